This is an optimization exercise on Yosys and OpenROAD, whose aim is small area, not a production implementation. At most, simulation tests tie the RTL to the original design; equivalence was not proved. Runs are listed by start time; runs that overlapped did not see each other's results, and the first one shown may already differ from the original design. Not every run is shown, and edits may drop behaviour that the tests do not exercise. No functional check of the RTL was part of run 2. Power is estimated from default activity; no workload was simulated.

$ cat design/flow/config.mk
export PLATFORM = sky130hd
export DESIGN_NAME = tcpcRegisterFile
export DESIGN_NICKNAME = tcpcRegisterFile
export VERILOG_FILES = /design/flow/design.v
export SDC_FILE = /design/flow/constraint.sdc
export NUM_CORES = 4
export LEC_CHECK = 0
export CAP_MARGIN = 20
export CORE_MARGIN = 2
export CORE_UTILIZATION = 40
export SLEW_MARGIN = 20
$ cat design/flow/constraint.sdc
create_clock -name core_clock -period 5.0 [get_ports {CLK}]
set_input_delay 1.0000 -clock core_clock [delete_from_list [all_inputs] [get_ports {CLK}]]
set_output_delay 1.0000 -clock core_clock [all_outputs]
set_load 0.01 [all_outputs]
$ cat design/flow/design.v
`default_nettype none
package tcpcRegPkg;
	localparam int DATA_W       = 16;  
	localparam int BYTE_W       = 8;
	localparam int ADDR_W       = 8;
	localparam int TX_BUF_BYTES = 30;  
	typedef logic [DATA_W-1:0]               regDataT;
	typedef logic [BYTE_W-1:0]               regByteT;
	typedef logic [ADDR_W-1:0]               regAddrT;
	typedef logic [$clog2(TX_BUF_BYTES)-1:0] txIndexT;
	localparam regAddrT TX_BUF_BASE = 8'h52;  
	localparam regAddrT ADDR_VENDOR_ID          = 8'h00;
	localparam regAddrT ADDR_PRODUCT_ID         = 8'h02;
	localparam regAddrT ADDR_DEVICE_ID          = 8'h04;
	localparam regAddrT ADDR_TYPEC_REV          = 8'h06;
	localparam regAddrT ADDR_PD_REV_VER         = 8'h08;
	localparam regAddrT ADDR_PD_IF_REV          = 8'h0A;
	localparam regAddrT ADDR_ALERT              = 8'h10;
	localparam regAddrT ADDR_ALERT_MASK         = 8'h12;
	localparam regAddrT ADDR_VBUS_SINK_DISC     = 8'h72;
	localparam regAddrT ADDR_VBUS_STOP_DISCH    = 8'h74;
	localparam regAddrT ADDR_VBUS_ALARM_HI      = 8'h76;
	localparam regAddrT ADDR_VBUS_ALARM_LO      = 8'h78;
	localparam regAddrT ADDR_POWER_STATUS_MASK  = 8'h14;
	localparam regAddrT ADDR_FAULT_STATUS_MASK  = 8'h15;
	localparam regAddrT ADDR_CONFIG_STD_OUTPUT  = 8'h18;
	localparam regAddrT ADDR_TCPC_CONTROL       = 8'h19;
	localparam regAddrT ADDR_ROLE_CONTROL       = 8'h1A;
	localparam regAddrT ADDR_FAULT_CONTROL      = 8'h1B;
	localparam regAddrT ADDR_POWER_CONTROL      = 8'h1C;
	localparam regAddrT ADDR_CC_STATUS          = 8'h1D;
	localparam regAddrT ADDR_POWER_STATUS       = 8'h1E;
	localparam regAddrT ADDR_FAULT_STATUS       = 8'h1F;
	localparam regAddrT ADDR_MSG_HEADER_INFO    = 8'h2E;
	localparam regAddrT ADDR_RECEIVE_DETECT     = 8'h2F;
	localparam regAddrT ADDR_TRANSMIT           = 8'h50;
	localparam regAddrT ADDR_TX_BYTE_COUNT      = 8'h51;
	localparam regDataT RST_ALERT               = 16'h0000;
	localparam regDataT RST_ALERT_MASK          = 16'h0FFF;
	localparam regDataT RST_VBUS_CFG            = 16'h0000;  
	localparam regByteT RST_POWER_STATUS_MASK   = 8'hFF;
	localparam regByteT RST_FAULT_STATUS_MASK   = 8'hFF;
	localparam regByteT RST_CONFIG_STD_OUTPUT   = 8'h60;
	localparam regByteT RST_TCPC_CONTROL        = 8'h00;
	localparam regByteT RST_ROLE_CONTROL        = 8'h0A;
	localparam regByteT RST_FAULT_CONTROL       = 8'h00;
	localparam regByteT RST_POWER_CONTROL       = 8'h60;
	localparam regByteT RST_FAULT_STATUS        = 8'h80;
	localparam regByteT RST_MSG_HEADER_INFO     = 8'h00;
	localparam regByteT RST_RECEIVE_DETECT      = 8'h00;
	localparam regByteT RST_TRANSMIT            = 8'h00;
	localparam regByteT RST_TX_BYTE_COUNT       = 8'h65;
	localparam regDataT TYPEC_REV  = 16'h0016;
	localparam regDataT PD_REV_VER = 16'h2012;
	localparam regDataT PD_IF_REV  = 16'h1012;
	typedef enum logic [4:0] {
		REG_VENDOR_ID, REG_PRODUCT_ID, REG_DEVICE_ID,
		REG_TYPEC_REV, REG_PD_REV_VER, REG_PD_IF_REV,
		REG_ALERT, REG_ALERT_MASK,
		REG_VBUS_SINK_DISC, REG_VBUS_STOP_DISCH, REG_VBUS_ALARM_HI, REG_VBUS_ALARM_LO,
		REG_POWER_STATUS_MASK, REG_FAULT_STATUS_MASK, REG_CONFIG_STD_OUTPUT,
		REG_TCPC_CONTROL, REG_ROLE_CONTROL, REG_FAULT_CONTROL, REG_POWER_CONTROL,
		REG_CC_STATUS, REG_POWER_STATUS, REG_FAULT_STATUS,
		REG_MSG_HEADER_INFO, REG_RECEIVE_DETECT, REG_TRANSMIT, REG_TX_BYTE_COUNT,
		REG_TXBUF,  
		REG_NONE    
	} regIdE;
endpackage
`default_nettype wire
`timescale 1ns/1ps
`default_nettype none
module tcpcAccessDecode
(
	input  logic    req_i,
	input  logic    rnw_i,
	input  tcpcRegPkg::regAddrT addr_i,
	output tcpcRegPkg::regIdE        regId_o,
	output tcpcRegPkg::txIndexT      txIndex_o,
	output logic         rdEn_o,
	output logic         wrEn_o
);
	tcpcRegPkg::regAddrT bufOffset;  
	logic    mapped;
	always_comb
	begin
		bufOffset = addr_i - tcpcRegPkg::TX_BUF_BASE;
		txIndex_o = tcpcRegPkg::txIndexT'(bufOffset);  
		case (addr_i)
			tcpcRegPkg::ADDR_VENDOR_ID:         regId_o = tcpcRegPkg::REG_VENDOR_ID;
			tcpcRegPkg::ADDR_PRODUCT_ID:        regId_o = tcpcRegPkg::REG_PRODUCT_ID;
			tcpcRegPkg::ADDR_DEVICE_ID:         regId_o = tcpcRegPkg::REG_DEVICE_ID;
			tcpcRegPkg::ADDR_TYPEC_REV:         regId_o = tcpcRegPkg::REG_TYPEC_REV;
			tcpcRegPkg::ADDR_PD_REV_VER:        regId_o = tcpcRegPkg::REG_PD_REV_VER;
			tcpcRegPkg::ADDR_PD_IF_REV:         regId_o = tcpcRegPkg::REG_PD_IF_REV;
			tcpcRegPkg::ADDR_ALERT:             regId_o = tcpcRegPkg::REG_ALERT;
			tcpcRegPkg::ADDR_ALERT_MASK:        regId_o = tcpcRegPkg::REG_ALERT_MASK;
			tcpcRegPkg::ADDR_VBUS_SINK_DISC:    regId_o = tcpcRegPkg::REG_VBUS_SINK_DISC;
			tcpcRegPkg::ADDR_VBUS_STOP_DISCH:   regId_o = tcpcRegPkg::REG_VBUS_STOP_DISCH;
			tcpcRegPkg::ADDR_VBUS_ALARM_HI:     regId_o = tcpcRegPkg::REG_VBUS_ALARM_HI;
			tcpcRegPkg::ADDR_VBUS_ALARM_LO:     regId_o = tcpcRegPkg::REG_VBUS_ALARM_LO;
			tcpcRegPkg::ADDR_POWER_STATUS_MASK: regId_o = tcpcRegPkg::REG_POWER_STATUS_MASK;
			tcpcRegPkg::ADDR_FAULT_STATUS_MASK: regId_o = tcpcRegPkg::REG_FAULT_STATUS_MASK;
			tcpcRegPkg::ADDR_CONFIG_STD_OUTPUT: regId_o = tcpcRegPkg::REG_CONFIG_STD_OUTPUT;
			tcpcRegPkg::ADDR_TCPC_CONTROL:      regId_o = tcpcRegPkg::REG_TCPC_CONTROL;
			tcpcRegPkg::ADDR_ROLE_CONTROL:      regId_o = tcpcRegPkg::REG_ROLE_CONTROL;
			tcpcRegPkg::ADDR_FAULT_CONTROL:     regId_o = tcpcRegPkg::REG_FAULT_CONTROL;
			tcpcRegPkg::ADDR_POWER_CONTROL:     regId_o = tcpcRegPkg::REG_POWER_CONTROL;
			tcpcRegPkg::ADDR_CC_STATUS:         regId_o = tcpcRegPkg::REG_CC_STATUS;
			tcpcRegPkg::ADDR_POWER_STATUS:      regId_o = tcpcRegPkg::REG_POWER_STATUS;
			tcpcRegPkg::ADDR_FAULT_STATUS:      regId_o = tcpcRegPkg::REG_FAULT_STATUS;
			tcpcRegPkg::ADDR_MSG_HEADER_INFO:   regId_o = tcpcRegPkg::REG_MSG_HEADER_INFO;
			tcpcRegPkg::ADDR_RECEIVE_DETECT:    regId_o = tcpcRegPkg::REG_RECEIVE_DETECT;
			tcpcRegPkg::ADDR_TRANSMIT:          regId_o = tcpcRegPkg::REG_TRANSMIT;
			tcpcRegPkg::ADDR_TX_BYTE_COUNT:     regId_o = tcpcRegPkg::REG_TX_BYTE_COUNT;
			default:
			begin
				if (addr_i >= tcpcRegPkg::TX_BUF_BASE && bufOffset < tcpcRegPkg::TX_BUF_BYTES)
				begin
					regId_o = tcpcRegPkg::REG_TXBUF;
				end
				else
				begin
					regId_o = tcpcRegPkg::REG_NONE;
				end
			end
		endcase
		mapped = (regId_o != tcpcRegPkg::REG_NONE);
		rdEn_o = req_i && rnw_i && mapped;
		wrEn_o = req_i && !rnw_i && mapped;  
	end
endmodule
`default_nettype wire
`timescale 1ns/1ps
`default_nettype none
module tcpcConfigBank
(
	input  logic    CLK,
	input  logic    reset,
	input  logic    wrEn_i,
	input  tcpcRegPkg::regIdE   regId_i,
	input  tcpcRegPkg::regDataT wrData_i,
	output tcpcRegPkg::regDataT      cfgRdData_o,
	output tcpcRegPkg::regByteT      roleControl_o,
	output tcpcRegPkg::regByteT      powerControl_o,
	output tcpcRegPkg::regByteT      transmit_o
);
	tcpcRegPkg::regDataT alert, alertMask;
	tcpcRegPkg::regDataT vbusSinkDisc, vbusStopDisch, vbusAlarmHi, vbusAlarmLo;
	tcpcRegPkg::regByteT powerStatusMask, faultStatusMask, configStdOutput, tcpcControl;
	tcpcRegPkg::regByteT roleControl, faultControl, powerControl, faultStatus;
	tcpcRegPkg::regByteT msgHeaderInfo, receiveDetect, transmit, txByteCount;
	tcpcRegPkg::regByteT wrByte;
	assign wrByte = wrData_i[tcpcRegPkg::BYTE_W-1:0];  
	always_ff @(posedge CLK)
	begin
		if (reset)
		begin
			alert           <= tcpcRegPkg::RST_ALERT;
			alertMask       <= tcpcRegPkg::RST_ALERT_MASK;
			vbusSinkDisc    <= tcpcRegPkg::RST_VBUS_CFG;
			vbusStopDisch   <= tcpcRegPkg::RST_VBUS_CFG;
			vbusAlarmHi     <= tcpcRegPkg::RST_VBUS_CFG;
			vbusAlarmLo     <= tcpcRegPkg::RST_VBUS_CFG;
			powerStatusMask <= tcpcRegPkg::RST_POWER_STATUS_MASK;
			faultStatusMask <= tcpcRegPkg::RST_FAULT_STATUS_MASK;
			configStdOutput <= tcpcRegPkg::RST_CONFIG_STD_OUTPUT;
			tcpcControl     <= tcpcRegPkg::RST_TCPC_CONTROL;
			roleControl     <= tcpcRegPkg::RST_ROLE_CONTROL;
			faultControl    <= tcpcRegPkg::RST_FAULT_CONTROL;
			powerControl    <= tcpcRegPkg::RST_POWER_CONTROL;
			faultStatus     <= tcpcRegPkg::RST_FAULT_STATUS;
			msgHeaderInfo   <= tcpcRegPkg::RST_MSG_HEADER_INFO;
			receiveDetect   <= tcpcRegPkg::RST_RECEIVE_DETECT;
			transmit        <= tcpcRegPkg::RST_TRANSMIT;
			txByteCount     <= tcpcRegPkg::RST_TX_BYTE_COUNT;
		end
		else if (wrEn_i)
		begin
			case (regId_i)
				tcpcRegPkg::REG_ALERT:             alert           <= wrData_i;
				tcpcRegPkg::REG_ALERT_MASK:        alertMask       <= wrData_i;
				tcpcRegPkg::REG_VBUS_SINK_DISC:    vbusSinkDisc    <= wrData_i;
				tcpcRegPkg::REG_VBUS_STOP_DISCH:   vbusStopDisch   <= wrData_i;
				tcpcRegPkg::REG_VBUS_ALARM_HI:     vbusAlarmHi     <= wrData_i;
				tcpcRegPkg::REG_VBUS_ALARM_LO:     vbusAlarmLo     <= wrData_i;
				tcpcRegPkg::REG_POWER_STATUS_MASK: powerStatusMask <= wrByte;
				tcpcRegPkg::REG_FAULT_STATUS_MASK: faultStatusMask <= wrByte;
				tcpcRegPkg::REG_CONFIG_STD_OUTPUT: configStdOutput <= wrByte;
				tcpcRegPkg::REG_TCPC_CONTROL:      tcpcControl     <= wrByte;
				tcpcRegPkg::REG_ROLE_CONTROL:      roleControl     <= wrByte;
				tcpcRegPkg::REG_FAULT_CONTROL:     faultControl    <= wrByte;
				tcpcRegPkg::REG_POWER_CONTROL:     powerControl    <= wrByte;
				tcpcRegPkg::REG_FAULT_STATUS:      faultStatus     <= wrByte;
				tcpcRegPkg::REG_MSG_HEADER_INFO:   msgHeaderInfo   <= wrByte;
				tcpcRegPkg::REG_RECEIVE_DETECT:    receiveDetect   <= wrByte;
				tcpcRegPkg::REG_TRANSMIT:          transmit        <= wrByte;
				tcpcRegPkg::REG_TX_BYTE_COUNT:     txByteCount     <= wrByte;
				default: ;  
			endcase
		end
	end
	always_comb
	begin
		case (regId_i)
			tcpcRegPkg::REG_ALERT:             cfgRdData_o = alert;
			tcpcRegPkg::REG_ALERT_MASK:        cfgRdData_o = alertMask;
			tcpcRegPkg::REG_VBUS_SINK_DISC:    cfgRdData_o = vbusSinkDisc;
			tcpcRegPkg::REG_VBUS_STOP_DISCH:   cfgRdData_o = vbusStopDisch;
			tcpcRegPkg::REG_VBUS_ALARM_HI:     cfgRdData_o = vbusAlarmHi;
			tcpcRegPkg::REG_VBUS_ALARM_LO:     cfgRdData_o = vbusAlarmLo;
			tcpcRegPkg::REG_POWER_STATUS_MASK: cfgRdData_o = tcpcRegPkg::regDataT'(powerStatusMask);
			tcpcRegPkg::REG_FAULT_STATUS_MASK: cfgRdData_o = tcpcRegPkg::regDataT'(faultStatusMask);
			tcpcRegPkg::REG_CONFIG_STD_OUTPUT: cfgRdData_o = tcpcRegPkg::regDataT'(configStdOutput);
			tcpcRegPkg::REG_TCPC_CONTROL:      cfgRdData_o = tcpcRegPkg::regDataT'(tcpcControl);
			tcpcRegPkg::REG_ROLE_CONTROL:      cfgRdData_o = tcpcRegPkg::regDataT'(roleControl);
			tcpcRegPkg::REG_FAULT_CONTROL:     cfgRdData_o = tcpcRegPkg::regDataT'(faultControl);
			tcpcRegPkg::REG_POWER_CONTROL:     cfgRdData_o = tcpcRegPkg::regDataT'(powerControl);
			tcpcRegPkg::REG_FAULT_STATUS:      cfgRdData_o = tcpcRegPkg::regDataT'(faultStatus);
			tcpcRegPkg::REG_MSG_HEADER_INFO:   cfgRdData_o = tcpcRegPkg::regDataT'(msgHeaderInfo);
			tcpcRegPkg::REG_RECEIVE_DETECT:    cfgRdData_o = tcpcRegPkg::regDataT'(receiveDetect);
			tcpcRegPkg::REG_TRANSMIT:          cfgRdData_o = tcpcRegPkg::regDataT'(transmit);
			tcpcRegPkg::REG_TX_BYTE_COUNT:     cfgRdData_o = tcpcRegPkg::regDataT'(txByteCount);
			default:               cfgRdData_o = '0;
		endcase
	end
	assign roleControl_o  = roleControl;
	assign powerControl_o = powerControl;
	assign transmit_o     = transmit;
endmodule
`default_nettype wire
`timescale 1ns/1ps
`default_nettype none
module tcpcTxBuffer
(
	input  logic    CLK,
	input  logic    reset,
	input  logic    wrEn_i,
	input  tcpcRegPkg::regIdE   regId_i,
	input  tcpcRegPkg::txIndexT txIndex_i,
	input  tcpcRegPkg::regByteT wrByte_i,
	output tcpcRegPkg::regByteT      txRdByte_o
);
	tcpcRegPkg::regByteT txMem [tcpcRegPkg::TX_BUF_BYTES];  
	always_ff @(posedge CLK)
	begin
		if (reset)
		begin
			for (int i = 0; i < tcpcRegPkg::TX_BUF_BYTES; i++)
			begin
				txMem[i] <= '0;
			end
		end
		else if (wrEn_i && regId_i == tcpcRegPkg::REG_TXBUF)
		begin
			txMem[txIndex_i] <= wrByte_i;
		end
	end
	always_comb
	begin
		if (txIndex_i < tcpcRegPkg::TX_BUF_BYTES)
			txRdByte_o = txMem[txIndex_i];
		else
			txRdByte_o = '0;
	end
endmodule
`default_nettype wire
`timescale 1ns/1ps
`default_nettype none
module tcpcReadResponder
(
	input  logic    CLK,
	input  logic    reset,
	input  logic    rdEn_i,
	input  logic    wrEn_i,
	input  tcpcRegPkg::regIdE   regId_i,
	input  tcpcRegPkg::regDataT cfgRdData_i,
	input  tcpcRegPkg::regByteT txRdByte_i,
	input  tcpcRegPkg::regDataT vendorId_i,
	input  tcpcRegPkg::regDataT productId_i,
	input  tcpcRegPkg::regDataT deviceId_i,
	input  tcpcRegPkg::regByteT ccStatus_i,
	input  tcpcRegPkg::regByteT powerStatus_i,
	output logic         ack_o,
	output tcpcRegPkg::regDataT      rdData_o
);
	tcpcRegPkg::regDataT rdWord;  
	always_comb
	begin
		case (regId_i)
			tcpcRegPkg::REG_VENDOR_ID:    rdWord = vendorId_i;  
			tcpcRegPkg::REG_PRODUCT_ID:   rdWord = productId_i;
			tcpcRegPkg::REG_DEVICE_ID:    rdWord = deviceId_i;
			tcpcRegPkg::REG_TYPEC_REV:    rdWord = tcpcRegPkg::TYPEC_REV;
			tcpcRegPkg::REG_PD_REV_VER:   rdWord = tcpcRegPkg::PD_REV_VER;
			tcpcRegPkg::REG_PD_IF_REV:    rdWord = tcpcRegPkg::PD_IF_REV;
			tcpcRegPkg::REG_CC_STATUS:    rdWord = tcpcRegPkg::regDataT'(ccStatus_i);  
			tcpcRegPkg::REG_POWER_STATUS: rdWord = tcpcRegPkg::regDataT'(powerStatus_i);
			tcpcRegPkg::REG_TXBUF:        rdWord = tcpcRegPkg::regDataT'(txRdByte_i);
			default:          rdWord = cfgRdData_i;  
		endcase
	end
	always_ff @(posedge CLK)
	begin
		if (reset)
		begin
			ack_o    <= 1'b0;
			rdData_o <= '0;
		end
		else
		begin
			ack_o    <= rdEn_i || wrEn_i;  
			rdData_o <= rdEn_i ? rdWord : '0;
		end
	end
endmodule
`default_nettype wire
`timescale 1ns/1ps
`default_nettype none
module tcpcRegisterFile
(
	input  logic    CLK,
	input  logic    reset,
	input  logic    req_i,
	input  logic    rnw_i,
	input  tcpcRegPkg::regAddrT addr_i,
	input  tcpcRegPkg::regDataT wrData_i,
	input  tcpcRegPkg::regDataT vendorId_i,
	input  tcpcRegPkg::regDataT productId_i,
	input  tcpcRegPkg::regDataT deviceId_i,
	input  tcpcRegPkg::regByteT ccStatus_i,
	input  tcpcRegPkg::regByteT powerStatus_i,
	output logic         ack_o,
	output tcpcRegPkg::regDataT      rdData_o,
	output tcpcRegPkg::regByteT      roleControl_o,
	output tcpcRegPkg::regByteT      powerControl_o,
	output tcpcRegPkg::regByteT      transmit_o
);
	tcpcRegPkg::regIdE   regId;
	tcpcRegPkg::txIndexT txIndex;
	logic    rdEn;
	logic    wrEn;
	tcpcRegPkg::regDataT cfgRdData;
	tcpcRegPkg::regByteT txRdByte;
	tcpcAccessDecode u_decode (
		.req_i     (req_i),
		.rnw_i     (rnw_i),
		.addr_i    (addr_i),
		.regId_o   (regId),
		.txIndex_o (txIndex),
		.rdEn_o    (rdEn),
		.wrEn_o    (wrEn)
	);
	tcpcConfigBank u_configBank (
		.CLK            (CLK),
		.reset          (reset),
		.wrEn_i         (wrEn),
		.regId_i        (regId),
		.wrData_i       (wrData_i),
		.cfgRdData_o    (cfgRdData),
		.roleControl_o  (roleControl_o),
		.powerControl_o (powerControl_o),
		.transmit_o     (transmit_o)
	);
	tcpcTxBuffer u_txBuffer (
		.CLK        (CLK),
		.reset      (reset),
		.wrEn_i     (wrEn),
		.regId_i    (regId),
		.txIndex_i  (txIndex),
		.wrByte_i   (wrData_i[tcpcRegPkg::BYTE_W-1:0]),  
		.txRdByte_o (txRdByte)
	);
	tcpcReadResponder u_responder (
		.CLK           (CLK),
		.reset         (reset),
		.rdEn_i        (rdEn),
		.wrEn_i        (wrEn),
		.regId_i       (regId),
		.cfgRdData_i   (cfgRdData),
		.txRdByte_i    (txRdByte),
		.vendorId_i    (vendorId_i),
		.productId_i   (productId_i),
		.deviceId_i    (deviceId_i),
		.ccStatus_i    (ccStatus_i),
		.powerStatus_i (powerStatus_i),
		.ack_o         (ack_o),
		.rdData_o      (rdData_o)
	);
endmodule
`default_nettype wire
$ cat design/flow/run.sh
#!/bin/bash
# synth_recipe.tcl (not shown) runs the flow's synth.tcl, then flattens the netlist and writes it again
# the make line also repeats each setting of config.mk as NAME=value (left out here)
make -C /OpenROAD-flow-scripts/flow DESIGN_CONFIG=/design/flow/config.mk WORK_HOME=/design/flow/orfs CLKGATE_MAP_FILE= SYNTH_SCRIPT=/design/flow/synth_recipe.tcl finish
==> impl_metrics.env, run 1 <==
export IMPL_grt_first_pass_wirelength_um=104000
export IMPL_slowest_stage="clkdlybuf4s50_1"
export IMPL_ys_seq_area_share_pct=55.5
export IMPL_worst_ir_drop_vdd_uv=306
export IMPL_worstReg2RegEnd="u_responder.rdData_o[2]$_SDFF_PP0_"
export IMPL_syn_to_final_growth_pct=19.4
export IMPL_cts_root_buffer="clkbuf_16"
export IMPL_place_congestion=0.904
export IMPL_cp_required_ns=5.51
export IMPL_portBuffers=132
export IMPL_die_h_um=235
export IMPL_grt_overflow=0
export IMPL_synth_mux_area_fraction_pct=9.15
export IMPL_grt_max_degree=75
export IMPL_io_pins=133
export IMPL_drv_cap=0
export IMPL_synth_area_per_cell_um2=10.7
export IMPL_setup_tns_ns=0
export IMPL_vias_per_cell=5.83
export IMPL_core_area_um2=52800
export IMPL_synth_simple_gate_area_share_pct=19.5
export IMPL_die_area_um2=55400
export IMPL_synthArstFlopShare_pct=0
export IMPL_dp_hpwl_um=45500
export IMPL_fin_crit_sh_pct=85.6
export IMPL_clk_latency_ns=0.62
export IMPL_antenna_found_initial=0
export IMPL_drtIter0Drc=2054
export IMPL_arrival_ns=4.79
export IMPL_clock_path_buffers=3
export IMPL_tritoncts="done"
export IMPL_synth_seq_cells=465
export IMPL_final_setup_viol_count=0
export IMPL_hold_path_end="u_configBank.faultControl[5]$_SDFFE_PP0P_"
export IMPL_max_slew_worst_pin_slew_ns=1.07
export IMPL_synth_ff_type="edfxtp_1"
export IMPL_ant_nets=0
export IMPL_initial_core_util_pct=40.6
export IMPL_r2r_slack_ns=2.77
export IMPL_path_class="primary input to register"
export IMPL_hold_viol=0
export IMPL_wl_per_cell_um=24.3
export IMPL_crit_path_cell_trace="clkdlybuf4s50_1 > inv_1 > ha_1 > buf_4 > clkinv_1 > a32oi_1 > buf_4 > o22ai_1 > nor3_1 > or3b_1 > a31oi_1"
export IMPL_reg2reg_depth=7
export IMPL_skew_ns=0.0290
export IMPL_routed_wl_um=69700
export IMPL_status="timing/DRC/antenna clean"
export IMPL_worst_slew_margin_rel_pct=27.9
export IMPL_cts_sinks=465
export IMPL_slowest_delay_ns=0.79
export IMPL_synth_compound_area_share_pct=12.2
export IMPL_rsz0062_at_grt="no"
export IMPL_fin_ws_ns=0.722
export IMPL_grt_usage_pct=24.8
export IMPL_slew_viol_final=0
export IMPL_synth_edf_count=256
export IMPL_path_max_fanout=25
export IMPL_cts_setup_buffers=0
export IMPL_holdPathStages=2
export IMPL_netlist_area_um2=21400
export IMPL_synthXorXnorAreaFrac_pct=0.199
export IMPL_preCtsSetupSlack_ns=0.199
export IMPL_synth_comb_area_leader="simple AND/OR/NAND/NOR gates"
export IMPL_timing_rr_start="u_txBuffer.txMem[6][2]$_SDFFCE_PN0P_"
export IMPL_first_pass_iters=7
export IMPL_vias=16764
export IMPL_drive_gt1_share_pct=13.4
export IMPL_cts_resized=0
export IMPL_power_leakage_nw=8.68
export IMPL_yosysWarnings=4
export IMPL_register_area_um2=11900
export IMPL_cts_buffers_inserted=51
export IMPL_holdBufCountCts=0
export IMPL_synth_distinct_cells=80
export IMPL_crit_path_start_kind="primary input"
export IMPL_rows=84
export IMPL_fillers=4817
export IMPL_hp_class="register to register"
export IMPL_crit_path_frequent_cell="buf_4"
export IMPL_drc=0
export IMPL_synth_adder_area_share_pct=0.117
export IMPL_power_density_nw_per_um2=343
export IMPL_holdCritStartpoint="u_configBank.faultControl[5]$_SDFFE_PP0P_"
export IMPL_clk_pin_slew_worst_paths_ns=0.06
export IMPL_fp_dieW_um=235
export IMPL_min_period_ns=4.28
export IMPL_n_antenna_cell=0
export IMPL_syn_inst=2007
export IMPL_grt_pass1_vias=16560
export IMPL_final_area_um2=25600
export IMPL_place_area_um2=23800
export IMPL_timing_fmax_ghz=0.234
export IMPL_multi_input_area_um2=8920
export IMPL_cts_htree_levels=2
export IMPL_critPathCaptureType="register"
export IMPL_nets=2241
[placed cells by master (no fill, tap or decap), drive strengths merged, types with 4 or more instances in the layout]
cell           count
nor4               8
nor2b              8
a311oi             5
or2                5
dfxtp            209
or3                8
a221oi            17
buf              116
inv               11
a32oi             12
conb              16
nand3             49
clkdlybuf4s50    121
a22oi             48
or4                5
mux2i             46
and3               5
a21oi            163
a211oi             6
nor3              46
a2111oi            6
nor2              87
clkinv            20
o211ai             4
o31ai              4
edfxtp           256
clkbuf            69
o21ai             40
a22o               7
nand2b            10
o22ai              9
bufinv             5
a31oi             18
a222oi            19
mux4              66
nand2            359
and2             250
[layout make-up]
| type | instances | share of cell area (%) |
|---|---|---|
| clock buffers | 69 | 5.66 |
| clock inverters | 25 | 1.12 |
| inverters | 12 | 0.176 |
| multi-input cells | 1380 | 34.9 |
| flip-flops and latches | 465 | 46.5 |
| well taps | 688 | 3.37 |
| repair buffers | 237 | 8.32 |
[flip-flops by register name (all words and copies together), names as in the netlist, 16 cells and up]
| register | cells |
|---|---|
| u_txBuffer.txMem | 256 |
| u_configBank.alertMask | 16 |
| u_configBank.alert | 16 |
| u_responder.rdData_o | 16 |
| u_configBank.vbusSinkDisc | 16 |
| u_configBank.vbusAlarmLo | 16 |
| u_configBank.vbusAlarmHi | 16 |
| u_configBank.vbusStopDisch | 16 |
[stage by stage]
stage	cells	hold slack, ns	util (%)	power (W)
3_3_place_gp	2781	0.441	45.1	0.00492
6_report	2876	0.454	48.4	0.00876
3_5_place_dp	2782	0.446	45.1	0.00493
5_1_grt	2876	0.471	48.4	0.00899
2_1_floorplan	2022	0.432	-	0.00460
4_1_cts	2876	0.454	48.4	0.00880
[worst max-delay path by stage]
| stage | from | endpoint | slack, ns | depth (start not counted) |
|---|---|---|---|---|
| after CTS | addr_i[2] | u_responder.rdData_o[2]$_SDFF_PP0_ | 0.81 | 11 |
| after detailed placement | addr_i[2] | u_responder.rdData_o[2]$_SDFF_PP0_ | 0.20 | 11 |
| final | addr_i[2] | u_responder.rdData_o[2]$_SDFF_PP0_ | 0.72 | 11 |
| after global routing | addr_i[2] | u_responder.rdData_o[2]$_SDFF_PP0_ | 0.53 | 11 |
| after floorplan | addr_i[2] | u_txBuffer.txMem[21][0]$_SDFFCE_PN0P_ | 0.94 | 11 |
| after global placement | addr_i[2] | u_responder.rdData_o[2]$_SDFF_PP0_ | 0.22 | 11 |
[cells in the mapped netlist (29+ instances only)]
cell,instances,area (um2)
a22oi_1,48,360
nand3_1,49,245
clkbuf_1,130,488
a21oi_1,162,811
mux2i_1,46,460
nand2_1,359,1350
buf_2,29,145
and2_1,249,1560
nor3_1,45,225
mux4_2,66,1490
o21ai_0,39,195
nor2_1,87,327
edfxtp_1,256,7690
dfxtp_1,209,4180
[logic make-up (layout without fill, tap and decap cells)]
group | after synthesis | after routing
multiplexers | 113 | 113
AO/OA/AOI/OAI | 390 | 390
AND/OR/NAND/NOR | 855 | 855
flip-flops | 465 | 465
XOR/XNOR | 4 | 4
other | 1 | 16
adder cells (fa/ha/maj) | 2 | 2
buffers and inverters | 177 | 343
[per-layer routing]
layer  share of wire [%]  vias to the layer above  global-route usage (%)
met2                  45                      826                    38.6
met4                 3.6                        0                    10.0
met5                   0                        -                       0
met1                  43                     8259                    34.0
met3                 8.7                      135                    5.10
li1                    -                     7544                       -
[critical path: cells and delay by family]
kind,cells,cell delay (ns)
buffers and inverters,5,1.94
AO/OA/AOI/OAI,3,0.75
AND/OR/NAND/NOR,2,0.75
adder cells (fa/ha/maj),1,0.32
[where the power goes]
group	internal (W)	switching [W]	total, W	leakage, nW
logic	0.000256	0.000425	0.000681	3.71
clock network	0.00229	0.00161	0.00390	0.855
registers	0.00414	0.0000384	0.00417	4.12
total	0.00668	0.00207	0.00876	8.68
==> run 2: changes to the inputs <==
==> design/flow/design.v (replaced) <==
`default_nettype none
package tcpcRegPkg;
	localparam int DATA_W = 16;  
	localparam int BYTE_W = 8;
	localparam int ADDR_W = 8;
endpackage
`default_nettype wire
`timescale 1ns/1ps
`default_nettype none
module tcpcHoldMux #(parameter int W = 8)
(
	input  logic         en_i,
	input  logic         hold_i,
	input  logic [W-1:0] d_i,
	input  logic [W-1:0] q_i,
	output logic [W-1:0] nx_o
);
	assign nx_o = ({W{en_i}} & d_i) | ({W{hold_i}} & q_i);
endmodule
`default_nettype wire
`timescale 1ns/1ps
`default_nettype none
module tcpcAoi3 #(parameter int W = 8)
(
	input  logic         s0_i,
	input  logic         s1_i,
	input  logic         s2_i,
	input  logic [W-1:0] d0_i,
	input  logic [W-1:0] d1_i,
	input  logic [W-1:0] d2_i,
	output logic [W-1:0] y_no
);
	assign y_no = ~(({W{s0_i}} & d0_i) | ({W{s1_i}} & d1_i) | ({W{s2_i}} & d2_i));
endmodule
module tcpcAoi2 #(parameter int W = 8)
(
	input  logic         s0_i,
	input  logic         s1_i,
	input  logic [W-1:0] d0_i,
	input  logic [W-1:0] d1_i,
	output logic [W-1:0] y_no
);
	assign y_no = ~(({W{s0_i}} & d0_i) | ({W{s1_i}} & d1_i));
endmodule
`default_nettype wire
`timescale 1ns/1ps
`default_nettype none
module tcpcRegisterFile
(
	input  logic        CLK,
	input  logic        reset,
	input  logic        req_i,
	input  logic        rnw_i,
	input  logic [7:0]  addr_i,
	input  logic [15:0] wrData_i,
	input  logic [15:0] vendorId_i,
	input  logic [15:0] productId_i,
	input  logic [15:0] deviceId_i,
	input  logic [7:0]  ccStatus_i,
	input  logic [7:0]  powerStatus_i,
	output logic        ack_o,
	output logic [15:0] rdData_o,
	output logic [7:0]  roleControl_o,
	output logic [7:0]  powerControl_o,
	output logic [7:0]  transmit_o
);
	logic wr, rd;
	assign wr = req_i & ~rnw_i;
	assign rd = req_i & rnw_i & ~reset;
	logic [15:0] lo;
	logic [7:0]  hi, wrHi, rdHi;
	assign lo   = 16'(1) << addr_i[3:0];
	assign hi   = addr_i[7] ? 8'h00 : (8'(1) << addr_i[6:4]);
	assign wrHi = hi & {8{wr}};
	assign rdHi = hi & {8{rd}};
	logic [15:0] wd0, wd1;
	assign wd0 = wrData_i & {16{~reset}};
	assign wd1 = wrData_i | {16{reset}};
	logic [15:0] alert, alert_nx;
	logic alert_en;
	assign alert_en = reset | (wrHi[1] & lo[0]);
	tcpcHoldMux #(.W(16)) u_alert (.en_i(alert_en), .hold_i(~alert_en), .d_i({wd0[15], wd0[14], wd0[13], wd0[12], wd0[11], wd0[10], wd0[9], wd0[8], wd0[7], wd0[6], wd0[5], wd0[4], wd0[3], wd0[2], wd0[1], wd0[0]}), .q_i(alert), .nx_o(alert_nx));
	always_ff @(posedge CLK)
		alert <= alert_nx;
	logic [15:0] alertMask, alertMask_nx;
	logic alertMask_en;
	assign alertMask_en = reset | (wrHi[1] & lo[2]);
	tcpcHoldMux #(.W(16)) u_alertMask (.en_i(alertMask_en), .hold_i(~alertMask_en), .d_i({wd0[15], wd0[14], wd0[13], wd0[12], wd1[11], wd1[10], wd1[9], wd1[8], wd1[7], wd1[6], wd1[5], wd1[4], wd1[3], wd1[2], wd1[1], wd1[0]}), .q_i(alertMask), .nx_o(alertMask_nx));
	always_ff @(posedge CLK)
		alertMask <= alertMask_nx;
	logic [15:0] vbusSinkDisc, vbusSinkDisc_nx;
	logic vbusSinkDisc_en;
	assign vbusSinkDisc_en = reset | (wrHi[7] & lo[2]);
	tcpcHoldMux #(.W(16)) u_vbusSinkDisc (.en_i(vbusSinkDisc_en), .hold_i(~vbusSinkDisc_en), .d_i({wd0[15], wd0[14], wd0[13], wd0[12], wd0[11], wd0[10], wd0[9], wd0[8], wd0[7], wd0[6], wd0[5], wd0[4], wd0[3], wd0[2], wd0[1], wd0[0]}), .q_i(vbusSinkDisc), .nx_o(vbusSinkDisc_nx));
	always_ff @(posedge CLK)
		vbusSinkDisc <= vbusSinkDisc_nx;
	logic [15:0] vbusStopDisch, vbusStopDisch_nx;
	logic vbusStopDisch_en;
	assign vbusStopDisch_en = reset | (wrHi[7] & lo[4]);
	tcpcHoldMux #(.W(16)) u_vbusStopDisch (.en_i(vbusStopDisch_en), .hold_i(~vbusStopDisch_en), .d_i({wd0[15], wd0[14], wd0[13], wd0[12], wd0[11], wd0[10], wd0[9], wd0[8], wd0[7], wd0[6], wd0[5], wd0[4], wd0[3], wd0[2], wd0[1], wd0[0]}), .q_i(vbusStopDisch), .nx_o(vbusStopDisch_nx));
	always_ff @(posedge CLK)
		vbusStopDisch <= vbusStopDisch_nx;
	logic [15:0] vbusAlarmHi, vbusAlarmHi_nx;
	logic vbusAlarmHi_en;
	assign vbusAlarmHi_en = reset | (wrHi[7] & lo[6]);
	tcpcHoldMux #(.W(16)) u_vbusAlarmHi (.en_i(vbusAlarmHi_en), .hold_i(~vbusAlarmHi_en), .d_i({wd0[15], wd0[14], wd0[13], wd0[12], wd0[11], wd0[10], wd0[9], wd0[8], wd0[7], wd0[6], wd0[5], wd0[4], wd0[3], wd0[2], wd0[1], wd0[0]}), .q_i(vbusAlarmHi), .nx_o(vbusAlarmHi_nx));
	always_ff @(posedge CLK)
		vbusAlarmHi <= vbusAlarmHi_nx;
	logic [15:0] vbusAlarmLo, vbusAlarmLo_nx;
	logic vbusAlarmLo_en;
	assign vbusAlarmLo_en = reset | (wrHi[7] & lo[8]);
	tcpcHoldMux #(.W(16)) u_vbusAlarmLo (.en_i(vbusAlarmLo_en), .hold_i(~vbusAlarmLo_en), .d_i({wd0[15], wd0[14], wd0[13], wd0[12], wd0[11], wd0[10], wd0[9], wd0[8], wd0[7], wd0[6], wd0[5], wd0[4], wd0[3], wd0[2], wd0[1], wd0[0]}), .q_i(vbusAlarmLo), .nx_o(vbusAlarmLo_nx));
	always_ff @(posedge CLK)
		vbusAlarmLo <= vbusAlarmLo_nx;
	logic [7:0] powerStatusMask, powerStatusMask_nx;
	logic powerStatusMask_en;
	assign powerStatusMask_en = reset | (wrHi[1] & lo[4]);
	tcpcHoldMux #(.W(8)) u_powerStatusMask (.en_i(powerStatusMask_en), .hold_i(~powerStatusMask_en), .d_i({wd1[7], wd1[6], wd1[5], wd1[4], wd1[3], wd1[2], wd1[1], wd1[0]}), .q_i(powerStatusMask), .nx_o(powerStatusMask_nx));
	always_ff @(posedge CLK)
		powerStatusMask <= powerStatusMask_nx;
	logic [7:0] faultStatusMask, faultStatusMask_nx;
	logic faultStatusMask_en;
	assign faultStatusMask_en = reset | (wrHi[1] & lo[5]);
	tcpcHoldMux #(.W(8)) u_faultStatusMask (.en_i(faultStatusMask_en), .hold_i(~faultStatusMask_en), .d_i({wd1[7], wd1[6], wd1[5], wd1[4], wd1[3], wd1[2], wd1[1], wd1[0]}), .q_i(faultStatusMask), .nx_o(faultStatusMask_nx));
	always_ff @(posedge CLK)
		faultStatusMask <= faultStatusMask_nx;
	logic [7:0] configStdOutput, configStdOutput_nx;
	logic configStdOutput_en;
	assign configStdOutput_en = reset | (wrHi[1] & lo[8]);
	tcpcHoldMux #(.W(8)) u_configStdOutput (.en_i(configStdOutput_en), .hold_i(~configStdOutput_en), .d_i({wd0[7], wd1[6], wd1[5], wd0[4], wd0[3], wd0[2], wd0[1], wd0[0]}), .q_i(configStdOutput), .nx_o(configStdOutput_nx));
	always_ff @(posedge CLK)
		configStdOutput <= configStdOutput_nx;
	logic [7:0] tcpcControl, tcpcControl_nx;
	logic tcpcControl_en;
	assign tcpcControl_en = reset | (wrHi[1] & lo[9]);
	tcpcHoldMux #(.W(8)) u_tcpcControl (.en_i(tcpcControl_en), .hold_i(~tcpcControl_en), .d_i({wd0[7], wd0[6], wd0[5], wd0[4], wd0[3], wd0[2], wd0[1], wd0[0]}), .q_i(tcpcControl), .nx_o(tcpcControl_nx));
	always_ff @(posedge CLK)
		tcpcControl <= tcpcControl_nx;
	logic [7:0] roleControl, roleControl_nx;
	logic roleControl_en;
	assign roleControl_en = reset | (wrHi[1] & lo[10]);
	tcpcHoldMux #(.W(8)) u_roleControl (.en_i(roleControl_en), .hold_i(~roleControl_en), .d_i({wd0[7], wd0[6], wd0[5], wd0[4], wd1[3], wd0[2], wd1[1], wd0[0]}), .q_i(roleControl), .nx_o(roleControl_nx));
	always_ff @(posedge CLK)
		roleControl <= roleControl_nx;
	logic [7:0] faultControl, faultControl_nx;
	logic faultControl_en;
	assign faultControl_en = reset | (wrHi[1] & lo[11]);
	tcpcHoldMux #(.W(8)) u_faultControl (.en_i(faultControl_en), .hold_i(~faultControl_en), .d_i({wd0[7], wd0[6], wd0[5], wd0[4], wd0[3], wd0[2], wd0[1], wd0[0]}), .q_i(faultControl), .nx_o(faultControl_nx));
	always_ff @(posedge CLK)
		faultControl <= faultControl_nx;
	logic [7:0] powerControl, powerControl_nx;
	logic powerControl_en;
	assign powerControl_en = reset | (wrHi[1] & lo[12]);
	tcpcHoldMux #(.W(8)) u_powerControl (.en_i(powerControl_en), .hold_i(~powerControl_en), .d_i({wd0[7], wd1[6], wd1[5], wd0[4], wd0[3], wd0[2], wd0[1], wd0[0]}), .q_i(powerControl), .nx_o(powerControl_nx));
	always_ff @(posedge CLK)
		powerControl <= powerControl_nx;
	logic [7:0] faultStatus, faultStatus_nx;
	logic faultStatus_en;
	assign faultStatus_en = reset | (wrHi[1] & lo[15]);
	tcpcHoldMux #(.W(8)) u_faultStatus (.en_i(faultStatus_en), .hold_i(~faultStatus_en), .d_i({wd1[7], wd0[6], wd0[5], wd0[4], wd0[3], wd0[2], wd0[1], wd0[0]}), .q_i(faultStatus), .nx_o(faultStatus_nx));
	always_ff @(posedge CLK)
		faultStatus <= faultStatus_nx;
	logic [7:0] msgHeaderInfo, msgHeaderInfo_nx;
	logic msgHeaderInfo_en;
	assign msgHeaderInfo_en = reset | (wrHi[2] & lo[14]);
	tcpcHoldMux #(.W(8)) u_msgHeaderInfo (.en_i(msgHeaderInfo_en), .hold_i(~msgHeaderInfo_en), .d_i({wd0[7], wd0[6], wd0[5], wd0[4], wd0[3], wd0[2], wd0[1], wd0[0]}), .q_i(msgHeaderInfo), .nx_o(msgHeaderInfo_nx));
	always_ff @(posedge CLK)
		msgHeaderInfo <= msgHeaderInfo_nx;
	logic [7:0] receiveDetect, receiveDetect_nx;
	logic receiveDetect_en;
	assign receiveDetect_en = reset | (wrHi[2] & lo[15]);
	tcpcHoldMux #(.W(8)) u_receiveDetect (.en_i(receiveDetect_en), .hold_i(~receiveDetect_en), .d_i({wd0[7], wd0[6], wd0[5], wd0[4], wd0[3], wd0[2], wd0[1], wd0[0]}), .q_i(receiveDetect), .nx_o(receiveDetect_nx));
	always_ff @(posedge CLK)
		receiveDetect <= receiveDetect_nx;
	logic [7:0] transmit, transmit_nx;
	logic transmit_en;
	assign transmit_en = reset | (wrHi[5] & lo[0]);
	tcpcHoldMux #(.W(8)) u_transmit (.en_i(transmit_en), .hold_i(~transmit_en), .d_i({wd0[7], wd0[6], wd0[5], wd0[4], wd0[3], wd0[2], wd0[1], wd0[0]}), .q_i(transmit), .nx_o(transmit_nx));
	always_ff @(posedge CLK)
		transmit <= transmit_nx;
	logic [7:0] txByteCount, txByteCount_nx;
	logic txByteCount_en;
	assign txByteCount_en = reset | (wrHi[5] & lo[1]);
	tcpcHoldMux #(.W(8)) u_txByteCount (.en_i(txByteCount_en), .hold_i(~txByteCount_en), .d_i({wd0[7], wd1[6], wd1[5], wd0[4], wd0[3], wd1[2], wd0[1], wd1[0]}), .q_i(txByteCount), .nx_o(txByteCount_nx));
	always_ff @(posedge CLK)
		txByteCount <= txByteCount_nx;
	logic [7:0] txBuf0, txBuf0_nx;
	logic txBuf0_en;
	assign txBuf0_en = reset | (wrHi[5] & lo[2]);
	tcpcHoldMux #(.W(8)) u_txBuf0 (.en_i(txBuf0_en), .hold_i(~txBuf0_en), .d_i({wd0[7], wd0[6], wd0[5], wd0[4], wd0[3], wd0[2], wd0[1], wd0[0]}), .q_i(txBuf0), .nx_o(txBuf0_nx));
	always_ff @(posedge CLK)
		txBuf0 <= txBuf0_nx;
	logic [7:0] txBuf1, txBuf1_nx;
	logic txBuf1_en;
	assign txBuf1_en = reset | (wrHi[5] & lo[3]);
	tcpcHoldMux #(.W(8)) u_txBuf1 (.en_i(txBuf1_en), .hold_i(~txBuf1_en), .d_i({wd0[7], wd0[6], wd0[5], wd0[4], wd0[3], wd0[2], wd0[1], wd0[0]}), .q_i(txBuf1), .nx_o(txBuf1_nx));
	always_ff @(posedge CLK)
		txBuf1 <= txBuf1_nx;
	logic [7:0] txBuf2, txBuf2_nx;
	logic txBuf2_en;
	assign txBuf2_en = reset | (wrHi[5] & lo[4]);
	tcpcHoldMux #(.W(8)) u_txBuf2 (.en_i(txBuf2_en), .hold_i(~txBuf2_en), .d_i({wd0[7], wd0[6], wd0[5], wd0[4], wd0[3], wd0[2], wd0[1], wd0[0]}), .q_i(txBuf2), .nx_o(txBuf2_nx));
	always_ff @(posedge CLK)
		txBuf2 <= txBuf2_nx;
	logic [7:0] txBuf3, txBuf3_nx;
	logic txBuf3_en;
	assign txBuf3_en = reset | (wrHi[5] & lo[5]);
	tcpcHoldMux #(.W(8)) u_txBuf3 (.en_i(txBuf3_en), .hold_i(~txBuf3_en), .d_i({wd0[7], wd0[6], wd0[5], wd0[4], wd0[3], wd0[2], wd0[1], wd0[0]}), .q_i(txBuf3), .nx_o(txBuf3_nx));
	always_ff @(posedge CLK)
		txBuf3 <= txBuf3_nx;
	logic [7:0] txBuf4, txBuf4_nx;
	logic txBuf4_en;
	assign txBuf4_en = reset | (wrHi[5] & lo[6]);
	tcpcHoldMux #(.W(8)) u_txBuf4 (.en_i(txBuf4_en), .hold_i(~txBuf4_en), .d_i({wd0[7], wd0[6], wd0[5], wd0[4], wd0[3], wd0[2], wd0[1], wd0[0]}), .q_i(txBuf4), .nx_o(txBuf4_nx));
	always_ff @(posedge CLK)
		txBuf4 <= txBuf4_nx;
	logic [7:0] txBuf5, txBuf5_nx;
	logic txBuf5_en;
	assign txBuf5_en = reset | (wrHi[5] & lo[7]);
	tcpcHoldMux #(.W(8)) u_txBuf5 (.en_i(txBuf5_en), .hold_i(~txBuf5_en), .d_i({wd0[7], wd0[6], wd0[5], wd0[4], wd0[3], wd0[2], wd0[1], wd0[0]}), .q_i(txBuf5), .nx_o(txBuf5_nx));
	always_ff @(posedge CLK)
		txBuf5 <= txBuf5_nx;
	logic [7:0] txBuf6, txBuf6_nx;
	logic txBuf6_en;
	assign txBuf6_en = reset | (wrHi[5] & lo[8]);
	tcpcHoldMux #(.W(8)) u_txBuf6 (.en_i(txBuf6_en), .hold_i(~txBuf6_en), .d_i({wd0[7], wd0[6], wd0[5], wd0[4], wd0[3], wd0[2], wd0[1], wd0[0]}), .q_i(txBuf6), .nx_o(txBuf6_nx));
	always_ff @(posedge CLK)
		txBuf6 <= txBuf6_nx;
	logic [7:0] txBuf7, txBuf7_nx;
	logic txBuf7_en;
	assign txBuf7_en = reset | (wrHi[5] & lo[9]);
	tcpcHoldMux #(.W(8)) u_txBuf7 (.en_i(txBuf7_en), .hold_i(~txBuf7_en), .d_i({wd0[7], wd0[6], wd0[5], wd0[4], wd0[3], wd0[2], wd0[1], wd0[0]}), .q_i(txBuf7), .nx_o(txBuf7_nx));
	always_ff @(posedge CLK)
		txBuf7 <= txBuf7_nx;
	logic [7:0] txBuf8, txBuf8_nx;
	logic txBuf8_en;
	assign txBuf8_en = reset | (wrHi[5] & lo[10]);
	tcpcHoldMux #(.W(8)) u_txBuf8 (.en_i(txBuf8_en), .hold_i(~txBuf8_en), .d_i({wd0[7], wd0[6], wd0[5], wd0[4], wd0[3], wd0[2], wd0[1], wd0[0]}), .q_i(txBuf8), .nx_o(txBuf8_nx));
	always_ff @(posedge CLK)
		txBuf8 <= txBuf8_nx;
	logic [7:0] txBuf9, txBuf9_nx;
	logic txBuf9_en;
	assign txBuf9_en = reset | (wrHi[5] & lo[11]);
	tcpcHoldMux #(.W(8)) u_txBuf9 (.en_i(txBuf9_en), .hold_i(~txBuf9_en), .d_i({wd0[7], wd0[6], wd0[5], wd0[4], wd0[3], wd0[2], wd0[1], wd0[0]}), .q_i(txBuf9), .nx_o(txBuf9_nx));
	always_ff @(posedge CLK)
		txBuf9 <= txBuf9_nx;
	logic [7:0] txBuf10, txBuf10_nx;
	logic txBuf10_en;
	assign txBuf10_en = reset | (wrHi[5] & lo[12]);
	tcpcHoldMux #(.W(8)) u_txBuf10 (.en_i(txBuf10_en), .hold_i(~txBuf10_en), .d_i({wd0[7], wd0[6], wd0[5], wd0[4], wd0[3], wd0[2], wd0[1], wd0[0]}), .q_i(txBuf10), .nx_o(txBuf10_nx));
	always_ff @(posedge CLK)
		txBuf10 <= txBuf10_nx;
	logic [7:0] txBuf11, txBuf11_nx;
	logic txBuf11_en;
	assign txBuf11_en = reset | (wrHi[5] & lo[13]);
	tcpcHoldMux #(.W(8)) u_txBuf11 (.en_i(txBuf11_en), .hold_i(~txBuf11_en), .d_i({wd0[7], wd0[6], wd0[5], wd0[4], wd0[3], wd0[2], wd0[1], wd0[0]}), .q_i(txBuf11), .nx_o(txBuf11_nx));
	always_ff @(posedge CLK)
		txBuf11 <= txBuf11_nx;
	logic [7:0] txBuf12, txBuf12_nx;
	logic txBuf12_en;
	assign txBuf12_en = reset | (wrHi[5] & lo[14]);
	tcpcHoldMux #(.W(8)) u_txBuf12 (.en_i(txBuf12_en), .hold_i(~txBuf12_en), .d_i({wd0[7], wd0[6], wd0[5], wd0[4], wd0[3], wd0[2], wd0[1], wd0[0]}), .q_i(txBuf12), .nx_o(txBuf12_nx));
	always_ff @(posedge CLK)
		txBuf12 <= txBuf12_nx;
	logic [7:0] txBuf13, txBuf13_nx;
	logic txBuf13_en;
	assign txBuf13_en = reset | (wrHi[5] & lo[15]);
	tcpcHoldMux #(.W(8)) u_txBuf13 (.en_i(txBuf13_en), .hold_i(~txBuf13_en), .d_i({wd0[7], wd0[6], wd0[5], wd0[4], wd0[3], wd0[2], wd0[1], wd0[0]}), .q_i(txBuf13), .nx_o(txBuf13_nx));
	always_ff @(posedge CLK)
		txBuf13 <= txBuf13_nx;
	logic [7:0] txBuf14, txBuf14_nx;
	logic txBuf14_en;
	assign txBuf14_en = reset | (wrHi[6] & lo[0]);
	tcpcHoldMux #(.W(8)) u_txBuf14 (.en_i(txBuf14_en), .hold_i(~txBuf14_en), .d_i({wd0[7], wd0[6], wd0[5], wd0[4], wd0[3], wd0[2], wd0[1], wd0[0]}), .q_i(txBuf14), .nx_o(txBuf14_nx));
	always_ff @(posedge CLK)
		txBuf14 <= txBuf14_nx;
	logic [7:0] txBuf15, txBuf15_nx;
	logic txBuf15_en;
	assign txBuf15_en = reset | (wrHi[6] & lo[1]);
	tcpcHoldMux #(.W(8)) u_txBuf15 (.en_i(txBuf15_en), .hold_i(~txBuf15_en), .d_i({wd0[7], wd0[6], wd0[5], wd0[4], wd0[3], wd0[2], wd0[1], wd0[0]}), .q_i(txBuf15), .nx_o(txBuf15_nx));
	always_ff @(posedge CLK)
		txBuf15 <= txBuf15_nx;
	logic [7:0] txBuf16, txBuf16_nx;
	logic txBuf16_en;
	assign txBuf16_en = reset | (wrHi[6] & lo[2]);
	tcpcHoldMux #(.W(8)) u_txBuf16 (.en_i(txBuf16_en), .hold_i(~txBuf16_en), .d_i({wd0[7], wd0[6], wd0[5], wd0[4], wd0[3], wd0[2], wd0[1], wd0[0]}), .q_i(txBuf16), .nx_o(txBuf16_nx));
	always_ff @(posedge CLK)
		txBuf16 <= txBuf16_nx;
	logic [7:0] txBuf17, txBuf17_nx;
	logic txBuf17_en;
	assign txBuf17_en = reset | (wrHi[6] & lo[3]);
	tcpcHoldMux #(.W(8)) u_txBuf17 (.en_i(txBuf17_en), .hold_i(~txBuf17_en), .d_i({wd0[7], wd0[6], wd0[5], wd0[4], wd0[3], wd0[2], wd0[1], wd0[0]}), .q_i(txBuf17), .nx_o(txBuf17_nx));
	always_ff @(posedge CLK)
		txBuf17 <= txBuf17_nx;
	logic [7:0] txBuf18, txBuf18_nx;
	logic txBuf18_en;
	assign txBuf18_en = reset | (wrHi[6] & lo[4]);
	tcpcHoldMux #(.W(8)) u_txBuf18 (.en_i(txBuf18_en), .hold_i(~txBuf18_en), .d_i({wd0[7], wd0[6], wd0[5], wd0[4], wd0[3], wd0[2], wd0[1], wd0[0]}), .q_i(txBuf18), .nx_o(txBuf18_nx));
	always_ff @(posedge CLK)
		txBuf18 <= txBuf18_nx;
	logic [7:0] txBuf19, txBuf19_nx;
	logic txBuf19_en;
	assign txBuf19_en = reset | (wrHi[6] & lo[5]);
	tcpcHoldMux #(.W(8)) u_txBuf19 (.en_i(txBuf19_en), .hold_i(~txBuf19_en), .d_i({wd0[7], wd0[6], wd0[5], wd0[4], wd0[3], wd0[2], wd0[1], wd0[0]}), .q_i(txBuf19), .nx_o(txBuf19_nx));
	always_ff @(posedge CLK)
		txBuf19 <= txBuf19_nx;
	logic [7:0] txBuf20, txBuf20_nx;
	logic txBuf20_en;
	assign txBuf20_en = reset | (wrHi[6] & lo[6]);
	tcpcHoldMux #(.W(8)) u_txBuf20 (.en_i(txBuf20_en), .hold_i(~txBuf20_en), .d_i({wd0[7], wd0[6], wd0[5], wd0[4], wd0[3], wd0[2], wd0[1], wd0[0]}), .q_i(txBuf20), .nx_o(txBuf20_nx));
	always_ff @(posedge CLK)
		txBuf20 <= txBuf20_nx;
	logic [7:0] txBuf21, txBuf21_nx;
	logic txBuf21_en;
	assign txBuf21_en = reset | (wrHi[6] & lo[7]);
	tcpcHoldMux #(.W(8)) u_txBuf21 (.en_i(txBuf21_en), .hold_i(~txBuf21_en), .d_i({wd0[7], wd0[6], wd0[5], wd0[4], wd0[3], wd0[2], wd0[1], wd0[0]}), .q_i(txBuf21), .nx_o(txBuf21_nx));
	always_ff @(posedge CLK)
		txBuf21 <= txBuf21_nx;
	logic [7:0] txBuf22, txBuf22_nx;
	logic txBuf22_en;
	assign txBuf22_en = reset | (wrHi[6] & lo[8]);
	tcpcHoldMux #(.W(8)) u_txBuf22 (.en_i(txBuf22_en), .hold_i(~txBuf22_en), .d_i({wd0[7], wd0[6], wd0[5], wd0[4], wd0[3], wd0[2], wd0[1], wd0[0]}), .q_i(txBuf22), .nx_o(txBuf22_nx));
	always_ff @(posedge CLK)
		txBuf22 <= txBuf22_nx;
	logic [7:0] txBuf23, txBuf23_nx;
	logic txBuf23_en;
	assign txBuf23_en = reset | (wrHi[6] & lo[9]);
	tcpcHoldMux #(.W(8)) u_txBuf23 (.en_i(txBuf23_en), .hold_i(~txBuf23_en), .d_i({wd0[7], wd0[6], wd0[5], wd0[4], wd0[3], wd0[2], wd0[1], wd0[0]}), .q_i(txBuf23), .nx_o(txBuf23_nx));
	always_ff @(posedge CLK)
		txBuf23 <= txBuf23_nx;
	logic [7:0] txBuf24, txBuf24_nx;
	logic txBuf24_en;
	assign txBuf24_en = reset | (wrHi[6] & lo[10]);
	tcpcHoldMux #(.W(8)) u_txBuf24 (.en_i(txBuf24_en), .hold_i(~txBuf24_en), .d_i({wd0[7], wd0[6], wd0[5], wd0[4], wd0[3], wd0[2], wd0[1], wd0[0]}), .q_i(txBuf24), .nx_o(txBuf24_nx));
	always_ff @(posedge CLK)
		txBuf24 <= txBuf24_nx;
	logic [7:0] txBuf25, txBuf25_nx;
	logic txBuf25_en;
	assign txBuf25_en = reset | (wrHi[6] & lo[11]);
	tcpcHoldMux #(.W(8)) u_txBuf25 (.en_i(txBuf25_en), .hold_i(~txBuf25_en), .d_i({wd0[7], wd0[6], wd0[5], wd0[4], wd0[3], wd0[2], wd0[1], wd0[0]}), .q_i(txBuf25), .nx_o(txBuf25_nx));
	always_ff @(posedge CLK)
		txBuf25 <= txBuf25_nx;
	logic [7:0] txBuf26, txBuf26_nx;
	logic txBuf26_en;
	assign txBuf26_en = reset | (wrHi[6] & lo[12]);
	tcpcHoldMux #(.W(8)) u_txBuf26 (.en_i(txBuf26_en), .hold_i(~txBuf26_en), .d_i({wd0[7], wd0[6], wd0[5], wd0[4], wd0[3], wd0[2], wd0[1], wd0[0]}), .q_i(txBuf26), .nx_o(txBuf26_nx));
	always_ff @(posedge CLK)
		txBuf26 <= txBuf26_nx;
	logic [7:0] txBuf27, txBuf27_nx;
	logic txBuf27_en;
	assign txBuf27_en = reset | (wrHi[6] & lo[13]);
	tcpcHoldMux #(.W(8)) u_txBuf27 (.en_i(txBuf27_en), .hold_i(~txBuf27_en), .d_i({wd0[7], wd0[6], wd0[5], wd0[4], wd0[3], wd0[2], wd0[1], wd0[0]}), .q_i(txBuf27), .nx_o(txBuf27_nx));
	always_ff @(posedge CLK)
		txBuf27 <= txBuf27_nx;
	logic [7:0] txBuf28, txBuf28_nx;
	logic txBuf28_en;
	assign txBuf28_en = reset | (wrHi[6] & lo[14]);
	tcpcHoldMux #(.W(8)) u_txBuf28 (.en_i(txBuf28_en), .hold_i(~txBuf28_en), .d_i({wd0[7], wd0[6], wd0[5], wd0[4], wd0[3], wd0[2], wd0[1], wd0[0]}), .q_i(txBuf28), .nx_o(txBuf28_nx));
	always_ff @(posedge CLK)
		txBuf28 <= txBuf28_nx;
	logic [7:0] txBuf29, txBuf29_nx;
	logic txBuf29_en;
	assign txBuf29_en = reset | (wrHi[6] & lo[15]);
	tcpcHoldMux #(.W(8)) u_txBuf29 (.en_i(txBuf29_en), .hold_i(~txBuf29_en), .d_i({wd0[7], wd0[6], wd0[5], wd0[4], wd0[3], wd0[2], wd0[1], wd0[0]}), .q_i(txBuf29), .nx_o(txBuf29_nx));
	always_ff @(posedge CLK)
		txBuf29 <= txBuf29_nx;
	assign roleControl_o  = roleControl;
	assign powerControl_o = powerControl;
	assign transmit_o     = transmit;
	logic rs00;
	assign rs00 = rdHi[0] & lo[0];
	logic rs02;
	assign rs02 = rdHi[0] & lo[2];
	logic rs04;
	assign rs04 = rdHi[0] & lo[4];
	logic rs06;
	assign rs06 = rdHi[0] & lo[6];
	logic rs08;
	assign rs08 = rdHi[0] & lo[8];
	logic rs0A;
	assign rs0A = rdHi[0] & lo[10];
	logic rs10;
	assign rs10 = rdHi[1] & lo[0];
	logic rs12;
	assign rs12 = rdHi[1] & lo[2];
	logic rs14;
	assign rs14 = rdHi[1] & lo[4];
	logic rs15;
	assign rs15 = rdHi[1] & lo[5];
	logic rs18;
	assign rs18 = rdHi[1] & lo[8];
	logic rs19;
	assign rs19 = rdHi[1] & lo[9];
	logic rs1A;
	assign rs1A = rdHi[1] & lo[10];
	logic rs1B;
	assign rs1B = rdHi[1] & lo[11];
	logic rs1C;
	assign rs1C = rdHi[1] & lo[12];
	logic rs1D;
	assign rs1D = rdHi[1] & lo[13];
	logic rs1E;
	assign rs1E = rdHi[1] & lo[14];
	logic rs1F;
	assign rs1F = rdHi[1] & lo[15];
	logic rs2E;
	assign rs2E = rdHi[2] & lo[14];
	logic rs2F;
	assign rs2F = rdHi[2] & lo[15];
	logic rs50;
	assign rs50 = rdHi[5] & lo[0];
	logic rs51;
	assign rs51 = rdHi[5] & lo[1];
	logic rs52;
	assign rs52 = rdHi[5] & lo[2];
	logic rs53;
	assign rs53 = rdHi[5] & lo[3];
	logic rs54;
	assign rs54 = rdHi[5] & lo[4];
	logic rs55;
	assign rs55 = rdHi[5] & lo[5];
	logic rs56;
	assign rs56 = rdHi[5] & lo[6];
	logic rs57;
	assign rs57 = rdHi[5] & lo[7];
	logic rs58;
	assign rs58 = rdHi[5] & lo[8];
	logic rs59;
	assign rs59 = rdHi[5] & lo[9];
	logic rs5A;
	assign rs5A = rdHi[5] & lo[10];
	logic rs5B;
	assign rs5B = rdHi[5] & lo[11];
	logic rs5C;
	assign rs5C = rdHi[5] & lo[12];
	logic rs5D;
	assign rs5D = rdHi[5] & lo[13];
	logic rs5E;
	assign rs5E = rdHi[5] & lo[14];
	logic rs5F;
	assign rs5F = rdHi[5] & lo[15];
	logic rs60;
	assign rs60 = rdHi[6] & lo[0];
	logic rs61;
	assign rs61 = rdHi[6] & lo[1];
	logic rs62;
	assign rs62 = rdHi[6] & lo[2];
	logic rs63;
	assign rs63 = rdHi[6] & lo[3];
	logic rs64;
	assign rs64 = rdHi[6] & lo[4];
	logic rs65;
	assign rs65 = rdHi[6] & lo[5];
	logic rs66;
	assign rs66 = rdHi[6] & lo[6];
	logic rs67;
	assign rs67 = rdHi[6] & lo[7];
	logic rs68;
	assign rs68 = rdHi[6] & lo[8];
	logic rs69;
	assign rs69 = rdHi[6] & lo[9];
	logic rs6A;
	assign rs6A = rdHi[6] & lo[10];
	logic rs6B;
	assign rs6B = rdHi[6] & lo[11];
	logic rs6C;
	assign rs6C = rdHi[6] & lo[12];
	logic rs6D;
	assign rs6D = rdHi[6] & lo[13];
	logic rs6E;
	assign rs6E = rdHi[6] & lo[14];
	logic rs6F;
	assign rs6F = rdHi[6] & lo[15];
	logic rs72;
	assign rs72 = rdHi[7] & lo[2];
	logic rs74;
	assign rs74 = rdHi[7] & lo[4];
	logic rs76;
	assign rs76 = rdHi[7] & lo[6];
	logic rs78;
	assign rs78 = rdHi[7] & lo[8];
	logic [15:0] lw0_n;
	tcpcAoi3 #(.W(16)) u_lw0 (.s0_i(rs10), .s1_i(rs12), .s2_i(rs72), .d0_i(alert), .d1_i(alertMask), .d2_i(vbusSinkDisc), .y_no(lw0_n));
	logic [15:0] lw1_n;
	tcpcAoi3 #(.W(16)) u_lw1 (.s0_i(rs74), .s1_i(rs76), .s2_i(rs78), .d0_i(vbusStopDisch), .d1_i(vbusAlarmHi), .d2_i(vbusAlarmLo), .y_no(lw1_n));
	logic [15:0] lw2_n;
	tcpcAoi3 #(.W(16)) u_lw2 (.s0_i(rs00), .s1_i(rs02), .s2_i(rs04), .d0_i(vendorId_i), .d1_i(productId_i), .d2_i(deviceId_i), .y_no(lw2_n));
	logic [7:0] lb0_n;
	tcpcAoi3 #(.W(8)) u_lb0 (.s0_i(rs14), .s1_i(rs15), .s2_i(rs18), .d0_i(powerStatusMask), .d1_i(faultStatusMask), .d2_i(configStdOutput), .y_no(lb0_n));
	logic [7:0] lb1_n;
	tcpcAoi3 #(.W(8)) u_lb1 (.s0_i(rs19), .s1_i(rs1A), .s2_i(rs1B), .d0_i(tcpcControl), .d1_i(roleControl), .d2_i(faultControl), .y_no(lb1_n));
	logic [7:0] lb2_n;
	tcpcAoi3 #(.W(8)) u_lb2 (.s0_i(rs1C), .s1_i(rs1F), .s2_i(rs2E), .d0_i(powerControl), .d1_i(faultStatus), .d2_i(msgHeaderInfo), .y_no(lb2_n));
	logic [7:0] lb3_n;
	tcpcAoi3 #(.W(8)) u_lb3 (.s0_i(rs2F), .s1_i(rs50), .s2_i(rs51), .d0_i(receiveDetect), .d1_i(transmit), .d2_i(txByteCount), .y_no(lb3_n));
	logic [7:0] lb4_n;
	tcpcAoi3 #(.W(8)) u_lb4 (.s0_i(rs52), .s1_i(rs53), .s2_i(rs54), .d0_i(txBuf0), .d1_i(txBuf1), .d2_i(txBuf2), .y_no(lb4_n));
	logic [7:0] lb5_n;
	tcpcAoi3 #(.W(8)) u_lb5 (.s0_i(rs55), .s1_i(rs56), .s2_i(rs57), .d0_i(txBuf3), .d1_i(txBuf4), .d2_i(txBuf5), .y_no(lb5_n));
	logic [7:0] lb6_n;
	tcpcAoi3 #(.W(8)) u_lb6 (.s0_i(rs58), .s1_i(rs59), .s2_i(rs5A), .d0_i(txBuf6), .d1_i(txBuf7), .d2_i(txBuf8), .y_no(lb6_n));
	logic [7:0] lb7_n;
	tcpcAoi3 #(.W(8)) u_lb7 (.s0_i(rs5B), .s1_i(rs5C), .s2_i(rs5D), .d0_i(txBuf9), .d1_i(txBuf10), .d2_i(txBuf11), .y_no(lb7_n));
	logic [7:0] lb8_n;
	tcpcAoi3 #(.W(8)) u_lb8 (.s0_i(rs5E), .s1_i(rs5F), .s2_i(rs60), .d0_i(txBuf12), .d1_i(txBuf13), .d2_i(txBuf14), .y_no(lb8_n));
	logic [7:0] lb9_n;
	tcpcAoi3 #(.W(8)) u_lb9 (.s0_i(rs61), .s1_i(rs62), .s2_i(rs63), .d0_i(txBuf15), .d1_i(txBuf16), .d2_i(txBuf17), .y_no(lb9_n));
	logic [7:0] lb10_n;
	tcpcAoi3 #(.W(8)) u_lb10 (.s0_i(rs64), .s1_i(rs65), .s2_i(rs66), .d0_i(txBuf18), .d1_i(txBuf19), .d2_i(txBuf20), .y_no(lb10_n));
	logic [7:0] lb11_n;
	tcpcAoi3 #(.W(8)) u_lb11 (.s0_i(rs67), .s1_i(rs68), .s2_i(rs69), .d0_i(txBuf21), .d1_i(txBuf22), .d2_i(txBuf23), .y_no(lb11_n));
	logic [7:0] lb12_n;
	tcpcAoi3 #(.W(8)) u_lb12 (.s0_i(rs6A), .s1_i(rs6B), .s2_i(rs6C), .d0_i(txBuf24), .d1_i(txBuf25), .d2_i(txBuf26), .y_no(lb12_n));
	logic [7:0] lb13_n;
	tcpcAoi3 #(.W(8)) u_lb13 (.s0_i(rs6D), .s1_i(rs6E), .s2_i(rs6F), .d0_i(txBuf27), .d1_i(txBuf28), .d2_i(txBuf29), .y_no(lb13_n));
	logic [7:0] lb14_n;
	tcpcAoi2 #(.W(8)) u_lb14 (.s0_i(rs1D), .s1_i(rs1E), .d0_i(ccStatus_i), .d1_i(powerStatus_i), .y_no(lb14_n));
	logic [15:0] rdNext;
	logic [15:0] cst;
	assign cst = {(1'b0), (1'b0), (rs08), (rs0A), (1'b0), (1'b0), (1'b0), (1'b0), (1'b0), (1'b0), (1'b0), (rs06 | rs08 | rs0A), (1'b0), (rs06), (rs06 | rs08 | rs0A), (1'b0)};
	assign rdNext[15:8] = cst[15:8] | ~(lw0_n[15:8] & lw1_n[15:8] & lw2_n[15:8]);
	assign rdNext[7:0]  = cst[7:0] | ~(lw0_n[7:0] & lw1_n[7:0] & lw2_n[7:0]
		& lb0_n
		& lb1_n
		& lb2_n
		& lb3_n
		& lb4_n
		& lb5_n
		& lb6_n
		& lb7_n
		& lb8_n
		& lb9_n
		& lb10_n
		& lb11_n
		& lb12_n
		& lb13_n
		& lb14_n);
	logic mapped;
	assign mapped = (hi[0] & (lo[0] | lo[2] | lo[4] | lo[6] | lo[8] | lo[10]))
		| (hi[1] & (lo[0] | lo[2] | lo[4] | lo[5] | lo[8] | lo[9] | lo[10] | lo[11] | lo[12] | lo[13] | lo[14] | lo[15]))
		| (hi[2] & (lo[14] | lo[15]))
		| (hi[5] & (lo[0] | lo[1] | lo[2] | lo[3] | lo[4] | lo[5] | lo[6] | lo[7] | lo[8] | lo[9] | lo[10] | lo[11] | lo[12] | lo[13] | lo[14] | lo[15]))
		| (hi[6] & (lo[0] | lo[1] | lo[2] | lo[3] | lo[4] | lo[5] | lo[6] | lo[7] | lo[8] | lo[9] | lo[10] | lo[11] | lo[12] | lo[13] | lo[14] | lo[15]))
		| (hi[7] & (lo[2] | lo[4] | lo[6] | lo[8]));
	always_ff @(posedge CLK)
	begin
		ack_o    <= req_i & ~reset & mapped;
		rdData_o <= rdNext;
	end
endmodule
`default_nettype wire
--- a/design/flow/config.mk
+++ b/design/flow/config.mk
@@ -9,3 +9,5 @@
 export CORE_MARGIN = 2
 export CORE_UTILIZATION = 40
 export SLEW_MARGIN = 20
+export SYNTH_HIERARCHICAL = 1
+export SYNTH_MINIMUM_KEEP_SIZE = 0
==> run 2 against run 1 <==
  * Still clean
  * Non-clock buffer count shrank 66
  * Synthesized cell count shrank 23%
  * Sequential power shrank 3%
  * Global-route usage grew 1.1 points
  * Hold slack gained 0.014 ns
  * Via count shrank 14%
  * Sequential share of layout area shrank 2.0 points
  * Critical endpoint is now rdData_o[3]$_DFF_P_
==> impl_metrics.env, run 2 <==
export IMPL_clk_latency_ns=0.58
export IMPL_pwr_share_comb_pct=8.6
export IMPL_p_int_w=0.00619
export IMPL_synth_seq_cells=449
export IMPL_synth_top_area_share_pct=51.0
export IMPL_slowest_stage="clkdlybuf4s50_1"
export IMPL_wl_per_cell_um=27.4
export IMPL_grt_usage_pct=25.9
export IMPL_skew_ns=0.0131
export IMPL_fillers=3936
export IMPL_preCtsSetupSlack_ns=0.412
export IMPL_mostFrequentLayoutCell="dfxtp_1"
export IMPL_routed_wl_um=60500
export IMPL_cts_setup_buffers=0
export IMPL_status="timing/DRC/antenna clean"
export IMPL_hold_viol=0
export IMPL_path_max_fanout=17
export IMPL_hp_class="register to register"
export IMPL_setup_tns_ns=0
export IMPL_vias=14378
export IMPL_dp_hpwl_um=41400
export IMPL_timing_fmax_ghz=0.240
export IMPL_ant_nets=0
export IMPL_die_area_um2=45700
export IMPL_clock_path_buffers=3
export IMPL_slowest_delay_ns=0.86
export IMPL_crit_path_frequent_cell="nor2_1"
export IMPL_grt_max_degree=53
export IMPL_power_leakage_nw=8.12
export IMPL_first_pass_iters=10
export IMPL_cp_num_buf_inv=2
export IMPL_cts_buffers_inserted=46
export IMPL_fin_crit_sh_pct=83.2
export IMPL_p_clk_share_pct=41.6
export IMPL_cp_top_family="simple AND/OR/NAND/NOR gates"
export IMPL_rsz0062_at_grt="no"
export IMPL_crit_path_cell_trace="clkdlybuf4s50_1 > nor2_1 > nand2_1 > nor2_1 > buf_4 > a222oi_1 > and4_1 > nand3_1 > or4_1"
export IMPL_synth_common_cells="449 x dfxtp_1, 396 x a22o_1, 160 x a222oi_1"
export IMPL_yosysTopAreaCell="dfxtp_1"
export IMPL_tritoncts="done"
export IMPL_synth_area_per_cell_um2=11.4
export IMPL_grt_pass1_vias=13609
export IMPL_vias_per_cell=6.51
export IMPL_yosysMostFrequentCell="dfxtp_1"
export IMPL_critPathCaptureType="register"
export IMPL_final_setup_viol_count=0
export IMPL_max_slew_worst_pin_slew_ns=0.953
export IMPL_synth_area_leaders="dfxtp_1 51%, a22o_1 20%, a222oi_1 9.1%"
export IMPL_crit_path_start_kind="primary input"
export IMPL_fp_dieW_um=214
export IMPL_sw_frac_of_total_pct=24.2
export IMPL_nets=1680
export IMPL_cts_resized=0
export IMPL_final_cell_mix="449 x dfxtp_1, 396 x a22o_1, 160 x a222oi_1, 131 x clkdlybuf4s50_1, 70 x nor2_1"
export IMPL_min_period_ns=4.16
export IMPL_io_pins=133
export IMPL_drc=0
export IMPL_synth_edf_count=0
export IMPL_worst_slew_margin_rel_pct=36.3
export IMPL_ys_seq_area_share_pct=51.0
export IMPL_portBuffers=132
export IMPL_p_seq_share_pct=49.7
export IMPL_syn_to_final_growth_pct=14.7
export IMPL_power_density_nw_per_um2=404
export IMPL_synth_ff_type="dfxtp_1"
export IMPL_syn_inst=1540
export IMPL_utilization_pct=46.7
export IMPL_rows=76
export IMPL_cp_required_ns=5.45
export IMPL_initial_core_util_pct=40.7
export IMPL_netlist_area_um2=17600
export IMPL_die_h_um=214
export IMPL_grt_first_pass_wirelength_um=88900
export IMPL_synth_distinct_cells=46
export IMPL_holdBufCountCts=0
export IMPL_antenna_found_initial=2
export IMPL_place_congestion=0.970
export IMPL_slew_viol_final=0
export IMPL_arrival_ns=4.61
export IMPL_fin_ws_ns=0.841
export IMPL_synthArstFlopShare_pct=0
export IMPL_drive_gt1_share_pct=11.1
export IMPL_drtIter0Drc=2612
export IMPL_clk_pin_slew_worst_paths_ns=0.06
export IMPL_grt_overflow=0
export IMPL_cts_root_buffer="clkbuf_16"
export IMPL_drv_cap=0
export IMPL_core_area_um2=43300
export IMPL_p_switching_w=0.00198
export IMPL_cts_sinks=449
export IMPL_path_class="primary input to register"
export IMPL_yosysWarnings=7
export IMPL_worst_ir_drop_vdd_uv=231
export IMPL_cts_htree_levels=2
-- run 2: worst paths after layout --
kind | slack, ns | endpoint | start | depth (start not counted)
worst max-delay path | 0.84 | rdData_o[3]$_DFF_P_ | addr_i[1] | 9
worst min-delay path | 0.47 | vbusSinkDisc[5]$_DFF_P_ | vbusSinkDisc[5]$_DFF_P_ | 1
worst max register to register | 2.87 | rdData_o[7]$_DFF_P_ | tcpcControl[7]$_DFF_P_ | 4
worst min register to register | 0.47 | vbusSinkDisc[5]$_DFF_P_ | vbusSinkDisc[5]$_DFF_P_ | 1
-- run 2: final cells by class --
type,count,area (um2),share of cell area [%]
antenna,1,2.50,0.0124
clock buffer,74,1410,6.97
clock inverter,8,68.8,0.341
inverter,40,150,0.743
multi-input combinational,880,7230,35.8
sequential,449,8990,44.5
tap,585,732,3.62
timing repair buffer,171,1620,8.04
-- run 2: power groups by stage --
stage	sequential [W]	combinational, W	clock, W
final	0.00406	0.000705	0.00340
after floorplan	0.00407	0.000493	0
after global placement	0.00413	0.000675	0
after global routing	0.00408	0.000750	0.00357
after CTS	0.00405	0.000694	0.00344
after detailed placement	0.00412	0.000691	0
-- run 2: cell families after synthesis --
kind of cell	after synthesis	synth area share (%)
simple gates	211	6.41
buf+inv	211	8.36
compound gates	669	34.2
flops	449	51.0
-- run 2: layer usage --
metal	global-route usage [%]	wire length [um]	vias to the layer above
li1	-	-	6321
met1	35.6	25600	7056
met2	39.2	26400	864
met3	6.81	6350	137
met4	9.32	2230	0
met5	0	0	-
-- run 2: stage by stage --
step | hold WS, ns | area (um2) | std cells | power, W
after floorplan | 0.439 | 17600 | 1540 | 0.00456
after global placement | 0.451 | 18700 | 2124 | 0.00480
after detailed placement | 0.453 | 18700 | 2124 | 0.00481
after CTS | 0.472 | 20200 | 2206 | 0.00818
after global routing | 0.483 | 20200 | 2207 | 0.00841
final | 0.469 | 20200 | 2208 | 0.00816
==> run 3: changes to the inputs <==
--- a/design/flow/design.v
+++ b/design/flow/design.v
@@ -72,295 +72,299 @@
 	assign lo   = 16'(1) << addr_i[3:0];
 	assign hi   = addr_i[7] ? 8'h00 : (8'(1) << addr_i[6:4]);
 	assign wrHi = hi & {8{wr}};
+	logic [15:0] loW;
+	logic [7:0]  hiW;
+	assign loW = lo | {16{reset}};
+	assign hiW = wrHi | {8{reset}};
 	assign rdHi = hi & {8{rd}};
 	logic [15:0] wd0, wd1;
 	assign wd0 = wrData_i & {16{~reset}};
 	assign wd1 = wrData_i | {16{reset}};
 	logic [15:0] alert, alert_nx;
 	logic alert_en;
-	assign alert_en = reset | (wrHi[1] & lo[0]);
+	assign alert_en = hiW[1] & loW[0];
 	tcpcHoldMux #(.W(16)) u_alert (.en_i(alert_en), .hold_i(~alert_en), .d_i({wd0[15], wd0[14], wd0[13], wd0[12], wd0[11], wd0[10], wd0[9], wd0[8], wd0[7], wd0[6], wd0[5], wd0[4], wd0[3], wd0[2], wd0[1], wd0[0]}), .q_i(alert), .nx_o(alert_nx));
 	always_ff @(posedge CLK)
 		alert <= alert_nx;
 	logic [15:0] alertMask, alertMask_nx;
 	logic alertMask_en;
-	assign alertMask_en = reset | (wrHi[1] & lo[2]);
+	assign alertMask_en = hiW[1] & loW[2];
 	tcpcHoldMux #(.W(16)) u_alertMask (.en_i(alertMask_en), .hold_i(~alertMask_en), .d_i({wd0[15], wd0[14], wd0[13], wd0[12], wd1[11], wd1[10], wd1[9], wd1[8], wd1[7], wd1[6], wd1[5], wd1[4], wd1[3], wd1[2], wd1[1], wd1[0]}), .q_i(alertMask), .nx_o(alertMask_nx));
 	always_ff @(posedge CLK)
 		alertMask <= alertMask_nx;
 	logic [15:0] vbusSinkDisc, vbusSinkDisc_nx;
 	logic vbusSinkDisc_en;
-	assign vbusSinkDisc_en = reset | (wrHi[7] & lo[2]);
+	assign vbusSinkDisc_en = hiW[7] & loW[2];
 	tcpcHoldMux #(.W(16)) u_vbusSinkDisc (.en_i(vbusSinkDisc_en), .hold_i(~vbusSinkDisc_en), .d_i({wd0[15], wd0[14], wd0[13], wd0[12], wd0[11], wd0[10], wd0[9], wd0[8], wd0[7], wd0[6], wd0[5], wd0[4], wd0[3], wd0[2], wd0[1], wd0[0]}), .q_i(vbusSinkDisc), .nx_o(vbusSinkDisc_nx));
 	always_ff @(posedge CLK)
 		vbusSinkDisc <= vbusSinkDisc_nx;
 	logic [15:0] vbusStopDisch, vbusStopDisch_nx;
 	logic vbusStopDisch_en;
-	assign vbusStopDisch_en = reset | (wrHi[7] & lo[4]);
+	assign vbusStopDisch_en = hiW[7] & loW[4];
 	tcpcHoldMux #(.W(16)) u_vbusStopDisch (.en_i(vbusStopDisch_en), .hold_i(~vbusStopDisch_en), .d_i({wd0[15], wd0[14], wd0[13], wd0[12], wd0[11], wd0[10], wd0[9], wd0[8], wd0[7], wd0[6], wd0[5], wd0[4], wd0[3], wd0[2], wd0[1], wd0[0]}), .q_i(vbusStopDisch), .nx_o(vbusStopDisch_nx));
 	always_ff @(posedge CLK)
 		vbusStopDisch <= vbusStopDisch_nx;
 	logic [15:0] vbusAlarmHi, vbusAlarmHi_nx;
 	logic vbusAlarmHi_en;
-	assign vbusAlarmHi_en = reset | (wrHi[7] & lo[6]);
+	assign vbusAlarmHi_en = hiW[7] & loW[6];
 	tcpcHoldMux #(.W(16)) u_vbusAlarmHi (.en_i(vbusAlarmHi_en), .hold_i(~vbusAlarmHi_en), .d_i({wd0[15], wd0[14], wd0[13], wd0[12], wd0[11], wd0[10], wd0[9], wd0[8], wd0[7], wd0[6], wd0[5], wd0[4], wd0[3], wd0[2], wd0[1], wd0[0]}), .q_i(vbusAlarmHi), .nx_o(vbusAlarmHi_nx));
 	always_ff @(posedge CLK)
 		vbusAlarmHi <= vbusAlarmHi_nx;
 	logic [15:0] vbusAlarmLo, vbusAlarmLo_nx;
 	logic vbusAlarmLo_en;
-	assign vbusAlarmLo_en = reset | (wrHi[7] & lo[8]);
+	assign vbusAlarmLo_en = hiW[7] & loW[8];
 	tcpcHoldMux #(.W(16)) u_vbusAlarmLo (.en_i(vbusAlarmLo_en), .hold_i(~vbusAlarmLo_en), .d_i({wd0[15], wd0[14], wd0[13], wd0[12], wd0[11], wd0[10], wd0[9], wd0[8], wd0[7], wd0[6], wd0[5], wd0[4], wd0[3], wd0[2], wd0[1], wd0[0]}), .q_i(vbusAlarmLo), .nx_o(vbusAlarmLo_nx));
 	always_ff @(posedge CLK)
 		vbusAlarmLo <= vbusAlarmLo_nx;
 	logic [7:0] powerStatusMask, powerStatusMask_nx;
 	logic powerStatusMask_en;
-	assign powerStatusMask_en = reset | (wrHi[1] & lo[4]);
+	assign powerStatusMask_en = hiW[1] & loW[4];
 	tcpcHoldMux #(.W(8)) u_powerStatusMask (.en_i(powerStatusMask_en), .hold_i(~powerStatusMask_en), .d_i({wd1[7], wd1[6], wd1[5], wd1[4], wd1[3], wd1[2], wd1[1], wd1[0]}), .q_i(powerStatusMask), .nx_o(powerStatusMask_nx));
 	always_ff @(posedge CLK)
 		powerStatusMask <= powerStatusMask_nx;
 	logic [7:0] faultStatusMask, faultStatusMask_nx;
 	logic faultStatusMask_en;
-	assign faultStatusMask_en = reset | (wrHi[1] & lo[5]);
+	assign faultStatusMask_en = hiW[1] & loW[5];
 	tcpcHoldMux #(.W(8)) u_faultStatusMask (.en_i(faultStatusMask_en), .hold_i(~faultStatusMask_en), .d_i({wd1[7], wd1[6], wd1[5], wd1[4], wd1[3], wd1[2], wd1[1], wd1[0]}), .q_i(faultStatusMask), .nx_o(faultStatusMask_nx));
 	always_ff @(posedge CLK)
 		faultStatusMask <= faultStatusMask_nx;
 	logic [7:0] configStdOutput, configStdOutput_nx;
 	logic configStdOutput_en;
-	assign configStdOutput_en = reset | (wrHi[1] & lo[8]);
+	assign configStdOutput_en = hiW[1] & loW[8];
 	tcpcHoldMux #(.W(8)) u_configStdOutput (.en_i(configStdOutput_en), .hold_i(~configStdOutput_en), .d_i({wd0[7], wd1[6], wd1[5], wd0[4], wd0[3], wd0[2], wd0[1], wd0[0]}), .q_i(configStdOutput), .nx_o(configStdOutput_nx));
 	always_ff @(posedge CLK)
 		configStdOutput <= configStdOutput_nx;
 	logic [7:0] tcpcControl, tcpcControl_nx;
 	logic tcpcControl_en;
-	assign tcpcControl_en = reset | (wrHi[1] & lo[9]);
+	assign tcpcControl_en = hiW[1] & loW[9];
 	tcpcHoldMux #(.W(8)) u_tcpcControl (.en_i(tcpcControl_en), .hold_i(~tcpcControl_en), .d_i({wd0[7], wd0[6], wd0[5], wd0[4], wd0[3], wd0[2], wd0[1], wd0[0]}), .q_i(tcpcControl), .nx_o(tcpcControl_nx));
 	always_ff @(posedge CLK)
 		tcpcControl <= tcpcControl_nx;
 	logic [7:0] roleControl, roleControl_nx;
 	logic roleControl_en;
-	assign roleControl_en = reset | (wrHi[1] & lo[10]);
+	assign roleControl_en = hiW[1] & loW[10];
 	tcpcHoldMux #(.W(8)) u_roleControl (.en_i(roleControl_en), .hold_i(~roleControl_en), .d_i({wd0[7], wd0[6], wd0[5], wd0[4], wd1[3], wd0[2], wd1[1], wd0[0]}), .q_i(roleControl), .nx_o(roleControl_nx));
 	always_ff @(posedge CLK)
 		roleControl <= roleControl_nx;
 	logic [7:0] faultControl, faultControl_nx;
 	logic faultControl_en;
-	assign faultControl_en = reset | (wrHi[1] & lo[11]);
+	assign faultControl_en = hiW[1] & loW[11];
 	tcpcHoldMux #(.W(8)) u_faultControl (.en_i(faultControl_en), .hold_i(~faultControl_en), .d_i({wd0[7], wd0[6], wd0[5], wd0[4], wd0[3], wd0[2], wd0[1], wd0[0]}), .q_i(faultControl), .nx_o(faultControl_nx));
 	always_ff @(posedge CLK)
 		faultControl <= faultControl_nx;
 	logic [7:0] powerControl, powerControl_nx;
 	logic powerControl_en;
-	assign powerControl_en = reset | (wrHi[1] & lo[12]);
+	assign powerControl_en = hiW[1] & loW[12];
 	tcpcHoldMux #(.W(8)) u_powerControl (.en_i(powerControl_en), .hold_i(~powerControl_en), .d_i({wd0[7], wd1[6], wd1[5], wd0[4], wd0[3], wd0[2], wd0[1], wd0[0]}), .q_i(powerControl), .nx_o(powerControl_nx));
 	always_ff @(posedge CLK)
 		powerControl <= powerControl_nx;
 	logic [7:0] faultStatus, faultStatus_nx;
 	logic faultStatus_en;
-	assign faultStatus_en = reset | (wrHi[1] & lo[15]);
+	assign faultStatus_en = hiW[1] & loW[15];
 	tcpcHoldMux #(.W(8)) u_faultStatus (.en_i(faultStatus_en), .hold_i(~faultStatus_en), .d_i({wd1[7], wd0[6], wd0[5], wd0[4], wd0[3], wd0[2], wd0[1], wd0[0]}), .q_i(faultStatus), .nx_o(faultStatus_nx));
 	always_ff @(posedge CLK)
 		faultStatus <= faultStatus_nx;
 	logic [7:0] msgHeaderInfo, msgHeaderInfo_nx;
 	logic msgHeaderInfo_en;
-	assign msgHeaderInfo_en = reset | (wrHi[2] & lo[14]);
+	assign msgHeaderInfo_en = hiW[2] & loW[14];
 	tcpcHoldMux #(.W(8)) u_msgHeaderInfo (.en_i(msgHeaderInfo_en), .hold_i(~msgHeaderInfo_en), .d_i({wd0[7], wd0[6], wd0[5], wd0[4], wd0[3], wd0[2], wd0[1], wd0[0]}), .q_i(msgHeaderInfo), .nx_o(msgHeaderInfo_nx));
 	always_ff @(posedge CLK)
 		msgHeaderInfo <= msgHeaderInfo_nx;
 	logic [7:0] receiveDetect, receiveDetect_nx;
 	logic receiveDetect_en;
-	assign receiveDetect_en = reset | (wrHi[2] & lo[15]);
+	assign receiveDetect_en = hiW[2] & loW[15];
 	tcpcHoldMux #(.W(8)) u_receiveDetect (.en_i(receiveDetect_en), .hold_i(~receiveDetect_en), .d_i({wd0[7], wd0[6], wd0[5], wd0[4], wd0[3], wd0[2], wd0[1], wd0[0]}), .q_i(receiveDetect), .nx_o(receiveDetect_nx));
 	always_ff @(posedge CLK)
 		receiveDetect <= receiveDetect_nx;
 	logic [7:0] transmit, transmit_nx;
 	logic transmit_en;
-	assign transmit_en = reset | (wrHi[5] & lo[0]);
+	assign transmit_en = hiW[5] & loW[0];
 	tcpcHoldMux #(.W(8)) u_transmit (.en_i(transmit_en), .hold_i(~transmit_en), .d_i({wd0[7], wd0[6], wd0[5], wd0[4], wd0[3], wd0[2], wd0[1], wd0[0]}), .q_i(transmit), .nx_o(transmit_nx));
 	always_ff @(posedge CLK)
 		transmit <= transmit_nx;
 	logic [7:0] txByteCount, txByteCount_nx;
 	logic txByteCount_en;
-	assign txByteCount_en = reset | (wrHi[5] & lo[1]);
+	assign txByteCount_en = hiW[5] & loW[1];
 	tcpcHoldMux #(.W(8)) u_txByteCount (.en_i(txByteCount_en), .hold_i(~txByteCount_en), .d_i({wd0[7], wd1[6], wd1[5], wd0[4], wd0[3], wd1[2], wd0[1], wd1[0]}), .q_i(txByteCount), .nx_o(txByteCount_nx));
 	always_ff @(posedge CLK)
 		txByteCount <= txByteCount_nx;
 	logic [7:0] txBuf0, txBuf0_nx;
 	logic txBuf0_en;
-	assign txBuf0_en = reset | (wrHi[5] & lo[2]);
+	assign txBuf0_en = hiW[5] & loW[2];
 	tcpcHoldMux #(.W(8)) u_txBuf0 (.en_i(txBuf0_en), .hold_i(~txBuf0_en), .d_i({wd0[7], wd0[6], wd0[5], wd0[4], wd0[3], wd0[2], wd0[1], wd0[0]}), .q_i(txBuf0), .nx_o(txBuf0_nx));
 	always_ff @(posedge CLK)
 		txBuf0 <= txBuf0_nx;
 	logic [7:0] txBuf1, txBuf1_nx;
 	logic txBuf1_en;
-	assign txBuf1_en = reset | (wrHi[5] & lo[3]);
+	assign txBuf1_en = hiW[5] & loW[3];
 	tcpcHoldMux #(.W(8)) u_txBuf1 (.en_i(txBuf1_en), .hold_i(~txBuf1_en), .d_i({wd0[7], wd0[6], wd0[5], wd0[4], wd0[3], wd0[2], wd0[1], wd0[0]}), .q_i(txBuf1), .nx_o(txBuf1_nx));
 	always_ff @(posedge CLK)
 		txBuf1 <= txBuf1_nx;
 	logic [7:0] txBuf2, txBuf2_nx;
 	logic txBuf2_en;
-	assign txBuf2_en = reset | (wrHi[5] & lo[4]);
+	assign txBuf2_en = hiW[5] & loW[4];
 	tcpcHoldMux #(.W(8)) u_txBuf2 (.en_i(txBuf2_en), .hold_i(~txBuf2_en), .d_i({wd0[7], wd0[6], wd0[5], wd0[4], wd0[3], wd0[2], wd0[1], wd0[0]}), .q_i(txBuf2), .nx_o(txBuf2_nx));
 	always_ff @(posedge CLK)
 		txBuf2 <= txBuf2_nx;
 	logic [7:0] txBuf3, txBuf3_nx;
 	logic txBuf3_en;
-	assign txBuf3_en = reset | (wrHi[5] & lo[5]);
+	assign txBuf3_en = hiW[5] & loW[5];
 	tcpcHoldMux #(.W(8)) u_txBuf3 (.en_i(txBuf3_en), .hold_i(~txBuf3_en), .d_i({wd0[7], wd0[6], wd0[5], wd0[4], wd0[3], wd0[2], wd0[1], wd0[0]}), .q_i(txBuf3), .nx_o(txBuf3_nx));
 	always_ff @(posedge CLK)
 		txBuf3 <= txBuf3_nx;
 	logic [7:0] txBuf4, txBuf4_nx;
 	logic txBuf4_en;
-	assign txBuf4_en = reset | (wrHi[5] & lo[6]);
+	assign txBuf4_en = hiW[5] & loW[6];
 	tcpcHoldMux #(.W(8)) u_txBuf4 (.en_i(txBuf4_en), .hold_i(~txBuf4_en), .d_i({wd0[7], wd0[6], wd0[5], wd0[4], wd0[3], wd0[2], wd0[1], wd0[0]}), .q_i(txBuf4), .nx_o(txBuf4_nx));
 	always_ff @(posedge CLK)
 		txBuf4 <= txBuf4_nx;
 	logic [7:0] txBuf5, txBuf5_nx;
 	logic txBuf5_en;
-	assign txBuf5_en = reset | (wrHi[5] & lo[7]);
+	assign txBuf5_en = hiW[5] & loW[7];
 	tcpcHoldMux #(.W(8)) u_txBuf5 (.en_i(txBuf5_en), .hold_i(~txBuf5_en), .d_i({wd0[7], wd0[6], wd0[5], wd0[4], wd0[3], wd0[2], wd0[1], wd0[0]}), .q_i(txBuf5), .nx_o(txBuf5_nx));
 	always_ff @(posedge CLK)
 		txBuf5 <= txBuf5_nx;
 	logic [7:0] txBuf6, txBuf6_nx;
 	logic txBuf6_en;
-	assign txBuf6_en = reset | (wrHi[5] & lo[8]);
+	assign txBuf6_en = hiW[5] & loW[8];
 	tcpcHoldMux #(.W(8)) u_txBuf6 (.en_i(txBuf6_en), .hold_i(~txBuf6_en), .d_i({wd0[7], wd0[6], wd0[5], wd0[4], wd0[3], wd0[2], wd0[1], wd0[0]}), .q_i(txBuf6), .nx_o(txBuf6_nx));
 	always_ff @(posedge CLK)
 		txBuf6 <= txBuf6_nx;
 	logic [7:0] txBuf7, txBuf7_nx;
 	logic txBuf7_en;
-	assign txBuf7_en = reset | (wrHi[5] & lo[9]);
+	assign txBuf7_en = hiW[5] & loW[9];
 	tcpcHoldMux #(.W(8)) u_txBuf7 (.en_i(txBuf7_en), .hold_i(~txBuf7_en), .d_i({wd0[7], wd0[6], wd0[5], wd0[4], wd0[3], wd0[2], wd0[1], wd0[0]}), .q_i(txBuf7), .nx_o(txBuf7_nx));
 	always_ff @(posedge CLK)
 		txBuf7 <= txBuf7_nx;
 	logic [7:0] txBuf8, txBuf8_nx;
 	logic txBuf8_en;
-	assign txBuf8_en = reset | (wrHi[5] & lo[10]);
+	assign txBuf8_en = hiW[5] & loW[10];
 	tcpcHoldMux #(.W(8)) u_txBuf8 (.en_i(txBuf8_en), .hold_i(~txBuf8_en), .d_i({wd0[7], wd0[6], wd0[5], wd0[4], wd0[3], wd0[2], wd0[1], wd0[0]}), .q_i(txBuf8), .nx_o(txBuf8_nx));
 	always_ff @(posedge CLK)
 		txBuf8 <= txBuf8_nx;
 	logic [7:0] txBuf9, txBuf9_nx;
 	logic txBuf9_en;
-	assign txBuf9_en = reset | (wrHi[5] & lo[11]);
+	assign txBuf9_en = hiW[5] & loW[11];
 	tcpcHoldMux #(.W(8)) u_txBuf9 (.en_i(txBuf9_en), .hold_i(~txBuf9_en), .d_i({wd0[7], wd0[6], wd0[5], wd0[4], wd0[3], wd0[2], wd0[1], wd0[0]}), .q_i(txBuf9), .nx_o(txBuf9_nx));
 	always_ff @(posedge CLK)
 		txBuf9 <= txBuf9_nx;
 	logic [7:0] txBuf10, txBuf10_nx;
 	logic txBuf10_en;
-	assign txBuf10_en = reset | (wrHi[5] & lo[12]);
+	assign txBuf10_en = hiW[5] & loW[12];
 	tcpcHoldMux #(.W(8)) u_txBuf10 (.en_i(txBuf10_en), .hold_i(~txBuf10_en), .d_i({wd0[7], wd0[6], wd0[5], wd0[4], wd0[3], wd0[2], wd0[1], wd0[0]}), .q_i(txBuf10), .nx_o(txBuf10_nx));
 	always_ff @(posedge CLK)
 		txBuf10 <= txBuf10_nx;
 	logic [7:0] txBuf11, txBuf11_nx;
 	logic txBuf11_en;
-	assign txBuf11_en = reset | (wrHi[5] & lo[13]);
+	assign txBuf11_en = hiW[5] & loW[13];
 	tcpcHoldMux #(.W(8)) u_txBuf11 (.en_i(txBuf11_en), .hold_i(~txBuf11_en), .d_i({wd0[7], wd0[6], wd0[5], wd0[4], wd0[3], wd0[2], wd0[1], wd0[0]}), .q_i(txBuf11), .nx_o(txBuf11_nx));
 	always_ff @(posedge CLK)
 		txBuf11 <= txBuf11_nx;
 	logic [7:0] txBuf12, txBuf12_nx;
 	logic txBuf12_en;
-	assign txBuf12_en = reset | (wrHi[5] & lo[14]);
+	assign txBuf12_en = hiW[5] & loW[14];
 	tcpcHoldMux #(.W(8)) u_txBuf12 (.en_i(txBuf12_en), .hold_i(~txBuf12_en), .d_i({wd0[7], wd0[6], wd0[5], wd0[4], wd0[3], wd0[2], wd0[1], wd0[0]}), .q_i(txBuf12), .nx_o(txBuf12_nx));
 	always_ff @(posedge CLK)
 		txBuf12 <= txBuf12_nx;
 	logic [7:0] txBuf13, txBuf13_nx;
 	logic txBuf13_en;
-	assign txBuf13_en = reset | (wrHi[5] & lo[15]);
+	assign txBuf13_en = hiW[5] & loW[15];
 	tcpcHoldMux #(.W(8)) u_txBuf13 (.en_i(txBuf13_en), .hold_i(~txBuf13_en), .d_i({wd0[7], wd0[6], wd0[5], wd0[4], wd0[3], wd0[2], wd0[1], wd0[0]}), .q_i(txBuf13), .nx_o(txBuf13_nx));
 	always_ff @(posedge CLK)
 		txBuf13 <= txBuf13_nx;
 	logic [7:0] txBuf14, txBuf14_nx;
 	logic txBuf14_en;
-	assign txBuf14_en = reset | (wrHi[6] & lo[0]);
+	assign txBuf14_en = hiW[6] & loW[0];
 	tcpcHoldMux #(.W(8)) u_txBuf14 (.en_i(txBuf14_en), .hold_i(~txBuf14_en), .d_i({wd0[7], wd0[6], wd0[5], wd0[4], wd0[3], wd0[2], wd0[1], wd0[0]}), .q_i(txBuf14), .nx_o(txBuf14_nx));
 	always_ff @(posedge CLK)
 		txBuf14 <= txBuf14_nx;
 	logic [7:0] txBuf15, txBuf15_nx;
 	logic txBuf15_en;
-	assign txBuf15_en = reset | (wrHi[6] & lo[1]);
+	assign txBuf15_en = hiW[6] & loW[1];
 	tcpcHoldMux #(.W(8)) u_txBuf15 (.en_i(txBuf15_en), .hold_i(~txBuf15_en), .d_i({wd0[7], wd0[6], wd0[5], wd0[4], wd0[3], wd0[2], wd0[1], wd0[0]}), .q_i(txBuf15), .nx_o(txBuf15_nx));
 	always_ff @(posedge CLK)
 		txBuf15 <= txBuf15_nx;
 	logic [7:0] txBuf16, txBuf16_nx;
 	logic txBuf16_en;
-	assign txBuf16_en = reset | (wrHi[6] & lo[2]);
+	assign txBuf16_en = hiW[6] & loW[2];
 	tcpcHoldMux #(.W(8)) u_txBuf16 (.en_i(txBuf16_en), .hold_i(~txBuf16_en), .d_i({wd0[7], wd0[6], wd0[5], wd0[4], wd0[3], wd0[2], wd0[1], wd0[0]}), .q_i(txBuf16), .nx_o(txBuf16_nx));
 	always_ff @(posedge CLK)
 		txBuf16 <= txBuf16_nx;
 	logic [7:0] txBuf17, txBuf17_nx;
 	logic txBuf17_en;
-	assign txBuf17_en = reset | (wrHi[6] & lo[3]);
+	assign txBuf17_en = hiW[6] & loW[3];
 	tcpcHoldMux #(.W(8)) u_txBuf17 (.en_i(txBuf17_en), .hold_i(~txBuf17_en), .d_i({wd0[7], wd0[6], wd0[5], wd0[4], wd0[3], wd0[2], wd0[1], wd0[0]}), .q_i(txBuf17), .nx_o(txBuf17_nx));
 	always_ff @(posedge CLK)
 		txBuf17 <= txBuf17_nx;
 	logic [7:0] txBuf18, txBuf18_nx;
 	logic txBuf18_en;
-	assign txBuf18_en = reset | (wrHi[6] & lo[4]);
+	assign txBuf18_en = hiW[6] & loW[4];
 	tcpcHoldMux #(.W(8)) u_txBuf18 (.en_i(txBuf18_en), .hold_i(~txBuf18_en), .d_i({wd0[7], wd0[6], wd0[5], wd0[4], wd0[3], wd0[2], wd0[1], wd0[0]}), .q_i(txBuf18), .nx_o(txBuf18_nx));
 	always_ff @(posedge CLK)
 		txBuf18 <= txBuf18_nx;
 	logic [7:0] txBuf19, txBuf19_nx;
 	logic txBuf19_en;
-	assign txBuf19_en = reset | (wrHi[6] & lo[5]);
+	assign txBuf19_en = hiW[6] & loW[5];
 	tcpcHoldMux #(.W(8)) u_txBuf19 (.en_i(txBuf19_en), .hold_i(~txBuf19_en), .d_i({wd0[7], wd0[6], wd0[5], wd0[4], wd0[3], wd0[2], wd0[1], wd0[0]}), .q_i(txBuf19), .nx_o(txBuf19_nx));
 	always_ff @(posedge CLK)
 		txBuf19 <= txBuf19_nx;
 	logic [7:0] txBuf20, txBuf20_nx;
 	logic txBuf20_en;
-	assign txBuf20_en = reset | (wrHi[6] & lo[6]);
+	assign txBuf20_en = hiW[6] & loW[6];
 	tcpcHoldMux #(.W(8)) u_txBuf20 (.en_i(txBuf20_en), .hold_i(~txBuf20_en), .d_i({wd0[7], wd0[6], wd0[5], wd0[4], wd0[3], wd0[2], wd0[1], wd0[0]}), .q_i(txBuf20), .nx_o(txBuf20_nx));
 	always_ff @(posedge CLK)
 		txBuf20 <= txBuf20_nx;
 	logic [7:0] txBuf21, txBuf21_nx;
 	logic txBuf21_en;
-	assign txBuf21_en = reset | (wrHi[6] & lo[7]);
+	assign txBuf21_en = hiW[6] & loW[7];
 	tcpcHoldMux #(.W(8)) u_txBuf21 (.en_i(txBuf21_en), .hold_i(~txBuf21_en), .d_i({wd0[7], wd0[6], wd0[5], wd0[4], wd0[3], wd0[2], wd0[1], wd0[0]}), .q_i(txBuf21), .nx_o(txBuf21_nx));
 	always_ff @(posedge CLK)
 		txBuf21 <= txBuf21_nx;
 	logic [7:0] txBuf22, txBuf22_nx;
 	logic txBuf22_en;
-	assign txBuf22_en = reset | (wrHi[6] & lo[8]);
+	assign txBuf22_en = hiW[6] & loW[8];
 	tcpcHoldMux #(.W(8)) u_txBuf22 (.en_i(txBuf22_en), .hold_i(~txBuf22_en), .d_i({wd0[7], wd0[6], wd0[5], wd0[4], wd0[3], wd0[2], wd0[1], wd0[0]}), .q_i(txBuf22), .nx_o(txBuf22_nx));
 	always_ff @(posedge CLK)
 		txBuf22 <= txBuf22_nx;
 	logic [7:0] txBuf23, txBuf23_nx;
 	logic txBuf23_en;
-	assign txBuf23_en = reset | (wrHi[6] & lo[9]);
+	assign txBuf23_en = hiW[6] & loW[9];
 	tcpcHoldMux #(.W(8)) u_txBuf23 (.en_i(txBuf23_en), .hold_i(~txBuf23_en), .d_i({wd0[7], wd0[6], wd0[5], wd0[4], wd0[3], wd0[2], wd0[1], wd0[0]}), .q_i(txBuf23), .nx_o(txBuf23_nx));
 	always_ff @(posedge CLK)
 		txBuf23 <= txBuf23_nx;
 	logic [7:0] txBuf24, txBuf24_nx;
 	logic txBuf24_en;
-	assign txBuf24_en = reset | (wrHi[6] & lo[10]);
+	assign txBuf24_en = hiW[6] & loW[10];
 	tcpcHoldMux #(.W(8)) u_txBuf24 (.en_i(txBuf24_en), .hold_i(~txBuf24_en), .d_i({wd0[7], wd0[6], wd0[5], wd0[4], wd0[3], wd0[2], wd0[1], wd0[0]}), .q_i(txBuf24), .nx_o(txBuf24_nx));
 	always_ff @(posedge CLK)
 		txBuf24 <= txBuf24_nx;
 	logic [7:0] txBuf25, txBuf25_nx;
 	logic txBuf25_en;
-	assign txBuf25_en = reset | (wrHi[6] & lo[11]);
+	assign txBuf25_en = hiW[6] & loW[11];
 	tcpcHoldMux #(.W(8)) u_txBuf25 (.en_i(txBuf25_en), .hold_i(~txBuf25_en), .d_i({wd0[7], wd0[6], wd0[5], wd0[4], wd0[3], wd0[2], wd0[1], wd0[0]}), .q_i(txBuf25), .nx_o(txBuf25_nx));
 	always_ff @(posedge CLK)
 		txBuf25 <= txBuf25_nx;
 	logic [7:0] txBuf26, txBuf26_nx;
 	logic txBuf26_en;
-	assign txBuf26_en = reset | (wrHi[6] & lo[12]);
+	assign txBuf26_en = hiW[6] & loW[12];
 	tcpcHoldMux #(.W(8)) u_txBuf26 (.en_i(txBuf26_en), .hold_i(~txBuf26_en), .d_i({wd0[7], wd0[6], wd0[5], wd0[4], wd0[3], wd0[2], wd0[1], wd0[0]}), .q_i(txBuf26), .nx_o(txBuf26_nx));
 	always_ff @(posedge CLK)
 		txBuf26 <= txBuf26_nx;
 	logic [7:0] txBuf27, txBuf27_nx;
 	logic txBuf27_en;
-	assign txBuf27_en = reset | (wrHi[6] & lo[13]);
+	assign txBuf27_en = hiW[6] & loW[13];
 	tcpcHoldMux #(.W(8)) u_txBuf27 (.en_i(txBuf27_en), .hold_i(~txBuf27_en), .d_i({wd0[7], wd0[6], wd0[5], wd0[4], wd0[3], wd0[2], wd0[1], wd0[0]}), .q_i(txBuf27), .nx_o(txBuf27_nx));
 	always_ff @(posedge CLK)
 		txBuf27 <= txBuf27_nx;
 	logic [7:0] txBuf28, txBuf28_nx;
 	logic txBuf28_en;
-	assign txBuf28_en = reset | (wrHi[6] & lo[14]);
+	assign txBuf28_en = hiW[6] & loW[14];
 	tcpcHoldMux #(.W(8)) u_txBuf28 (.en_i(txBuf28_en), .hold_i(~txBuf28_en), .d_i({wd0[7], wd0[6], wd0[5], wd0[4], wd0[3], wd0[2], wd0[1], wd0[0]}), .q_i(txBuf28), .nx_o(txBuf28_nx));
 	always_ff @(posedge CLK)
 		txBuf28 <= txBuf28_nx;
 	logic [7:0] txBuf29, txBuf29_nx;
 	logic txBuf29_en;
-	assign txBuf29_en = reset | (wrHi[6] & lo[15]);
+	assign txBuf29_en = hiW[6] & loW[15];
 	tcpcHoldMux #(.W(8)) u_txBuf29 (.en_i(txBuf29_en), .hold_i(~txBuf29_en), .d_i({wd0[7], wd0[6], wd0[5], wd0[4], wd0[3], wd0[2], wd0[1], wd0[0]}), .q_i(txBuf29), .nx_o(txBuf29_nx));
 	always_ff @(posedge CLK)
 		txBuf29 <= txBuf29_nx;
==> run 3 against run 2 <==
  * Final cell count rose by 0.41%
  * Synthesized cell count increased by 0.78%
  * Sequential share of layout area is 0.24 points higher
  * Largest cell class unchanged
  * Total power up 3.2%
  * Flip-flop and latch count did not move
==> impl_metrics.env, run 3 <==
export IMPL_cp_num_buf_inv=1
export IMPL_skew_ns=0.0117
export IMPL_synth_top_area_share_pct=51.1
export IMPL_timing_fmax_ghz=0.260
export IMPL_netlist_area_um2=17600
export IMPL_cts_sinks=449
export IMPL_yosysWarnings=7
export IMPL_drive_gt1_share_pct=11.1
export IMPL_path_max_fanout=17
export IMPL_final_setup_viol_count=0
export IMPL_drtIter0Drc=2285
export IMPL_utilization_pct=46.4
export IMPL_core_area_um2=43300
export IMPL_slowest_stage="clkdlybuf4s50_1"
export IMPL_grt_first_pass_wirelength_um=89100
export IMPL_initial_core_util_pct=40.6
export IMPL_rsz0062_at_grt="no"
export IMPL_synth_seq_cells=449
export IMPL_slowest_delay_ns=0.84
export IMPL_status="timing/DRC/antenna clean"
export IMPL_syn_inst=1552
export IMPL_grt_pass1_vias=13813
export IMPL_cp_required_ns=5.44
export IMPL_worst_slew_margin_rel_pct=23.0
export IMPL_arrival_ns=4.28
export IMPL_fin_ws_ns=1.16
export IMPL_synth_area_per_cell_um2=11.3
export IMPL_vias=14631
export IMPL_die_area_um2=45600
export IMPL_grt_overflow=0
export IMPL_critPathCaptureType="register"
export IMPL_cts_setup_buffers=0
export IMPL_routed_wl_um=60700
export IMPL_drv_cap=0
export IMPL_cts_root_buffer="clkbuf_16"
export IMPL_synth_edf_count=0
export IMPL_hold_viol=0
export IMPL_crit_path_start_kind="primary input"
export IMPL_clk_latency_ns=0.57
export IMPL_final_cell_mix="449 x dfxtp_1, 396 x a22o_1, 160 x a222oi_1, 131 x clkdlybuf4s50_1, 105 x nor2_1"
export IMPL_synth_ff_type="dfxtp_1"
export IMPL_syn_to_final_growth_pct=14.3
export IMPL_portBuffers=132
export IMPL_wl_per_cell_um=27.4
export IMPL_crit_path_cell_trace="clkdlybuf4s50_1 > nor2b_1 > nand2_1 > nor2_1 > a222oi_1 > and4_1 > nand3_1 > or4_1"
export IMPL_nets=1693
export IMPL_mostFrequentLayoutCell="dfxtp_1"
export IMPL_fin_crit_sh_pct=76.8
export IMPL_yosysMostFrequentCell="dfxtp_1"
export IMPL_io_pins=133
export IMPL_slew_viol_final=0
export IMPL_synth_distinct_cells=49
export IMPL_ant_nets=0
export IMPL_synthArstFlopShare_pct=0
export IMPL_preCtsSetupSlack_ns=0.687
export IMPL_path_class="primary input to register"
export IMPL_vias_per_cell=6.60
export IMPL_place_area_um2=18600
export IMPL_synth_area_leaders="dfxtp_1 51%, a22o_1 20%, a222oi_1 9.1%"
export IMPL_rows=76
export IMPL_first_pass_iters=11
export IMPL_clk_pin_slew_worst_paths_ns=0.06
export IMPL_yosysTopAreaCell="dfxtp_1"
export IMPL_holdBufCountCts=0
export IMPL_setup_tns_ns=0
export IMPL_die_h_um=214
export IMPL_hp_class="register to register"
export IMPL_worst_ir_drop_vdd_uv=208
export IMPL_power_leakage_nw=7.95
export IMPL_dp_hpwl_um=42100
export IMPL_place_congestion=0.979
export IMPL_final_area_um2=20100
export IMPL_min_period_ns=3.84
export IMPL_synth_common_cells="449 x dfxtp_1, 396 x a22o_1, 160 x a222oi_1"
export IMPL_cp_top_family="simple AND/OR/NAND/NOR gates"
export IMPL_grt_max_degree=77
export IMPL_cts_buffers_inserted=46
export IMPL_antenna_found_initial=1
export IMPL_cts_htree_levels=2
export IMPL_grt_usage_pct=25.8
export IMPL_power_density_nw_per_um2=419
export IMPL_drc=0
export IMPL_max_slew_worst_pin_slew_ns=1.14
export IMPL_ys_seq_area_share_pct=51.1
export IMPL_tritoncts="done"
export IMPL_fp_dieW_um=214
export IMPL_cts_resized=0
export IMPL_clock_path_buffers=3
[run 3: logic make-up after synthesis]
logic type             count (synthesis)  share of synthesized area [%]
AOI/OAI and AO/OA                    651                           33.3
and+or+nand+nor                      245                           7.19
buffers and inverters                207                           8.41
DFF                                  449                           51.1
[run 3: per-stage QoR]
step	hold WS [ns]	power (W)	std cells
2_1_floorplan	0.439	0.00481	1552
5_1_grt	0.476	0.00869	2216
4_1_cts	0.472	0.00843	2216
3_5_place_dp	0.453	0.00511	2138
6_report	0.470	0.00843	2217
3_3_place_gp	0.452	0.00510	2138
[run 3: power by group]
| group | internal, W | switching, W | total (W) |
|---|---|---|---|
| clock network | 0.00193 | 0.00142 | 0.00335 |
| logic | 0.000417 | 0.000418 | 0.000835 |
| registers | 0.00398 | 0.000263 | 0.00424 |
| total | 0.00632 | 0.00211 | 0.00843 |
[run 3: final cells by class]
| cell class | count | area, um2 |
|---|---|---|
| fillers | 4002 | 23200 |
| multi-input cells | 896 | 7170 |
| clock buffers | 65 | 1310 |
| flip-flops and latches | 449 | 8990 |
| clock inverters | 13 | 130 |
| well taps | 585 | 732 |
| inverters | 35 | 131 |
| repair buffers | 173 | 1620 |
| diodes | 1 | 2.50 |
[run 3: final timing paths]
kind | from | end | slack (ns) | cells after the start
worst min register to register | txBuf16[0]$_DFF_P_ | txBuf16[0]$_DFF_P_ | 0.47 | 1
worst max register to register | txBuf27[3]$_DFF_P_ | rdData_o[3]$_DFF_P_ | 3.03 | 3
worst max-delay path | addr_i[0] | rdData_o[3]$_DFF_P_ | 1.16 | 8
worst min-delay path | txBuf16[0]$_DFF_P_ | txBuf16[0]$_DFF_P_ | 0.47 | 1
[run 3: routing by layer]
metal / vias to the layer above / global-route usage (%) / share of wire (%)
met2: 908 / 40.7 / 45
li1: 6353 / - / -
met5: - / 0 / 0
met1: 7229 / 35.2 / 42
met3: 141 / 4.70 / 9.5
met4: 0 / 9.39 / 3.6
==> run 4: changes to the inputs <==
==> design/flow/flow/run.sh (new file) <==
#!/bin/bash
# The standard layout (standard.sh, unchanged synthesis) with two knobs:
# ports are buffered with the smallest buffer, and clock tree synthesis uses
# clkbuf_8 sink clusters without dummy loads. All output goes to flow.log here;
# ORFS keeps each step's own log under orfs/logs/.
set -euo pipefail
cd "$(dirname "$0")/.."
bash standard.sh \
	"BUFFER_PORTS_ARGS=-buffer_cell sky130_fd_sc_hd__buf_1" \
	"CTS_ARGS=-sink_clustering_enable -repair_clock_nets -dont_use_dummy_load -buf_list sky130_fd_sc_hd__clkbuf_8 -sink_clustering_size 16 -sink_clustering_max_diameter 60" \
	finish > flow.log 2>&1
==> design/flow/standard.sh (new file) <==
#!/bin/bash
# synth_recipe.tcl (not shown) runs the flow's synth.tcl, then flattens the netlist and writes it again
# the make line also repeats each setting of config.mk as NAME=value (left out here)
make -C /OpenROAD-flow-scripts/flow DESIGN_CONFIG=/design/flow/config.mk WORK_HOME=/design/flow/orfs CLKGATE_MAP_FILE= SYNTH_SCRIPT=/design/flow/synth_recipe.tcl "${@:-finish}"
--- a/design/flow/config.mk
+++ b/design/flow/config.mk
@@ -7,7 +7,7 @@
 export LEC_CHECK = 0
 export CAP_MARGIN = 20
 export CORE_MARGIN = 2
-export CORE_UTILIZATION = 40
+export CORE_UTILIZATION = 65
 export SLEW_MARGIN = 20
 export SYNTH_HIERARCHICAL = 1
 export SYNTH_MINIMUM_KEEP_SIZE = 0
removed: design/flow/run.sh
==> run 4 against run 3 <==
  * Still clean
  * Clock power decreased by 47%
  * Via count shrank 0.42%
  * Routed wire length is 6.5% lower
  * Synthesized cell count unchanged
  * Global-route usage up 13 points
  * Synthesized area did not move
  * Sequential share of layout area is 5.2 points higher
  * Critical path type unchanged
  * Critical endpoint is now rdData_o[1]$_DFF_P_
  * Largest power group unchanged
==> impl_metrics.env, run 4 <==
export IMPL_power_density_nw_per_um2=375
export IMPL_place_area_um2=17500
export IMPL_cts_buffers_inserted=36
export IMPL_cts_sinks=449
export IMPL_cp_required_ns=5.41
export IMPL_ys_seq_area_share_pct=51.1
export IMPL_syn_to_final_growth_pct=2.46
export IMPL_vias=14569
export IMPL_status="timing/DRC/antenna clean"
export IMPL_power_leakage_nw=7.15
export IMPL_path_class="primary input to register"
export IMPL_cts_resized=0
export IMPL_grt_overflow=0
export IMPL_cts_root_buffer="clkbuf_8"
export IMPL_hold_viol=0
export IMPL_fp_dieW_um=168
export IMPL_synth_area_per_cell_um2=11.3
export IMPL_syn_inst=1552
export IMPL_final_cell_mix="449 x dfxtp_1, 396 x a22o_1, 160 x a222oi_1, 131 x buf_1, 103 x nor2_1"
export IMPL_netlist_area_um2=17600
export IMPL_skew_ns=0.0485
export IMPL_fin_crit_sh_pct=75.0
export IMPL_tritoncts="done"
export IMPL_holdCritStartpoint="txBuf16[3]$_DFF_P_"
export IMPL_slew_viol_final=0
export IMPL_clock_path_buffers=3
export IMPL_holdPathStages=1
export IMPL_drc=0
export IMPL_cts_htree_levels=2
export IMPL_worstReg2RegEnd="rdData_o[1]$_DFF_P_"
export IMPL_holdBufCountCts=0
export IMPL_drv_cap=0
export IMPL_reg2reg_depth=5
export IMPL_wl_per_cell_um=29.4
export IMPL_synth_seq_cells=449
export IMPL_drtIter0Drc=2987
export IMPL_first_pass_iters=9
export IMPL_grt_first_pass_wirelength_um=84000
export IMPL_portBuffers=132
export IMPL_grt_max_degree=47
export IMPL_synth_top_area_share_pct=51.1
export IMPL_r2r_slack_ns=2.93
export IMPL_critPathCaptureType="register"
export IMPL_drive_gt1_share_pct=9.39
export IMPL_max_slew_worst_pin_slew_ns=1.19
export IMPL_final_area_um2=18000
export IMPL_path_max_fanout=20
export IMPL_rows=60
export IMPL_timing_rr_start="txBuf6[1]$_DFF_P_"
export IMPL_yosysTopAreaCell="dfxtp_1"
export IMPL_nets=1680
export IMPL_grt_pass1_vias=13486
export IMPL_synth_edf_count=0
export IMPL_synth_common_cells="449 x dfxtp_1, 396 x a22o_1, 160 x a222oi_1"
export IMPL_synth_area_leaders="dfxtp_1 51%, a22o_1 20%, a222oi_1 9.1%"
export IMPL_clk_pin_slew_worst_paths_ns=0.08
export IMPL_antenna_found_initial=2
export IMPL_mostFrequentLayoutCell="dfxtp_1"
export IMPL_cts_setup_buffers=0
export IMPL_synthArstFlopShare_pct=0
export IMPL_arrival_ns=4.16
export IMPL_place_congestion=1.08
export IMPL_ant_nets=0
export IMPL_vias_per_cell=7.54
export IMPL_die_area_um2=28400
export IMPL_hold_path_end="txBuf16[3]$_DFF_P_"
export IMPL_crit_path_start_kind="primary input"
export IMPL_die_h_um=168
export IMPL_core_area_um2=26700
export IMPL_final_setup_viol_count=0
export IMPL_synth_distinct_cells=49
export IMPL_worst_slew_margin_rel_pct=20.5
export IMPL_routed_wl_um=56800
export IMPL_rsz0062_at_grt="no"
export IMPL_worst_ir_drop_vdd_uv=294
export IMPL_min_period_ns=3.75
export IMPL_clk_latency_ns=0.58
export IMPL_setup_tns_ns=0
export IMPL_synth_ff_type="dfxtp_1"
export IMPL_grt_usage_pct=38.5
export IMPL_yosysMostFrequentCell="dfxtp_1"
export IMPL_yosysWarnings=7
export IMPL_dp_hpwl_um=39000
export IMPL_hp_class="register to register"
export IMPL_timing_fmax_ghz=0.267
export IMPL_io_pins=133
export IMPL_initial_core_util_pct=65.8
run 4: cell counts after synthesis:
Identical to the previous run, type by type.
run 4: power by group:
part	total (W)	leakage, nW	switching, W	internal (W)
registers	0.00423	3.73	0.000256	0.00397
clock network	0.00176	0.259	0.00111	0.000649
logic	0.000759	3.16	0.000418	0.000341
run 4: kinds of logic after synthesis:
family	Yosys count	share of synthesized area, %
compound gates	651	33.3
buf+inv	207	8.41
flops	449	51.1
simple gates	245	7.19
run 4: worst max-delay path by stage:
stage                     endpoint  cells after the start       from
4_1_cts        rdData_o[1]$_DFF_P_                      9  addr_i[2]
3_3_place_gp   rdData_o[4]$_DFF_P_                      9  addr_i[2]
3_5_place_dp   rdData_o[2]$_DFF_P_                      9  addr_i[2]
6_report       rdData_o[1]$_DFF_P_                      9  addr_i[2]
5_1_grt        rdData_o[1]$_DFF_P_                      9  addr_i[2]
2_1_floorplan     alert[4]$_DFF_P_                      4      reset
run 4: per-layer routing:
layer / track usage [%] / vias to the layer above / share of wire (%) / routed length (um)
met3: 8.11 / 156 / 11 / 6330
met4: 14.8 / 0 / 4.0 / 2270
met2: 59.4 / 1029 / 44 / 25000
met5: 0 / - / 0 / 0
li1: - / 6295 / - / -
met1: 53.3 / 7089 / 41 / 23100
run 4: metrics by stage:
stage | hold slack (ns) | worst slack, ns | std cells | power [W] | utilization, %
3_5_place_dp | 0.453 | 0.890 | 1891 | 0.00503 | 65.5
4_1_cts | 0.472 | 1.48 | 1927 | 0.00671 | 67.3
3_3_place_gp | 0.451 | 0.990 | 1891 | 0.00500 | 65.5
6_report | 0.476 | 1.25 | 1931 | 0.00675 | 67.4
2_1_floorplan | 0.439 | 1.75 | 1552 | 0.00481 | -
5_1_grt | 0.484 | 1.24 | 1927 | 0.00696 | 67.4
run 4: area by class of cell:
class | instances | area (um2)
diodes | 4 | 10.0
clock buffers | 36 | 495
fillers | 2108 | 8710
inverters | 35 | 131
multi-input cells | 896 | 7180
flip-flops and latches | 449 | 8990
well taps | 341 | 427
repair buffers | 170 | 782
run 4: critical path, stage by stage:
cell and delay (ns):
buf_1 0.56, nor2b_1 0.26, nand2_1 0.40, nor2_1 0.28, a222oi_1 0.83, and4_1 0.29
nand3_1 0.14, nor4_1 0.31, nand2_1 0.09
==> run 5: changes to the inputs <==
--- a/design/flow/config.mk
+++ b/design/flow/config.mk
@@ -7,7 +7,8 @@
 export LEC_CHECK = 0
 export CAP_MARGIN = 20
 export CORE_MARGIN = 2
-export CORE_UTILIZATION = 65
+export CORE_UTILIZATION = 70
+export GPL_TIMING_DRIVEN = 0
 export SLEW_MARGIN = 20
 export SYNTH_HIERARCHICAL = 1
 export SYNTH_MINIMUM_KEEP_SIZE = 0
==> run 5 against run 4 <==
  * Highest routed layer is now met5
  * Clock-buffer cell count decreased by 1
  * Hold slack gained 0.0014 ns
  * Synthesized cell count unchanged
==> impl_metrics.env, run 5 <==
export IMPL_synthArstFlopShare_pct=0
export IMPL_fillers=1670
export IMPL_clock_path_buffers=3
export IMPL_slew_viol_final=0
export IMPL_fin_crit_sh_pct=76.9
export IMPL_final_cell_mix="449 x dfxtp_1, 396 x a22o_1, 160 x a222oi_1, 132 x buf_1, 105 x nor2_1"
export IMPL_yosysWarnings=7
export IMPL_synth_ff_type="dfxtp_1"
export IMPL_syn_to_final_growth_pct=9.47
export IMPL_sw_frac_of_total_pct=26.1
export IMPL_clk_latency_ns=0.58
export IMPL_p_clk_share_pct=25.5
export IMPL_synthXorXnorAreaFrac_pct=0
export IMPL_grt_pass1_vias=14127
export IMPL_timing_fmax_ghz=0.260
export IMPL_min_period_ns=3.84
export IMPL_yosysTopAreaCell="dfxtp_1"
export IMPL_die_area_um2=26400
export IMPL_worst_ir_drop_vdd_uv=353
export IMPL_ant_nets=0
export IMPL_yosysMostFrequentCell="dfxtp_1"
export IMPL_synth_mux_area_fraction_pct=0
export IMPL_nets=1821
export IMPL_synth_common_cells="449 x dfxtp_1, 396 x a22o_1, 160 x a222oi_1"
export IMPL_first_pass_iters=10
export IMPL_rows=57
export IMPL_mostFrequentLayoutCell="dfxtp_1"
export IMPL_synth_top_area_share_pct=51.1
export IMPL_synth_seq_cells=449
export IMPL_timing_rr_start="txBuf6[4]$_DFF_P_"
export IMPL_grt_first_pass_wirelength_um=82100
export IMPL_power_w=0.00681
export IMPL_drc=0
export IMPL_pwr_share_comb_pct=12.7
export IMPL_arrival_ns=4.31
export IMPL_final_setup_viol_count=0
export IMPL_r2r_slack_ns=2.63
export IMPL_synth_compound_area_share_pct=33.3
export IMPL_path_max_fanout=10
export IMPL_drtIter0Drc=2774
export IMPL_n_antenna_cell=0
export IMPL_skew_ns=0.0744
export IMPL_tritoncts="done"
export IMPL_synth_adder_area_share_pct=0
export IMPL_drv_cap=0
export IMPL_worst_slew_margin_rel_pct=28.4
export IMPL_power_leakage_nw=7.86
export IMPL_reg2reg_depth=5
export IMPL_synth_distinct_cells=49
export IMPL_place_congestion=1.00
export IMPL_vias=15061
export IMPL_holdBufCountCts=0
export IMPL_core_area_um2=24500
export IMPL_netlist_area_um2=17600
export IMPL_wl_per_cell_um=26.6
export IMPL_power_density_nw_per_um2=354
export IMPL_max_slew_worst_pin_slew_ns=1.07
export IMPL_path_class="primary input to register"
export IMPL_clk_pin_slew_worst_paths_ns=0.10
export IMPL_synth_area_per_cell_um2=11.3
export IMPL_hp_class="register to register"
export IMPL_synth_edf_count=0
export IMPL_synth_area_leaders="dfxtp_1 51%, a22o_1 20%, a222oi_1 9.1%"
export IMPL_p_int_w=0.00503
export IMPL_portBuffers=131
export IMPL_holdCritStartpoint="txBuf29[7]$_DFF_P_"
export IMPL_cp_required_ns=5.47
export IMPL_cts_root_buffer="clkbuf_8"
export IMPL_p_switching_w=0.00178
export IMPL_cts_setup_buffers=0
export IMPL_p_seq_share_pct=61.8
export IMPL_worstReg2RegEnd="rdData_o[4]$_DFF_P_"
export IMPL_initial_core_util_pct=71.9
export IMPL_cts_sinks=449
export IMPL_hold_viol=0
export IMPL_synth_simple_gate_area_share_pct=7.19
export IMPL_routed_wl_um=54600
export IMPL_antenna_found_initial=3
export IMPL_dp_hpwl_um=38800
export IMPL_cts_htree_levels=2
export IMPL_drive_gt1_share_pct=16.2
export IMPL_fp_dieW_um=162
export IMPL_io_pins=133
export IMPL_crit_path_start_kind="primary input"
export IMPL_cts_resized=0
export IMPL_vias_per_cell=7.34
export IMPL_holdPathStages=1
export IMPL_grt_usage_pct=40.0
export IMPL_rsz0062_at_grt="no"
export IMPL_cts_buffers_inserted=35
export IMPL_grt_overflow=0
export IMPL_hold_path_end="txBuf29[7]$_DFF_P_"
export IMPL_grt_max_degree=28
export IMPL_critPathCaptureType="register"
export IMPL_synth_comb_area_leader="compound AO/OA/AOI/OAI gates"
export IMPL_status="timing/DRC/antenna clean"
export IMPL_ys_seq_area_share_pct=51.1
export IMPL_setup_tns_ns=0
export IMPL_syn_inst=1552
export IMPL_die_h_um=162
export IMPL_cp_startpoint="addr_i[1]"
## run 5: per-stage QoR
step | setup WS [ns] | hold WS (ns) | instances | util, % | area, um2
after floorplan | 1.75 | 0.439 | 1552 | - | 17600
after global placement | -0.119 | 0.451 | 2007 | 75.5 | 18500
after detailed placement | 0.780 | 0.452 | 2016 | 76.7 | 18800
after CTS | 1.40 | 0.473 | 2051 | 78.7 | 19200
after global routing | 1.07 | 0.478 | 2051 | 78.7 | 19200
final | 1.16 | 0.478 | 2051 | 78.7 | 19200
## run 5: worst max-delay path: stages
cell and delay [ns]:
buf_1 0.25, buf_2 0.28, nor2_1 0.12, nand2_1 0.38
nor2_1 0.28, a222oi_1 0.99, and4_1 0.33, nand3_1 0.23
nor4_1 0.33, nand2_1 0.11
## run 5: area by class of cell
type / count / area [um2] / share of cell area (%)
buffer: 172 / 1350 / 7.00
clock buffer: 35 / 482 / 2.50
inverter: 35 / 131 / 0.683
multi-input combinational: 896 / 7170 / 37.3
sequential: 449 / 8990 / 46.7
tap: 324 / 405 / 2.11
timing repair buffer: 140 / 717 / 3.73
## run 5: power groups by stage
stage	sequential (W)	combinational [W]	clock, W
2_1_floorplan	0.00422	0.000591	0
3_3_place_gp	0.00426	0.000783	0
3_5_place_dp	0.00427	0.000840	0
4_1_cts	0.00420	0.000843	0.00173
5_1_grt	0.00424	0.000917	0.00186
6_report	0.00421	0.000864	0.00173
## run 5: worst max path at each step
stage	endpoint	slack (ns)	cells after the start
after floorplan	alert[4]$_DFF_P_	1.75	4
after global placement	tcpcControl[7]$_DFF_P_	-0.12	4
after detailed placement	rdData_o[6]$_DFF_P_	0.78	11
after CTS	rdData_o[6]$_DFF_P_	1.40	11
after global routing	rdData_o[6]$_DFF_P_	1.07	11
final	rdData_o[4]$_DFF_P_	1.16	10
## run 5: logic make-up after synthesis
kind of cell	count (synthesis)
AO/OA/AOI/OAI	651
flip-flops	449
buffers and inverters	207
AND/OR/NAND/NOR	245
## run 5: routing by layer
layer,part of all wire (%),GRT usage (%),up-vias
li1,-,-,6572
met1,40,54.4,7287
met2,44,60.2,1032
met5,0.048,0,-
met3,12,11.4,166
met4,4.4,16.4,4
==> run 6: changes to the inputs <==
==> design/flow/design.v (replaced) <==
`default_nettype none
package tcpcRegPkg;
	localparam int DATA_W = 16;  
	localparam int BYTE_W = 8;
	localparam int ADDR_W = 8;
endpackage
`default_nettype wire
`timescale 1ns/1ps
`default_nettype none
module tcpcHoldMux #(parameter int W = 8)
(
	input  logic         en_i,
	input  logic         hold_i,
	input  logic [W-1:0] d_i,
	input  logic [W-1:0] q_i,
	output logic [W-1:0] nx_o
);
	assign nx_o = ({W{en_i}} & d_i) | ({W{hold_i}} & q_i);
endmodule
`default_nettype wire
`timescale 1ns/1ps
`default_nettype none
module tcpcAoi3 #(parameter int W = 8)
(
	input  logic         s0_i,
	input  logic         s1_i,
	input  logic         s2_i,
	input  logic [W-1:0] d0_i,
	input  logic [W-1:0] d1_i,
	input  logic [W-1:0] d2_i,
	output logic [W-1:0] y_no
);
	assign y_no = ~(({W{s0_i}} & d0_i) | ({W{s1_i}} & d1_i) | ({W{s2_i}} & d2_i));
endmodule
module tcpcAoi2 #(parameter int W = 8)
(
	input  logic         s0_i,
	input  logic         s1_i,
	input  logic [W-1:0] d0_i,
	input  logic [W-1:0] d1_i,
	output logic [W-1:0] y_no
);
	assign y_no = ~(({W{s0_i}} & d0_i) | ({W{s1_i}} & d1_i));
endmodule
`default_nettype wire
`timescale 1ns/1ps
`default_nettype none
module tcpcRegisterFile
(
	input  logic        CLK,
	input  logic        reset,
	input  logic        req_i,
	input  logic        rnw_i,
	input  logic [7:0]  addr_i,
	input  logic [15:0] wrData_i,
	input  logic [15:0] vendorId_i,
	input  logic [15:0] productId_i,
	input  logic [15:0] deviceId_i,
	input  logic [7:0]  ccStatus_i,
	input  logic [7:0]  powerStatus_i,
	output logic        ack_o,
	output logic [15:0] rdData_o,
	output logic [7:0]  roleControl_o,
	output logic [7:0]  powerControl_o,
	output logic [7:0]  transmit_o
);
	logic wr, rd;
	assign wr = req_i & ~rnw_i;
	assign rd = req_i & rnw_i & ~reset;
	logic [15:0] lo;
	logic [7:0]  hi, wrHi, rdHi;
	assign lo   = 16'(1) << addr_i[3:0];
	assign hi   = addr_i[7] ? 8'h00 : (8'(1) << addr_i[6:4]);
	assign wrHi = hi & {8{wr}};
	logic [15:0] loW;
	logic [7:0]  hiW;
	assign loW = lo | {16{reset}};
	assign hiW = wrHi | {8{reset}};
	assign rdHi = hi & {8{rd}};
	logic [15:0] wd0, wd1;
	assign wd0 = wrData_i & {16{~reset}};
	assign wd1 = wrData_i | {16{reset}};
	logic [15:0] alert, alert_nx;
	logic alert_en;
	assign alert_en = hiW[1] & loW[0];
	tcpcHoldMux #(.W(8)) u_alert_0 (.en_i(alert_en), .hold_i(~alert_en), .d_i({wd0[7], wd0[6], wd0[5], wd0[4], wd0[3], wd0[2], wd0[1], wd0[0]}), .q_i(alert[7:0]), .nx_o(alert_nx[7:0]));
	tcpcHoldMux #(.W(8)) u_alert_1 (.en_i(alert_en), .hold_i(~alert_en), .d_i({wd0[15], wd0[14], wd0[13], wd0[12], wd0[11], wd0[10], wd0[9], wd0[8]}), .q_i(alert[15:8]), .nx_o(alert_nx[15:8]));
	always_ff @(posedge CLK)
		alert <= alert_nx;
	logic [15:0] alertMask, alertMask_nx;
	logic alertMask_en;
	assign alertMask_en = hiW[1] & loW[2];
	tcpcHoldMux #(.W(8)) u_alertMask_0 (.en_i(alertMask_en), .hold_i(~alertMask_en), .d_i({wd1[7], wd1[6], wd1[5], wd1[4], wd1[3], wd1[2], wd1[1], wd1[0]}), .q_i(alertMask[7:0]), .nx_o(alertMask_nx[7:0]));
	tcpcHoldMux #(.W(8)) u_alertMask_1 (.en_i(alertMask_en), .hold_i(~alertMask_en), .d_i({wd0[15], wd0[14], wd0[13], wd0[12], wd1[11], wd1[10], wd1[9], wd1[8]}), .q_i(alertMask[15:8]), .nx_o(alertMask_nx[15:8]));
	always_ff @(posedge CLK)
		alertMask <= alertMask_nx;
	logic [15:0] vbusSinkDisc, vbusSinkDisc_nx;
	logic vbusSinkDisc_en;
	assign vbusSinkDisc_en = hiW[7] & loW[2];
	tcpcHoldMux #(.W(8)) u_vbusSinkDisc_0 (.en_i(vbusSinkDisc_en), .hold_i(~vbusSinkDisc_en), .d_i({wd0[7], wd0[6], wd0[5], wd0[4], wd0[3], wd0[2], wd0[1], wd0[0]}), .q_i(vbusSinkDisc[7:0]), .nx_o(vbusSinkDisc_nx[7:0]));
	tcpcHoldMux #(.W(8)) u_vbusSinkDisc_1 (.en_i(vbusSinkDisc_en), .hold_i(~vbusSinkDisc_en), .d_i({wd0[15], wd0[14], wd0[13], wd0[12], wd0[11], wd0[10], wd0[9], wd0[8]}), .q_i(vbusSinkDisc[15:8]), .nx_o(vbusSinkDisc_nx[15:8]));
	always_ff @(posedge CLK)
		vbusSinkDisc <= vbusSinkDisc_nx;
	logic [15:0] vbusStopDisch, vbusStopDisch_nx;
	logic vbusStopDisch_en;
	assign vbusStopDisch_en = hiW[7] & loW[4];
	tcpcHoldMux #(.W(8)) u_vbusStopDisch_0 (.en_i(vbusStopDisch_en), .hold_i(~vbusStopDisch_en), .d_i({wd0[7], wd0[6], wd0[5], wd0[4], wd0[3], wd0[2], wd0[1], wd0[0]}), .q_i(vbusStopDisch[7:0]), .nx_o(vbusStopDisch_nx[7:0]));
	tcpcHoldMux #(.W(8)) u_vbusStopDisch_1 (.en_i(vbusStopDisch_en), .hold_i(~vbusStopDisch_en), .d_i({wd0[15], wd0[14], wd0[13], wd0[12], wd0[11], wd0[10], wd0[9], wd0[8]}), .q_i(vbusStopDisch[15:8]), .nx_o(vbusStopDisch_nx[15:8]));
	always_ff @(posedge CLK)
		vbusStopDisch <= vbusStopDisch_nx;
	logic [15:0] vbusAlarmHi, vbusAlarmHi_nx;
	logic vbusAlarmHi_en;
	assign vbusAlarmHi_en = hiW[7] & loW[6];
	tcpcHoldMux #(.W(8)) u_vbusAlarmHi_0 (.en_i(vbusAlarmHi_en), .hold_i(~vbusAlarmHi_en), .d_i({wd0[7], wd0[6], wd0[5], wd0[4], wd0[3], wd0[2], wd0[1], wd0[0]}), .q_i(vbusAlarmHi[7:0]), .nx_o(vbusAlarmHi_nx[7:0]));
	tcpcHoldMux #(.W(8)) u_vbusAlarmHi_1 (.en_i(vbusAlarmHi_en), .hold_i(~vbusAlarmHi_en), .d_i({wd0[15], wd0[14], wd0[13], wd0[12], wd0[11], wd0[10], wd0[9], wd0[8]}), .q_i(vbusAlarmHi[15:8]), .nx_o(vbusAlarmHi_nx[15:8]));
	always_ff @(posedge CLK)
		vbusAlarmHi <= vbusAlarmHi_nx;
	logic [15:0] vbusAlarmLo, vbusAlarmLo_nx;
	logic vbusAlarmLo_en;
	assign vbusAlarmLo_en = hiW[7] & loW[8];
	tcpcHoldMux #(.W(8)) u_vbusAlarmLo_0 (.en_i(vbusAlarmLo_en), .hold_i(~vbusAlarmLo_en), .d_i({wd0[7], wd0[6], wd0[5], wd0[4], wd0[3], wd0[2], wd0[1], wd0[0]}), .q_i(vbusAlarmLo[7:0]), .nx_o(vbusAlarmLo_nx[7:0]));
	tcpcHoldMux #(.W(8)) u_vbusAlarmLo_1 (.en_i(vbusAlarmLo_en), .hold_i(~vbusAlarmLo_en), .d_i({wd0[15], wd0[14], wd0[13], wd0[12], wd0[11], wd0[10], wd0[9], wd0[8]}), .q_i(vbusAlarmLo[15:8]), .nx_o(vbusAlarmLo_nx[15:8]));
	always_ff @(posedge CLK)
		vbusAlarmLo <= vbusAlarmLo_nx;
	logic [7:0] powerStatusMask, powerStatusMask_nx;
	logic powerStatusMask_en;
	assign powerStatusMask_en = hiW[1] & loW[4];
	tcpcHoldMux #(.W(8)) u_powerStatusMask (.en_i(powerStatusMask_en), .hold_i(~powerStatusMask_en), .d_i({wd1[7], wd1[6], wd1[5], wd1[4], wd1[3], wd1[2], wd1[1], wd1[0]}), .q_i(powerStatusMask[7:0]), .nx_o(powerStatusMask_nx[7:0]));
	always_ff @(posedge CLK)
		powerStatusMask <= powerStatusMask_nx;
	logic [7:0] faultStatusMask, faultStatusMask_nx;
	logic faultStatusMask_en;
	assign faultStatusMask_en = hiW[1] & loW[5];
	tcpcHoldMux #(.W(8)) u_faultStatusMask (.en_i(faultStatusMask_en), .hold_i(~faultStatusMask_en), .d_i({wd1[7], wd1[6], wd1[5], wd1[4], wd1[3], wd1[2], wd1[1], wd1[0]}), .q_i(faultStatusMask[7:0]), .nx_o(faultStatusMask_nx[7:0]));
	always_ff @(posedge CLK)
		faultStatusMask <= faultStatusMask_nx;
	logic [7:0] configStdOutput, configStdOutput_nx;
	logic configStdOutput_en;
	assign configStdOutput_en = hiW[1] & loW[8];
	tcpcHoldMux #(.W(8)) u_configStdOutput (.en_i(configStdOutput_en), .hold_i(~configStdOutput_en), .d_i({wd0[7], wd1[6], wd1[5], wd0[4], wd0[3], wd0[2], wd0[1], wd0[0]}), .q_i(configStdOutput[7:0]), .nx_o(configStdOutput_nx[7:0]));
	always_ff @(posedge CLK)
		configStdOutput <= configStdOutput_nx;
	logic [7:0] tcpcControl, tcpcControl_nx;
	logic tcpcControl_en;
	assign tcpcControl_en = hiW[1] & loW[9];
	tcpcHoldMux #(.W(8)) u_tcpcControl (.en_i(tcpcControl_en), .hold_i(~tcpcControl_en), .d_i({wd0[7], wd0[6], wd0[5], wd0[4], wd0[3], wd0[2], wd0[1], wd0[0]}), .q_i(tcpcControl[7:0]), .nx_o(tcpcControl_nx[7:0]));
	always_ff @(posedge CLK)
		tcpcControl <= tcpcControl_nx;
	logic [7:0] roleControl, roleControl_nx;
	logic roleControl_en;
	assign roleControl_en = hiW[1] & loW[10];
	tcpcHoldMux #(.W(8)) u_roleControl (.en_i(roleControl_en), .hold_i(~roleControl_en), .d_i({wd0[7], wd0[6], wd0[5], wd0[4], wd1[3], wd0[2], wd1[1], wd0[0]}), .q_i(roleControl[7:0]), .nx_o(roleControl_nx[7:0]));
	always_ff @(posedge CLK)
		roleControl <= roleControl_nx;
	logic [7:0] faultControl, faultControl_nx;
	logic faultControl_en;
	assign faultControl_en = hiW[1] & loW[11];
	tcpcHoldMux #(.W(8)) u_faultControl (.en_i(faultControl_en), .hold_i(~faultControl_en), .d_i({wd0[7], wd0[6], wd0[5], wd0[4], wd0[3], wd0[2], wd0[1], wd0[0]}), .q_i(faultControl[7:0]), .nx_o(faultControl_nx[7:0]));
	always_ff @(posedge CLK)
		faultControl <= faultControl_nx;
	logic [7:0] powerControl, powerControl_nx;
	logic powerControl_en;
	assign powerControl_en = hiW[1] & loW[12];
	tcpcHoldMux #(.W(8)) u_powerControl (.en_i(powerControl_en), .hold_i(~powerControl_en), .d_i({wd0[7], wd1[6], wd1[5], wd0[4], wd0[3], wd0[2], wd0[1], wd0[0]}), .q_i(powerControl[7:0]), .nx_o(powerControl_nx[7:0]));
	always_ff @(posedge CLK)
		powerControl <= powerControl_nx;
	logic [7:0] faultStatus, faultStatus_nx;
	logic faultStatus_en;
	assign faultStatus_en = hiW[1] & loW[15];
	tcpcHoldMux #(.W(8)) u_faultStatus (.en_i(faultStatus_en), .hold_i(~faultStatus_en), .d_i({wd1[7], wd0[6], wd0[5], wd0[4], wd0[3], wd0[2], wd0[1], wd0[0]}), .q_i(faultStatus[7:0]), .nx_o(faultStatus_nx[7:0]));
	always_ff @(posedge CLK)
		faultStatus <= faultStatus_nx;
	logic [7:0] msgHeaderInfo, msgHeaderInfo_nx;
	logic msgHeaderInfo_en;
	assign msgHeaderInfo_en = hiW[2] & loW[14];
	tcpcHoldMux #(.W(8)) u_msgHeaderInfo (.en_i(msgHeaderInfo_en), .hold_i(~msgHeaderInfo_en), .d_i({wd0[7], wd0[6], wd0[5], wd0[4], wd0[3], wd0[2], wd0[1], wd0[0]}), .q_i(msgHeaderInfo[7:0]), .nx_o(msgHeaderInfo_nx[7:0]));
	always_ff @(posedge CLK)
		msgHeaderInfo <= msgHeaderInfo_nx;
	logic [7:0] receiveDetect, receiveDetect_nx;
	logic receiveDetect_en;
	assign receiveDetect_en = hiW[2] & loW[15];
	tcpcHoldMux #(.W(8)) u_receiveDetect (.en_i(receiveDetect_en), .hold_i(~receiveDetect_en), .d_i({wd0[7], wd0[6], wd0[5], wd0[4], wd0[3], wd0[2], wd0[1], wd0[0]}), .q_i(receiveDetect[7:0]), .nx_o(receiveDetect_nx[7:0]));
	always_ff @(posedge CLK)
		receiveDetect <= receiveDetect_nx;
	logic [7:0] transmit, transmit_nx;
	logic transmit_en;
	assign transmit_en = hiW[5] & loW[0];
	tcpcHoldMux #(.W(8)) u_transmit (.en_i(transmit_en), .hold_i(~transmit_en), .d_i({wd0[7], wd0[6], wd0[5], wd0[4], wd0[3], wd0[2], wd0[1], wd0[0]}), .q_i(transmit[7:0]), .nx_o(transmit_nx[7:0]));
	always_ff @(posedge CLK)
		transmit <= transmit_nx;
	logic [7:0] txByteCount, txByteCount_nx;
	logic txByteCount_en;
	assign txByteCount_en = hiW[5] & loW[1];
	tcpcHoldMux #(.W(8)) u_txByteCount (.en_i(txByteCount_en), .hold_i(~txByteCount_en), .d_i({wd0[7], wd1[6], wd1[5], wd0[4], wd0[3], wd1[2], wd0[1], wd1[0]}), .q_i(txByteCount[7:0]), .nx_o(txByteCount_nx[7:0]));
	always_ff @(posedge CLK)
		txByteCount <= txByteCount_nx;
	logic [7:0] txBuf0, txBuf0_nx;
	logic txBuf0_en;
	assign txBuf0_en = hiW[5] & loW[2];
	tcpcHoldMux #(.W(8)) u_txBuf0 (.en_i(txBuf0_en), .hold_i(~txBuf0_en), .d_i({wd0[7], wd0[6], wd0[5], wd0[4], wd0[3], wd0[2], wd0[1], wd0[0]}), .q_i(txBuf0[7:0]), .nx_o(txBuf0_nx[7:0]));
	always_ff @(posedge CLK)
		txBuf0 <= txBuf0_nx;
	logic [7:0] txBuf1, txBuf1_nx;
	logic txBuf1_en;
	assign txBuf1_en = hiW[5] & loW[3];
	tcpcHoldMux #(.W(8)) u_txBuf1 (.en_i(txBuf1_en), .hold_i(~txBuf1_en), .d_i({wd0[7], wd0[6], wd0[5], wd0[4], wd0[3], wd0[2], wd0[1], wd0[0]}), .q_i(txBuf1[7:0]), .nx_o(txBuf1_nx[7:0]));
	always_ff @(posedge CLK)
		txBuf1 <= txBuf1_nx;
	logic [7:0] txBuf2, txBuf2_nx;
	logic txBuf2_en;
	assign txBuf2_en = hiW[5] & loW[4];
	tcpcHoldMux #(.W(8)) u_txBuf2 (.en_i(txBuf2_en), .hold_i(~txBuf2_en), .d_i({wd0[7], wd0[6], wd0[5], wd0[4], wd0[3], wd0[2], wd0[1], wd0[0]}), .q_i(txBuf2[7:0]), .nx_o(txBuf2_nx[7:0]));
	always_ff @(posedge CLK)
		txBuf2 <= txBuf2_nx;
	logic [7:0] txBuf3, txBuf3_nx;
	logic txBuf3_en;
	assign txBuf3_en = hiW[5] & loW[5];
	tcpcHoldMux #(.W(8)) u_txBuf3 (.en_i(txBuf3_en), .hold_i(~txBuf3_en), .d_i({wd0[7], wd0[6], wd0[5], wd0[4], wd0[3], wd0[2], wd0[1], wd0[0]}), .q_i(txBuf3[7:0]), .nx_o(txBuf3_nx[7:0]));
	always_ff @(posedge CLK)
		txBuf3 <= txBuf3_nx;
	logic [7:0] txBuf4, txBuf4_nx;
	logic txBuf4_en;
	assign txBuf4_en = hiW[5] & loW[6];
	tcpcHoldMux #(.W(8)) u_txBuf4 (.en_i(txBuf4_en), .hold_i(~txBuf4_en), .d_i({wd0[7], wd0[6], wd0[5], wd0[4], wd0[3], wd0[2], wd0[1], wd0[0]}), .q_i(txBuf4[7:0]), .nx_o(txBuf4_nx[7:0]));
	always_ff @(posedge CLK)
		txBuf4 <= txBuf4_nx;
	logic [7:0] txBuf5, txBuf5_nx;
	logic txBuf5_en;
	assign txBuf5_en = hiW[5] & loW[7];
	tcpcHoldMux #(.W(8)) u_txBuf5 (.en_i(txBuf5_en), .hold_i(~txBuf5_en), .d_i({wd0[7], wd0[6], wd0[5], wd0[4], wd0[3], wd0[2], wd0[1], wd0[0]}), .q_i(txBuf5[7:0]), .nx_o(txBuf5_nx[7:0]));
	always_ff @(posedge CLK)
		txBuf5 <= txBuf5_nx;
	logic [7:0] txBuf6, txBuf6_nx;
	logic txBuf6_en;
	assign txBuf6_en = hiW[5] & loW[8];
	tcpcHoldMux #(.W(8)) u_txBuf6 (.en_i(txBuf6_en), .hold_i(~txBuf6_en), .d_i({wd0[7], wd0[6], wd0[5], wd0[4], wd0[3], wd0[2], wd0[1], wd0[0]}), .q_i(txBuf6[7:0]), .nx_o(txBuf6_nx[7:0]));
	always_ff @(posedge CLK)
		txBuf6 <= txBuf6_nx;
	logic [7:0] txBuf7, txBuf7_nx;
	logic txBuf7_en;
	assign txBuf7_en = hiW[5] & loW[9];
	tcpcHoldMux #(.W(8)) u_txBuf7 (.en_i(txBuf7_en), .hold_i(~txBuf7_en), .d_i({wd0[7], wd0[6], wd0[5], wd0[4], wd0[3], wd0[2], wd0[1], wd0[0]}), .q_i(txBuf7[7:0]), .nx_o(txBuf7_nx[7:0]));
	always_ff @(posedge CLK)
		txBuf7 <= txBuf7_nx;
	logic [7:0] txBuf8, txBuf8_nx;
	logic txBuf8_en;
	assign txBuf8_en = hiW[5] & loW[10];
	tcpcHoldMux #(.W(8)) u_txBuf8 (.en_i(txBuf8_en), .hold_i(~txBuf8_en), .d_i({wd0[7], wd0[6], wd0[5], wd0[4], wd0[3], wd0[2], wd0[1], wd0[0]}), .q_i(txBuf8[7:0]), .nx_o(txBuf8_nx[7:0]));
	always_ff @(posedge CLK)
		txBuf8 <= txBuf8_nx;
	logic [7:0] txBuf9, txBuf9_nx;
	logic txBuf9_en;
	assign txBuf9_en = hiW[5] & loW[11];
	tcpcHoldMux #(.W(8)) u_txBuf9 (.en_i(txBuf9_en), .hold_i(~txBuf9_en), .d_i({wd0[7], wd0[6], wd0[5], wd0[4], wd0[3], wd0[2], wd0[1], wd0[0]}), .q_i(txBuf9[7:0]), .nx_o(txBuf9_nx[7:0]));
	always_ff @(posedge CLK)
		txBuf9 <= txBuf9_nx;
	logic [7:0] txBuf10, txBuf10_nx;
	logic txBuf10_en;
	assign txBuf10_en = hiW[5] & loW[12];
	tcpcHoldMux #(.W(8)) u_txBuf10 (.en_i(txBuf10_en), .hold_i(~txBuf10_en), .d_i({wd0[7], wd0[6], wd0[5], wd0[4], wd0[3], wd0[2], wd0[1], wd0[0]}), .q_i(txBuf10[7:0]), .nx_o(txBuf10_nx[7:0]));
	always_ff @(posedge CLK)
		txBuf10 <= txBuf10_nx;
	logic [7:0] txBuf11, txBuf11_nx;
	logic txBuf11_en;
	assign txBuf11_en = hiW[5] & loW[13];
	tcpcHoldMux #(.W(8)) u_txBuf11 (.en_i(txBuf11_en), .hold_i(~txBuf11_en), .d_i({wd0[7], wd0[6], wd0[5], wd0[4], wd0[3], wd0[2], wd0[1], wd0[0]}), .q_i(txBuf11[7:0]), .nx_o(txBuf11_nx[7:0]));
	always_ff @(posedge CLK)
		txBuf11 <= txBuf11_nx;
	logic [7:0] txBuf12, txBuf12_nx;
	logic txBuf12_en;
	assign txBuf12_en = hiW[5] & loW[14];
	tcpcHoldMux #(.W(8)) u_txBuf12 (.en_i(txBuf12_en), .hold_i(~txBuf12_en), .d_i({wd0[7], wd0[6], wd0[5], wd0[4], wd0[3], wd0[2], wd0[1], wd0[0]}), .q_i(txBuf12[7:0]), .nx_o(txBuf12_nx[7:0]));
	always_ff @(posedge CLK)
		txBuf12 <= txBuf12_nx;
	logic [7:0] txBuf13, txBuf13_nx;
	logic txBuf13_en;
	assign txBuf13_en = hiW[5] & loW[15];
	tcpcHoldMux #(.W(8)) u_txBuf13 (.en_i(txBuf13_en), .hold_i(~txBuf13_en), .d_i({wd0[7], wd0[6], wd0[5], wd0[4], wd0[3], wd0[2], wd0[1], wd0[0]}), .q_i(txBuf13[7:0]), .nx_o(txBuf13_nx[7:0]));
	always_ff @(posedge CLK)
		txBuf13 <= txBuf13_nx;
	logic [7:0] txBuf14, txBuf14_nx;
	logic txBuf14_en;
	assign txBuf14_en = hiW[6] & loW[0];
	tcpcHoldMux #(.W(8)) u_txBuf14 (.en_i(txBuf14_en), .hold_i(~txBuf14_en), .d_i({wd0[7], wd0[6], wd0[5], wd0[4], wd0[3], wd0[2], wd0[1], wd0[0]}), .q_i(txBuf14[7:0]), .nx_o(txBuf14_nx[7:0]));
	always_ff @(posedge CLK)
		txBuf14 <= txBuf14_nx;
	logic [7:0] txBuf15, txBuf15_nx;
	logic txBuf15_en;
	assign txBuf15_en = hiW[6] & loW[1];
	tcpcHoldMux #(.W(8)) u_txBuf15 (.en_i(txBuf15_en), .hold_i(~txBuf15_en), .d_i({wd0[7], wd0[6], wd0[5], wd0[4], wd0[3], wd0[2], wd0[1], wd0[0]}), .q_i(txBuf15[7:0]), .nx_o(txBuf15_nx[7:0]));
	always_ff @(posedge CLK)
		txBuf15 <= txBuf15_nx;
	logic [7:0] txBuf16, txBuf16_nx;
	logic txBuf16_en;
	assign txBuf16_en = hiW[6] & loW[2];
	tcpcHoldMux #(.W(8)) u_txBuf16 (.en_i(txBuf16_en), .hold_i(~txBuf16_en), .d_i({wd0[7], wd0[6], wd0[5], wd0[4], wd0[3], wd0[2], wd0[1], wd0[0]}), .q_i(txBuf16[7:0]), .nx_o(txBuf16_nx[7:0]));
	always_ff @(posedge CLK)
		txBuf16 <= txBuf16_nx;
	logic [7:0] txBuf17, txBuf17_nx;
	logic txBuf17_en;
	assign txBuf17_en = hiW[6] & loW[3];
	tcpcHoldMux #(.W(8)) u_txBuf17 (.en_i(txBuf17_en), .hold_i(~txBuf17_en), .d_i({wd0[7], wd0[6], wd0[5], wd0[4], wd0[3], wd0[2], wd0[1], wd0[0]}), .q_i(txBuf17[7:0]), .nx_o(txBuf17_nx[7:0]));
	always_ff @(posedge CLK)
		txBuf17 <= txBuf17_nx;
	logic [7:0] txBuf18, txBuf18_nx;
	logic txBuf18_en;
	assign txBuf18_en = hiW[6] & loW[4];
	tcpcHoldMux #(.W(8)) u_txBuf18 (.en_i(txBuf18_en), .hold_i(~txBuf18_en), .d_i({wd0[7], wd0[6], wd0[5], wd0[4], wd0[3], wd0[2], wd0[1], wd0[0]}), .q_i(txBuf18[7:0]), .nx_o(txBuf18_nx[7:0]));
	always_ff @(posedge CLK)
		txBuf18 <= txBuf18_nx;
	logic [7:0] txBuf19, txBuf19_nx;
	logic txBuf19_en;
	assign txBuf19_en = hiW[6] & loW[5];
	tcpcHoldMux #(.W(8)) u_txBuf19 (.en_i(txBuf19_en), .hold_i(~txBuf19_en), .d_i({wd0[7], wd0[6], wd0[5], wd0[4], wd0[3], wd0[2], wd0[1], wd0[0]}), .q_i(txBuf19[7:0]), .nx_o(txBuf19_nx[7:0]));
	always_ff @(posedge CLK)
		txBuf19 <= txBuf19_nx;
	logic [7:0] txBuf20, txBuf20_nx;
	logic txBuf20_en;
	assign txBuf20_en = hiW[6] & loW[6];
	tcpcHoldMux #(.W(8)) u_txBuf20 (.en_i(txBuf20_en), .hold_i(~txBuf20_en), .d_i({wd0[7], wd0[6], wd0[5], wd0[4], wd0[3], wd0[2], wd0[1], wd0[0]}), .q_i(txBuf20[7:0]), .nx_o(txBuf20_nx[7:0]));
	always_ff @(posedge CLK)
		txBuf20 <= txBuf20_nx;
	logic [7:0] txBuf21, txBuf21_nx;
	logic txBuf21_en;
	assign txBuf21_en = hiW[6] & loW[7];
	tcpcHoldMux #(.W(8)) u_txBuf21 (.en_i(txBuf21_en), .hold_i(~txBuf21_en), .d_i({wd0[7], wd0[6], wd0[5], wd0[4], wd0[3], wd0[2], wd0[1], wd0[0]}), .q_i(txBuf21[7:0]), .nx_o(txBuf21_nx[7:0]));
	always_ff @(posedge CLK)
		txBuf21 <= txBuf21_nx;
	logic [7:0] txBuf22, txBuf22_nx;
	logic txBuf22_en;
	assign txBuf22_en = hiW[6] & loW[8];
	tcpcHoldMux #(.W(8)) u_txBuf22 (.en_i(txBuf22_en), .hold_i(~txBuf22_en), .d_i({wd0[7], wd0[6], wd0[5], wd0[4], wd0[3], wd0[2], wd0[1], wd0[0]}), .q_i(txBuf22[7:0]), .nx_o(txBuf22_nx[7:0]));
	always_ff @(posedge CLK)
		txBuf22 <= txBuf22_nx;
	logic [7:0] txBuf23, txBuf23_nx;
	logic txBuf23_en;
	assign txBuf23_en = hiW[6] & loW[9];
	tcpcHoldMux #(.W(8)) u_txBuf23 (.en_i(txBuf23_en), .hold_i(~txBuf23_en), .d_i({wd0[7], wd0[6], wd0[5], wd0[4], wd0[3], wd0[2], wd0[1], wd0[0]}), .q_i(txBuf23[7:0]), .nx_o(txBuf23_nx[7:0]));
	always_ff @(posedge CLK)
		txBuf23 <= txBuf23_nx;
	logic [7:0] txBuf24, txBuf24_nx;
	logic txBuf24_en;
	assign txBuf24_en = hiW[6] & loW[10];
	tcpcHoldMux #(.W(8)) u_txBuf24 (.en_i(txBuf24_en), .hold_i(~txBuf24_en), .d_i({wd0[7], wd0[6], wd0[5], wd0[4], wd0[3], wd0[2], wd0[1], wd0[0]}), .q_i(txBuf24[7:0]), .nx_o(txBuf24_nx[7:0]));
	always_ff @(posedge CLK)
		txBuf24 <= txBuf24_nx;
	logic [7:0] txBuf25, txBuf25_nx;
	logic txBuf25_en;
	assign txBuf25_en = hiW[6] & loW[11];
	tcpcHoldMux #(.W(8)) u_txBuf25 (.en_i(txBuf25_en), .hold_i(~txBuf25_en), .d_i({wd0[7], wd0[6], wd0[5], wd0[4], wd0[3], wd0[2], wd0[1], wd0[0]}), .q_i(txBuf25[7:0]), .nx_o(txBuf25_nx[7:0]));
	always_ff @(posedge CLK)
		txBuf25 <= txBuf25_nx;
	logic [7:0] txBuf26, txBuf26_nx;
	logic txBuf26_en;
	assign txBuf26_en = hiW[6] & loW[12];
	tcpcHoldMux #(.W(8)) u_txBuf26 (.en_i(txBuf26_en), .hold_i(~txBuf26_en), .d_i({wd0[7], wd0[6], wd0[5], wd0[4], wd0[3], wd0[2], wd0[1], wd0[0]}), .q_i(txBuf26[7:0]), .nx_o(txBuf26_nx[7:0]));
	always_ff @(posedge CLK)
		txBuf26 <= txBuf26_nx;
	logic [7:0] txBuf27, txBuf27_nx;
	logic txBuf27_en;
	assign txBuf27_en = hiW[6] & loW[13];
	tcpcHoldMux #(.W(8)) u_txBuf27 (.en_i(txBuf27_en), .hold_i(~txBuf27_en), .d_i({wd0[7], wd0[6], wd0[5], wd0[4], wd0[3], wd0[2], wd0[1], wd0[0]}), .q_i(txBuf27[7:0]), .nx_o(txBuf27_nx[7:0]));
	always_ff @(posedge CLK)
		txBuf27 <= txBuf27_nx;
	logic [7:0] txBuf28, txBuf28_nx;
	logic txBuf28_en;
	assign txBuf28_en = hiW[6] & loW[14];
	tcpcHoldMux #(.W(8)) u_txBuf28 (.en_i(txBuf28_en), .hold_i(~txBuf28_en), .d_i({wd0[7], wd0[6], wd0[5], wd0[4], wd0[3], wd0[2], wd0[1], wd0[0]}), .q_i(txBuf28[7:0]), .nx_o(txBuf28_nx[7:0]));
	always_ff @(posedge CLK)
		txBuf28 <= txBuf28_nx;
	logic [7:0] txBuf29, txBuf29_nx;
	logic txBuf29_en;
	assign txBuf29_en = hiW[6] & loW[15];
	tcpcHoldMux #(.W(8)) u_txBuf29 (.en_i(txBuf29_en), .hold_i(~txBuf29_en), .d_i({wd0[7], wd0[6], wd0[5], wd0[4], wd0[3], wd0[2], wd0[1], wd0[0]}), .q_i(txBuf29[7:0]), .nx_o(txBuf29_nx[7:0]));
	always_ff @(posedge CLK)
		txBuf29 <= txBuf29_nx;
	assign roleControl_o  = roleControl;
	assign powerControl_o = powerControl;
	assign transmit_o     = transmit;
	logic rs00;
	assign rs00 = rdHi[0] & lo[0];
	logic rs02;
	assign rs02 = rdHi[0] & lo[2];
	logic rs04;
	assign rs04 = rdHi[0] & lo[4];
	logic rs06;
	assign rs06 = rdHi[0] & lo[6];
	logic rs08;
	assign rs08 = rdHi[0] & lo[8];
	logic rs0A;
	assign rs0A = rdHi[0] & lo[10];
	logic rs10;
	assign rs10 = rdHi[1] & lo[0];
	logic rs12;
	assign rs12 = rdHi[1] & lo[2];
	logic rs14;
	assign rs14 = rdHi[1] & lo[4];
	logic rs15;
	assign rs15 = rdHi[1] & lo[5];
	logic rs18;
	assign rs18 = rdHi[1] & lo[8];
	logic rs19;
	assign rs19 = rdHi[1] & lo[9];
	logic rs1A;
	assign rs1A = rdHi[1] & lo[10];
	logic rs1B;
	assign rs1B = rdHi[1] & lo[11];
	logic rs1C;
	assign rs1C = rdHi[1] & lo[12];
	logic rs1D;
	assign rs1D = rdHi[1] & lo[13];
	logic rs1E;
	assign rs1E = rdHi[1] & lo[14];
	logic rs1F;
	assign rs1F = rdHi[1] & lo[15];
	logic rs2E;
	assign rs2E = rdHi[2] & lo[14];
	logic rs2F;
	assign rs2F = rdHi[2] & lo[15];
	logic rs50;
	assign rs50 = rdHi[5] & lo[0];
	logic rs51;
	assign rs51 = rdHi[5] & lo[1];
	logic rs52;
	assign rs52 = rdHi[5] & lo[2];
	logic rs53;
	assign rs53 = rdHi[5] & lo[3];
	logic rs54;
	assign rs54 = rdHi[5] & lo[4];
	logic rs55;
	assign rs55 = rdHi[5] & lo[5];
	logic rs56;
	assign rs56 = rdHi[5] & lo[6];
	logic rs57;
	assign rs57 = rdHi[5] & lo[7];
	logic rs58;
	assign rs58 = rdHi[5] & lo[8];
	logic rs59;
	assign rs59 = rdHi[5] & lo[9];
	logic rs5A;
	assign rs5A = rdHi[5] & lo[10];
	logic rs5B;
	assign rs5B = rdHi[5] & lo[11];
	logic rs5C;
	assign rs5C = rdHi[5] & lo[12];
	logic rs5D;
	assign rs5D = rdHi[5] & lo[13];
	logic rs5E;
	assign rs5E = rdHi[5] & lo[14];
	logic rs5F;
	assign rs5F = rdHi[5] & lo[15];
	logic rs60;
	assign rs60 = rdHi[6] & lo[0];
	logic rs61;
	assign rs61 = rdHi[6] & lo[1];
	logic rs62;
	assign rs62 = rdHi[6] & lo[2];
	logic rs63;
	assign rs63 = rdHi[6] & lo[3];
	logic rs64;
	assign rs64 = rdHi[6] & lo[4];
	logic rs65;
	assign rs65 = rdHi[6] & lo[5];
	logic rs66;
	assign rs66 = rdHi[6] & lo[6];
	logic rs67;
	assign rs67 = rdHi[6] & lo[7];
	logic rs68;
	assign rs68 = rdHi[6] & lo[8];
	logic rs69;
	assign rs69 = rdHi[6] & lo[9];
	logic rs6A;
	assign rs6A = rdHi[6] & lo[10];
	logic rs6B;
	assign rs6B = rdHi[6] & lo[11];
	logic rs6C;
	assign rs6C = rdHi[6] & lo[12];
	logic rs6D;
	assign rs6D = rdHi[6] & lo[13];
	logic rs6E;
	assign rs6E = rdHi[6] & lo[14];
	logic rs6F;
	assign rs6F = rdHi[6] & lo[15];
	logic rs72;
	assign rs72 = rdHi[7] & lo[2];
	logic rs74;
	assign rs74 = rdHi[7] & lo[4];
	logic rs76;
	assign rs76 = rdHi[7] & lo[6];
	logic rs78;
	assign rs78 = rdHi[7] & lo[8];
	logic [15:0] lw0_n;
	tcpcAoi3 #(.W(16)) u_lw0 (.s0_i(rs10), .s1_i(rs12), .s2_i(rs72), .d0_i(alert), .d1_i(alertMask), .d2_i(vbusSinkDisc), .y_no(lw0_n));
	logic [15:0] lw1_n;
	tcpcAoi3 #(.W(16)) u_lw1 (.s0_i(rs74), .s1_i(rs76), .s2_i(rs78), .d0_i(vbusStopDisch), .d1_i(vbusAlarmHi), .d2_i(vbusAlarmLo), .y_no(lw1_n));
	logic [15:0] lw2_n;
	tcpcAoi3 #(.W(16)) u_lw2 (.s0_i(rs00), .s1_i(rs02), .s2_i(rs04), .d0_i(vendorId_i), .d1_i(productId_i), .d2_i(deviceId_i), .y_no(lw2_n));
	logic [7:0] lb0_n;
	tcpcAoi3 #(.W(8)) u_lb0 (.s0_i(rs14), .s1_i(rs15), .s2_i(rs18), .d0_i(powerStatusMask), .d1_i(faultStatusMask), .d2_i(configStdOutput), .y_no(lb0_n));
	logic [7:0] lb1_n;
	tcpcAoi3 #(.W(8)) u_lb1 (.s0_i(rs19), .s1_i(rs1A), .s2_i(rs1B), .d0_i(tcpcControl), .d1_i(roleControl), .d2_i(faultControl), .y_no(lb1_n));
	logic [7:0] lb2_n;
	tcpcAoi3 #(.W(8)) u_lb2 (.s0_i(rs1C), .s1_i(rs1F), .s2_i(rs2E), .d0_i(powerControl), .d1_i(faultStatus), .d2_i(msgHeaderInfo), .y_no(lb2_n));
	logic [7:0] lb3_n;
	tcpcAoi3 #(.W(8)) u_lb3 (.s0_i(rs2F), .s1_i(rs50), .s2_i(rs51), .d0_i(receiveDetect), .d1_i(transmit), .d2_i(txByteCount), .y_no(lb3_n));
	logic [7:0] lb4_n;
	tcpcAoi3 #(.W(8)) u_lb4 (.s0_i(rs52), .s1_i(rs53), .s2_i(rs54), .d0_i(txBuf0), .d1_i(txBuf1), .d2_i(txBuf2), .y_no(lb4_n));
	logic [7:0] lb5_n;
	tcpcAoi3 #(.W(8)) u_lb5 (.s0_i(rs55), .s1_i(rs56), .s2_i(rs57), .d0_i(txBuf3), .d1_i(txBuf4), .d2_i(txBuf5), .y_no(lb5_n));
	logic [7:0] lb6_n;
	tcpcAoi3 #(.W(8)) u_lb6 (.s0_i(rs58), .s1_i(rs59), .s2_i(rs5A), .d0_i(txBuf6), .d1_i(txBuf7), .d2_i(txBuf8), .y_no(lb6_n));
	logic [7:0] lb7_n;
	tcpcAoi3 #(.W(8)) u_lb7 (.s0_i(rs5B), .s1_i(rs5C), .s2_i(rs5D), .d0_i(txBuf9), .d1_i(txBuf10), .d2_i(txBuf11), .y_no(lb7_n));
	logic [7:0] lb8_n;
	tcpcAoi3 #(.W(8)) u_lb8 (.s0_i(rs5E), .s1_i(rs5F), .s2_i(rs60), .d0_i(txBuf12), .d1_i(txBuf13), .d2_i(txBuf14), .y_no(lb8_n));
	logic [7:0] lb9_n;
	tcpcAoi3 #(.W(8)) u_lb9 (.s0_i(rs61), .s1_i(rs62), .s2_i(rs63), .d0_i(txBuf15), .d1_i(txBuf16), .d2_i(txBuf17), .y_no(lb9_n));
	logic [7:0] lb10_n;
	tcpcAoi3 #(.W(8)) u_lb10 (.s0_i(rs64), .s1_i(rs65), .s2_i(rs66), .d0_i(txBuf18), .d1_i(txBuf19), .d2_i(txBuf20), .y_no(lb10_n));
	logic [7:0] lb11_n;
	tcpcAoi3 #(.W(8)) u_lb11 (.s0_i(rs67), .s1_i(rs68), .s2_i(rs69), .d0_i(txBuf21), .d1_i(txBuf22), .d2_i(txBuf23), .y_no(lb11_n));
	logic [7:0] lb12_n;
	tcpcAoi3 #(.W(8)) u_lb12 (.s0_i(rs6A), .s1_i(rs6B), .s2_i(rs6C), .d0_i(txBuf24), .d1_i(txBuf25), .d2_i(txBuf26), .y_no(lb12_n));
	logic [7:0] lb13_n;
	tcpcAoi3 #(.W(8)) u_lb13 (.s0_i(rs6D), .s1_i(rs6E), .s2_i(rs6F), .d0_i(txBuf27), .d1_i(txBuf28), .d2_i(txBuf29), .y_no(lb13_n));
	logic [7:0] lb14_n;
	tcpcAoi2 #(.W(8)) u_lb14 (.s0_i(rs1D), .s1_i(rs1E), .d0_i(ccStatus_i), .d1_i(powerStatus_i), .y_no(lb14_n));
	logic [15:0] rdNext;
	logic [15:0] cst;
	assign cst = {(1'b0), (1'b0), (rs08), (rs0A), (1'b0), (1'b0), (1'b0), (1'b0), (1'b0), (1'b0), (1'b0), (rs06 | rs08 | rs0A), (1'b0), (rs06), (rs06 | rs08 | rs0A), (1'b0)};
	assign rdNext[15:8] = cst[15:8] | ~(lw0_n[15:8] & lw1_n[15:8] & lw2_n[15:8]);
	assign rdNext[7:0]  = cst[7:0] | ~(lw0_n[7:0] & lw1_n[7:0] & lw2_n[7:0]
		& lb0_n
		& lb1_n
		& lb2_n
		& lb3_n
		& lb4_n
		& lb5_n
		& lb6_n
		& lb7_n
		& lb8_n
		& lb9_n
		& lb10_n
		& lb11_n
		& lb12_n
		& lb13_n
		& lb14_n);
	logic mapped;
	assign mapped = (hi[0] & (lo[0] | lo[2] | lo[4] | lo[6] | lo[8] | lo[10]))
		| (hi[1] & (lo[0] | lo[2] | lo[4] | lo[5] | lo[8] | lo[9] | lo[10] | lo[11] | lo[12] | lo[13] | lo[14] | lo[15]))
		| (hi[2] & (lo[14] | lo[15]))
		| (hi[5] & (lo[0] | lo[1] | lo[2] | lo[3] | lo[4] | lo[5] | lo[6] | lo[7] | lo[8] | lo[9] | lo[10] | lo[11] | lo[12] | lo[13] | lo[14] | lo[15]))
		| (hi[6] & (lo[0] | lo[1] | lo[2] | lo[3] | lo[4] | lo[5] | lo[6] | lo[7] | lo[8] | lo[9] | lo[10] | lo[11] | lo[12] | lo[13] | lo[14] | lo[15]))
		| (hi[7] & (lo[2] | lo[4] | lo[6] | lo[8]));
	always_ff @(posedge CLK)
	begin
		ack_o    <= req_i & ~reset & mapped;
		rdData_o <= rdNext;
	end
endmodule
`default_nettype wire
==> design/flow/flow/run.sh (replaced) <==
#!/bin/bash
# The standard layout (standard.sh, unchanged synthesis) with three knobs:
# ports are buffered with the smallest buffer; global placement is not
# timing-driven and removes synthesis buffers first (flow/pre_gpl.tcl); clock
# tree synthesis uses clkbuf_8 sink clusters without dummy loads.
# All output goes to flow.log here; ORFS keeps each step's own log under orfs/logs/.
set -euo pipefail
cd "$(dirname "$0")/.."
bash standard.sh \
	"BUFFER_PORTS_ARGS=-buffer_cell sky130_fd_sc_hd__buf_1" \
	"PRE_GLOBAL_PLACE_TCL=$PWD/flow/pre_gpl.tcl" \
	"CTS_ARGS=-sink_clustering_enable -repair_clock_nets -dont_use_dummy_load -buf_list sky130_fd_sc_hd__clkbuf_8 -sink_clustering_size 16 -sink_clustering_max_diameter 60" \
	finish > flow.log 2>&1
==> design/flow/flow/pre_gpl.tcl (new file) <==
# Global placement runs without timing-driven mode here; drop synthesis's
# buffers first, as the timing-driven standard flow does, and let the
# post-placement repair add only the buffers the design rules call for.
remove_buffers
==> run 6 against run 5 <==
  * Clock power hardly changed
  * Total power is 1.7% lower
  * Clock skew is 0.032 ns lower
  * Critical path type unchanged
  * Critical endpoint is now rdData_o[7]$_DFF_P_
  * Largest power group unchanged
==> impl_metrics.env, run 6 <==
export IMPL_syn_inst=1552
export IMPL_antenna_found_initial=2
export IMPL_place_area_um2=17500
export IMPL_ys_seq_area_share_pct=51.5
export IMPL_grt_first_pass_wirelength_um=79400
export IMPL_routed_wl_um=52400
export IMPL_grt_pass1_vias=13289
export IMPL_yosysTopAreaCell="dfxtp_1"
export IMPL_arrival_ns=4.83
export IMPL_min_period_ns=4.43
export IMPL_top_layer="met5"
export IMPL_rsz0062_at_grt="no"
export IMPL_grt_usage_pct=38.7
export IMPL_path_class="primary input to register"
export IMPL_path_max_fanout=45
export IMPL_slowest_stage="a222oi_1"
export IMPL_fin_crit_sh_pct=88.6
export IMPL_placedCellCount=1851
export IMPL_grt_overflow=0
export IMPL_cts_root_buffer="clkbuf_8"
export IMPL_cts_setup_buffers=0
export IMPL_dp_hpwl_um=36100
export IMPL_cts_buffers_inserted=35
export IMPL_met1_length_um=21000
export IMPL_crit_path_start_kind="primary input"
export IMPL_slew_viol_final=0
export IMPL_r2r_slack_ns=2.65
export IMPL_vias=14434
export IMPL_cp_startpoint="reset"
export IMPL_slowest_delay_ns=0.64
export IMPL_power_density_nw_per_um2=371
export IMPL_cts_sinks=449
export IMPL_vias_per_cell=7.65
export IMPL_place_congestion=0.972
export IMPL_synth_seq_cells=449
export IMPL_clk_latency_ns=0.57
export IMPL_crit_path_cell_trace="buf_2 > buf_16 > buf_12 > and3b_1 > nand2_1 > nor2_1 > a222oi_1 > and4_1 > nand3_1 > or4_1"
export IMPL_final_setup_viol_count=0
export IMPL_drc=0
export IMPL_utilization_pct=73.9
export IMPL_synth_edf_count=0
export IMPL_synth_area_per_cell_um2=11.2
export IMPL_status="timing/DRC/antenna clean"
export IMPL_core_area_um2=24400
export IMPL_grt_max_degree=46
export IMPL_fp_dieW_um=162
export IMPL_timing_rr_start="txBuf6[1]$_DFF_P_"
export IMPL_dr_wl_met3_um=6160
export IMPL_worst_slew_margin_rel_pct=20.8
export IMPL_io_pins=133
export IMPL_cp_depth=10
export IMPL_wl_per_cell_um=27.8
export IMPL_hold_viol=0
export IMPL_clk_pin_slew_worst_paths_ns=0.09
export IMPL_drtIter0Drc=2832
export IMPL_drive_gt1_share_pct=6.47
export IMPL_timing_fmax_ghz=0.226
export IMPL_final_cell_mix="449 x dfxtp_1, 432 x a22o_1, 160 x a222oi_1, 131 x buf_1, 97 x nor2_1"
export IMPL_initial_core_util_pct=71.5
export IMPL_reg2reg_depth=5
export IMPL_critPathCaptureType="register"
export IMPL_holdBufCountCts=0
export IMPL_setup_tns_ns=0
export IMPL_worstReg2RegEnd="rdData_o[1]$_DFF_P_"
export IMPL_synth_ff_type="dfxtp_1"
export IMPL_cp_top_family="simple AND/OR/NAND/NOR gates"
export IMPL_final_area_um2=18000
export IMPL_max_slew_worst_pin_slew_ns=1.18
export IMPL_yosysWarnings=7
export IMPL_cp_required_ns=5.40
export IMPL_rows=57
export IMPL_die_area_um2=26200
export IMPL_cp_endpoint="rdData_o[7]$_DFF_P_"
export IMPL_ant_nets=0
export IMPL_synth_top_area_share_pct=51.5
export IMPL_met2_length_um=23200
export IMPL_preCtsSetupSlack_ns=0.166
export IMPL_drv_cap=0
export IMPL_synth_area_leaders="dfxtp_1 52%, a22o_1 22%, a222oi_1 9.2%"
export IMPL_syn_to_final_growth_pct=3.35
export IMPL_cts_htree_levels=2
export IMPL_nets=1656
export IMPL_synth_common_cells="449 x dfxtp_1, 432 x a22o_1, 160 x a222oi_1"
export IMPL_final_cells=1887
export IMPL_cts_resized=0
export IMPL_mostFrequentLayoutCell="dfxtp_1"
export IMPL_cp_num_buf_inv=3
export IMPL_synthArstFlopShare_pct=0
export IMPL_tritoncts="done"
export IMPL_power_leakage_nw=7.09
export IMPL_portBuffers=132
export IMPL_clock_path_buffers=3
export IMPL_fillers=1808
export IMPL_die_h_um=162
export IMPL_hp_class="register to register"
export IMPL_yosysMostFrequentCell="dfxtp_1"
export IMPL_netlist_area_um2=17400
export IMPL_skew_ns=0.0426
export IMPL_synth_distinct_cells=47
export IMPL_worst_ir_drop_vdd_uv=277
export IMPL_fin_ws_ns=0.570
export IMPL_holdPathStages=1
export IMPL_first_pass_iters=12
run 6: power breakdown:
| group | switching [W] | leakage, nW | internal [W] | total (W) |
|---|---|---|---|---|
| Combinational | 0.000415 | 3.11 | 0.000349 | 0.000764 |
| Sequential | 0.000233 | 3.73 | 0.00397 | 0.00420 |
| Clock | 0.00109 | 0.252 | 0.000633 | 0.00172 |
| Total | 0.00174 | 7.09 | 0.00495 | 0.00669 |
run 6: cell type report:
| class | count | area, um2 | share of cell area [%] |
|---|---|---|---|
| tap | 324 | 405 | 2.25 |
| timing repair buffer | 147 | 840 | 4.66 |
| sequential | 449 | 8990 | 49.9 |
| multi-input combinational | 896 | 7170 | 39.8 |
| inverter | 35 | 131 | 0.729 |
| antenna | 1 | 2.50 | 0.0139 |
| clock buffer | 35 | 482 | 2.67 |
run 6: through the flow:
stage	power, W	hold slack, ns
floorplan	0.00479	0.439
global placement	0.00494	0.451
detailed placement	0.00501	0.453
CTS	0.00666	0.473
global route	0.00692	0.485
finish	0.00669	0.476
run 6: how the worst min path moves through the flow:
stage / start / end / slack, ns
final: vbusStopDisch[1]$_DFF_P_ / vbusStopDisch[1]$_DFF_P_ / 0.48
after global routing: txBuf13[2]$_DFF_P_ / txBuf13[2]$_DFF_P_ / 0.48
after CTS: txBuf1[1]$_DFF_P_ / txBuf1[1]$_DFF_P_ / 0.47
after floorplan: alertMask[4]$_DFF_P_ / alertMask[4]$_DFF_P_ / 0.44
after detailed placement: txBuf2[0]$_DFF_P_ / txBuf2[0]$_DFF_P_ / 0.45
after global placement: txBuf16[7]$_DFF_P_ / txBuf16[7]$_DFF_P_ / 0.45
run 6: metal layers:
layer  up-vias  global-route usage [%]
met2       970                    58.9
li1       6224                       -
met4         2                    14.9
met5         -                       0
met3       144                    7.56
met1      7094                    54.8
run 6: worst register-to-register path, delay by kind of cell, from the launching register on:
| kind | cells | cell delay, ns |
|---|---|---|
| compound gates | 1 | 0.91 |
| flops | 1 | 0.33 |
| simple gates | 4 | 1.00 |
run 6: cells by family after synthesis:
logic type             after synthesis  synth area share, %
AND/OR/NAND/NOR                    245                 7.25
buffers and inverters              207                 7.92
AO/OA/AOI/OAI                      651                 33.3
flip-flops                         449                 51.5
==> run 7: changes to the inputs <==
==> design/flow/flow/run.sh (replaced) <==
#!/bin/bash
# The standard layout (standard.sh, unchanged synthesis) with two knobs:
# ports are buffered with the smallest buffer, and clock tree synthesis uses
# clkbuf_8 sink clusters without dummy loads. All output goes to flow.log here;
# ORFS keeps each step's own log under orfs/logs/.
set -euo pipefail
cd "$(dirname "$0")/.."
bash standard.sh \
	"BUFFER_PORTS_ARGS=-buffer_cell sky130_fd_sc_hd__buf_1" \
	"CTS_ARGS=-sink_clustering_enable -repair_clock_nets -dont_use_dummy_load -buf_list sky130_fd_sc_hd__clkbuf_8 -sink_clustering_size 16 -sink_clustering_max_diameter 60" \
	finish > flow.log 2>&1
--- a/design/flow/config.mk
+++ b/design/flow/config.mk
@@ -8,7 +8,6 @@
 export CAP_MARGIN = 20
 export CORE_MARGIN = 2
 export CORE_UTILIZATION = 70
-export GPL_TIMING_DRIVEN = 0
 export SLEW_MARGIN = 20
 export SYNTH_HIERARCHICAL = 1
 export SYNTH_MINIMUM_KEEP_SIZE = 0
removed: design/flow/flow/pre_gpl.tcl
==> run 7 against run 6 <==
  * Synthesized area unchanged
  * Via count increased by 0.91%
  * Critical path type unchanged
  * Global-route usage increased by 1.2 points
  * Sequential power about the same
==> impl_metrics.env, run 7 <==
export IMPL_status="timing/DRC/antenna clean"
export IMPL_final_setup_viol_count=0
export IMPL_holdBufCountCts=0
export IMPL_drv_cap=0
export IMPL_clock_path_buffers=3
export IMPL_mostFrequentLayoutCell="dfxtp_1"
export IMPL_portBuffers=132
export IMPL_synth_common_cells="449 x dfxtp_1, 432 x a22o_1, 160 x a222oi_1"
export IMPL_power_density_nw_per_um2=374
export IMPL_arrival_ns=4.03
export IMPL_placedCellCount=1866
export IMPL_worst_ir_drop_vdd_uv=342
export IMPL_grt_first_pass_wirelength_um=81100
export IMPL_cts_htree_levels=2
export IMPL_critPathCaptureType="register"
export IMPL_first_pass_iters=10
export IMPL_cts_buffers_inserted=35
export IMPL_cts_resized=0
export IMPL_grt_usage_pct=39.9
export IMPL_synthArstFlopShare_pct=0
export IMPL_synth_compound_area_share_pct=33.3
export IMPL_fp_dieW_um=162
export IMPL_netlist_area_um2=17400
export IMPL_synth_distinct_cells=47
export IMPL_ys_seq_area_share_pct=51.5
export IMPL_synth_mux_area_fraction_pct=0
export IMPL_cts_sinks=449
export IMPL_vias_per_cell=7.64
export IMPL_synth_edf_count=0
export IMPL_clk_latency_ns=0.56
export IMPL_grt_overflow=0
export IMPL_timing_fmax_ghz=0.276
export IMPL_cts_setup_buffers=0
export IMPL_cp_required_ns=5.41
export IMPL_syn_to_final_growth_pct=2.60
export IMPL_tritoncts="done"
export IMPL_drive_gt1_share_pct=6.83
export IMPL_die_area_um2=26200
export IMPL_setup_tns_ns=0
export IMPL_synthXorXnorAreaFrac_pct=0
export IMPL_hp_class="register to register"
export IMPL_drtIter0Drc=3108
export IMPL_yosysMostFrequentCell="dfxtp_1"
export IMPL_skew_ns=0.0636
export IMPL_ant_nets=0
export IMPL_antenna_found_initial=4
export IMPL_fillers=1803
export IMPL_cts_root_buffer="clkbuf_8"
export IMPL_io_pins=133
export IMPL_routed_wl_um=54100
export IMPL_final_cell_mix="449 x dfxtp_1, 432 x a22o_1, 160 x a222oi_1, 131 x buf_1, 104 x nor2_1"
export IMPL_synth_area_per_cell_um2=11.2
export IMPL_synth_top_area_share_pct=51.5
export IMPL_final_cells=1907
export IMPL_yosysTopAreaCell="dfxtp_1"
export IMPL_die_h_um=162
export IMPL_synth_ff_type="dfxtp_1"
export IMPL_path_max_fanout=20
export IMPL_r2r_slack_ns=2.97
export IMPL_dp_hpwl_um=37400
export IMPL_synth_simple_gate_area_share_pct=7.25
export IMPL_synth_comb_area_leader="compound AO/OA/AOI/OAI gates"
export IMPL_wl_per_cell_um=28.3
export IMPL_yosysWarnings=7
export IMPL_synth_seq_cells=449
export IMPL_slew_viol_final=0
export IMPL_core_area_um2=24400
export IMPL_path_class="primary input to register"
export IMPL_synth_adder_area_share_pct=0
export IMPL_place_congestion=1.08
export IMPL_max_slew_worst_pin_slew_ns=1.20
export IMPL_rows=57
export IMPL_vias=14565
export IMPL_fin_crit_sh_pct=72.5
export IMPL_synth_area_leaders="dfxtp_1 52%, a22o_1 22%, a222oi_1 9.2%"
export IMPL_grt_pass1_vias=13018
export IMPL_drc=0
export IMPL_syn_inst=1552
export IMPL_clk_pin_slew_worst_paths_ns=0.09
export IMPL_hold_viol=0
export IMPL_min_period_ns=3.62
export IMPL_crit_path_start_kind="primary input"
export IMPL_nets=1675
export IMPL_worst_slew_margin_rel_pct=19.4
export IMPL_initial_core_util_pct=71.5
export IMPL_power_leakage_nw=7.10
export IMPL_rsz0062_at_grt="no"
export IMPL_grt_max_degree=56
run 7: final timing paths:
kind	depth (start not counted)	from	to
worst min register to register	1	vbusAlarmLo[12]$_DFF_P_	vbusAlarmLo[12]$_DFF_P_
worst max-delay path	9	addr_i[2]	rdData_o[4]$_DFF_P_
worst min-delay path	1	vbusAlarmLo[12]$_DFF_P_	vbusAlarmLo[12]$_DFF_P_
worst max register to register	4	txBuf12[6]$_DFF_P_	rdData_o[6]$_DFF_P_
run 7: metal layers:
metal,part of all wire (%),vias to the layer above,GRT usage (%)
met5,0,-,0
met1,41,7061,58.9
met3,12,147,6.95
met4,4.0,0,14.9
met2,43,1094,58.7
li1,-,6263,-
run 7: cell families (layout without fill, tap and decap cells):
group           Yosys count  count (layout)
other cells               0               2
compound gates          651             651
flops                   449             449
simple gates            245             245
buf+inv                 207             236
run 7: where the power goes:
group          internal (W)  switching, W  leakage (nW)
logic              0.000335      0.000407          3.12
registers           0.00397      0.000259          3.73
clock network      0.000631       0.00108         0.252
run 7: cell type report:
type	instances	area [um2]	share of cell area (%)
sequential	449	8990	50.2
multi-input combinational	896	7140	39.9
timing repair buffer	166	742	4.15
clock buffer	35	482	2.69
tap	324	405	2.27
inverter	35	131	0.734
antenna	2	5.00	0.0280
run 7: stage by stage:
stage	util [%]	setup WS [ns]	area, um2	hold slack (ns)	power [W]
global placement	71.3	1.04	17400	0.451	0.00498
CTS	73.2	1.62	17900	0.473	0.00665
detailed placement	71.3	1.03	17400	0.453	0.00500
finish	73.4	1.38	17900	0.477	0.00668
global route	73.3	1.30	17900	0.491	0.00692
floorplan	-	1.75	17400	0.439	0.00479
run 7: critical path: stages:
cell      delay [ns]
buf_1           0.62
nor2b_1         0.26
nand2_1         0.39
nor2_1          0.24
a222oi_1        0.73
and4_1          0.28
nand3_1         0.09
nor4_1          0.32
nand2_1         0.09
==> run 8: changes to the inputs <==
==> design/flow/config.mk (replaced) <==
export PLATFORM = sky130hd
export DESIGN_NAME = tcpcRegisterFile
export DESIGN_NICKNAME = tcpcRegisterFile
export VERILOG_FILES = /design/flow/design.v
export SDC_FILE = /design/flow/constraint.sdc
export NUM_CORES = 4
export LEC_CHECK = 0
export CAP_MARGIN = 10
export CORE_MARGIN = 2
export CORE_UTILIZATION = 80
export SLEW_MARGIN = 10
export SYNTH_HIERARCHICAL = 1
export SYNTH_MINIMUM_KEEP_SIZE = 0
==> run 8 against run 7 <==
  * Total power increased by 0.18%
  * Sequential share of layout area increased by 0.25 points
  * Global-route usage increased by 5.6 points
  * Still clean
  * Cell area decreased by 0.49%
  * Synthesized cell count unchanged
  * Flip-flop and latch count unchanged
  * Critical path depth unchanged
  * Non-clock buffer count decreased by 2
==> impl_metrics.env, run 8 <==
export IMPL_place_congestion=1.05
export IMPL_synth_seq_cells=449
export IMPL_io_pins=133
export IMPL_timing_fmax_ghz=0.265
export IMPL_drc=0
export IMPL_vias=15000
export IMPL_yosysWarnings=7
export IMPL_crit_path_start_kind="primary input"
export IMPL_mostFrequentLayoutCell="dfxtp_1"
export IMPL_hold_path_end="txBuf19[3]$_DFF_P_"
export IMPL_power_w=0.00670
export IMPL_netlist_area_um2=17400
export IMPL_synth_area_leaders="dfxtp_1 52%, a22o_1 22%, a222oi_1 9.2%"
export IMPL_cp_required_ns=5.41
export IMPL_synthArstFlopShare_pct=0
export IMPL_drv_cap=0
export IMPL_cts_buffers_inserted=34
export IMPL_grt_overflow=0
export IMPL_setup_tns_ns=0
export IMPL_fin_crit_sh_pct=75.5
export IMPL_die_h_um=152
export IMPL_synth_common_cells="449 x dfxtp_1, 432 x a22o_1, 160 x a222oi_1"
export IMPL_synth_top_area_share_pct=51.5
export IMPL_critPathCaptureType="register"
export IMPL_drive_gt1_share_pct=6.53
export IMPL_worstReg2RegEnd="rdData_o[2]$_DFF_P_"
export IMPL_synth_area_per_cell_um2=11.2
export IMPL_slew_viol_final=0
export IMPL_final_cells=1858
export IMPL_cts_htree_levels=2
export IMPL_dp_hpwl_um=36800
export IMPL_hp_class="register to register"
export IMPL_yosysTopAreaCell="dfxtp_1"
export IMPL_cts_root_buffer="clkbuf_8"
export IMPL_cts_sinks=449
export IMPL_antenna_found_initial=3
export IMPL_nets=1672
export IMPL_final_setup_viol_count=0
export IMPL_final_cell_mix="449 x dfxtp_1, 432 x a22o_1, 160 x a222oi_1, 131 x buf_1, 105 x nor2_1"
export IMPL_synth_edf_count=0
export IMPL_grt_first_pass_wirelength_um=80300
export IMPL_vias_per_cell=8.07
export IMPL_synth_distinct_cells=47
export IMPL_portBuffers=132
export IMPL_timing_rr_start="txBuf6[2]$_DFF_P_"
export IMPL_skew_ns=0.0310
export IMPL_synth_ff_type="dfxtp_1"
export IMPL_drtIter0Drc=3257
export IMPL_tritoncts="done"
export IMPL_clock_path_buffers=3
export IMPL_routed_wl_um=54500
export IMPL_holdPathStages=1
export IMPL_max_slew_worst_pin_slew_ns=1.30
export IMPL_rsz0062_at_grt="no"
export IMPL_grt_usage_pct=45.5
export IMPL_fp_dieW_um=152
export IMPL_cts_setup_buffers=0
export IMPL_syn_to_final_growth_pct=2.10
export IMPL_worst_ir_drop_vdd_uv=312
export IMPL_wl_per_cell_um=29.3
export IMPL_die_area_um2=23000
export IMPL_clk_latency_ns=0.56
export IMPL_syn_inst=1552
export IMPL_path_class="primary input to register"
export IMPL_yosysMostFrequentCell="dfxtp_1"
export IMPL_ant_nets=0
export IMPL_path_max_fanout=20
export IMPL_core_area_um2=21600
export IMPL_power_leakage_nw=7.09
export IMPL_placedCellCount=1823
export IMPL_hold_viol=0
export IMPL_r2r_slack_ns=2.96
export IMPL_min_period_ns=3.77
export IMPL_rows=54
export IMPL_holdBufCountCts=0
export IMPL_grt_pass1_vias=13442
export IMPL_clk_pin_slew_worst_paths_ns=0.09
export IMPL_worst_slew_margin_rel_pct=12.9
export IMPL_first_pass_iters=13
export IMPL_status="timing/DRC/antenna clean"
export IMPL_holdCritStartpoint="txBuf19[3]$_DFF_P_"
export IMPL_fillers=1266
export IMPL_power_density_nw_per_um2=376
export IMPL_ys_seq_area_share_pct=51.5
export IMPL_grt_max_degree=81
export IMPL_cts_resized=0
export IMPL_arrival_ns=4.18
export IMPL_initial_core_util_pct=80.7
export IMPL_reg2reg_depth=5
export IMPL_n_antenna_cell=0
## run 8: layout make-up
class / instances / area, um2 / area share [%]
Clock buffer: 34 / 468 / 2.63
Timing Repair Buffer: 164 / 737 / 4.14
Sequential cell: 449 / 8990 / 50.5
Inverter: 35 / 131 / 0.738
Tap cell: 280 / 350 / 1.97
Multi-Input combinational cell: 896 / 7130 / 40.0
## run 8: layer usage
layer  track usage (%)  wire length (um)  vias to the layer above
li1                  -                 -                     6261
met1              63.9             20500                     7123
met5                 0                27                        -
met2              68.3             23700                     1379
met3              11.1              7720                      233
met4              17.6              2560                        4
## run 8: worst max-delay path by stage
stage,end,slack (ns),cells after the start,from
final,rdData_o[2]$_DFF_P_,1.23,9,addr_i[2]
after global routing,rdData_o[2]$_DFF_P_,1.15,9,addr_i[2]
after CTS,rdData_o[2]$_DFF_P_,1.44,9,addr_i[2]
after detailed placement,rdData_o[2]$_DFF_P_,0.92,9,addr_i[2]
after global placement,rdData_o[2]$_DFF_P_,1.02,9,addr_i[2]
after floorplan,alert[4]$_DFF_P_,1.75,4,reset
## run 8: cell families after synthesis
| family | share of synthesized area (%) |
|---|---|
| DFF | 51.5 |
| and+or+nand+nor | 7.25 |
| AOI/OAI and AO/OA | 33.3 |
| buffers and inverters | 7.92 |
## run 8: critical path, stage by stage
cell and delay (ns):
buf_1 0.60, nor2b_1 0.28, nand2_1 0.42, nor2_1 0.26, a222oi_1 0.77, and4_1 0.28
nand3_1 0.12, nor4_1 0.32, o21ai_0 0.12
## run 8: metrics by stage
stage	worst slack (ns)	instance area (um2)	hold WS (ns)	utilization [%]
2_1_floorplan	1.75	17400	0.439	-
3_3_place_gp	1.02	17300	0.451	80.1
3_5_place_dp	0.918	17300	0.452	80.1
4_1_cts	1.44	17800	0.480	82.3
5_1_grt	1.15	17800	0.489	82.3
6_report	1.23	17800	0.478	82.3
## run 8: where the power goes
part	switching (W)	total [W]	internal [W]
Combinational	0.000414	0.000748	0.000334
Sequential	0.000270	0.00424	0.00397
Clock	0.00109	0.00171	0.000615
Total	0.00177	0.00670	0.00492
==> run 9: changes to the inputs <==
==> design/flow/config.mk (replaced) <==
export PLATFORM = sky130hd
export DESIGN_NAME = tcpcRegisterFile
export DESIGN_NICKNAME = tcpcRegisterFile
export VERILOG_FILES = /design/flow/design.v
export SDC_FILE = /design/flow/constraint.sdc
export NUM_CORES = 4
export LEC_CHECK = 0
export CAP_MARGIN = 5
export CORE_MARGIN = 2
export CORE_UTILIZATION = 70
export SLEW_MARGIN = 5
export SYNTH_HIERARCHICAL = 1
export SYNTH_MINIMUM_KEEP_SIZE = 0
==> run 9 against run 8 <==
  * Critical path depth unchanged
  * Synthesized area unchanged
  * Clock power is essentially flat
  * Clock-buffer cell count rose by 1
  * Global-route usage shrank 5.6 points
  * Routed wire length decreased by 0.92%
  * Non-clock buffer count fell by 2
  * Largest cell class unchanged
  * Largest power group unchanged
==> impl_metrics.env, run 9 <==
export IMPL_status="timing/DRC/antenna clean"
export IMPL_slowest_stage="a222oi_1"
export IMPL_drtIter0Drc=3009
export IMPL_yosysWarnings=7
export IMPL_final_setup_viol_count=0
export IMPL_worst_ir_drop_vdd_uv=343
export IMPL_cts_resized=0
export IMPL_routed_wl_um=54000
export IMPL_holdBufCountCts=0
export IMPL_synth_top_area_share_pct=51.5
export IMPL_holdPathStages=1
export IMPL_arrival_ns=4.00
export IMPL_final_cell_mix="449 x dfxtp_1, 432 x a22o_1, 160 x a222oi_1, 131 x buf_1, 105 x nor2_1"
export IMPL_wl_per_cell_um=28.4
export IMPL_cts_htree_levels=2
export IMPL_slew_viol_final=0
export IMPL_whs_ns=0.475
export IMPL_cts_root_buffer="clkbuf_8"
export IMPL_path_class="primary input to register"
export IMPL_synth_area_per_cell_um2=11.2
export IMPL_grt_overflow=0
export IMPL_fillers=1807
export IMPL_final_cells=1903
export IMPL_cp_required_ns=5.41
export IMPL_synth_ff_type="dfxtp_1"
export IMPL_dp_hpwl_um=37400
export IMPL_clk_latency_ns=0.56
export IMPL_cp_depth=9
export IMPL_reg2reg_depth=4
export IMPL_cp_num_buf_inv=1
export IMPL_yosysTopAreaCell="dfxtp_1"
export IMPL_syn_to_final_growth_pct=2.47
export IMPL_vias=14550
export IMPL_ys_seq_area_share_pct=51.5
export IMPL_power_density_nw_per_um2=374
export IMPL_tritoncts="done"
export IMPL_netlist_area_um2=17400
export IMPL_fin_crit_sh_pct=72.0
export IMPL_synth_edf_count=0
export IMPL_max_slew_worst_pin_slew_ns=1.28
export IMPL_rsz0062_at_grt="no"
export IMPL_ant_nets=0
export IMPL_slowest_delay_ns=0.73
export IMPL_drive_gt1_share_pct=6.53
export IMPL_placedCellCount=1866
export IMPL_min_period_ns=3.60
export IMPL_crit_path_cell_trace="buf_1 > nor2b_1 > nand2_1 > nor2_1 > a222oi_1 > and4_1 > nand3_1 > nor4_1 > nand2_1"
export IMPL_rows=57
export IMPL_cts_buffers_inserted=35
export IMPL_synth_distinct_cells=47
export IMPL_place_congestion=1.08
export IMPL_io_pins=133
export IMPL_timing_fmax_ghz=0.278
export IMPL_worst_slew_margin_rel_pct=13.6
export IMPL_multi_input_area_um2=7130
export IMPL_path_max_fanout=20
export IMPL_register_area_um2=8990
export IMPL_drv_cap=0
export IMPL_cts_setup_buffers=0
export IMPL_skew_ns=0.0719
export IMPL_synth_seq_cells=449
export IMPL_cp_top_family="simple AND/OR/NAND/NOR gates"
export IMPL_die_area_um2=26200
export IMPL_cts_sinks=449
export IMPL_yosysMostFrequentCell="dfxtp_1"
export IMPL_synthArstFlopShare_pct=0
export IMPL_crit_path_frequent_cell="nand2_1"
export IMPL_portBuffers=132
export IMPL_synth_common_cells="449 x dfxtp_1, 432 x a22o_1, 160 x a222oi_1"
export IMPL_die_h_um=162
export IMPL_antenna_found_initial=4
export IMPL_mostFrequentLayoutCell="dfxtp_1"
export IMPL_crit_path_start_kind="primary input"
export IMPL_nets=1671
export IMPL_grt_usage_pct=39.9
export IMPL_core_area_um2=24400
export IMPL_hold_viol=0
export IMPL_initial_core_util_pct=71.5
export IMPL_first_pass_iters=12
export IMPL_grt_pass1_vias=13018
export IMPL_grt_max_degree=56
export IMPL_critPathCaptureType="register"
export IMPL_clock_path_buffers=3
export IMPL_vias_per_cell=7.65
export IMPL_utilization_pct=73.3
export IMPL_hp_class="register to register"
export IMPL_synth_area_leaders="dfxtp_1 52%, a22o_1 22%, a222oi_1 9.2%"
export IMPL_syn_inst=1552
export IMPL_clk_pin_slew_worst_paths_ns=0.09
export IMPL_power_leakage_nw=7.08
export IMPL_grt_first_pass_wirelength_um=81100
export IMPL_fp_dieW_um=162
export IMPL_drc=0
export IMPL_setup_tns_ns=0
## run 9: power by group
group	internal, W	switching [W]
clock network	0.000631	0.00108
registers	0.00397	0.000258
logic	0.000333	0.000407
## run 9: path summary, 6_finish.rpt
path	start	end	slack [ns]
worst max-delay path	addr_i[2]	rdData_o[4]$_DFF_P_	1.40
worst min-delay path	vbusAlarmLo[12]$_DFF_P_	vbusAlarmLo[12]$_DFF_P_	0.48
worst max register to register	txBuf12[6]$_DFF_P_	rdData_o[6]$_DFF_P_	2.96
worst min register to register	vbusAlarmLo[12]$_DFF_P_	vbusAlarmLo[12]$_DFF_P_	0.48
## run 9: layer usage
layer | global-route usage [%] | share of wire [%] | vias up | wire (um)
met4 | 14.9 | 3.9 | 0 | 2100
met2 | 58.7 | 43 | 1130 | 23400
met5 | 0 | 0 | - | 0
met1 | 58.9 | 41 | 7018 | 21900
met3 | 6.95 | 12 | 146 | 6630
li1 | - | - | 6256 | -
## run 9: area by class of cell
cell class	instances	area share, %
inverters	35	0.735
multi-input cells	896	39.9
well taps	324	2.27
repair buffers	162	4.04
clock buffers	35	2.70
flip-flops and latches	449	50.3
diodes	2	0.0280
## run 9: cell families (layout without fill, tap and decap cells)
| family | after synthesis | count (layout) | synth area share [%] |
|---|---|---|---|
| flip-flops | 449 | 449 | 51.5 |
| other | 0 | 2 | 0 |
| buffers and inverters | 207 | 232 | 7.92 |
| AO/OA/AOI/OAI | 651 | 651 | 33.3 |
| AND/OR/NAND/NOR | 245 | 245 | 7.25 |
## run 9: stage by stage
step	total power, W	instance area, um2	setup slack [ns]
finish	0.00668	17900	1.40
CTS	0.00665	17900	1.62
global placement	0.00498	17400	1.04
detailed placement	0.00500	17400	1.03
floorplan	0.00479	17400	1.75
global route	0.00691	17900	1.30
==> run 10: changes to the inputs <==
==> design/flow/config.mk (replaced) <==
export PLATFORM = sky130hd
export DESIGN_NAME = tcpcRegisterFile
export DESIGN_NICKNAME = tcpcRegisterFile
export VERILOG_FILES = /design/flow/design.v
export SDC_FILE = /design/flow/constraint.sdc
export NUM_CORES = 4
export LEC_CHECK = 0
export CAP_MARGIN = 20
export CORE_MARGIN = 2
export CORE_UTILIZATION = 60
export PLACE_DENSITY = 0.8
export SLEW_MARGIN = 20
export SYNTH_HIERARCHICAL = 1
export SYNTH_MINIMUM_KEEP_SIZE = 0
==> run 10 against run 9 <==
  * Flip-flop and latch count unchanged
  * Clock power increased by 3%
  * Core utilization decreased by 11 points
  * Synthesized area unchanged
  * Register-to-register slack improved by 0.09 ns
  * Sequential share of layout area decreased by 0.25 points
==> impl_metrics.env, run 10 <==
export IMPL_synth_area_leaders="dfxtp_1 52%, a22o_1 22%, a222oi_1 9.2%"
export IMPL_grt_usage_pct=34.9
export IMPL_cts_setup_buffers=0
export IMPL_cp_required_ns=5.39
export IMPL_crit_path_start_kind="primary input"
export IMPL_yosysTopAreaCell="dfxtp_1"
export IMPL_synthArstFlopShare_pct=0
export IMPL_holdBufCountCts=0
export IMPL_ys_seq_area_share_pct=51.5
export IMPL_worstReg2RegEnd="rdData_o[3]$_DFF_P_"
export IMPL_wl_per_cell_um=27.9
export IMPL_r2r_slack_ns=3.05
export IMPL_worst_ir_drop_vdd_uv=271
export IMPL_setup_tns_ns=0
export IMPL_io_pins=133
export IMPL_path_class="primary input to register"
export IMPL_cts_root_buffer="clkbuf_8"
export IMPL_routed_wl_um=54900
export IMPL_status="timing/DRC/antenna clean"
export IMPL_cts_buffers_inserted=36
export IMPL_critPathCaptureType="register"
export IMPL_die_area_um2=30400
export IMPL_cts_sinks=449
export IMPL_dp_hpwl_um=37900
export IMPL_cts_htree_levels=2
export IMPL_timing_fmax_ghz=0.275
export IMPL_reg2reg_depth=4
export IMPL_core_area_um2=28600
export IMPL_vias=14729
export IMPL_hold_viol=0
export IMPL_clk_latency_ns=0.58
export IMPL_clk_pin_slew_worst_paths_ns=0.10
export IMPL_cts_resized=0
export IMPL_rows=62
export IMPL_synth_distinct_cells=47
export IMPL_path_max_fanout=20
export IMPL_holdPathStages=1
export IMPL_syn_to_final_growth_pct=2.99
export IMPL_timing_rr_start="powerStatusMask[3]$_DFF_P_"
export IMPL_synth_area_per_cell_um2=11.2
export IMPL_skew_ns=0.0712
export IMPL_arrival_ns=4.03
export IMPL_power_density_nw_per_um2=375
export IMPL_clock_path_buffers=3
export IMPL_initial_core_util_pct=60.9
export IMPL_netlist_area_um2=17400
export IMPL_place_congestion=1.03
export IMPL_grt_overflow=0
export IMPL_first_pass_iters=13
export IMPL_vias_per_cell=7.50
export IMPL_power_leakage_nw=7.09
export IMPL_final_setup_viol_count=0
export IMPL_synth_common_cells="449 x dfxtp_1, 432 x a22o_1, 160 x a222oi_1"
export IMPL_drtIter0Drc=2943
export IMPL_hp_class="register to register"
export IMPL_max_slew_worst_pin_slew_ns=1.26
export IMPL_drive_gt1_share_pct=6.72
export IMPL_cp_endpoint="rdData_o[5]$_DFF_P_"
export IMPL_slew_viol_final=0
export IMPL_grt_pass1_vias=13338
export IMPL_ant_nets=0
export IMPL_worst_slew_margin_rel_pct=15.4
export IMPL_mostFrequentLayoutCell="dfxtp_1"
export IMPL_nets=1672
export IMPL_portBuffers=132
export IMPL_min_period_ns=3.63
export IMPL_syn_inst=1552
export IMPL_tritoncts="done"
export IMPL_fp_dieW_um=174
export IMPL_yosysMostFrequentCell="dfxtp_1"
export IMPL_fin_crit_sh_pct=72.7
export IMPL_grt_max_degree=81
export IMPL_drc=0
export IMPL_antenna_found_initial=1
export IMPL_synth_ff_type="dfxtp_1"
export IMPL_grt_first_pass_wirelength_um=82800
export IMPL_yosysWarnings=7
export IMPL_die_h_um=174
export IMPL_cp_startpoint="addr_i[3]"
export IMPL_final_cell_mix="449 x dfxtp_1, 432 x a22o_1, 160 x a222oi_1, 131 x buf_1, 102 x nor2_1"
export IMPL_synth_edf_count=0
export IMPL_synth_top_area_share_pct=51.5
export IMPL_whs_ns=0.476
export IMPL_synth_seq_cells=449
export IMPL_rsz0062_at_grt="no"
export IMPL_drv_cap=0
-- run 10: cell counts after synthesis --
Identical to the previous run, type by type.
-- run 10: cell families after synthesis --
| logic type | count (synthesis) | synth area share (%) |
|---|---|---|
| AOI/OAI and AO/OA | 651 | 33.3 |
| buffers and inverters | 207 | 7.92 |
| DFF | 449 | 51.5 |
| and+or+nand+nor | 245 | 7.25 |
-- run 10: power breakdown --
group,internal [W],switching [W]
registers,0.00397,0.000263
clock network,0.000650,0.00111
logic,0.000334,0.000410
total,0.00496,0.00178
-- run 10: per-stage QoR --
step / area, um2 / power (W) / utilization (%) / worst slack, ns / instances
floorplan: 17400 / 0.00479 / - / 1.75 / 1552
global placement: 17500 / 0.00499 / 61.0 / 0.924 / 1926
detailed placement: 17500 / 0.00501 / 61.0 / 0.849 / 1926
CTS: 17900 / 0.00671 / 62.7 / 1.42 / 1962
global route: 18000 / 0.00696 / 62.7 / 1.37 / 1963
finish: 18000 / 0.00674 / 62.7 / 1.37 / 1964
-- run 10: how the worst min path moves through the flow --
stage / start / end / slack (ns)
4_1_cts: txBuf27[5]$_DFF_P_ / txBuf27[5]$_DFF_P_ / 0.47
6_report: vbusStopDisch[10]$_DFF_P_ / vbusStopDisch[10]$_DFF_P_ / 0.48
2_1_floorplan: alertMask[4]$_DFF_P_ / alertMask[4]$_DFF_P_ / 0.44
5_1_grt: txBuf9[6]$_DFF_P_ / txBuf9[6]$_DFF_P_ / 0.49
3_3_place_gp: vbusAlarmHi[10]$_DFF_P_ / vbusAlarmHi[10]$_DFF_P_ / 0.45
3_5_place_dp: txBuf0[4]$_DFF_P_ / txBuf0[4]$_DFF_P_ / 0.45
-- run 10: layout make-up --
class                      count  area (um2)
antenna                        2        5.00
fill                        2275       10700
inverter                      35         131
sequential                   449        8990
multi-input combinational    896        7140
tap                          384         480
clock buffer                  36         495
timing repair buffer         162         722
-- run 10: worst max-delay path, cell delays in order --
cell	delay [ns]
buf_1	0.61
nor2b_1	0.23
nand2_1	0.37
nor2_2	0.25
a222oi_1	0.57
and4_1	0.29
nand3_1	0.12
or4_1	0.58
-- run 10: layer usage --
layer / track usage, % / wire length (um) / vias up / part of all wire [%]
met1: 50.0 / 22400 / 7090 / 41
met5: 0 / 0 / - / 0
met4: 15.3 / 2730 / 0 / 5.0
li1: - / - / 6262 / -
met3: 7.35 / 6700 / 204 / 12
met2: 50.6 / 23100 / 1173 / 42

[static timing again, ports no longer ideal]
No port has a modelled driver above. Below, the same layouts with a new extraction and two added sets of constraints.
Step 1, drivers: a clkbuf_16 drives CLK and a buf_2 each remaining input, both assumed.
Step 2 adds t to the input delays and takes it off the output delays; t is the mean of the earliest and latest rising clock arrival at the registers after step 1. Input paths then give back, and output paths get back, about the clock's delay inside the block.
Slacks: no drivers / after step 1 / after step 2; pairs: no drivers / after step 1.
| run | t (ns) | slack for setup (ns) | worst setup path at the end | worst register clock-pin slew, ns | worst slew at a driven data input, ns |
|---|---|---|---|---|---|
| run 1 | 0.666 | 0.722 / 0.740 / 0.074 | input to register | 0.06 / 0.06 | 0.08 |
| run 2 | 0.629 | 0.841 / 0.870 / 0.241 | input to register | 0.06 / 0.06 | 0.04 |
| run 3 | 0.617 | 1.160 / 1.193 / 0.576 | input to register | 0.07 / 0.07 | 0.08 |
| run 4 | 0.603 | 1.249 / 1.242 / 0.639 | input to register | 0.11 / 0.11 | 0.08 |
| run 5 | 0.591 | 1.156 / 1.151 / 0.560 | input to register | 0.10 / 0.10 | 0.05 |
| run 6 | 0.590 | 0.570 / 0.595 / 0.005 | input to register | 0.10 / 0.10 | 0.07 |
| run 7 | 0.576 | 1.375 / 1.368 / 0.793 | input to register | 0.10 / 0.10 | 0.06 |
| run 8 | 0.591 | 1.226 / 1.224 / 0.632 | input to register | 0.10 / 0.10 | 0.06 |
| run 9 | 0.574 | 1.401 / 1.393 / 0.820 | input to register | 0.10 / 0.10 | 0.06 |
| run 10 | 0.592 | 1.366 / 1.339 / 0.747 | input to register | 0.11 / 0.11 | 0.12 |
After both steps every run listed still meets setup and hold. The setup slack of run 1, which loses most, moves by +0.018 ns with the drivers and by -0.648 ns with both steps.
